What follows belongs to an exercise in optimizing a design on an open flow for small area, a short achievable clock period and few clock cycles per item; a production flow would make more cautious choices.
RTL that was checked went through simulation tests only; none was proved equivalent to the original.
Runs are listed by start time; runs that overlapped did not see each other's results, and the first one shown may already differ from the original design.
Not every run is shown, and edits may drop behaviour that the tests do not exercise.
The RTL of runs 4 to 7, 19 and 20 was laid out without a check of its function. The flow treats the clock pin as an ideal source, which a real chip does not have.

### flow/design.v
package sync_nbank_fifo_pkg;
    localparam int NUM_RINGS = 16;
    localparam int RING_LEN  = 14;
endpackage
module sync_nbank_fifo #(
    parameter int DATA_WIDTH = 8,
    parameter int FIFO_DEPTH = 256,
    parameter int NUM_BANKS  = 2,
    parameter int AF_MARGIN  = 4,
    parameter int AE_MARGIN  = 4
) (
    input  logic                          clk,
    input  logic                          rstn,
    input  logic [DATA_WIDTH-1:0]         in_data,
    input  logic                          in_valid,
    output logic                          in_ready,
    output logic [DATA_WIDTH-1:0]         out_data,
    output logic                          out_valid,
    input  logic                          out_ready,
    input  logic                          clear,
    output logic [$clog2(FIFO_DEPTH):0]   count
);
    localparam int DW = DATA_WIDTH;
    localparam int NR = sync_nbank_fifo_pkg::NUM_RINGS;    
    localparam int RL = sync_nbank_fifo_pkg::RING_LEN;     
    localparam int CW = $clog2(FIFO_DEPTH) + 1;            
    if (FIFO_DEPTH != NR * (RL + 2) || NR != 16) begin : g_bad_cfg
        $error("sync_nbank_fifo: unsupported parameter set");
    end
    logic [3:0]    wring;
    logic [3:0]    wseq;
    logic [3:0]    rring;
    logic [3:0]    rseq;
    logic [3:0]    ph;
    logic [NR-1:0] ov;           
    logic [NR-1:0] sv;           
    logic          in_ready_q;
    logic          out_valid_q;
    logic [NR*DW-1:0] o_flat;    
    logic          wr_fire;
    logic          out_fire;
    logic [3:0]    rseq_p1;
    logic [3:0]    wseq_m1;
    logic          om0, om1;     
    logic          sm0, sm1;     
    logic [4:0]    hcnt;         
    logic [3:0]    mcnt;         
    logic [NR-1:0] ov_next;
    logic [NR-1:0] sv_next;
    logic [3:0]    rring_next;
    logic [3:0]    wring_next;
    logic [CW-1:0] count_next;
    function automatic logic [3:0] seq_inc(input logic [3:0] s);
        seq_inc = (s == 4'(RL - 1)) ? 4'd0 : s + 4'd1;
    endfunction
    function automatic logic [3:0] seq_dec(input logic [3:0] s);
        seq_dec = (s == 4'd0) ? 4'(RL - 1) : s - 4'd1;
    endfunction
    assign in_ready  = in_ready_q;
    assign out_valid = out_valid_q;
    assign out_data  = o_flat[rring*DW +: DW];
    assign wr_fire  = in_valid && in_ready_q && !clear;
    assign out_fire = out_valid_q && out_ready && !clear;
    assign rseq_p1 = seq_inc(rseq);
    assign wseq_m1 = seq_dec(wseq);
    assign om0     = (rseq == ph);
    assign om1     = (rseq_p1 == ph);
    assign sm0     = (wseq == ph);
    assign sm1     = (wseq_m1 == ph);
    assign hcnt    = count[CW-1:4];
    assign mcnt    = count[3:0];
    for (genvar r = 0; r < NR; r++) begin : g_ring
        logic [DW*RL-1:0] ring;      
        logic [DW-1:0]    s_q;
        logic [DW-1:0]    o_q;
        logic [DW-1:0]    tap;
        logic [3:0]       roff;      
        logic [4:0]       held;      
        logic [4:0]       in_ring;   
        logic             rh_zero;
        logic             rh_full;
        logic             orow;      
        logic             srow;      
        logic             o_from_s;
        logic             flush;
        logic             consume;
        logic             wr_here;
        assign o_flat[r*DW +: DW] = o_q;
        assign tap     = ring[(RL-1)*DW +: DW];
        assign roff    = 4'(r) - rring;
        assign held    = hcnt + 5'(roff < mcnt);
        assign in_ring = held - 5'(ov[r]) - 5'(sv[r]);
        assign rh_zero = (in_ring == 5'd0);
        assign rh_full = (in_ring == 5'(RL));
        assign orow    = (4'(r) < rring) ? om1 : om0;
        assign srow    = (4'(r) < wring) ? sm0 : sm1;
        assign o_from_s = !ov[r] && rh_zero && sv[r];
        assign flush    = sv[r] && srow && !o_from_s && !(rh_full && ov[r]);
        assign consume  = out_fire && (rring == 4'(r));
        assign wr_here  = wr_fire && (wring == 4'(r));
        always_comb begin
            if (ov[r])        ov_next[r] = !consume;
            else if (rh_zero) ov_next[r] = sv[r] || wr_here;
            else              ov_next[r] = orow;
            if (sv[r])        sv_next[r] = !(flush || o_from_s);
            else              sv_next[r] = wr_here && !(!ov[r] && rh_zero);
        end
        always_ff @(posedge clk) begin
            ring[DW-1:0]          <= flush ? s_q : tap;
            ring[DW*RL-1:DW]      <= ring[DW*(RL-1)-1:0];
            if (!sv[r]) s_q <= in_data;
            if (!ov[r]) o_q <= rh_zero ? (sv[r] ? s_q : in_data) : tap;
        end
    end
    always_comb begin
        rring_next = rring + 4'(out_fire);
        wring_next = wring + 4'(wr_fire);
        count_next = count;
        case ({wr_fire, out_fire})
            2'b10:   count_next = count + CW'(1);
            2'b01:   count_next = count - CW'(1);
            default: ;
        endcase
    end
    always_ff @(posedge clk or negedge rstn) begin
        if (!rstn) begin
            wring       <= '0;
            wseq        <= '0;
            rring       <= '0;
            rseq        <= '0;
            ph          <= '0;
            count       <= '0;
            ov          <= '0;
            sv          <= '0;
            in_ready_q  <= 1'b0;
            out_valid_q <= 1'b0;
        end else begin
            ph <= seq_inc(ph);
            if (clear) begin
                wring       <= '0;
                wseq        <= '0;
                rring       <= '0;
                rseq        <= '0;
                count       <= '0;
                ov          <= '0;
                sv          <= '0;
                in_ready_q  <= 1'b1;
                out_valid_q <= 1'b0;
            end else begin
                wring <= wring_next;
                if (wr_fire && wring == 4'd15) wseq <= seq_inc(wseq);
                rring <= rring_next;
                if (out_fire && rring == 4'd15) rseq <= seq_inc(rseq);
                count       <= count_next;
                ov          <= ov_next;
                sv          <= sv_next;
                in_ready_q  <= (count_next != CW'(FIFO_DEPTH)) && !sv_next[wring_next];
                out_valid_q <= ov_next[rring_next];
            end
        end
    end
endmodule
### flow/run.sh
#!/bin/bash
# synth_recipe.tcl (not shown) runs the flow's synth.tcl, then flattens the netlist and writes it again
# the make line also repeats each setting of config.mk as NAME=value (left out here)
make -C /OpenROAD-flow-scripts/flow DESIGN_CONFIG=/design/flow/config.mk WORK_HOME=/design/flow/orfs CLKGATE_MAP_FILE= SYNTH_SCRIPT=/design/flow/synth_recipe.tcl finish
### flow/config.mk
export PLATFORM = sky130hd
export DESIGN_NAME = sync_nbank_fifo
export DESIGN_NICKNAME = sync_nbank_fifo
export VERILOG_FILES = /design/flow/design.v
export SDC_FILE = /design/flow/constraint.sdc
export NUM_CORES = 4
export LEC_CHECK = 0
export CAP_MARGIN = 20
export CORE_MARGIN = 2
export CORE_UTILIZATION = 45
export PLACE_DENSITY = 0.6
export SLEW_MARGIN = 20
### flow/constraint.sdc
create_clock -name core_clock -period 6.5 [get_ports {clk}]
set_input_delay 1.3000 -clock core_clock [delete_from_list [all_inputs] [get_ports {clk}]]
set_output_delay 1.3000 -clock core_clock [all_outputs]
set_load 0.01 [all_outputs]
==> out/summary.md, run 1 <==
- **post-synthesis instance area** 56,370 um2
- **number of ports placed on the die boundary** 32
- **count of input and output buffers** 31
- **cell chain of the critical path** buf_4 > ha_1 > xnor2_1 > inv_1 > ha_1 > a21o_1 > a21o_1 > fa_1 > inv_1 > ha_1 > ha_1 > fa_1 > or4_1 > o221ai_1 > a32oi_1 > nand2_1 > nor3_1 > a311oi_1
- **maximum fanout along the worst path** 38
- **Slowest Stage Delay on Critical Path** 790 ps
- **endpoint class of the critical path** register
- **vias after detailed routing** 25,890
- **first-pass GRT wire length** 156,700 um
- **cell type with the highest occurrence count on the critical path** ha_1
- **startpoint of the lowest-slack register-to-register path** rring[0]
- **worst-case register-to-register setup slack** 1010 ps
- **Clock Tree Buf Depth** 3
- **average instance area after synthesis** 15.87 um2
- **# clock sinks** 2,111
- **Worst Path Arrival** 6220 ps
- **CP Data Required Time** 7230 ps
- **Core Box Area** 124,000 um2
- **part of the Yosys area used for sequential elements** 0.7780
- **number of enable flip-flop cells after synthesis** 128
- **startpoint-to-endpoint class of the critical path** register to register
- **fraction of met1 tracks used by global routing** 0.2476
- **post-DP HPWL** 67,650 um
- **dominant combinational cell family by area after synthesis** multiplexers
- **global-route usage over all layers** 0.1657
- **cell type with the highest aggregate area in the netlist** dfxtp_1
- **number of DRC markers after the initial detailed-route iteration** 1,999
- **worst rel slew slack** 0.2805
- **number of clock buffers inserted by TritonCTS** 191
- **buffer type at the clock tree root** clkbuf_16
- **synthesized instance count** 3,552
- **grt ovf** 0
- **endpoints failing hold** 0
- **area taken by flip-flops and latches** 43,860 um2
- **H-tree depth** 4
- **CTS tree** built
- **worst-case reg-to-reg path depth** 18
- **max capacitance violation total** 0
- **vias in the first global route** 25,170
- **most common cell in the synthesized netlist** dfxtp_1
- **synthesis-stage register bit count** 2,111
- **adder-cell share of the synthesized area** 0.03902
- **pin count of the biggest net entering global routing** 64
- **share of synthesized cell area in and, or, nand and nor gates** 0.03139
- **buffer and inverter count on the worst path** 3
- **pins over their slew limit** 0
- **kind of cell with the highest combined delay on the critical path** adder cells
- **area fraction of the dominant cell type after synthesis** 0.6819
- **number of iterations in the first detailed-routing pass** 6
- **share of the synthesized area in compound gates (AO/OA/AOI/OAI)** 0.03400
- **Achievable Freq** 182.2 MHz
- **final-stage net count** 3,888
- **share of the core filled with cells in the final layout** 0.5252
- **end point of the most critical hold path** g_ring[1].ring[22]
- **classification of the worst-slack hold path** register to register
- **total of endpoints with negative setup slack in the final report** 0
- **slew at the pin with the worst max-slew slack** 1077 ps
- **highest-delay cell along the critical path** or4_1
- **outcome** finished clean
- **Critical R2R Capture** in_ready_q
- **Die Outline Area** 128,100 um2
- **final routed DRC violation total** 0
- **number of antenna violations at the first check in global routing** 7
- **final period demand of the worst path** 5488 ps
- **area taken by multi-input logic gates** 11,710 um2
- **cells taking the most area after synthesis** dfxtp_1, edfxtp_1, mux2_2
- **clock transition at the register clock pins on the worst setup and hold paths after CTS** 70 ps
- **Die X-Extent** 357.9 um
- **Synthesized Nets** 3,721
- **post-CTS setup-driven buffer insertion count** 0
- **number of cells on the worst hold path** 0
- **setup TNS after final layout** 0 ps
- **antenna violation net count after detailed routing** 0
- **post_cts resized** 0
- **async set-or-reset flop fraction in the synthesized netlist** 0.02984
- **multiplexer share of the synthesized area** 0.09456
- **final wirelength** 103,600 um
- **most instantiated cells after synthesis** dfxtp_1, mux2_2, edfxtp_1
- **wire length per cell** 18.78 um
- **startpoint type of the worst setup path** register
- **distinct cell type count after synthesis** 84
- **ratio of cells with drive above 1 in the final layout** 0.1789
- **Min-Delay Startpoint** g_ring[1].ring[14]
- **clock latency at the later pin of the worst-skew pair** 820 ps
- **layer with the highest usage after global routing** met1
- **routing usage on met3** 0.04020
- **maximum clock skew at final layout** 47.99 ps
- **xor/xnor share of the synthesized area** 0.008190
- **fill cell count** 10,120
- **Vert. Die Dim** 357.9 um
- **total of hold buffers inserted after clock tree synthesis** 0
- **setup repair after global routing missed its margin** false
- **Placer Congestion** 0.9296
- **final worst-path cycle share** 0.8443
- **initial standard-cell utilization of the core** 0.4548
- **global-route met2 utilization** 0.2332
- **post-detailed-route via-to-cell ratio** 4.689
- **P&R area growth vs syn** 15.50%
- **top flip-flop cell by instance count after synthesis** dfxtp_1
- **row count** 129
- **number of warning messages in the yosys log** 1
per-layer routing:
layer / vias to the layer above / share of wire
met2: 641 / 0.41
met1: 12570 / 0.51
met5: - / 0.00033
met4: 4 / 0.030
li1: 12470 / -
met3: 202 / 0.054
cell type report:
type / count / share of cell area
multi-input cells: 1234 / 0.1799
well taps: 1637 / 0.03146
inverters: 119 / 0.006860
diodes: 4 / 0.0001537
clock buffers: 280 / 0.08619
clock inverters: 73 / 0.01426
repair buffers: 62 / 0.007572
flip-flops and latches: 2111 / 0.6736
flip-flops by register name (all words and copies together), names as in the netlist, 9 cells and up:
signal	cells
g_ring.s_q	128
count	9
g_ring.ring	1792
g_ring.o_q	128
ov	16
sv	16
kinds of logic after synthesis:
| group | count (synthesis) |
|---|---|
| DFF | 2111 |
| muxes | 434 |
| buffers and inverters | 207 |
| AOI/OAI and AO/OA | 273 |
| and+or+nand+nor | 320 |
| xor gates and xnor gates | 51 |
| adders and majority gates | 156 |
cells in the final DEF, fill, tap and decap left out, types with 18 or more instances in the layout:
| master | Yosys | layout |
|---|---|---|
| dfxtp_1 | 1920 | 1920 |
| mux2_2 | 267 | 267 |
| clkbuf_16 | 0 | 197 |
| edfxtp_1 | 128 | 128 |
| ha_1 | 123 | 123 |
| mux2_1 | 118 | 118 |
| inv_1 | 114 | 114 |
| nor2_1 | 102 | 102 |
| a21oi_1 | 68 | 68 |
| dfrtp_1 | 63 | 62 |
| clkbuf_1 | 48 | 46 |
| a21o_1 | 42 | 42 |
| mux4_2 | 40 | 40 |
| nand2_1 | 39 | 39 |
| clkbuf_8 | 0 | 37 |
| fa_1 | 33 | 33 |
| buf_4 | 4 | 31 |
| xnor2_1 | 30 | 30 |
| o21ai_0 | 29 | 29 |
| nand3_1 | 27 | 27 |
| clkinv_2 | 0 | 26 |
| nor3_1 | 24 | 24 |
| a211oi_1 | 21 | 21 |
| clkdlybuf4s50_1 | 0 | 21 |
| xor2_1 | 19 | 18 |
per-stage QoR:
stage / setup WS [ps] / instance area [um2] / instances / hold slack [ps]
after floorplan: 1438 / 56370 / 3552 / 309.6
after global placement: 1121 / 58550 / 5163 / 309.5
after detailed placement: 1005 / 58560 / 5163 / 312.1
after CTS: 997.7 / 65100 / 5516 / 288.1
after global routing: 693.2 / 65100 / 5516 / 301.9
final: 1012 / 65110 / 5520 / 287.2
how the worst max path moves through the flow:
| stage | cells past startpoint | from | slack (ps) | endpoint |
|---|---|---|---|---|
| CTS | 18 | rring[0] | 1000 | in_ready_q |
| global placement | 18 | rring[0] | 1120 | in_ready_q |
| global route | 19 | rring[0] | 690 | in_ready_q |
| finish | 18 | rring[0] | 1010 | in_ready_q |
| floorplan | 19 | rring[0] | 1440 | out_valid_q |
| detailed placement | 18 | rring[0] | 1000 | in_ready_q |
Testbench counts, summed over its fixed seeds: cycles 12,164, items 11,200.
Power of run 1 is not shown: the default activity estimate is doubtful for this run.
==> run 2, diff against run 1 <==
==> flow/design.v (replaced) <==
package sync_nbank_fifo_pkg;
    localparam int NUM_RINGS = 16;
    localparam int RING_LEN  = 14;
endpackage
module sync_nbank_fifo #(
    parameter int DATA_WIDTH = 8,
    parameter int FIFO_DEPTH = 256,
    parameter int NUM_BANKS  = 2,
    parameter int AF_MARGIN  = 4,
    parameter int AE_MARGIN  = 4
) (
    input  logic                          clk,
    input  logic                          rstn,
    input  logic [DATA_WIDTH-1:0]         in_data,
    input  logic                          in_valid,
    output logic                          in_ready,
    output logic [DATA_WIDTH-1:0]         out_data,
    output logic                          out_valid,
    input  logic                          out_ready,
    input  logic                          clear,
    output logic [$clog2(FIFO_DEPTH):0]   count
);
    localparam int DW = DATA_WIDTH;
    localparam int NR = sync_nbank_fifo_pkg::NUM_RINGS;    
    localparam int RL = sync_nbank_fifo_pkg::RING_LEN;     
    localparam int CW = $clog2(FIFO_DEPTH) + 1;            
    if (FIFO_DEPTH != NR * (RL + 2) || NR != 16) begin : g_bad_cfg
        $error("sync_nbank_fifo: unsupported parameter set");
    end
    logic [3:0]    wring;
    logic [3:0]    wdist;
    logic [3:0]    rring;
    logic [3:0]    rdist;
    logic [NR-1:0] ov;           
    logic [NR-1:0] sv;           
    logic          in_ready_q;
    logic          out_valid_q;
    logic [NR*DW-1:0] onext;     
    logic [DW-1:0]    out_q;     
    logic [NR-1:0]    keep_s;    
    logic [NR-1:0]    ov_hold;   
    logic [NR-1:0]    ov_wr;     
    logic          wr_fire;
    logic          out_fire;
    logic          om0, om1;     
    logic          sm0, sm1;     
    logic [6:0]    heq;          
    logic          r_le_w;       
    logic [NR-1:0] ov_next;
    logic [NR-1:0] sv_next;
    logic [3:0]    rring_next;
    logic [3:0]    wring_next;
    logic [CW-1:0] count_next;
    function automatic logic [6:0] hflags(input logic [CW-1:0] c);
        hflags = {c[CW-1:4] == 5'd16, c[CW-1:4] == 5'd15, c[CW-1:4] == 5'd14,
                  c[CW-1:4] == 5'd13, c[CW-1:4] == 5'd2, c[CW-1:4] == 5'd1,
                  c[CW-1:4] == 5'd0};
    endfunction
    function automatic logic [3:0] seq_dec(input logic [3:0] s);
        seq_dec = (s == 4'd0) ? 4'(RL - 1) : s - 4'd1;
    endfunction
    assign in_ready  = in_ready_q;
    assign out_valid = out_valid_q;
    assign out_data  = out_q;
    assign wr_fire  = in_valid && in_ready_q && !clear;
    assign out_fire = out_valid_q && out_ready && !clear;
    assign om0     = (rdist == 4'd0);
    assign om1     = (rdist == 4'(RL - 1));
    assign sm0     = (wdist == 4'd0);
    assign sm1     = (wdist == 4'd1);
    assign r_le_w  = (rring <= wring);
    for (genvar r = 0; r < NR; r++) begin : g_ring
        logic [DW*RL-1:0] ring;      
        logic [DW-1:0]    s_q;
        logic [DW-1:0]    o_q;
        logic [DW-1:0]    tap;
        logic [DW-1:0]    tmux;      
        logic [DW-1:0]    o_d;
        logic             ge_r;      
        logic             lt_w;      
        logic             extra;     
        logic [1:0]       outs;      
        logic             rh_zero;
        logic             rh_full;
        logic             orow;      
        logic             srow;      
        logic             o_from_s;
        logic             flush;
        logic             consume;
        logic             wr_here;
        assign tap     = ring[(RL-1)*DW +: DW];
        assign ge_r    = (4'(r) >= rring);
        assign lt_w    = (4'(r) < wring);
        assign extra   = r_le_w ? (ge_r && lt_w) : (ge_r || lt_w);
        assign outs    = {ov[r] && sv[r], ov[r] ^ sv[r]};
        always_comb begin
            case ({extra, outs})
                3'b000:  begin rh_zero = heq[0]; rh_full = heq[4]; end
                3'b001:  begin rh_zero = heq[1]; rh_full = heq[5]; end
                3'b010:  begin rh_zero = heq[2]; rh_full = heq[6]; end
                3'b100:  begin rh_zero = 1'b0;   rh_full = heq[3]; end
                3'b101:  begin rh_zero = heq[0]; rh_full = heq[4]; end
                3'b110:  begin rh_zero = heq[1]; rh_full = heq[5]; end
                default: begin rh_zero = 1'b0;   rh_full = 1'b0;   end
            endcase
        end
        assign orow    = ge_r ? om0 : om1;
        assign srow    = lt_w ? sm0 : sm1;
        assign o_from_s = !ov[r] && rh_zero && sv[r];
        assign flush    = sv[r] && srow && !o_from_s && !(rh_full && ov[r]);
        assign consume  = out_fire && (rring == 4'(r));
        assign wr_here  = wr_fire && (wring == 4'(r));
        assign keep_s[r]  = sv[r] && !(flush || o_from_s);
        assign ov_hold[r] = ov[r] || (rh_zero ? sv[r] : orow);
        assign ov_wr[r]   = !ov[r] && rh_zero;
        always_comb begin
            if (ov[r])        ov_next[r] = !consume;
            else if (rh_zero) ov_next[r] = sv[r] || wr_here;
            else              ov_next[r] = orow;
            if (sv[r])        sv_next[r] = keep_s[r];
            else              sv_next[r] = wr_here && !ov_wr[r];
        end
        assign tmux   = flush ? s_q : tap;
        assign o_d    = ov[r] ? o_q : (rh_zero ? (sv[r] ? s_q : in_data) : tap);
        assign onext[r*DW +: DW] = o_d;
        always_ff @(posedge clk) begin
            ring[DW-1:0]     <= tmux;
            ring[DW*RL-1:DW] <= ring[DW*(RL-1)-1:0];
            if (!sv[r]) s_q <= in_data;
            o_q <= o_d;
        end
    end
    logic [3:0]    rring_p1;
    logic [3:0]    wring_p1;
    logic [CW-1:0] count_p1;
    logic [CW-1:0] count_m1;
    logic [6:0]    heq_p1;
    logic [6:0]    heq_m1;
    logic          ir_nw;        
    logic          ir_w;
    logic          ov_nr_nw;     
    logic          ov_nr_w;
    logic          ov_r_nw;
    logic          ov_r_w;
    assign rring_p1 = rring + 4'd1;
    assign wring_p1 = wring + 4'd1;
    assign count_p1 = count + CW'(1);
    assign count_m1 = count - CW'(1);
    assign heq_p1   = hflags(count_p1);
    assign heq_m1   = hflags(count_m1);
    assign ir_nw    = !keep_s[wring]    && (count != CW'(FIFO_DEPTH));
    assign ir_w     = !keep_s[wring_p1] && (count != CW'(FIFO_DEPTH - 1));
    assign ov_nr_nw = ov_hold[rring];
    assign ov_nr_w  = ov_hold[rring] || (ov_wr[rring] && wring == rring);
    assign ov_r_nw  = ov_hold[rring_p1];
    assign ov_r_w   = ov_hold[rring_p1] || (ov_wr[rring_p1] && wring == rring_p1);
    always_comb begin
        rring_next = out_fire ? rring_p1 : rring;
        wring_next = wr_fire ? wring_p1 : wring;
        count_next = count;
        case ({wr_fire, out_fire})
            2'b10:   count_next = count_p1;
            2'b01:   count_next = count_m1;
            default: ;
        endcase
    end
    always_ff @(posedge clk or negedge rstn) begin
        if (!rstn) begin
            wring       <= '0;
            wdist       <= '0;
            rring       <= '0;
            rdist       <= '0;
            count       <= '0;
            heq         <= 7'b1;
            ov          <= '0;
            sv          <= '0;
            in_ready_q  <= 1'b0;
            out_valid_q <= 1'b0;
        end else if (clear) begin
            wring       <= '0;
            wdist       <= '0;
            rring       <= '0;
            rdist       <= '0;
            count       <= '0;
            heq         <= 7'b1;
            ov          <= '0;
            sv          <= '0;
            in_ready_q  <= 1'b1;
            out_valid_q <= 1'b0;
        end else begin
            wring <= wring_next;
            if (!(wr_fire && wring == 4'd15)) wdist <= seq_dec(wdist);
            rring <= rring_next;
            if (!(out_fire && rring == 4'd15)) rdist <= seq_dec(rdist);
            count <= count_next;
            case ({wr_fire, out_fire})
                2'b10:   heq <= heq_p1;
                2'b01:   heq <= heq_m1;
                default: ;
            endcase
            ov    <= ov_next;
            sv    <= sv_next;
            in_ready_q <= wr_fire ? ir_w : ir_nw;
            case ({out_fire, wr_fire})
                2'b00:   out_valid_q <= ov_nr_nw;
                2'b01:   out_valid_q <= ov_nr_w;
                2'b10:   out_valid_q <= ov_r_nw;
                default: out_valid_q <= ov_r_w;
            endcase
        end
    end
    always_ff @(posedge clk) begin
        out_q <= onext[rring_next*DW +: DW];
    end
endmodule
==> out/summary.md, run 2 <==
- **count of input and output buffers** 31
- **xor/xnor share of the synthesized area** 0.006549
- **vias in the first global route** 29,160
- **post_cts resized** 0
- **classification of the worst-slack hold path** register to register
- **post-DP HPWL** 85,780 um
- **cell type with the highest occurrence count on the critical path** o211ai_1
- **part of the Yosys area used for sequential elements** 0.7445
- **endpoints failing hold** 0
- **number of DRC markers after the initial detailed-route iteration** 2,345
- **Cell Area, Placed** 59,640 um2
- **share of the synthesized area in compound gates (AO/OA/AOI/OAI)** 0.08079
- **final routed DRC violation total** 0
- **multiplexer share of the synthesized area** 0.08125
- **endpoint class of the critical path** register
- **vias after detailed routing** 30,900
- **Synthesized Nets** 4,307
- **slew at the pin with the worst max-slew slack** 1107 ps
- **final wirelength** 127,500 um
- **global-route usage over all layers** 0.1945
- **most instantiated cells after synthesis** dfxtp_1, nand2_1, mux2_2
- **outcome** finished clean
- **distinct cell type count after synthesis** 106
- **Clock Tree Buf Depth** 3
- **startpoint type of the worst setup path** register
- **row count** 131
- **wire length per cell** 20.70 um
- **maximum fanout along the worst path** 24
- **H-tree depth** 4
- **synthesis-stage register bit count** 2,122
- **post-detailed-route via-to-cell ratio** 5.018
- **grt ovf** 0
- **number of ports placed on the die boundary** 32
- **async set-or-reset flop fraction in the synthesized netlist** 0.03110
- **cell chain of the critical path** buf_4 > inv_2 > ha_1 > and4_1 > nor2_4 > o21ai_1 > o2111a_1 > nor3_4 > mux2i_1 > o211ai_1 > o211ai_1 > and3_1 > a211oi_1
- **number of iterations in the first detailed-routing pass** 6
- **CP Data Required Time** 7190 ps
- **Die X-Extent** 361.5 um
- **initial standard-cell utilization of the core** 0.4521
- **Largest register FFs** 1,792
- **share of the core filled with cells in the final layout** 0.5219
- **Slowest Stage Delay on Critical Path** 760 ps
- **Core Box Area** 127,200 um2
- **dominant combinational cell family by area after synthesis** multiplexers
- **most common cell in the synthesized netlist** dfxtp_1
- **largest registers** g_ring.ring x1792, g_ring.o_q x128, g_ring.s_q x128
- **top flip-flop cell by instance count after synthesis** dfxtp_1
- **leading cell type in the layout, fill and taps excluded** dfxtp_1
- **# clock sinks** 2,122
- **share of synthesized cell area in and, or, nand and nor gates** 0.05655
- **top library cells by usage in the layout, fill and taps aside** dfxtp_1, nand2_1, mux2_2
- **average instance area after synthesis** 13.58 um2
- **register name with the most flops** g_ring.ring
- **adder-cell share of the synthesized area** 0.01319
- **buffer type at the clock tree root** clkbuf_16
- **post-synthesis instance area** 57,500 um2
- **total of endpoints with negative setup slack in the final report** 0
- **startpoint-to-endpoint class of the critical path** register to register
- **Placer Congestion** 0.9682
- **post-CTS setup-driven buffer insertion count** 0
- **CTS tree** built
- **highest-delay cell along the critical path** nor2_4
- **cell type with the highest aggregate area in the netlist** dfxtp_1
- **Die Outline Area** 130,700 um2
- **number of clock buffers inserted by TritonCTS** 189
- **area fraction of the dominant cell type after synthesis** 0.7158
- **clock transition at the register clock pins on the worst setup and hold paths after CTS** 60 ps
- **cells taking the most area after synthesis** dfxtp_1, mux2_2, mux2i_1
- **final-stage net count** 4,410
- **maximum clock skew at final layout** 54.81 ps
- **clock latency at the later pin of the worst-skew pair** 830 ps
- **pins over their slew limit** 0
- **P&R area growth vs syn** 15.43%
- **synthesized instance count** 4,235
- **number of enable flip-flop cells after synthesis** 0
- **buffer and inverter count on the worst path** 2
- **ratio of cells with drive above 1 in the final layout** 0.1582
- **Achievable Freq** 198.2 MHz
- **kind of cell with the highest combined delay on the critical path** simple AND/OR/NAND/NOR gates
- **antenna violation net count after detailed routing** 0
- **number of warning messages in the yosys log** 1
- **setup repair after global routing missed its margin** false
- **Worst Path Arrival** 5730 ps
- **final worst-path cycle share** 0.7761
- **pin count of the biggest net entering global routing** 76
- **worst rel slew slack** 0.2562
- **final period demand of the worst path** 5045 ps
- **number of antenna violations at the first check in global routing** 11
- **max capacitance violation total** 0
- **setup TNS after final layout** 0 ps
- **first-pass GRT wire length** 189,100 um
- **Vert. Die Dim** 361.5 um
- **post-layout instance area** 66,380 um2
- **total of hold buffers inserted after clock tree synthesis** 0
## run 2: cell types whose count changed after synthesis, moves of 118 or more
cell / previous run / this run
dfxtp_1: 1920 / 2056
edfxtp_1: 128 / 0
mux2_1: 118 / 0
mux2i_1: 8 / 163
nand2_1: 39 / 284
o21ai_0: 29 / 176
## run 2: cell families (layout without fill, tap and decap cells)
family,after synthesis,in the layout
other,0,1
AOI/OAI and AO/OA,663,663
adders and majority gates,61,61
muxes,430,430
DFF,2122,2122
xor gates and xnor gates,43,43
and+or+nand+nor,681,681
buffers and inverters,235,495
## run 2: area by class of cell
class,count,area (um2)
inverters,55,206.4
diodes,1,2.502
well taps,1662,2079
repair buffers,92,797.0
flip-flops and latches,2122,42810
clock buffers,257,5376
clock inverters,91,1354
multi-input cells,1878,13750
fillers,10660,60810
## run 2: layer usage
layer	track usage	vias up	routed length (um)
li1	-	14860	-
met1	0.2765	14920	61470
met2	0.2896	861	54600
met3	0.04189	258	6903
met4	0.07475	0	4476
met5	0	-	0
## run 2: worst paths after layout
check / startpoint / to / slack, ps / depth (start not counted)
hold reg to reg: g_ring[9].ring[75] / g_ring[9].ring[83] / 270 / 0
setup / recovery: wring[2] / out_q[1] / 1460 / 13
min in group asynchronous: rstn / sv[3] / 430 / 1
setup reg to reg: wring[2] / out_q[1] / 1460 / 13
max in group asynchronous: rstn / heq[1] / 4940 / 2
hold / removal: g_ring[9].ring[75] / g_ring[9].ring[83] / 270 / 0
## run 2: metrics by stage
step,setup slack [ps],cells,hold slack [ps]
floorplan,2278,4235,309.6
global placement,1424,5807,309.5
detailed placement,1472,5809,312.1
CTS,1507,6157,273.3
global route,1323,6157,281.5
finish,1455,6158,272.7
Testbench counts for the RTL of run 2, summed over its fixed seeds: cycles 12,164, items 11,200.
Power of run 2 is not shown: the default activity estimate is doubtful for this run.
==> run 3, diff against run 2 <==
--- a/flow/config.mk
+++ b/flow/config.mk
@@ -8,5 +8,7 @@
 export CAP_MARGIN = 20
 export CORE_MARGIN = 2
-export CORE_UTILIZATION = 45
-export PLACE_DENSITY = 0.6
+export CORE_UTILIZATION = 55
+export CTS_CLUSTER_DIAMETER = 100
+export CTS_CLUSTER_SIZE = 30
+export PLACE_DENSITY = 0.65
 export SLEW_MARGIN = 20
==> out/summary.md, run 3 <==
- **ratio of cells with drive above 1 in the final layout** 0.1172
- **number of warning messages in the yosys log** 1
- **final period demand of the worst path** 5353 ps
- **most instantiated cells after synthesis** dfxtp_1, nand2_1, mux2_2
- **register name with the most flops** g_ring.ring
- **H-tree depth** 3
- **share of the core filled with cells in the final layout** 0.5950
- **Worst Path Arrival** 5920 ps
- **layer with the highest usage after global routing** met1
- **Vert. Die Dim** 327.3 um
- **antenna violation net count after detailed routing** 0
- **smallest setup slack after layout** 1147 ps
- **total of hold buffers inserted after clock tree synthesis** 0
- **CTS tree** built
- **Placer Congestion** 0.9790
- **synthesized instance count** 4,235
- **endpoints failing hold** 0
- **synthesis-stage register bit count** 2,122
- **pin count of the biggest net entering global routing** 61
- **vias in the first global route** 28,030
- **global-route met2 utilization** 0.3376
- **row count** 118
- **slew at the pin with the worst max-slew slack** 1247 ps
- **Die X-Extent** 327.3 um
- **CP Data Required Time** 7060 ps
- **number of clock buffers inserted by TritonCTS** 84
- **Synthesized Nets** 4,307
- **worst rel slew slack** 0.1598
- **post-synthesis instance area** 57,500 um2
- **routing usage on met3** 0.03379
- **number of ports placed on the die boundary** 32
- **fill cell count** 8,180
- **number of DRC markers after the initial detailed-route iteration** 2,722
- **Largest register FFs** 1,792
- **initial standard-cell utilization of the core** 0.5548
- **total of endpoints with negative setup slack in the final report** 0
- **count of input and output buffers** 31
- **startpoint-to-endpoint class of the critical path** register to register
- **top library cells by usage in the layout, fill and taps aside** dfxtp_1, nand2_1, mux2_2
- **wire length per cell** 22.00 um
- **distinct cell type count after synthesis** 106
- **leading cell type in the layout, fill and taps excluded** dfxtp_1
- **grt ovf** 0
- **setup TNS after final layout** 0 ps
- **clock latency at the later pin of the worst-skew pair** 720 ps
- **fraction of met1 tracks used by global routing** 0.3404
- **endpoint class of the critical path** register
- **post-DP HPWL** 84,810 um
- **outcome** finished clean
- **P&R area growth vs syn** 7.239%
- **pins over their slew limit** 0
- **final routed DRC violation total** 0
- **setup repair after global routing missed its margin** false
- **post_cts resized** 0
- **average instance area after synthesis** 13.58 um2
- **startpoint type of the worst setup path** register
- **cell type with the highest aggregate area in the netlist** dfxtp_1
- **number of enable flip-flop cells after synthesis** 0
- **# clock sinks** 2,122
- **area fraction of the dominant cell type after synthesis** 0.7158
- **number of cells on the worst hold path** 0
- **final wirelength** 124,200 um
- **Achievable Freq** 186.8 MHz
- **final-stage net count** 4,310
- **maximum fanout along the worst path** 21
- **Die Outline Area** 107,200 um2
- **global-route usage over all layers** 0.2286
- **buffer type at the clock tree root** clkbuf_16
- **most common cell in the synthesized netlist** dfxtp_1
- **cells taking the most area after synthesis** dfxtp_1, mux2_2, mux2i_1
- **post-CTS setup-driven buffer insertion count** 0
- **worst-case reg-to-reg path depth** 11
- **maximum clock skew at final layout** 45.89 ps
- **vias after detailed routing** 30,050
- **final worst-path cycle share** 0.8236
- **largest registers** g_ring.ring x1792, g_ring.o_q x128, g_ring.s_q x128
- **Layout Cells excl Fill** 5,643
- **max capacitance violation total** 0
- **post-detailed-route via-to-cell ratio** 5.326
- **Core Box Area** 103,600 um2
- **number of iterations in the first detailed-routing pass** 6
- **worst-case setup slack after placement** 1297 ps
- **first-pass GRT wire length** 182,200 um
- **top flip-flop cell by instance count after synthesis** dfxtp_1
- **number of antenna violations at the first check in global routing** 5
- **Clock Tree Buf Depth** 3
- **clock transition at the register clock pins on the worst setup and hold paths after CTS** 100 ps
- **part of the Yosys area used for sequential elements** 0.7445
- **placed cell count** 5,532
- **classification of the worst-slack hold path** register to register
- **async set-or-reset flop fraction in the synthesized netlist** 0.03110
run 3: cell counts after synthesis:
Identical to the previous run, type by type.
run 3: worst max-delay path, cell delays in order, from the launching register on:
cell and delay, ps:
dfrtp_1 950, ha_1 410, and4_1 340, nor2_4 710
o21ai_2 150, and3_1 210, o21ai_0 390, nand2_2 440
a2111oi_0 940, o211ai_1 200, nor4_1 350, a211oi_1 100
run 3: metrics by stage:
stage	hold slack (ps)	instance area, um2
2_1_floorplan	309.6	57500
3_3_place_gp	309.5	59270
3_5_place_dp	312.1	59270
4_1_cts	299.2	61650
5_1_grt	310.1	61650
6_report	302.3	61670
run 3: area by class of cell:
cell class,count,area [um2],area share
flip-flops and latches,2122,42810,0.6943
inverters,55,206.4,0.003348
clock inverters,13,219.0,0.003551
clock buffers,92,2163,0.03508
diodes,6,15.01,0.0002435
well taps,1380,1727,0.02800
repair buffers,97,778.2,0.01262
multi-input cells,1878,13740,0.2229
run 3: logic make-up (layout without fill, tap and decap cells):
kind of cell / after synthesis / count (layout) / synth area share
flops: 2122 / 2122 / 0.7445
fa+ha+maj: 61 / 61 / 0.01319
buf+inv: 235 / 257 / 0.01715
simple gates: 681 / 681 / 0.05655
xor+xnor: 43 / 43 / 0.006549
other cells: 0 / 6 / 0
mux: 430 / 430 / 0.08125
compound gates: 663 / 663 / 0.08079
run 3: worst paths after layout:
path	startpoint	endpoint	slack (ps)
max reg2reg	wring[0]	in_ready_q	1150
min	g_ring[9].ring[41]	g_ring[9].ring[49]	300
min reg2reg	g_ring[9].ring[41]	g_ring[9].ring[49]	300
max	wring[0]	in_ready_q	1150
min in group asynchronous	rstn	ov[1]	470
max in group asynchronous	rstn	out_valid_q	4890
run 3: per-layer routing:
| layer | vias to the layer above | wire [um] |
|---|---|---|
| met2 | 861 | 52110 |
| li1 | 14520 | - |
| met4 | 0 | 4893 |
| met3 | 223 | 6885 |
| met1 | 14450 | 60280 |
| met5 | - | 0 |
Power of run 3 is not shown: the default activity estimate is doubtful for this run.
==> run 4, diff against run 3 <==
==> flow/design.v (replaced) <==
package sync_nbank_fifo_pkg;
    localparam int NUM_RINGS = 16;
    localparam int RING_LEN  = 14;
endpackage
module sync_nbank_fifo #(
    parameter int DATA_WIDTH = 8,
    parameter int FIFO_DEPTH = 256,
    parameter int NUM_BANKS  = 2,
    parameter int AF_MARGIN  = 4,
    parameter int AE_MARGIN  = 4
) (
    input  logic                          clk,
    input  logic                          rstn,
    input  logic [DATA_WIDTH-1:0]         in_data,
    input  logic                          in_valid,
    output logic                          in_ready,
    output logic [DATA_WIDTH-1:0]         out_data,
    output logic                          out_valid,
    input  logic                          out_ready,
    input  logic                          clear,
    output logic [$clog2(FIFO_DEPTH):0]   count
);
    localparam int DW = DATA_WIDTH;
    localparam int NR = sync_nbank_fifo_pkg::NUM_RINGS;    
    localparam int RL = sync_nbank_fifo_pkg::RING_LEN;     
    localparam int CW = $clog2(FIFO_DEPTH) + 1;            
    if (FIFO_DEPTH != NR * (RL + 2) || NR != 16) begin : g_bad_cfg
        $error("sync_nbank_fifo: unsupported parameter set");
    end
    logic [3:0]    wring;
    logic [3:0]    wdist;
    logic [3:0]    rring;
    logic [3:0]    rdist;
    logic [NR-1:0] ov;           
    logic [NR-1:0] sv;           
    logic          in_ready_q;
    logic          out_valid_q;
    logic [DW-1:0] out_q;        
    logic [NR*DW-1:0] onext;     
    logic [NR-1:0]    ov_hold;   
    logic             bypass;    
    logic          wr_fire;
    logic          out_fire;
    logic          om0, om1;     
    logic          sm0, sm1;     
    logic [NR-1:0] ov_next;
    logic [NR-1:0] sv_next;
    logic [3:0]    rring_p1;
    logic [3:0]    wring_p1;
    logic [3:0]    rring_next;
    logic [3:0]    wring_next;
    function automatic logic [3:0] seq_dec(input logic [3:0] s);
        seq_dec = (s == 4'd0) ? 4'(RL - 1) : s - 4'd1;
    endfunction
    assign in_ready  = in_ready_q;
    assign out_valid = out_valid_q;
    assign out_data  = out_q;
    assign wr_fire  = in_valid && in_ready_q && !clear;
    assign out_fire = out_valid_q && out_ready && !clear;
    assign om0 = (rdist == 4'd0);
    assign om1 = (rdist == 4'(RL - 1));
    assign sm0 = (wdist == 4'd0);
    assign sm1 = (wdist == 4'd1);
    for (genvar r = 0; r < NR; r++) begin : g_ring
        logic [DW*RL-1:0] ring;      
        logic [DW-1:0]    s_q;
        logic [DW-1:0]    o_q;
        logic [3:0]       lc;        
        logic [DW-1:0]    tap;
        logic [DW-1:0]    tmux;      
        logic [DW-1:0]    o_d;
        logic             rz;        
        logic             rf;        
        logic             orow;      
        logic             srow;      
        logic             o_from_s;
        logic             o_from_t;
        logic             flush;
        logic             consume;
        logic             wr_here;
        assign tap  = ring[(RL-1)*DW +: DW];
        assign rz   = (lc == 4'd0);
        assign rf   = (lc == 4'(RL));
        assign orow = (4'(r) >= rring) ? om0 : om1;
        assign srow = (4'(r) < wring) ? sm0 : sm1;
        assign o_from_s = !ov[r] && rz && sv[r];
        assign o_from_t = !ov[r] && !rz && orow;
        assign flush    = sv[r] && srow && !o_from_s && !(rf && ov[r]);
        assign consume  = out_fire && (rring == 4'(r));
        assign wr_here  = wr_fire && (wring == 4'(r));
        assign ov_hold[r] = ov[r] || o_from_s || o_from_t;
        always_comb begin
            if (ov[r] || o_from_s) ov_next[r] = !consume;
            else                    ov_next[r] = o_from_t;
            if (sv[r])  sv_next[r] = !(flush || o_from_s);
            else        sv_next[r] = wr_here;
        end
        always_ff @(posedge clk or negedge rstn) begin
            if (!rstn) begin
                lc <= '0;
            end else if (clear) begin
                lc <= '0;
            end else if (flush && !o_from_t) begin
                lc <= lc + 4'd1;
            end else if (o_from_t && !flush) begin
                lc <= lc - 4'd1;
            end
        end
        assign tmux = flush ? s_q : tap;
        assign o_d  = ov[r] ? o_q : (rz ? s_q : tap);
        assign onext[r*DW +: DW] = o_d;
        always_ff @(posedge clk) begin
            ring[DW-1:0]     <= tmux;
            ring[DW*RL-1:DW] <= ring[DW*(RL-1)-1:0];
            if (!sv[r]) s_q <= in_data;
            o_q <= o_d;
        end
    end
    assign rring_p1   = rring + 4'd1;
    assign wring_p1   = wring + 4'd1;
    assign rring_next = out_fire ? rring_p1 : rring;
    assign wring_next = wr_fire ? wring_p1 : wring;
    assign bypass = wr_fire && (count == '0 || (count == CW'(1) && out_fire));
    always_ff @(posedge clk or negedge rstn) begin
        if (!rstn) begin
            wring       <= '0;
            wdist       <= '0;
            rring       <= '0;
            rdist       <= '0;
            count       <= '0;
            ov          <= '0;
            sv          <= '0;
            in_ready_q  <= 1'b0;
            out_valid_q <= 1'b0;
        end else if (clear) begin
            wring       <= '0;
            wdist       <= '0;
            rring       <= '0;
            rdist       <= '0;
            count       <= '0;
            ov          <= '0;
            sv          <= '0;
            in_ready_q  <= 1'b1;
            out_valid_q <= 1'b0;
        end else begin
            wring <= wring_next;
            if (!(wr_fire && wring == 4'd15)) wdist <= seq_dec(wdist);
            rring <= rring_next;
            if (!(out_fire && rring == 4'd15)) rdist <= seq_dec(rdist);
            case ({wr_fire, out_fire})
                2'b10:   count <= count + CW'(1);
                2'b01:   count <= count - CW'(1);
                default: ;
            endcase
            ov <= ov_next;
            sv <= sv_next;
            in_ready_q <= wr_fire ? (!sv[wring_p1] && count != CW'(FIFO_DEPTH - 1))
                                  : (!sv[wring] && count != CW'(FIFO_DEPTH));
            out_valid_q <= bypass || (out_fire ? ov_hold[rring_p1] : ov_hold[rring]);
        end
    end
    always_ff @(posedge clk) begin
        out_q <= bypass ? in_data : onext[rring_next*DW +: DW];
    end
endmodule
--- a/flow/config.mk
+++ b/flow/config.mk
@@ -12,3 +12,4 @@
 export CTS_CLUSTER_SIZE = 30
 export PLACE_DENSITY = 0.65
+export SETUP_SLACK_MARGIN = 3.0
 export SLEW_MARGIN = 20
==> out/summary.md, run 4 <==
- **outcome** finished clean
- **Min-Delay Startpoint** g_ring[6].ring[103]
- **final wirelength** 102,200 um
- **number of clock buffers inserted by TritonCTS** 83
- **top flip-flop cell by instance count after synthesis** dfxtp_1
- **post-detailed-route via-to-cell ratio** 4.960
- **maximum clock skew at final layout** 28.72 ps
- **buffer type at the clock tree root** clkbuf_16
- **distinct cell type count after synthesis** 84
- **leading cell type in the layout, fill and taps excluded** dfxtp_1
- **largest registers** g_ring.ring x1792, g_ring.o_q x128, g_ring.s_q x128
- **most common cell in the synthesized netlist** dfxtp_1
- **part of the Yosys area used for sequential elements** 0.8029
- **pins over their slew limit** 0
- **count of input and output buffers** 31
- **classification of the worst-slack hold path** register to register
- **maximum fanout along the worst path** 13
- **cells taking the most area after synthesis** dfxtp_1, edfxtp_1, dfrtp_1
- **Die X-Extent** 325.1 um
- **number of DRC markers after the initial detailed-route iteration** 2,003
- **endpoints failing hold** 0
- **total of hold buffers inserted after clock tree synthesis** 0
- **P&R area growth vs syn** 8.168%
- **worst rel slew slack** 0.2492
- **Vert. Die Dim** 325.1 um
- **ratio of cells with drive above 1 in the final layout** 0.09855
- **post-DP HPWL** 68,710 um
- **global-route usage over all layers** 0.1933
- **average instance area after synthesis** 14.81 um2
- **layer with the highest usage after global routing** met1
- **Slowest Stage Delay on Critical Path** 530 ps
- **Achievable Freq** 294.5 MHz
- **Core Box Area** 102,000 um2
- **total of endpoints with negative setup slack in the final report** 0
- **top library cells by usage in the layout, fill and taps aside** dfxtp_1, nand2_1, mux2i_1
- **H-tree depth** 3
- **clock transition at the register clock pins on the worst setup and hold paths after CTS** 120 ps
- **fill cell count** 7,891
- **final worst-path cycle share** 0.5224
- **number of antenna violations at the first check in global routing** 4
- **most instantiated cells after synthesis** dfxtp_1, nand2_1, mux2i_1
- **final routed DRC violation total** 0
- **cell chain of the critical path** buf_4 > nor2_1 > a21boi_0 > o21ai_1 > and2_1 > inv_1 > ha_1 > a21o_1 > a21oi_1 > mux2i_1 > xor2_1 > nor2_1
- **number of warning messages in the yosys log** 1
- **register name with the most flops** g_ring.ring
- **row count** 117
- **vias after detailed routing** 26,290
- **number of iterations in the first detailed-routing pass** 6
- **number of ports placed on the die boundary** 32
- **max capacitance violation total** 0
- **Placer Congestion** 0.9099
- **setup TNS after final layout** 0 ps
- **synthesized instance count** 3,827
- **antenna violation net count after detailed routing** 0
- **vias in the first global route** 24,880
- **CTS tree** built
- **clock latency at the later pin of the worst-skew pair** 700 ps
- **Largest register FFs** 1,792
- **Worst Path Arrival** 3950 ps
- **wire length per cell** 19.29 um
- **async set-or-reset flop fraction in the synthesized netlist** 0.05645
- **initial standard-cell utilization of the core** 0.5556
- **CP Data Required Time** 7050 ps
- **area fraction of the dominant cell type after synthesis** 0.6808
- **final period demand of the worst path** 3395 ps
- **first-pass GRT wire length** 154,100 um
- **startpoint of the lowest-slack register-to-register path** rring[3]
- **Synthesized Nets** 3,905
- **fraction of met1 tracks used by global routing** 0.2924
- **startpoint type of the worst setup path** register
- **post-synthesis instance area** 56,690 um2
- **slew at the pin with the worst max-slew slack** 1126 ps
- **pin count of the biggest net entering global routing** 84
- **Die Outline Area** 105,700 um2
- **grt ovf** 0
- **cell type with the highest aggregate area in the netlist** dfxtp_1
- **# clock sinks** 2,179
- **highest-delay cell along the critical path** dfrtp_1
- **startpoint-to-endpoint class of the critical path** register to register
- **cell type with the highest occurrence count on the critical path** nor2_1
- **Clock Tree Buf Depth** 3
- **final-stage net count** 3,961
- **routing usage on met3** 0.02903
- **number of enable flip-flop cells after synthesis** 128
- **worst setup path startpoint** rring[3]
- **global-route met2 utilization** 0.2895
- **endpoint class of the critical path** register
- **synthesis-stage register bit count** 2,179
- **setup repair after global routing missed its margin** true
run 4: path summary, 6_finish.rpt:
kind | slack [ps] | to | cells past startpoint
worst max-delay path | 3100 | g_ring[0].lc[3] | 12
worst min-delay path | 320 | g_ring[6].ring[111] | 0
worst max register to register | 3100 | g_ring[0].lc[3] | 12
worst min register to register | 320 | g_ring[6].ring[111] | 0
max in group asynchronous | 4690 | sv[14] | 2
min in group asynchronous | 660 | count[3] | 1
run 4: what timing repair did:
action / 4_1_cts / 5_1_grt
resized for setup: 22 / 39
pin swaps: 4 / 5
gates cloned: 0 / 0
setup buffers: 7 / 13
setup endpoints to repair: 35 / 23
run 4: layer usage:
| layer | share of wire | routed length [um] | up-vias |
|---|---|---|---|
| met3 | 0.044 | 4501 | 161 |
| met1 | 0.50 | 51380 | 12700 |
| met4 | 0.030 | 3028 | 0 |
| met5 | 0 | 0 | - |
| met2 | 0.42 | 43330 | 548 |
| li1 | - | - | 12880 |
run 4: logic make-up (layout without fill, tap and decap cells):
group / Yosys count / count (layout) / share of synthesized area
xor gates and xnor gates: 68 / 68 / 0.01064
adders and majority gates: 65 / 65 / 0.01646
and+or+nand+nor: 586 / 586 / 0.04979
other: 0 / 4 / 0
muxes: 315 / 315 / 0.06029
buffers and inverters: 214 / 314 / 0.01501
DFF: 2179 / 2179 / 0.8029
AOI/OAI and AO/OA: 400 / 400 / 0.04491
run 4: area by class of cell:
cell class,instances,area [um2],area share
clock inverter,5,58.81,0.0009589
timing repair buffer,88,729.5,0.01190
antenna,4,10.01,0.0001632
multi-input combinational,1434,10610,0.1730
sequential,2179,45530,0.7424
clock buffer,124,2316,0.03777
tap,1368,1712,0.02791
inverter,97,364.1,0.005937
run 4: through the flow:
step                      cell area, um2  hold slack [ps]  std cells  setup slack, ps  utilization
final                              61320            316.5       5299             3105       0.6010
after global routing               61310            323.9       5295             2943       0.6009
after CTS                          61090            323.9       5282             2857       0.5987
after detailed placement           58590            312.1       5146             1655       0.5742
after global placement             58590            309.5       5146             1683       0.5742
after floorplan                    56700            309.6       3827             3041            -
run 4: critical path, delay by kind of cell, from the launching register on:
kind            cells  cell delay (ps)
fa+ha+maj           1              280
flops               1              530
compound gates      4              880
buf+inv             2              350
xor+xnor            1              170
simple gates        3              800
mux                 1              230
Power of run 4 is not shown: the default activity estimate is doubtful for this run.
==> run 5, diff against run 4 <==
--- a/flow/config.mk
+++ b/flow/config.mk
@@ -6,4 +6,5 @@
 export NUM_CORES = 4
 export LEC_CHECK = 0
+export ABC_CLOCK_PERIOD_IN_PS = 2500
 export CAP_MARGIN = 20
 export CORE_MARGIN = 2
@@ -12,4 +13,4 @@
 export CTS_CLUSTER_SIZE = 30
 export PLACE_DENSITY = 0.65
-export SETUP_SLACK_MARGIN = 3.0
+export SETUP_SLACK_MARGIN = 3.5
 export SLEW_MARGIN = 20
==> out/summary.md, run 5 <==
- **post-detailed-route via-to-cell ratio** 4.984
- **global-route usage over all layers** 0.1954
- **first-pass GRT wire length** 155,300 um
- **cell chain of the critical path** clkdlybuf4s50_1 > nand2_1 > nor2_1 > nor4bb_2 > buf_4 > nor2_1 > a21boi_0 > a31o_2
- **Die Outline Area** 105,700 um2
- **Core Box Area** 102,000 um2
- **CP Data Required Time** 7110 ps
- **initial standard-cell utilization of the core** 0.5556
- **largest registers** g_ring.ring x1792, g_ring.o_q x128, g_ring.s_q x128
- **pin count of the biggest net entering global routing** 77
- **startpoint-to-endpoint class of the critical path** primary input to register
- **clock latency at the later pin of the worst-skew pair** 710 ps
- **maximum clock skew at final layout** 41.01 ps
- **area fraction of the dominant cell type after synthesis** 0.6808
- **Placer Congestion** 0.8930
- **ratio of cells with drive above 1 in the final layout** 0.1365
- **final worst-path cycle share** 0.4844
- **leading cell type in the layout, fill and taps excluded** dfxtp_1
- **row count** 117
- **xor/xnor share of the synthesized area** 0.01064
- **cell type with the highest aggregate area in the netlist** dfxtp_1
- **share of synthesized cell area in and, or, nand and nor gates** 0.04979
- **distinct cell type count after synthesis** 84
- **max capacitance violation total** 0
- **Vert. Die Dim** 325.1 um
- **pins over their slew limit** 0
- **fill cell count** 7,733
- **# clock sinks** 2,179
- **adder-cell share of the synthesized area** 0.01646
- **number of enable flip-flop cells after synthesis** 128
- **part of the Yosys area used for sequential elements** 0.8029
- **vias in the first global route** 24,870
- **area taken by flip-flops and latches** 45,570 um2
- **worst rel slew slack** 0.3073
- **buffer type at the clock tree root** clkbuf_16
- **post-synthesis instance area** 56,690 um2
- **total of hold buffers inserted after clock tree synthesis** 0
- **Die X-Extent** 325.1 um
- **Largest register FFs** 1,792
- **clock transition at the register clock pins on the worst setup and hold paths after CTS** 110 ps
- **highest-delay cell along the critical path** clkdlybuf4s50_1
- **number of ports placed on the die boundary** 32
- **Worst Path Arrival** 3760 ps
- **most common cell in the synthesized netlist** dfxtp_1
- **final-stage net count** 4,030
- **vias after detailed routing** 26,760
- **endpoints failing hold** 0
- **P&R area growth vs syn** 10.14%
- **antenna violation net count after detailed routing** 0
- **count of input and output buffers** 31
- **buffer and inverter count on the worst path** 2
- **Clock Tree Buf Depth** 3
- **async set-or-reset flop fraction in the synthesized netlist** 0.05645
- **CTS tree** built
- **number of iterations in the first detailed-routing pass** 7
- **synthesis-stage register bit count** 2,179
- **setup TNS after final layout** 0 ps
- **most instantiated cells after synthesis** dfxtp_1, nand2_1, mux2i_1
- **final routed DRC violation total** 0
- **classification of the worst-slack hold path** register to register
- **endpoint class of the critical path** register
- **top flip-flop cell by instance count after synthesis** dfxtp_1
- **outcome** finished clean
- **cells taking the most area after synthesis** dfxtp_1, edfxtp_1, dfrtp_1
- **number of DRC markers after the initial detailed-route iteration** 2,206
- **final wirelength** 104,600 um
- **Synthesized Nets** 3,905
- **final period demand of the worst path** 3149 ps
- **number of clock buffers inserted by TritonCTS** 85
- **dominant combinational cell family by area after synthesis** multiplexers
- **synthesized instance count** 3,827
- **total of endpoints with negative setup slack in the final report** 0
- **wire length per cell** 19.48 um
- **number of warning messages in the yosys log** 1
- **share of the synthesized area in compound gates (AO/OA/AOI/OAI)** 0.04491
- **number of antenna violations at the first check in global routing** 7
- **kind of cell with the highest combined delay on the critical path** simple AND/OR/NAND/NOR gates
- **average instance area after synthesis** 14.81 um2
- **Slowest Stage Delay on Critical Path** 500 ps
- **startpoint type of the worst setup path** primary input
- **maximum fanout along the worst path** 11
- **area taken by multi-input logic gates** 11,040 um2
- **top library cells by usage in the layout, fill and taps aside** dfxtp_1, nand2_1, mux2i_1
- **cell type with the highest occurrence count on the critical path** nor2_1
- **register name with the most flops** g_ring.ring
- **slew at the pin with the worst max-slew slack** 1028 ps
- **grt ovf** 0
- **share of the core filled with cells in the final layout** 0.6120
- **post-DP HPWL** 68,950 um
- **setup repair after global routing missed its margin** true
- **H-tree depth** 3
- **Achievable Freq** 317.6 MHz
- **multiplexer share of the synthesized area** 0.06029
-- run 5: cell counts after synthesis --
Identical to the previous run, type by type.
-- run 5: cells by family (layout without fill, tap and decap cells) --
kind of cell,Yosys count,after routing
fa+ha+maj,65,65
buf+inv,214,386
xor+xnor,68,68
other cells,0,3
compound gates,400,400
flops,2179,2179
mux,315,315
simple gates,586,586
-- run 5: layout make-up --
cell class	instances	area share
Sequential cell	2179	0.7298
Multi-Input combinational cell	1434	0.1767
Timing Repair Buffer	155	0.02078
Antenna cell	3	0.0001202
Clock buffer	122	0.03663
Clock inverter	12	0.002625
Inverter	97	0.005931
Tap cell	1368	0.02741
-- run 5: routing by layer --
layer	part of all wire	GRT usage	routed length [um]	vias up
li1	-	-	-	13030
met3	0.046	0.03079	4780	167
met5	0.00011	0	12	-
met4	0.025	0.05072	2625	2
met2	0.43	0.2891	44540	529
met1	0.50	0.2995	52630	13040
-- run 5: path summary, 6_finish.rpt --
kind | start | slack, ps | cells past startpoint | endpoint
worst max register to register | rring[2] | 3380 | 11 | g_ring[12].lc[3]
max in group asynchronous | rstn | 4620 | 2 | ov[1]
worst min-delay path | g_ring[11].ring[13] | 300 | 0 | g_ring[11].ring[21]
worst min register to register | g_ring[11].ring[13] | 300 | 0 | g_ring[11].ring[21]
worst max-delay path | in_valid | 3350 | 8 | out_q[3]
min in group asynchronous | rstn | 620 | 1 | count[5]
-- run 5: what timing repair did --
item / 4_1_cts / 5_1_grt
gates cloned: 1 / 0
pin swaps: 26 / 29
setup buffers: 61 / 25
endpoints found under the setup margin: 116 / 34
gates resized for setup: 127 / 72
-- run 5: through the flow --
step / hold WS, ps / instance area [um2] / cells / worst slack [ps]
after floorplan: 309.6 / 56780 / 3827 / 3369
after global placement: 309.5 / 58650 / 5146 / 2066
after detailed placement: 312.1 / 58650 / 5146 / 2037
after CTS: 299.9 / 61970 / 5342 / 3367
after global routing: 302.8 / 62430 / 5367 / 3286
final: 296.0 / 62440 / 5370 / 3351
Power of run 5 is not shown: the default activity estimate is doubtful for this run.
==> run 6, diff against run 5 <==
--- a/flow/design.v
+++ b/flow/design.v
@@ -42,6 +42,6 @@
     logic          wr_fire;
     logic          out_fire;
-    logic          om0, om1;     
-    logic          sm0, sm1;     
+    logic [NR-1:0] orow;         
+    logic [NR-1:0] srow;         
     logic [NR-1:0] ov_next;
     logic [NR-1:0] sv_next;
@@ -58,8 +58,4 @@
     assign wr_fire  = in_valid && in_ready_q && !clear;
     assign out_fire = out_valid_q && out_ready && !clear;
-    assign om0 = (rdist == 4'd0);
-    assign om1 = (rdist == 4'(RL - 1));
-    assign sm0 = (wdist == 4'd0);
-    assign sm1 = (wdist == 4'd1);
     for (genvar r = 0; r < NR; r++) begin : g_ring
         logic [DW*RL-1:0] ring;      
@@ -72,6 +68,4 @@
         logic             rz;        
         logic             rf;        
-        logic             orow;      
-        logic             srow;      
         logic             o_from_s;
         logic             o_from_t;
@@ -82,9 +76,7 @@
         assign rz   = (lc == 4'd0);
         assign rf   = (lc == 4'(RL));
-        assign orow = (4'(r) >= rring) ? om0 : om1;
-        assign srow = (4'(r) < wring) ? sm0 : sm1;
         assign o_from_s = !ov[r] && rz && sv[r];
-        assign o_from_t = !ov[r] && !rz && orow;
-        assign flush    = sv[r] && srow && !o_from_s && !(rf && ov[r]);
+        assign o_from_t = !ov[r] && !rz && orow[r];
+        assign flush    = sv[r] && srow[r] && !o_from_s && !(rf && ov[r]);
         assign consume  = out_fire && (rring == 4'(r));
         assign wr_here  = wr_fire && (wring == 4'(r));
@@ -122,4 +114,26 @@
     assign wring_next = wr_fire ? wring_p1 : wring;
     assign bypass = wr_fire && (count == '0 || (count == CW'(1) && out_fire));
+    logic [NR-1:0] orow_nr;      
+    logic [NR-1:0] orow_r;
+    logic [NR-1:0] srow_nw;      
+    logic [NR-1:0] srow_w;
+    for (genvar r = 0; r < NR; r++) begin : g_row
+        assign orow_nr[r] = (4'(r) >= rring) ? (rdist == 4'd1) : (rdist == 4'd0);
+        assign orow_r[r]  = (4'(r) > rring)  ? (rdist == 4'd1) : (rdist == 4'd0);
+        assign srow_nw[r] = (4'(r) < wring)  ? (wdist == 4'd1) : (wdist == 4'd2);
+        assign srow_w[r]  = (4'(r) <= wring) ? (wdist == 4'd1) : (wdist == 4'd2);
+    end
+    always_ff @(posedge clk or negedge rstn) begin
+        if (!rstn) begin
+            orow <= '1;
+            srow <= '0;
+        end else if (clear) begin
+            orow <= '1;
+            srow <= '0;
+        end else begin
+            orow <= out_fire ? orow_r : orow_nr;
+            srow <= wr_fire ? srow_w : srow_nw;
+        end
+    end
     always_ff @(posedge clk or negedge rstn) begin
         if (!rstn) begin
==> flow/flow/run.sh (new file) <==
#!/bin/bash
# Layout flow: the standard flow (standard.sh, all ORFS steps from
# its unchanged synthesis to the final layout) with one change: the port
# buffers that ORFS puts on every input and output are sky130_fd_sc_hd__buf_4
# cells instead of the delay cell buffer_ports picks by default.
set -o pipefail
export BUFFER_PORTS_ARGS="-buffer_cell sky130_fd_sc_hd__buf_4"
bash standard.sh > standard.log 2>&1
==> flow/standard.sh (new file) <==
#!/bin/bash
# synth_recipe.tcl (not shown) runs the flow's synth.tcl, then flattens the netlist and writes it again
# the make line also repeats each setting of config.mk as NAME=value (left out here)
make -C /OpenROAD-flow-scripts/flow DESIGN_CONFIG=/design/flow/config.mk WORK_HOME=/design/flow/orfs CLKGATE_MAP_FILE= SYNTH_SCRIPT=/design/flow/synth_recipe.tcl "${@:-finish}"
--- a/flow/config.mk
+++ b/flow/config.mk
@@ -10,7 +10,7 @@
 export CORE_MARGIN = 2
 export CORE_UTILIZATION = 55
-export CTS_CLUSTER_DIAMETER = 100
-export CTS_CLUSTER_SIZE = 30
+export CTS_CLUSTER_DIAMETER = 90
+export CTS_CLUSTER_SIZE = 26
 export PLACE_DENSITY = 0.65
-export SETUP_SLACK_MARGIN = 3.5
+export SETUP_SLACK_MARGIN = 4.0
 export SLEW_MARGIN = 20
removed: flow/run.sh
==> out/summary.md, run 6 <==
- **area taken by multi-input logic gates** 12,440 um2
- **# clock sinks** 2,211
- **largest registers** g_ring.ring x1792, g_ring.o_q x128, g_ring.s_q x128
- **clock latency at the later pin of the worst-skew pair** 730 ps
- **Largest register FFs** 1,792
- **register name with the most flops** g_ring.ring
- **Achievable Freq** 374.9 MHz
- **async set-or-reset flop fraction in the synthesized netlist** 0.07010
- **number of iterations in the first detailed-routing pass** 5
- **cell chain of the critical path** buf_12 > buf_16 > nand4b_4 > or3_4 > and2_4 > nand3_4 > o211ai_1 > a211o_1 > mux2_4
- **initial standard-cell utilization of the core** 0.5536
- **endpoint class of the critical path** register
- **distinct cell type count after synthesis** 74
- **cell type with the highest aggregate area in the netlist** dfxtp_1
- **Synthesized Nets** 4,047
- **fill cell count** 7,880
- **final wirelength** 111,800 um
- **final routed DRC violation total** 0
- **worst-case register-to-register setup slack** 3840 ps
- **final period demand of the worst path** 2667 ps
- **leading cell type in the layout, fill and taps excluded** dfxtp_1
- **total of hold buffers inserted after clock tree synthesis** 0
- **Min-Delay Startpoint** g_ring[15].ring[62]
- **post-layout instance area** 65,860 um2
- **global-route usage over all layers** 0.2043
- **area fraction of the dominant cell type after synthesis** 0.6633
- **cells taking the most area after synthesis** dfxtp_1, edfxtp_1, dfrtp_1
- **Vert. Die Dim** 329.3 um
- **final worst-path cycle share** 0.4104
- **number of antenna violations at the first check in global routing** 6
- **Slowest Stage Delay on Critical Path** 480 ps
- **highest-delay cell along the critical path** or3_4
- **synthesized instance count** 3,975
- **post-synthesis instance area** 58,190 um2
- **number of warning messages in the yosys log** 1
- **Core Box Area** 105,100 um2
- **Placer Congestion** 0.9166
- **Worst Path Arrival** 3280 ps
- **outcome** finished clean
- **maximum fanout along the worst path** 7
- **startpoint of the lowest-slack register-to-register path** g_ring[2].lc[1]
- **Clock Tree Buf Depth** 3
- **setup repair after global routing missed its margin** true
- **end point of the most critical hold path** g_ring[15].ring[70]
- **count of input and output buffers** 31
- **startpoint type of the worst setup path** primary input
- **number of cells on the worst hold path** 0
- **Die Outline Area** 108,400 um2
- **Die X-Extent** 329.3 um
- **number of DRC markers after the initial detailed-route iteration** 2,104
- **post-detailed-route via-to-cell ratio** 5.035
- **post-DP HPWL** 71,560 um
- **clock transition at the register clock pins on the worst setup and hold paths after CTS** 100 ps
- **total of endpoints with negative setup slack in the final report** 0
- **ratio of cells with drive above 1 in the final layout** 0.1965
- **endpoints failing hold** 0
- **worst-case reg-to-reg path depth** 7
- **final-stage net count** 4,257
- **number of clock buffers inserted by TritonCTS** 97
- **top flip-flop cell by instance count after synthesis** dfxtp_1
- **CP Data Required Time** 7110 ps
- **most common cell in the synthesized netlist** dfxtp_1
- **number of ports placed on the die boundary** 32
- **P&R area growth vs syn** 13.19%
- **slew at the pin with the worst max-slew slack** 866.5 ps
- **part of the Yosys area used for sequential elements** 0.7964
- **Hold Slack** 299.4 ps
- **top library cells by usage in the layout, fill and taps aside** dfxtp_1, nor2_1, nand2_1
- **Critical R2R Capture** out_q[5]
- **average instance area after synthesis** 14.64 um2
- **worst rel slew slack** 0.4202
- **worst-case setup slack after placement** 2300 ps
- **vias after detailed routing** 28,360
- **first-pass GRT wire length** 165,400 um
- **vias in the first global route** 26,600
- **grt ovf** 0
- **smallest setup slack after layout** 3833 ps
- **max capacitance violation total** 0
- **number of enable flip-flop cells after synthesis** 128
- **CTS tree** built
- **synthesis-stage register bit count** 2,211
- **most instantiated cells after synthesis** dfxtp_1, nor2_1, nand2_1
- **antenna violation net count after detailed routing** 0
- **H-tree depth** 3
- **area taken by flip-flops and latches** 46,450 um2
- **pins over their slew limit** 0
- **Cell Area, Placed** 60,090 um2
- **buffer type at the clock tree root** clkbuf_16
- **wire length per cell** 19.84 um
- **setup TNS after final layout** 0 ps
- **classification of the worst-slack hold path** register to register
- **row count** 119
- **pin count of the biggest net entering global routing** 91
- **startpoint-to-endpoint class of the critical path** primary input to register
- **maximum clock skew at final layout** 45.74 ps
-- run 6: metrics by stage --
stage | std cells | utilization
detailed placement | 5299 | 0.5717
global placement | 5298 | 0.5715
global route | 5631 | 0.6265
finish | 5632 | 0.6266
CTS | 5547 | 0.6122
floorplan | 3975 | -
-- run 6: critical path, delay by kind of cell --
kind	cells	cell delay (ps)
buffers and inverters	2	230
muxes	1	250
and+or+nand+nor	4	1060
AOI/OAI and AO/OA	2	440
-- run 6: worst max-delay path by stage --
stage               startpoint               to  cells past startpoint
2_1_floorplan            clear         out_q[5]                     10
3_3_place_gp             clear         out_q[7]                      8
3_5_place_dp             clear         out_q[7]                      8
4_1_cts            out_valid_q        out_valid                      1
5_1_grt        g_ring[4].lc[0]  g_ring[4].lc[3]                     10
6_report                 clear         out_q[5]                      9
-- run 6: cells by family after synthesis --
group	count (synthesis)	synth area share
multiplexers	307	0.05904
AND/OR/NAND/NOR	660	0.05378
XOR/XNOR	76	0.01157
AO/OA/AOI/OAI	455	0.05019
adder cells (fa/ha/maj)	59	0.01475
flip-flops	2211	0.7964
buffers and inverters	207	0.01432
-- run 6: timing repair --
action                                  CTS  global route
endpoints found under the setup margin  118            52
pin swaps                                32            68
setup buffers                            91            80
gates cloned                              3             4
resized for setup                       209           199
-- run 6: final cells by class --
type                            count  area share
Clock buffer                      140     0.03995
Multi-Input combinational cell   1559      0.1889
Clock inverter                     14    0.002432
Antenna cell                        1  0.00003799
Sequential cell                  2211      0.7053
Inverter                           88    0.005186
Tap cell                         1391     0.02642
Timing Repair inverter              1  0.00007599
Timing Repair Buffer              227     0.03169
-- run 6: per-layer routing --
| metal | wire (um) | vias to the layer above | track usage | part of all wire |
|---|---|---|---|---|
| met5 | 0 | - | 0 | 0 |
| met4 | 3627 | 0 | 0.06769 | 0.032 |
| met3 | 5263 | 189 | 0.03402 | 0.047 |
| met2 | 48190 | 544 | 0.3034 | 0.43 |
| met1 | 54680 | 13830 | 0.3057 | 0.49 |
| li1 | - | 13790 | - | - |
Power of run 6 is not shown: the default activity estimate is doubtful for this run.
==> run 7, diff against run 6 <==
==> flow/design.v: back to that of run 4 <==
==> out/summary.md, run 7 <==
- **register name with the most flops** g_ring.ring
- **pin count of the biggest net entering global routing** 75
- **cell type with the highest aggregate area in the netlist** dfxtp_1
- **P&R area growth vs syn** 15.44%
- **count of input and output buffers** 31
- **CP Data Required Time** 7070 ps
- **maximum fanout along the worst path** 8
- **startpoint-to-endpoint class of the critical path** register to register
- **worst-case reg-to-reg path depth** 14
- **final routed DRC violation total** 0
- **largest registers** g_ring.ring x1792, g_ring.o_q x128, g_ring.s_q x128
- **routing usage on met3** 0.02701
- **max capacitance violation total** 0
- **Worst Path Arrival** 3680 ps
- **Die Outline Area** 105,700 um2
- **grt ovf** 0
- **CTS tree** built
- **number of iterations in the first detailed-routing pass** 5
- **initial standard-cell utilization of the core** 0.5556
- **first-pass GRT wire length** 158,600 um
- **Core Box Area** 102,000 um2
- **vias in the first global route** 25,690
- **number of antenna violations at the first check in global routing** 7
- **average instance area after synthesis** 14.81 um2
- **outcome** finished clean
- **Placer Congestion** 0.9281
- **top library cells by usage in the layout, fill and taps aside** dfxtp_1, nand2_1, buf_4
- **endpoints failing hold** 0
- **Clock Tree Buf Depth** 3
- **Synthesized Nets** 3,905
- **synthesized instance count** 3,827
- **final period demand of the worst path** 3111 ps
- **antenna violation net count after detailed routing** 0
- **total of endpoints with negative setup slack in the final report** 0
- **number of DRC markers after the initial detailed-route iteration** 2,230
- **final-stage net count** 4,165
- **Vert. Die Dim** 325.1 um
- **ratio of cells with drive above 1 in the final layout** 0.2095
- **slew at the pin with the worst max-slew slack** 836.7 ps
- **Die X-Extent** 325.1 um
- **buffer type at the clock tree root** clkbuf_16
- **smallest setup slack after layout** 3389 ps
- **final wirelength** 108,200 um
- **worst rel slew slack** 0.4422
- **most common cell in the synthesized netlist** dfxtp_1
- **setup repair after global routing missed its margin** true
- **layer with the highest usage after global routing** met1
- **Hold Slack** 302.3 ps
- **cells taking the most area after synthesis** dfxtp_1, edfxtp_1, dfrtp_1
- **post-DP HPWL** 68,140 um
- **number of clock buffers inserted by TritonCTS** 95
- **top flip-flop cell by instance count after synthesis** dfxtp_1
- **post-synthesis instance area** 56,690 um2
- **endpoint class of the critical path** register
- **fraction of met1 tracks used by global routing** 0.3020
- **classification of the worst-slack hold path** register to register
- **row count** 117
- **distinct cell type count after synthesis** 84
- **# clock sinks** 2,179
- **number of warning messages in the yosys log** 1
- **Achievable Freq** 321.4 MHz
- **pins over their slew limit** 0
- **clock transition at the register clock pins on the worst setup and hold paths after CTS** 110 ps
- **area fraction of the dominant cell type after synthesis** 0.6808
- **number of ports placed on the die boundary** 32
- **H-tree depth** 3
- **total of hold buffers inserted after clock tree synthesis** 0
- **synthesis-stage register bit count** 2,179
- **wire length per cell** 19.64 um
- **vias after detailed routing** 27,710
- **leading cell type in the layout, fill and taps excluded** dfxtp_1
- **worst-case register-to-register setup slack** 3390 ps
- **async set-or-reset flop fraction in the synthesized netlist** 0.05645
- **maximum clock skew at final layout** 43.17 ps
- **number of enable flip-flop cells after synthesis** 128
- **startpoint type of the worst setup path** register
- **Layout Cells excl Fill** 5,511
- **final worst-path cycle share** 0.4787
- **post-detailed-route via-to-cell ratio** 5.027
- **placed cell count** 5,135
- **worst-case setup slack after placement** 2355 ps
- **number of cells on the worst hold path** 0
- **Largest register FFs** 1,792
- **part of the Yosys area used for sequential elements** 0.8029
- **global-route usage over all layers** 0.1983
- **clock latency at the later pin of the worst-skew pair** 720 ps
- **most instantiated cells after synthesis** dfxtp_1, nand2_1, mux2i_1
- **global-route met2 utilization** 0.2874
- **setup TNS after final layout** 0 ps
==> run 7: logic make-up (layout without fill, tap and decap cells) <==
group / Yosys count / after routing / share of synthesized area
DFF: 2179 / 2179 / 0.8029
adders and majority gates: 65 / 65 / 0.01646
and+or+nand+nor: 586 / 586 / 0.04979
muxes: 315 / 315 / 0.06029
AOI/OAI and AO/OA: 400 / 400 / 0.04491
buffers and inverters: 214 / 525 / 0.01501
xor gates and xnor gates: 68 / 69 / 0.01064
other: 0 / 4 / 0
==> run 7: path summary, 6_finish.rpt <==
| check | start | end |
|---|---|---|
| setup reg to reg | wdist[1] | g_ring[7].lc[3] |
| setup / recovery | wdist[1] | g_ring[7].lc[3] |
| min in group asynchronous | rstn | count[7] |
| hold reg to reg | g_ring[0].ring[92] | g_ring[0].ring[100] |
| hold / removal | g_ring[0].ring[92] | g_ring[0].ring[100] |
| max in group asynchronous | rstn | wring[2] |
==> run 7: through the flow <==
step / cell area, um2 / utilization
finish: 65440 / 0.6414
floorplan: 57420 / -
global route: 65430 / 0.6413
detailed placement: 58940 / 0.5776
CTS: 63580 / 0.6231
global placement: 58940 / 0.5776
==> run 7: worst max-delay path, stage by stage, from the launching register on <==
cell and delay [ps]:
dfrtp_1 420, inv_2 110, ha_4 140, or3b_4 510, buf_6 170, mux2i_4 180
and4_4 290, nand2b_4 80, ha_4 260, a21o_1 120, a21oi_2 60, nor3b_1 230
o21bai_2 190, xnor2_1 140, nor2_1 50
==> run 7: per-layer routing <==
layer | up-vias | wire [um]
li1 | 13300 | -
met1 | 13530 | 52370
met2 | 675 | 45860
met3 | 204 | 5841
met4 | 0 | 4175
met5 | - | 0
==> run 7: timing repair <==
| item | in CTS | in global routing |
|---|---|---|
| gates resized for setup | 254 | 218 |
| endpoints found under the setup margin | 210 | 142 |
| pin swaps | 61 | 107 |
| cloned | 2 | 6 |
| endpoints found under the hold margin | 0 | 0 |
| setup buffers | 109 | 106 |
==> run 7: layout make-up <==
cell class / instances / area, um2
Inverter: 97 / 379.1
Multi-Input combinational cell: 1435 / 12320
Sequential cell: 2179 / 45590
Clock buffer: 141 / 2656
Tap cell: 1368 / 1712
Clock inverter: 8 / 93.84
Antenna cell: 4 / 10.01
Timing Repair Buffer: 279 / 2686
Fill cell: 7474 / 36590
Power of run 7 is not shown: the default activity estimate is doubtful for this run.
==> run 8, diff against run 7 <==
--- a/flow/design.v
+++ b/flow/design.v
@@ -42,6 +42,6 @@
     logic          wr_fire;
     logic          out_fire;
-    logic          om0, om1;     
-    logic          sm0, sm1;     
+    logic [NR-1:0] orow;         
+    logic [NR-1:0] srow;         
     logic [NR-1:0] ov_next;
     logic [NR-1:0] sv_next;
@@ -58,8 +58,4 @@
     assign wr_fire  = in_valid && in_ready_q && !clear;
     assign out_fire = out_valid_q && out_ready && !clear;
-    assign om0 = (rdist == 4'd0);
-    assign om1 = (rdist == 4'(RL - 1));
-    assign sm0 = (wdist == 4'd0);
-    assign sm1 = (wdist == 4'd1);
     for (genvar r = 0; r < NR; r++) begin : g_ring
         logic [DW*RL-1:0] ring;      
@@ -67,4 +63,6 @@
         logic [DW-1:0]    o_q;
         logic [3:0]       lc;        
+        logic             inc;       
+        logic             dec;
         logic [DW-1:0]    tap;
         logic [DW-1:0]    tmux;      
@@ -72,6 +70,4 @@
         logic             rz;        
         logic             rf;        
-        logic             orow;      
-        logic             srow;      
         logic             o_from_s;
         logic             o_from_t;
@@ -80,11 +76,7 @@
         logic             wr_here;
         assign tap  = ring[(RL-1)*DW +: DW];
-        assign rz   = (lc == 4'd0);
-        assign rf   = (lc == 4'(RL));
-        assign orow = (4'(r) >= rring) ? om0 : om1;
-        assign srow = (4'(r) < wring) ? sm0 : sm1;
         assign o_from_s = !ov[r] && rz && sv[r];
-        assign o_from_t = !ov[r] && !rz && orow;
-        assign flush    = sv[r] && srow && !o_from_s && !(rf && ov[r]);
+        assign o_from_t = !ov[r] && !rz && orow[r];
+        assign flush    = sv[r] && srow[r] && !o_from_s && !(rf && ov[r]);
         assign consume  = out_fire && (rring == 4'(r));
         assign wr_here  = wr_fire && (wring == 4'(r));
@@ -96,13 +88,23 @@
             else        sv_next[r] = wr_here;
         end
+        assign inc = flush && !o_from_t;
+        assign dec = o_from_t && !flush;
         always_ff @(posedge clk or negedge rstn) begin
             if (!rstn) begin
                 lc <= '0;
+                rz <= 1'b1;
+                rf <= 1'b0;
             end else if (clear) begin
                 lc <= '0;
-            end else if (flush && !o_from_t) begin
+                rz <= 1'b1;
+                rf <= 1'b0;
+            end else if (inc) begin
                 lc <= lc + 4'd1;
-            end else if (o_from_t && !flush) begin
+                rz <= 1'b0;
+                rf <= (lc == 4'(RL - 1));
+            end else if (dec) begin
                 lc <= lc - 4'd1;
+                rz <= (lc == 4'd1);
+                rf <= 1'b0;
             end
         end
@@ -120,6 +122,32 @@
     assign wring_p1   = wring + 4'd1;
     assign rring_next = out_fire ? rring_p1 : rring;
+    logic rd_raw;
+    logic byp_raw;
+    assign rd_raw  = out_valid_q && out_ready;
+    assign byp_raw = in_valid && in_ready_q && (count == '0 || (count == CW'(1) && rd_raw));
     assign wring_next = wr_fire ? wring_p1 : wring;
     assign bypass = wr_fire && (count == '0 || (count == CW'(1) && out_fire));
+    logic [NR-1:0] orow_nr;      
+    logic [NR-1:0] orow_r;
+    logic [NR-1:0] srow_nw;      
+    logic [NR-1:0] srow_w;
+    for (genvar r = 0; r < NR; r++) begin : g_row
+        assign orow_nr[r] = (4'(r) >= rring) ? (rdist == 4'd1) : (rdist == 4'd0);
+        assign orow_r[r]  = (4'(r) > rring)  ? (rdist == 4'd1) : (rdist == 4'd0);
+        assign srow_nw[r] = (4'(r) < wring)  ? (wdist == 4'd1) : (wdist == 4'd2);
+        assign srow_w[r]  = (4'(r) <= wring) ? (wdist == 4'd1) : (wdist == 4'd2);
+    end
+    always_ff @(posedge clk or negedge rstn) begin
+        if (!rstn) begin
+            orow <= '1;
+            srow <= '0;
+        end else if (clear) begin
+            orow <= '1;
+            srow <= '0;
+        end else begin
+            orow <= out_fire ? orow_r : orow_nr;
+            srow <= wr_fire ? srow_w : srow_nw;
+        end
+    end
     always_ff @(posedge clk or negedge rstn) begin
         if (!rstn) begin
@@ -161,5 +189,5 @@
     end
     always_ff @(posedge clk) begin
-        out_q <= bypass ? in_data : onext[rring_next*DW +: DW];
+        out_q <= byp_raw ? in_data : onext[(rd_raw ? rring_p1 : rring)*DW +: DW];
     end
 endmodule
--- a/flow/config.mk
+++ b/flow/config.mk
@@ -13,4 +13,4 @@
 export CTS_CLUSTER_SIZE = 26
 export PLACE_DENSITY = 0.65
-export SETUP_SLACK_MARGIN = 4.0
+export SETUP_SLACK_MARGIN = 3.7
 export SLEW_MARGIN = 20
==> out/summary.md, run 8 <==
- **most common cell in the synthesized netlist** dfxtp_1
- **area taken by flip-flops and latches** 47,170 um2
- **average instance area after synthesis** 14.64 um2
- **fill cell count** 8,278
- **Core Box Area** 106,900 um2
- **endpoints failing hold** 0
- **placed cell count** 5,367
- **Layout Cells excl Fill** 5,530
- **P&R area growth vs syn** 7.844%
- **leading cell type in the layout, fill and taps excluded** dfxtp_1
- **startpoint type of the worst setup path** register
- **startpoint of the lowest-slack register-to-register path** g_ring[13].rz
- **area taken by multi-input logic gates** 11,280 um2
- **largest registers** g_ring.ring x1792, g_ring.o_q x128, g_ring.s_q x128
- **slew at the pin with the worst max-slew slack** 1211 ps
- **Synthesized Nets** 4,116
- **worst rel slew slack** 0.1845
- **classification of the worst-slack hold path** register to register
- **number of enable flip-flop cells after synthesis** 128
- **endpoint class of the critical path** register
- **number of ports placed on the die boundary** 32
- **Worst Path Arrival** 3520 ps
- **most instantiated cells after synthesis** dfxtp_1, nand2_1, nor2_1
- **vias in the first global route** 26,130
- **initial standard-cell utilization of the core** 0.5538
- **number of iterations in the first detailed-routing pass** 5
- **top flip-flop cell by instance count after synthesis** dfxtp_1
- **Clock Tree Buf Depth** 3
- **CTS tree** built
- **final worst-path cycle share** 0.4401
- **CP Data Required Time** 7160 ps
- **setup repair after global routing missed its margin** false
- **pin count of the biggest net entering global routing** 107
- **end point of the most critical hold path** g_ring[13].ring[34]
- **row count** 120
- **cells taking the most area after synthesis** dfxtp_1, dfrtp_1, edfxtp_1
- **count of input and output buffers** 31
- **post-detailed-route via-to-cell ratio** 5.029
- **register name with the most flops** g_ring.ring
- **post-synthesis instance area** 59,210 um2
- **wire length per cell** 19.93 um
- **number of antenna violations at the first check in global routing** 10
- **final wirelength** 110,200 um
- **ratio of cells with drive above 1 in the final layout** 0.1001
- **number of clock buffers inserted by TritonCTS** 98
- **pins over their slew limit** 0
- **final routed DRC violation total** 0
- **Die X-Extent** 332.1 um
- **clock latency at the later pin of the worst-skew pair** 720 ps
- **max capacitance violation total** 0
- **grt ovf** 0
- **Vert. Die Dim** 332.1 um
- **synthesized instance count** 4,044
- **part of the Yosys area used for sequential elements** 0.7965
- **buffer type at the clock tree root** clkbuf_16
- **total of hold buffers inserted after clock tree synthesis** 0
- **final period demand of the worst path** 2861 ps
- **Placer Congestion** 0.9156
- **worst-case reg-to-reg path depth** 6
- **final-stage net count** 4,143
- **number of cells on the worst hold path** 0
- **# clock sinks** 2,243
- **first-pass GRT wire length** 163,400 um
- **maximum fanout along the worst path** 14
- **setup TNS after final layout** 0 ps
- **outcome** finished clean
- **top library cells by usage in the layout, fill and taps aside** dfxtp_1, nand2_1, nor2_1
- **Critical R2R Capture** out_q[5]
- **async set-or-reset flop fraction in the synthesized netlist** 0.08337
- **number of DRC markers after the initial detailed-route iteration** 2,106
- **H-tree depth** 3
- **clock transition at the register clock pins on the worst setup and hold paths after CTS** 100 ps
- **vias after detailed routing** 27,810
- **startpoint-to-endpoint class of the critical path** register to register
- **area fraction of the dominant cell type after synthesis** 0.6519
- **Min-Delay Startpoint** g_ring[13].ring[26]
- **Achievable Freq** 349.6 MHz
- **distinct cell type count after synthesis** 82
- **post-DP HPWL** 73,650 um
- **number of warning messages in the yosys log** 1
- **cell type with the highest aggregate area in the netlist** dfxtp_1
- **Largest register FFs** 1,792
- **global-route usage over all layers** 0.1983
- **antenna violation net count after detailed routing** 0
- **Die Outline Area** 110,300 um2
- **maximum clock skew at final layout** 30.97 ps
- **synthesis-stage register bit count** 2,243
- **worst-case register-to-register setup slack** 3640 ps
- **total of endpoints with negative setup slack in the final report** 0
## run 8: cell count changes in the layout (fill, tap and decap cells not counted), sizes merged, moves of 16 or more
cell   before  now
a21o       27    5
fa         16    0
xor2       16   43
nor2      144  184
nor2b      14   34
buf       275   47
dfstp       0   32
o21ai     142  174
dfrtp     123  155
a21oi      85  110
## run 8: how the worst max path moves through the flow
stage	end	cells after the start	slack [ps]	startpoint
floorplan	out_q[3]	8	3540	out_ready
global placement	out_q[0]	7	2610	out_ready
detailed placement	out_q[1]	7	2650	out_ready
CTS	out_q[6]	6	3640	g_ring[15].rz
global route	out_q[6]	6	3720	g_ring[13].rz
finish	out_q[5]	6	3640	g_ring[13].rz
## run 8: per-stage QoR
stage / hold slack [ps] / worst slack, ps / util / instance area [um2]
finish: 319.4 / 3639 / 0.5973 / 63850
global route: 326.7 / 3715 / 0.5973 / 63850
CTS: 322.3 / 3643 / 0.5963 / 63750
detailed placement: 312.1 / 2652 / 0.5690 / 60830
global placement: 309.5 / 2611 / 0.5690 / 60820
floorplan: 309.6 / 3542 / - / 59260
## run 8: what timing repair did
action / CTS / global route
endpoints found under the setup margin: 16 / 34
resized for setup: 14 / 21
cloned: 1 / 1
pin swaps: 1 / 2
setup buffers: 2 / 3
## run 8: layer usage
layer / vias to the layer above / track usage / wire [um]
met1: 13490 / 0.2919 / 53750
met2: 558 / 0.2991 / 47770
met5: - / 0 / 34
li1: 13590 / - / -
met3: 165 / 0.03579 / 5434
met4: 6 / 0.06209 / 3235
## run 8: cells by family (layout without fill, tap and decap cells)
| logic type | Yosys count | count (layout) | synth area share |
|---|---|---|---|
| adder cells (fa/ha/maj) | 59 | 59 | 0.01247 |
| AND/OR/NAND/NOR | 649 | 651 | 0.05201 |
| XOR/XNOR | 85 | 85 | 0.01270 |
| multiplexers | 310 | 310 | 0.05974 |
| flip-flops | 2243 | 2243 | 0.7965 |
| buffers and inverters | 231 | 311 | 0.01576 |
| AO/OA/AOI/OAI | 467 | 467 | 0.05078 |
| other | 0 | 1 | 0 |
## run 8: layout make-up
class	instances	share of cell area
clock inverter	9	0.001822
multi-input combinational	1572	0.1767
sequential	2243	0.7388
timing repair buffer	48	0.005800
antenna	1	0.00003919
tap	1403	0.02749
clock buffer	146	0.04305
inverter	108	0.006349
## run 8: critical path, stage by stage, from the launching register on
cell      delay (ps)
dfstp_2          770
mux2i_1          130
o21ai_0          940
mux4_2           440
nor2_1            50
o311ai_1         290
o22a_1           190
Testbench counts for the RTL of run 8, summed over its fixed seeds: cycles 12,164, items 11,200.
Power of run 8 is not shown: the default activity estimate is doubtful for this run.
==> run 9, diff against run 8 <==
--- a/flow/config.mk
+++ b/flow/config.mk
@@ -13,4 +13,4 @@
 export CTS_CLUSTER_SIZE = 26
 export PLACE_DENSITY = 0.65
-export SETUP_SLACK_MARGIN = 3.7
+export SETUP_SLACK_MARGIN = 4.0
 export SLEW_MARGIN = 20
==> out/summary.md, run 9 <==
- **top library cells by usage in the layout, fill and taps aside** dfxtp_1, nand2_1, nor2_1
- **part of the Yosys area used for sequential elements** 0.7965
- **pin count of the biggest net entering global routing** 116
- **worst-case reg-to-reg path depth** 9
- **distinct cell type count after synthesis** 82
- **highest-delay cell along the critical path** a311o_2
- **register name with the most flops** g_ring.ring
- **cell type with the highest occurrence count on the critical path** buf_12
- **top flip-flop cell by instance count after synthesis** dfxtp_1
- **number of iterations in the first detailed-routing pass** 6
- **grt ovf** 0
- **maximum clock skew at final layout** 42.01 ps
- **Synthesized Nets** 4,116
- **final worst-path cycle share** 0.4063
- **synthesized instance count** 4,044
- **CP Data Required Time** 7120 ps
- **number of antenna violations at the first check in global routing** 9
- **global-route usage over all layers** 0.1986
- **async set-or-reset flop fraction in the synthesized netlist** 0.08337
- **worst rel slew slack** 0.3520
- **ratio of cells with drive above 1 in the final layout** 0.1185
- **CTS tree** built
- **worst-case register-to-register setup slack** 3940 ps
- **startpoint type of the worst setup path** primary input
- **# clock sinks** 2,243
- **vias after detailed routing** 28,290
- **largest registers** g_ring.ring x1792, g_ring.o_q x128, g_ring.s_q x128
- **final routed DRC violation total** 0
- **post-detailed-route via-to-cell ratio** 5.083
- **Worst Path Arrival** 3260 ps
- **endpoint class of the critical path** register
- **final wirelength** 111,300 um
- **Placer Congestion** 0.9116
- **antenna violation net count after detailed routing** 0
- **area fraction of the dominant cell type after synthesis** 0.6519
- **synthesis-stage register bit count** 2,243
- **setup TNS after final layout** 0 ps
- **total of endpoints with negative setup slack in the final report** 0
- **buffer type at the clock tree root** clkbuf_16
- **Die X-Extent** 332.1 um
- **outcome** finished clean
- **max capacitance violation total** 0
- **Clock Tree Buf Depth** 3
- **first-pass GRT wire length** 165,100 um
- **post-DP HPWL** 72,780 um
- **endpoints failing hold** 0
- **cells taking the most area after synthesis** dfxtp_1, dfrtp_1, edfxtp_1
- **most instantiated cells after synthesis** dfxtp_1, nand2_1, nor2_1
- **Core Box Area** 106,900 um2
- **Largest register FFs** 1,792
- **number of ports placed on the die boundary** 32
- **number of clock buffers inserted by TritonCTS** 98
- **number of enable flip-flop cells after synthesis** 128
- **P&R area growth vs syn** 8.981%
- **average instance area after synthesis** 14.64 um2
- **number of cells on the worst hold path** 0
- **critical path endpoint** out_valid_q
- **row count** 120
- **number of warning messages in the yosys log** 1
- **cell type with the highest aggregate area in the netlist** dfxtp_1
- **cell chain of the critical path** buf_12 > buf_12 > and4b_1 > xnor2_1 > a311o_2 > o31ai_2 > a21oi_2
- **pins over their slew limit** 0
- **worst setup path startpoint** clear
- **Critical R2R Capture** out_valid_q
- **slew at the pin with the worst max-slew slack** 961.9 ps
- **H-tree depth** 3
- **clock transition at the register clock pins on the worst setup and hold paths after CTS** 110 ps
- **Slowest Stage Delay on Critical Path** 440 ps
- **final period demand of the worst path** 2641 ps
- **setup repair after global routing missed its margin** true
- **post-synthesis instance area** 59,210 um2
- **most common cell in the synthesized netlist** dfxtp_1
- **clock latency at the later pin of the worst-skew pair** 730 ps
- **startpoint of the lowest-slack register-to-register path** out_valid_q
- **Achievable Freq** 378.7 MHz
- **leading cell type in the layout, fill and taps excluded** dfxtp_1
- **wire length per cell** 19.99 um
- **classification of the worst-slack hold path** register to register
- **initial standard-cell utilization of the core** 0.5538
- **Vert. Die Dim** 332.1 um
- **maximum fanout along the worst path** 81
- **final-stage net count** 4,178
- **count of input and output buffers** 31
- **vias in the first global route** 26,130
- **Die Outline Area** 110,300 um2
- **number of DRC markers after the initial detailed-route iteration** 2,280
- **startpoint-to-endpoint class of the critical path** primary input to register
run 9: worst min path at each step:
stage                                  start                  end  slack, ps
after floorplan           g_ring[0].ring[92]  g_ring[0].ring[100]        310
after global placement    g_ring[2].ring[38]   g_ring[2].ring[46]        310
after detailed placement   g_ring[2].ring[8]   g_ring[2].ring[16]        310
after CTS                 g_ring[6].ring[58]   g_ring[6].ring[66]        290
after global routing      g_ring[6].ring[58]   g_ring[6].ring[66]        300
final                     g_ring[6].ring[58]   g_ring[6].ring[66]        290
run 9: metrics by stage:
step | std cells | hold slack (ps) | instance area (um2) | util | worst slack (ps)
after global routing | 5563 | 302.2 | 64520 | 0.6035 | 3828
final | 5566 | 293.5 | 64520 | 0.6036 | 3859
after CTS | 5541 | 294.0 | 64210 | 0.6006 | 3819
after detailed placement | 5363 | 312.1 | 60820 | 0.5690 | 2403
after global placement | 5363 | 309.5 | 60820 | 0.5689 | 2398
after floorplan | 4044 | 309.6 | 59280 | - | 3542
run 9: repair_timing:
action | 4_1_cts | 5_1_grt
hold buffers | 0 | 0
resized for setup | 124 | 45
pin swaps | 3 | 8
setup buffers | 20 | 20
gates cloned | 4 | 2
setup endpoints to repair | 82 | 66
run 9: layout make-up:
class                           instances  area [um2]
Inverter                              108       405.4
Antenna cell                            3       7.507
Clock buffer                          147        2743
Sequential cell                      2243       47250
Fill cell                            8189       42380
Multi-Input combinational cell       1576       11520
Timing Repair Buffer                   79       740.7
Tap cell                             1403        1755
Clock inverter                          7       102.6
run 9: cells by family after synthesis:
kind of cell               after synthesis  synth area share
DFF                                   2243            0.7965
and+or+nand+nor                        649           0.05201
AOI/OAI and AO/OA                      467           0.05078
muxes                                  310           0.05974
buffers and inverters                  231           0.01576
xor gates and xnor gates                85           0.01270
adders and majority gates               59           0.01247
run 9: per-layer routing:
| layer | vias to the layer above | GRT usage | wire (um) |
|---|---|---|---|
| met5 | - | 0 | 0 |
| met4 | 0 | 0.06132 | 3377 |
| met3 | 183 | 0.03456 | 5206 |
| met2 | 592 | 0.2987 | 48190 |
| met1 | 13830 | 0.2943 | 54510 |
| li1 | 13690 | - | - |
run 9: worst max-delay path, delay by kind of cell:
kind / cells / cell delay [ps]
AND/OR/NAND/NOR: 1 / 270
AO/OA/AOI/OAI: 3 / 750
XOR/XNOR: 1 / 170
buffers and inverters: 2 / 600
Power of run 9 is not shown: the default activity estimate is doubtful for this run.
==> run 10, diff against run 9 <==
--- a/flow/config.mk
+++ b/flow/config.mk
@@ -6,5 +6,5 @@
 export NUM_CORES = 4
 export LEC_CHECK = 0
-export ABC_CLOCK_PERIOD_IN_PS = 2500
+export ABC_CLOCK_PERIOD_IN_PS = 4000
 export CAP_MARGIN = 20
 export CORE_MARGIN = 2
==> out/summary.md, run 10 <==
- **outcome** finished clean
- **Worst Path Arrival** 3260 ps
- **final wirelength** 111,300 um
- **number of clock buffers inserted by TritonCTS** 98
- **final routed DRC violation total** 0
- **xor/xnor share of the synthesized area** 0.01270
- **initial standard-cell utilization of the core** 0.5538
- **most instantiated cells after synthesis** dfxtp_1, nand2_1, nor2_1
- **pins over their slew limit** 0
- **synthesized instance count** 4,044
- **max capacitance violation total** 0
- **number of iterations in the first detailed-routing pass** 6
- **Die Outline Area** 110,300 um2
- **cell type with the highest aggregate area in the netlist** dfxtp_1
- **dominant combinational cell family by area after synthesis** multiplexers
- **first-pass GRT wire length** 165,100 um
- **worst rel slew slack** 0.3520
- **largest registers** g_ring.ring x1792, g_ring.o_q x128, g_ring.s_q x128
- **CP Data Required Time** 7120 ps
- **startpoint-to-endpoint class of the critical path** primary input to register
- **clock latency at the later pin of the worst-skew pair** 730 ps
- **Achievable Freq** 378.7 MHz
- **final worst-path cycle share** 0.4063
- **global-route usage over all layers** 0.1986
- **P&R area growth vs syn** 8.981%
- **Hold Slack** 293.5 ps
- **top flip-flop cell by instance count after synthesis** dfxtp_1
- **final period demand of the worst path** 2641 ps
- **setup repair after global routing missed its margin** true
- **H-tree depth** 3
- **maximum clock skew at final layout** 42.01 ps
- **total of endpoints with negative setup slack in the final report** 0
- **Core Box Area** 106,900 um2
- **Synthesized Nets** 4,116
- **slew at the pin with the worst max-slew slack** 961.9 ps
- **CTS tree** built
- **number of ports placed on the die boundary** 32
- **leading cell type in the layout, fill and taps excluded** dfxtp_1
- **grt ovf** 0
- **classification of the worst-slack hold path** register to register
- **adder-cell share of the synthesized area** 0.01247
- **cells taking the most area after synthesis** dfxtp_1, dfrtp_1, edfxtp_1
- **wire length per cell** 19.99 um
- **total of hold buffers inserted after clock tree synthesis** 0
- **setup TNS after final layout** 0 ps
- **post-DP HPWL** 72,780 um
- **number of DRC markers after the initial detailed-route iteration** 2,280
- **Largest register FFs** 1,792
- **endpoints failing hold** 0
- **buffer type at the clock tree root** clkbuf_16
- **share of the synthesized area in compound gates (AO/OA/AOI/OAI)** 0.05078
- **clock transition at the register clock pins on the worst setup and hold paths after CTS** 110 ps
- **Critical R2R Capture** out_valid_q
- **share of the core filled with cells in the final layout** 0.6036
- **# clock sinks** 2,243
- **worst-case reg-to-reg path depth** 9
- **async set-or-reset flop fraction in the synthesized netlist** 0.08337
- **register name with the most flops** g_ring.ring
- **pin count of the biggest net entering global routing** 116
- **startpoint of the lowest-slack register-to-register path** out_valid_q
- **distinct cell type count after synthesis** 82
- **endpoint class of the critical path** register
- **Cell Area, Placed** 60,820 um2
- **multiplexer share of the synthesized area** 0.05974
- **post-detailed-route via-to-cell ratio** 5.083
- **Vert. Die Dim** 332.1 um
- **number of warning messages in the yosys log** 1
- **top library cells by usage in the layout, fill and taps aside** dfxtp_1, nand2_1, nor2_1
- **number of enable flip-flop cells after synthesis** 128
- **post-synthesis instance area** 59,210 um2
- **vias after detailed routing** 28,290
- **Clock Tree Buf Depth** 3
- **most common cell in the synthesized netlist** dfxtp_1
- **critical path endpoint** out_valid_q
- **maximum fanout along the worst path** 81
- **final-stage net count** 4,178
- **row count** 120
- **vias in the first global route** 26,130
- **post-layout instance area** 64,520 um2
- **worst setup path startpoint** clear
- **startpoint type of the worst setup path** primary input
- **worst-case register-to-register setup slack** 3940 ps
- **Die X-Extent** 332.1 um
- **fill cell count** 8,189
- **ratio of cells with drive above 1 in the final layout** 0.1185
- **number of antenna violations at the first check in global routing** 9
- **count of input and output buffers** 31
- **synthesis-stage register bit count** 2,243
- **part of the Yosys area used for sequential elements** 0.7965
- **average instance area after synthesis** 14.64 um2
- **Placer Congestion** 0.9116
- **antenna violation net count after detailed routing** 0
- **share of synthesized cell area in and, or, nand and nor gates** 0.05201
- **area fraction of the dominant cell type after synthesis** 0.6519
==> run 10: layer usage <==
metal | GRT usage | vias up | part of all wire
li1 | - | 13690 | -
met1 | 0.2943 | 13830 | 0.49
met2 | 0.2987 | 592 | 0.43
met3 | 0.03456 | 183 | 0.047
met4 | 0.06132 | 0 | 0.030
met5 | 0 | - | 0
==> run 10: stage by stage <==
stage               std cells  setup WS [ps]
floorplan                4044           3542
global route             5563           3828
CTS                      5541           3819
detailed placement       5363           2403
finish                   5566           3859
global placement         5363           2398
==> run 10: kinds of logic after synthesis <==
kind of cell,Yosys count
muxes,310
xor gates and xnor gates,85
DFF,2243
and+or+nand+nor,649
buffers and inverters,231
AOI/OAI and AO/OA,467
adders and majority gates,59
==> run 10: area by class of cell <==
cell class | count | area (um2) | area share
Clock buffer | 147 | 2743 | 0.04251
Timing Repair Buffer | 79 | 740.7 | 0.01148
Inverter | 108 | 405.4 | 0.006283
Clock inverter | 7 | 102.6 | 0.001590
Tap cell | 1403 | 1755 | 0.02721
Sequential cell | 2243 | 47250 | 0.7323
Multi-Input combinational cell | 1576 | 11520 | 0.1785
Antenna cell | 3 | 7.507 | 0.0001163
==> run 10: repair_timing <==
| action | in CTS | in global routing |
|---|---|---|
| setup buffers | 20 | 20 |
| gates resized for setup | 124 | 45 |
| endpoints found under the setup margin | 82 | 66 |
| cloned | 4 | 2 |
| pin swaps | 3 | 8 |
==> run 10: critical path, cell delays in order <==
cell	delay, ps
buf_12	300
buf_12	300
and4b_1	270
xnor2_1	170
a311o_2	440
o31ai_2	270
a21oi_2	40
==> run 10: how the worst min path moves through the flow <==
stage | startpoint | end | slack [ps] | depth (start not counted)
2_1_floorplan | g_ring[0].ring[92] | g_ring[0].ring[100] | 310 | 0
3_3_place_gp | g_ring[2].ring[38] | g_ring[2].ring[46] | 310 | 0
3_5_place_dp | g_ring[2].ring[8] | g_ring[2].ring[16] | 310 | 0
4_1_cts | g_ring[6].ring[58] | g_ring[6].ring[66] | 290 | 0
5_1_grt | g_ring[6].ring[58] | g_ring[6].ring[66] | 300 | 0
6_report | g_ring[6].ring[58] | g_ring[6].ring[66] | 290 | 0
Power of run 10 is not shown: the default activity estimate is doubtful for this run.
==> run 11, diff against run 10 <==
--- a/flow/design.v
+++ b/flow/design.v
@@ -58,11 +58,23 @@
     assign wr_fire  = in_valid && in_ready_q && !clear;
     assign out_fire = out_valid_q && out_ready && !clear;
+    logic [NR-1:0] ge_r;         
+    logic [NR-1:0] lt_w;         
+    logic          r_le_w;       
+    logic [15:0]   hz;           
+    assign r_le_w = (rring <= wring);
+    for (genvar k = 0; k < 16; k++) begin : g_dec
+        assign ge_r[k] = (4'(k) >= rring);
+        assign lt_w[k] = (4'(k) < wring);
+        assign hz[k]   = (count[CW-1:4] == 5'(k));
+    end
     for (genvar r = 0; r < NR; r++) begin : g_ring
         logic [DW*RL-1:0] ring;      
         logic [DW-1:0]    s_q;
         logic [DW-1:0]    o_q;
-        logic [3:0]       lc;        
         logic             inc;       
         logic             dec;
+        logic             extra;     
+        logic             is1;       
+        logic             is13;
         logic [DW-1:0]    tap;
         logic [DW-1:0]    tmux;      
@@ -88,22 +100,31 @@
             else        sv_next[r] = wr_here;
         end
-        assign inc = flush && !o_from_t;
-        assign dec = o_from_t && !flush;
+        assign inc   = flush && !o_from_t;
+        assign dec   = o_from_t && !flush;
+        assign extra = r_le_w ? (ge_r[r] && lt_w[r]) : (ge_r[r] || lt_w[r]);
+        always_comb begin
+            case ({ov[r], sv[r], extra})
+                3'b000:  begin is1 = hz[1]; is13 = hz[13]; end
+                3'b001:  begin is1 = hz[0]; is13 = hz[12]; end
+                3'b010,
+                3'b100:  begin is1 = hz[2]; is13 = hz[14]; end
+                3'b011,
+                3'b101:  begin is1 = hz[1]; is13 = hz[13]; end
+                3'b110:  begin is1 = hz[3]; is13 = hz[15]; end
+                default: begin is1 = hz[2]; is13 = hz[14]; end
+            endcase
+        end
         always_ff @(posedge clk or negedge rstn) begin
             if (!rstn) begin
-                lc <= '0;
                 rz <= 1'b1;
                 rf <= 1'b0;
             end else if (clear) begin
-                lc <= '0;
                 rz <= 1'b1;
                 rf <= 1'b0;
             end else if (inc) begin
-                lc <= lc + 4'd1;
                 rz <= 1'b0;
-                rf <= (lc == 4'(RL - 1));
+                rf <= is13;
             end else if (dec) begin
-                lc <= lc - 4'd1;
-                rz <= (lc == 4'd1);
+                rz <= is1;
                 rf <= 1'b0;
             end
@@ -138,15 +159,7 @@
         assign srow_w[r]  = (4'(r) <= wring) ? (wdist == 4'd1) : (wdist == 4'd2);
     end
-    always_ff @(posedge clk or negedge rstn) begin
-        if (!rstn) begin
-            orow <= '1;
-            srow <= '0;
-        end else if (clear) begin
-            orow <= '1;
-            srow <= '0;
-        end else begin
-            orow <= out_fire ? orow_r : orow_nr;
-            srow <= wr_fire ? srow_w : srow_nw;
-        end
+    always_ff @(posedge clk) begin
+        orow <= out_fire ? orow_r : orow_nr;
+        srow <= wr_fire ? srow_w : srow_nw;
     end
     always_ff @(posedge clk or negedge rstn) begin
--- a/flow/config.mk
+++ b/flow/config.mk
@@ -6,5 +6,5 @@
 export NUM_CORES = 4
 export LEC_CHECK = 0
-export ABC_CLOCK_PERIOD_IN_PS = 4000
+export ABC_CLOCK_PERIOD_IN_PS = 2500
 export CAP_MARGIN = 20
 export CORE_MARGIN = 2
==> out/summary.md, run 11 <==
- **Vert. Die Dim** 327.1 um
- **clock latency at the later pin of the worst-skew pair** 740 ps
- **final worst-path cycle share** 0.4152
- **register name with the most flops** g_ring.ring
- **post-synthesis instance area** 57,430 um2
- **Synthesized Nets** 4,133
- **first-pass GRT wire length** 175,000 um
- **Largest register FFs** 1,792
- **number of ports placed on the die boundary** 32
- **Min-Delay Startpoint** g_ring[2].ring[18]
- **Worst Path Arrival** 3330 ps
- **area fraction of the dominant cell type after synthesis** 0.6833
- **Achievable Freq** 370.6 MHz
- **slew at the pin with the worst max-slew slack** 1115 ps
- **Core Box Area** 103,500 um2
- **synthesis-stage register bit count** 2,179
- **cells taking the most area after synthesis** dfxtp_1, edfxtp_1, dfrtp_1
- **grt ovf** 0
- **setup repair after global routing missed its margin** true
- **cell chain of the critical path** clkinvlp_4 > ha_4 > nand2_4 > o21ba_4 > o21ai_4 > maj3_2 > nand2_2 > a2111o_1 > a311oi_1
- **most common cell in the synthesized netlist** dfxtp_1
- **row count** 118
- **most instantiated cells after synthesis** dfxtp_1, nand2_1, o21ai_0
- **post-DP HPWL** 77,650 um
- **initial standard-cell utilization of the core** 0.5548
- **number of cells on the worst hold path** 0
- **number of warning messages in the yosys log** 1
- **worst-case reg-to-reg path depth** 9
- **fill cell count** 7,825
- **startpoint-to-endpoint class of the critical path** register to register
- **number of DRC markers after the initial detailed-route iteration** 2,406
- **startpoint of the lowest-slack register-to-register path** rring[3]
- **endpoints failing hold** 0
- **Placer Congestion** 0.9452
- **worst rel slew slack** 0.2568
- **maximum clock skew at final layout** 29.64 ps
- **# clock sinks** 2,179
- **kind of cell with the highest combined delay on the critical path** compound AO/OA/AOI/OAI gates
- **top library cells by usage in the layout, fill and taps aside** dfxtp_1, nand2_1, o21ai_0
- **buffer type at the clock tree root** clkbuf_16
- **antenna violation net count after detailed routing** 0
- **pins over their slew limit** 0
- **final routed DRC violation total** 0
- **setup TNS after final layout** 0 ps
- **clock transition at the register clock pins on the worst setup and hold paths after CTS** 100 ps
- **number of clock buffers inserted by TritonCTS** 96
- **total of hold buffers inserted after clock tree synthesis** 0
- **worst-case register-to-register setup slack** 3800 ps
- **wire length per cell** 21.19 um
- **Die X-Extent** 327.1 um
- **final wirelength** 119,300 um
- **ratio of cells with drive above 1 in the final layout** 0.1482
- **final period demand of the worst path** 2698 ps
- **count of input and output buffers** 31
- **Clock Tree Buf Depth** 3
- **vias in the first global route** 27,420
- **largest registers** g_ring.ring x1792, g_ring.o_q x128, g_ring.s_q x128
- **global-route usage over all layers** 0.2202
- **end point of the most critical hold path** g_ring[2].ring[26]
- **outcome** finished clean
- **buffer and inverter count on the worst path** 1
- **Critical R2R Capture** g_ring[4].rf
- **synthesized instance count** 4,103
- **Die Outline Area** 107,000 um2
- **Diodes inserted** 0
- **pin count of the biggest net entering global routing** 52
- **async set-or-reset flop fraction in the synthesized netlist** 0.04176
- **distinct cell type count after synthesis** 90
- **P&R area growth vs syn** 11.28%
- **vias after detailed routing** 29,380
- **CP Data Required Time** 7130 ps
- **average instance area after synthesis** 14.00 um2
- **top flip-flop cell by instance count after synthesis** dfxtp_1
- **classification of the worst-slack hold path** register to register
- **maximum fanout along the worst path** 6
- **CTS tree** built
- **share of the core filled with cells in the final layout** 0.6174
- **total of endpoints with negative setup slack in the final report** 0
- **final-stage net count** 4,227
- **endpoint class of the critical path** register
- **cell type with the highest aggregate area in the netlist** dfxtp_1
- **number of enable flip-flop cells after synthesis** 128
- **number of iterations in the first detailed-routing pass** 5
- **part of the Yosys area used for sequential elements** 0.7902
- **number of antenna violations at the first check in global routing** 10
- **Slowest Stage Delay on Critical Path** 410 ps
- **leading cell type in the layout, fill and taps excluded** dfxtp_1
- **H-tree depth** 3
- **max capacitance violation total** 0
- **highest-delay cell along the critical path** dfrtp_2
- **post-detailed-route via-to-cell ratio** 5.218
- **startpoint type of the worst setup path** register
[run 11: worst max path at each step]
stage | depth (start not counted) | from | slack [ps] | end
2_1_floorplan | 6 | clear | 3670 | out_valid_q
3_3_place_gp | 8 | out_ready | 2710 | out_q[6]
3_5_place_dp | 8 | out_ready | 2630 | out_q[3]
4_1_cts | 2 | count[4] | 3760 | count[4]
5_1_grt | 2 | count[4] | 3740 | count[4]
6_report | 9 | rring[3] | 3800 | g_ring[4].rf
[run 11: logic make-up (layout without fill, tap and decap cells)]
| logic type | after synthesis | in the layout | synth area share |
|---|---|---|---|
| and+or+nand+nor | 747 | 749 | 0.05865 |
| buffers and inverters | 223 | 369 | 0.01582 |
| DFF | 2179 | 2179 | 0.7902 |
| muxes | 330 | 330 | 0.06334 |
| AOI/OAI and AO/OA | 541 | 541 | 0.05789 |
| xor gates and xnor gates | 59 | 59 | 0.009129 |
| adders and majority gates | 24 | 24 | 0.004946 |
[run 11: area by class of cell]
type                       instances  area [um2]  share of cell area
tap                             1380        1727             0.02702
clock buffer                     138        2591             0.04055
inverter                          54       214.0            0.003348
multi-input combinational       1703       12110              0.1894
clock inverter                    14       252.7            0.003955
sequential                      2179       45450              0.7113
timing repair buffer             163        1559             0.02440
[run 11: through the flow]
stage / setup slack [ps] / hold slack, ps / cell area [um2] / cells
floorplan: 3669 / 309.6 / 57650 / 4103
global placement: 2706 / 309.5 / 59030 / 5370
detailed placement: 2631 / 312.1 / 59040 / 5370
CTS: 3756 / 316.2 / 63130 / 5608
global route: 3742 / 312.0 / 63900 / 5631
finish: 3802 / 313.3 / 63900 / 5631
[run 11: repair_timing]
action,CTS,global route
setup buffers,82,22
gates cloned,4,1
resized for setup,142,143
endpoints found under the setup margin,67,76
pin swaps,32,54
[run 11: routing by layer]
metal  share of wire  wire (um)  vias up  GRT usage
met3           0.059       7052      283    0.03845
met2            0.44      52150      935     0.3313
met1            0.46      54460    14180     0.3125
met4           0.047       5614        4     0.1011
met5         0.00023         28        -          0
li1                -          -    13980          -
Testbench counts for the RTL of run 11, summed over its fixed seeds: cycles 12,164, items 11,200.
Power of run 11 is not shown: the default activity estimate is doubtful for this run.
==> run 12, diff against run 11 <==
--- a/flow/config.mk
+++ b/flow/config.mk
@@ -15,2 +15,3 @@
 export SETUP_SLACK_MARGIN = 4.0
 export SLEW_MARGIN = 20
+export TNS_END_PERCENT = 5
==> out/summary.md, run 12 <==
- **post-DP HPWL** 77,280 um
- **initial standard-cell utilization of the core** 0.5548
- **final wirelength** 117,900 um
- **worst setup path startpoint** count[4]
- **buffer type at the clock tree root** clkbuf_16
- **count of input and output buffers** 31
- **antenna violation net count after detailed routing** 0
- **highest-delay cell along the critical path** dfrtp_2
- **Achievable Freq** 372.3 MHz
- **number of DRC markers after the initial detailed-route iteration** 2,546
- **total of endpoints with negative setup slack in the final report** 0
- **Min-Delay Startpoint** g_ring[10].ring[97]
- **final worst-path cycle share** 0.4133
- **distinct cell type count after synthesis** 90
- **maximum fanout along the worst path** 2
- **clock latency at the later pin of the worst-skew pair** 730 ps
- **startpoint of the lowest-slack register-to-register path** rring[3]
- **pins over their slew limit** 0
- **number of enable flip-flop cells after synthesis** 128
- **kind of cell with the highest combined delay on the critical path** flip-flops
- **top flip-flop cell by instance count after synthesis** dfxtp_1
- **async set-or-reset flop fraction in the synthesized netlist** 0.04176
- **top library cells by usage in the layout, fill and taps aside** dfxtp_1, nand2_1, o21ai_0
- **H-tree depth** 3
- **final period demand of the worst path** 2686 ps
- **first-pass GRT wire length** 173,400 um
- **cells taking the most area after synthesis** dfxtp_1, edfxtp_1, dfrtp_1
- **maximum clock skew at final layout** 50.21 ps
- **wire length per cell** 21.09 um
- **number of clock buffers inserted by TritonCTS** 96
- **setup TNS after final layout** 0 ps
- **Synthesized Nets** 4,133
- **clock transition at the register clock pins on the worst setup and hold paths after CTS** 100 ps
- **outcome** finished clean
- **synthesis-stage register bit count** 2,179
- **cell chain of the critical path** buf_12 > buf_6
- **post-synthesis instance area** 57,430 um2
- **startpoint type of the worst setup path** register
- **post-detailed-route via-to-cell ratio** 5.156
- **endpoints failing hold** 0
- **part of the Yosys area used for sequential elements** 0.7902
- **DR top layer** met5
- **largest registers** g_ring.ring x1792, g_ring.o_q x128, g_ring.s_q x128
- **# clock sinks** 2,179
- **most instantiated cells after synthesis** dfxtp_1, nand2_1, o21ai_0
- **Die Outline Area** 107,000 um2
- **grt ovf** 0
- **detailed-routing wirelength on met1** 55,020 um
- **number of ports placed on the die boundary** 32
- **fill cell count** 7,940
- **Vert. Die Dim** 327.1 um
- **startpoint-to-endpoint class of the critical path** register to output port
- **max capacitance violation total** 0
- **slew at the pin with the worst max-slew slack** 1131 ps
- **Placer Congestion** 0.9588
- **number of warning messages in the yosys log** 1
- **register name with the most flops** g_ring.ring
- **cell type with the highest aggregate area in the netlist** dfxtp_1
- **number of antenna violations at the first check in global routing** 11
- **pin count of the biggest net entering global routing** 50
- **most common cell in the synthesized netlist** dfxtp_1
- **setup repair after global routing missed its margin** true
- **CTS tree** built
- **number of iterations in the first detailed-routing pass** 5
- **Die X-Extent** 327.1 um
- **placed cell count** 5,377
- **Core Box Area** 103,500 um2
- **synthesized instance count** 4,103
- **vias after detailed routing** 28,810
- **Worst Path Arrival** 1390 ps
- **Slowest Stage Delay on Critical Path** 430 ps
- **average instance area after synthesis** 14.00 um2
- **global-route usage over all layers** 0.2191
- **buffer and inverter count on the worst path** 2
- **final-stage net count** 4,188
- **worst rel slew slack** 0.2379
- **worst-case register-to-register setup slack** 3820 ps
- **routed length on met2** 50,410 um
- **final routed DRC violation total** 0
- **classification of the worst-slack hold path** register to register
- **ratio of cells with drive above 1 in the final layout** 0.1192
- **endpoint class of the critical path** output port
- **row count** 118
- **vias in the first global route** 26,820
- **Routed met3 length** 6496 um
- **leading cell type in the layout, fill and taps excluded** dfxtp_1
- **P&R area growth vs syn** 9.304%
- **Clock Tree Buf Depth** 3
- **CP Data Required Time** 5200 ps
- **area fraction of the dominant cell type after synthesis** 0.6833
- **Largest register FFs** 1,792
- **Layout Cells excl Fill** 5,587
## run 12: cell types whose count changed in the layout (fill, tap and decap cells not counted), moves of 7 or more
cell / previous run / this run
o21ai_0: 183 / 213
buf_6: 32 / 4
o21ai_1: 38 / 10
dfrtp_1: 52 / 60
dfrtp_2: 20 / 12
dfxtp_4: 8 / 0
dfxtp_1: 1952 / 1959
nand2_1: 332 / 339
## run 12: worst paths after layout
check | endpoint | cells past startpoint
worst min-delay path | g_ring[10].ring[105] | 0
worst min register to register | g_ring[10].ring[105] | 0
worst max register to register | g_ring[13].rz | 10
worst max-delay path | count[4] | 2
max in group asynchronous | wring[2] | 2
min in group asynchronous | sv[3] | 1
## run 12: area by class of cell
cell class              count  area [um2]  share of cell area
flip-flops and latches   2179       45410              0.7234
clock buffers             135        2623             0.04178
clock inverters             9       127.6            0.002033
multi-input cells        1703       11610              0.1850
well taps                1380        1727             0.02751
inverters                  54       217.7            0.003468
repair buffers            124        1046             0.01666
diodes                      3       7.507           0.0001196
## run 12: metal layers
layer	vias to the layer above	track usage
met4	4	0.09424
met1	13820	0.3157
met2	837	0.3283
met5	-	0
met3	247	0.03730
li1	13900	-
## run 12: through the flow
step                utilization  instance area (um2)  setup WS [ps]  hold WS (ps)
floorplan                     -                57530           3669         309.6
global placement         0.5701                59000           2728         309.5
detailed placement       0.5702                59010           2671         312.1
CTS                      0.6031                62420           3736         311.6
global route             0.6064                62760           3740         320.3
finish                   0.6065                62770           3814         302.9
## run 12: kinds of logic (layout without fill, tap and decap cells)
family,after synthesis,in the layout,synth area share
xor gates and xnor gates,59,59,0.009129
and+or+nand+nor,747,749,0.05865
DFF,2179,2179,0.7902
other,0,3,0
adders and majority gates,24,24,0.004946
buffers and inverters,223,322,0.01582
AOI/OAI and AO/OA,541,541,0.05789
muxes,330,330,0.06334
## run 12: what timing repair did
item / 4_1_cts / 5_1_grt
endpoints found under the setup margin: 98 / 92
gates cloned: 3 / 0
resized for setup: 69 / 48
hold buffers: 0 / 0
setup buffers: 43 / 16
pin swaps: 15 / 6
Power of run 12 is not shown: the default activity estimate is doubtful for this run.
==> run 13, diff against run 12 <==
--- a/flow/config.mk
+++ b/flow/config.mk
@@ -10,8 +10,8 @@
 export CORE_MARGIN = 2
 export CORE_UTILIZATION = 55
-export CTS_CLUSTER_DIAMETER = 90
-export CTS_CLUSTER_SIZE = 26
+export CTS_BUF_LIST = sky130_fd_sc_hd__clkbuf_8
+export CTS_CLUSTER_DIAMETER = 70
+export CTS_CLUSTER_SIZE = 18
 export PLACE_DENSITY = 0.65
 export SETUP_SLACK_MARGIN = 4.0
 export SLEW_MARGIN = 20
-export TNS_END_PERCENT = 5
==> out/summary.md, run 13 <==
- **outcome** finished clean
- **Vert. Die Dim** 327.1 um
- **endpoints failing hold** 0
- **worst rel slew slack** 0.2962
- **clock latency at the later pin of the worst-skew pair** 860 ps
- **number of ports placed on the die boundary** 32
- **# clock sinks** 2,179
- **area fraction of the dominant cell type after synthesis** 0.6833
- **row count** 118
- **Slowest Stage Delay on Critical Path** 430 ps
- **final routed DRC violation total** 0
- **xor/xnor share of the synthesized area** 0.009129
- **top library cells by usage in the layout, fill and taps aside** dfxtp_1, nand2_1, o21ai_0
- **grt ovf** 0
- **number of clock buffers inserted by TritonCTS** 144
- **largest registers** g_ring.ring x1792, g_ring.o_q x128, g_ring.s_q x128
- **clock transition at the register clock pins on the worst setup and hold paths after CTS** 110 ps
- **maximum clock skew at final layout** 60.83 ps
- **buffer type at the clock tree root** clkbuf_8
- **cells taking the most area after synthesis** dfxtp_1, edfxtp_1, dfrtp_1
- **share of the synthesized area in compound gates (AO/OA/AOI/OAI)** 0.05789
- **adder-cell share of the synthesized area** 0.004946
- **Largest register FFs** 1,792
- **maximum fanout along the worst path** 2
- **ratio of cells with drive above 1 in the final layout** 0.1496
- **post-DP HPWL** 77,650 um
- **Worst Path Arrival** 1520 ps
- **Synthesized Nets** 4,133
- **Die X-Extent** 327.1 um
- **synthesis-stage register bit count** 2,179
- **post-detailed-route via-to-cell ratio** 5.170
- **H-tree depth** 4
- **vias after detailed routing** 29,330
- **average instance area after synthesis** 14.00 um2
- **max capacitance violation total** 0
- **total of endpoints with negative setup slack in the final report** 0
- **share of synthesized cell area in and, or, nand and nor gates** 0.05865
- **part of the Yosys area used for sequential elements** 0.7902
- **CTS tree** built
- **wire length per cell** 20.87 um
- **startpoint-to-endpoint class of the critical path** register to output port
- **post-synthesis instance area** 57,430 um2
- **Clock Tree Buf Depth** 3
- **vias in the first global route** 27,620
- **final period demand of the worst path** 2816 ps
- **final worst-path cycle share** 0.4332
- **final wirelength** 118,400 um
- **count of input and output buffers** 31
- **number of iterations in the first detailed-routing pass** 6
- **pins over their slew limit** 0
- **multiplexer share of the synthesized area** 0.06334
- **leading cell type in the layout, fill and taps excluded** dfxtp_1
- **total of hold buffers inserted after clock tree synthesis** 0
- **Die Outline Area** 107,000 um2
- **first-pass GRT wire length** 175,100 um
- **setup repair after global routing missed its margin** true
- **pin count of the biggest net entering global routing** 52
- **number of enable flip-flop cells after synthesis** 128
- **synthesized instance count** 4,103
- **register name with the most flops** g_ring.ring
- **dominant combinational cell family by area after synthesis** multiplexers
- **number of antenna violations at the first check in global routing** 10
- **highest-delay cell along the critical path** dfrtp_2
- **startpoint type of the worst setup path** register
- **initial standard-cell utilization of the core** 0.5548
- **number of warning messages in the yosys log** 1
- **CP Data Required Time** 5200 ps
- **final-stage net count** 4,249
- **global-route usage over all layers** 0.2209
- **number of DRC markers after the initial detailed-route iteration** 2,322
- **endpoint class of the critical path** output port
- **setup TNS after final layout** 0 ps
- **async set-or-reset flop fraction in the synthesized netlist** 0.04176
- **cell type with the highest aggregate area in the netlist** dfxtp_1
- **most common cell in the synthesized netlist** dfxtp_1
- **classification of the worst-slack hold path** register to register
- **P&R area growth vs syn** 9.881%
- **most instantiated cells after synthesis** dfxtp_1, nand2_1, o21ai_0
- **antenna violation net count after detailed routing** 0
- **top flip-flop cell by instance count after synthesis** dfxtp_1
- **slew at the pin with the worst max-slew slack** 1045 ps
- **cell chain of the critical path** buf_12 > buf_6
- **distinct cell type count after synthesis** 90
- **Placer Congestion** 0.9452
- **Achievable Freq** 355.2 MHz
- **Core Box Area** 103,500 um2
-- run 13: final cells by class --
type / instances / area, um2
flip-flops and latches: 2179 / 45450
well taps: 1380 / 1727
inverters: 54 / 217.7
repair buffers: 135 / 1280
fillers: 7992 / 40400
diodes: 2 / 5.005
clock buffers: 147 / 2023
clock inverters: 71 / 402.9
multi-input cells: 1705 / 12000
-- run 13: kinds of logic after synthesis --
family / Yosys count
flops: 2179
buf+inv: 223
compound gates: 541
fa+ha+maj: 24
xor+xnor: 59
simple gates: 747
mux: 330
-- run 13: through the flow --
step / std cells / setup slack (ps) / utilization / hold WS, ps / cell area (um2)
global route: 5672 / 3601 / 0.6097 / 296.7 / 63100
global placement: 5370 / 2706 / 0.5704 / 309.5 / 59030
finish: 5673 / 3684 / 0.6097 / 294.6 / 63100
CTS: 5647 / 3581 / 0.6034 / 300.0 / 62450
floorplan: 4103 / 3669 / - / 309.6 / 57650
detailed placement: 5370 / 2631 / 0.5705 / 312.1 / 59040
-- run 13: worst max-delay path, delay by kind of cell, from the launching register on --
family                 cells  cell delay, ps
buffers and inverters      2             240
DFF                        1             430
-- run 13: path summary, 6_finish.rpt --
kind | startpoint | to | slack (ps) | cells past startpoint
worst max-delay path | count[4] | count[4] | 3680 | 2
worst min-delay path | g_ring[2].ring[63] | g_ring[2].ring[71] | 290 | 0
worst max register to register | rring[3] | g_ring[6].rf | 3810 | 10
worst min register to register | g_ring[2].ring[63] | g_ring[2].ring[71] | 290 | 0
max in group asynchronous | rstn | wring[0] | 4810 | 2
min in group asynchronous | rstn | g_ring[7].rf | 460 | 1
-- run 13: repair_timing --
action,4_1_cts,5_1_grt
setup endpoints to repair,64,75
cloned,5,0
pin swaps,26,45
setup buffers,54,24
gates resized for setup,139,112
-- run 13: layer usage --
| metal | wire, um | part of all wire | global-route usage | vias up |
|---|---|---|---|---|
| met5 | 26 | 0.00022 | 0 | - |
| met4 | 6148 | 0.052 | 0.1154 | 4 |
| met3 | 7199 | 0.061 | 0.04148 | 308 |
| met2 | 50900 | 0.43 | 0.3270 | 938 |
| met1 | 54120 | 0.46 | 0.3109 | 14040 |
| li1 | - | - | - | 14040 |
Power of run 13 is not shown: the default activity estimate is doubtful for this run.
==> run 14, diff against run 13 <==
==> flow/config.mk (replaced) <==
export PLATFORM = sky130hd
export DESIGN_NAME = sync_nbank_fifo
export DESIGN_NICKNAME = sync_nbank_fifo
export VERILOG_FILES = /design/flow/design.v
export SDC_FILE = /design/flow/constraint.sdc
export NUM_CORES = 4
export LEC_CHECK = 0
export ABC_AREA = 1
export CAP_MARGIN = 20
export CORE_MARGIN = 2
export CORE_UTILIZATION = 55
export CTS_CLUSTER_DIAMETER = 90
export CTS_CLUSTER_SIZE = 26
export PLACE_DENSITY = 0.65
export SETUP_SLACK_MARGIN = 4.0
export SLEW_MARGIN = 20
==> out/summary.md, run 14 <==
- **outcome** finished clean
- **Critical R2R Capture** out_q[1]
- **final worst-path cycle share** 0.4043
- **P&R area growth vs syn** 9.529%
- **xor/xnor share of the synthesized area** 0.001097
- **Synthesized Nets** 4,872
- **worst-case reg-to-reg path depth** 12
- **multiplexer share of the synthesized area** 0
- **ratio of cells with drive above 1 in the final layout** 0.07739
- **most common cell in the synthesized netlist** dfxtp_1
- **clock latency at the later pin of the worst-skew pair** 710 ps
- **number of clock buffers inserted by TritonCTS** 97
- **largest registers** g_ring.ring x1792, g_ring.o_q x128, g_ring.s_q x128
- **final wirelength** 119,900 um
- **Worst Path Arrival** 1330 ps
- **final routed DRC violation total** 0
- **area taken by multi-input logic gates** 10,740 um2
- **number of iterations in the first detailed-routing pass** 8
- **Die Outline Area** 106,300 um2
- **average instance area after synthesis** 11.78 um2
- **pins over their slew limit** 0
- **async set-or-reset flop fraction in the synthesized netlist** 0.04176
- **max capacitance violation total** 0
- **number of enable flip-flop cells after synthesis** 128
- **fill cell count** 8,259
- **top flip-flop cell by instance count after synthesis** dfxtp_1
- **highest-delay cell along the critical path** dfrtp_2
- **vias after detailed routing** 32,080
- **area taken by flip-flops and latches** 45,440 um2
- **initial standard-cell utilization of the core** 0.5526
- **slew at the pin with the worst max-slew slack** 1227 ps
- **distinct cell type count after synthesis** 50
- **share of the synthesized area in compound gates (AO/OA/AOI/OAI)** 0.02975
- **first-pass GRT wire length** 179,700 um
- **adder-cell share of the synthesized area** 0.003730
- **maximum clock skew at final layout** 36.19 ps
- **post-detailed-route via-to-cell ratio** 5.038
- **post-synthesis instance area** 57,030 um2
- **clock transition at the register clock pins on the worst setup and hold paths after CTS** 100 ps
- **startpoint type of the worst setup path** register
- **synthesis-stage register bit count** 2,179
- **Slowest Stage Delay on Critical Path** 470 ps
- **startpoint of the lowest-slack register-to-register path** rring[0]
- **count of input and output buffers** 31
- **row count** 118
- **area fraction of the dominant cell type after synthesis** 0.6881
- **Largest register FFs** 1,792
- **number of DRC markers after the initial detailed-route iteration** 2,507
- **# clock sinks** 2,179
- **final-stage net count** 4,970
- **number of antenna violations at the first check in global routing** 8
- **cells taking the most area after synthesis** dfxtp_1, nand2_1, edfxtp_1
- **worst-case register-to-register setup slack** 4000 ps
- **Clock Tree Buf Depth** 3
- **Achievable Freq** 380.5 MHz
- **antenna violation net count after detailed routing** 0
- **endpoint class of the critical path** output port
- **Vert. Die Dim** 326 um
- **H-tree depth** 3
- **CTS tree** built
- **classification of the worst-slack hold path** register to register
- **cell type with the highest aggregate area in the netlist** dfxtp_1
- **part of the Yosys area used for sequential elements** 0.7957
- **setup TNS after final layout** 0 ps
- **post-DP HPWL** 79,280 um
- **CP Data Required Time** 5200 ps
- **dominant combinational cell family by area after synthesis** simple AND/OR/NAND/NOR gates
- **global-route usage over all layers** 0.2239
- **leading cell type in the layout, fill and taps excluded** dfxtp_1
- **wire length per cell** 18.82 um
- **most instantiated cells after synthesis** dfxtp_1, nand2_1, nand3_1
- **startpoint-to-endpoint class of the critical path** register to output port
- **kind of cell with the highest combined delay on the critical path** flip-flops
- **grt ovf** 0
- **buffer and inverter count on the worst path** 1
- **buffer type at the clock tree root** clkbuf_16
- **end point of the most critical hold path** g_ring[5].ring[65]
- **total of endpoints with negative setup slack in the final report** 0
- **cell chain of the critical path** buf_6
- **final period demand of the worst path** 2628 ps
- **register name with the most flops** g_ring.ring
- **Core Box Area** 103,200 um2
- **Placer Congestion** 1.002
- **number of cells on the worst hold path** 0
- **top library cells by usage in the layout, fill and taps aside** dfxtp_1, nand2_1, nand3_1
- **Die X-Extent** 326 um
- **setup repair after global routing missed its margin** true
- **share of synthesized cell area in and, or, nand and nor gates** 0.1470
- **Min-Delay Startpoint** g_ring[5].ring[57]
- **endpoints failing hold** 0
- **number of ports placed on the die boundary** 32
- **vias in the first global route** 30,260
- **synthesized instance count** 4,842
- **pin count of the biggest net entering global routing** 66
- **number of warning messages in the yosys log** 1
- **worst rel slew slack** 0.1798
- **maximum fanout along the worst path** 2
==> run 14: changes by cell type after synthesis, moves of 44 or more <==
cell,previous run,this run
o21ai_0,222,163
mux2i_1,183,0
nand3_1,76,344
nor2_1,133,314
inv_1,51,173
nand2_1,344,1201
clkbuf_1,121,49
a21oi_1,113,69
mux2_2,134,0
nand4_1,16,62
==> run 14: worst max-delay path by stage <==
| stage | startpoint | endpoint | slack, ps | depth (start not counted) |
|---|---|---|---|---|
| finish | in_ready_q | in_ready | 3870 | 1 |
| global route | out_valid_q | out_valid | 3830 | 1 |
| CTS | out_valid_q | out_valid | 3820 | 1 |
| detailed placement | clear | wdist[2] | 2610 | 9 |
| global placement | out_ready | out_q[0] | 2730 | 12 |
| floorplan | out_ready | out_valid_q | 4020 | 13 |
==> run 14: final cells by class <==
cell class	count	area share
diodes	1	0.00004006
clock buffers	135	0.04233
clock inverters	12	0.002824
inverters	220	0.01390
multi-input cells	2352	0.1719
flip-flops and latches	2179	0.7274
well taps	1380	0.02764
repair buffers	89	0.01386
repair inverters	1	0.00008013
==> run 14: per-stage QoR <==
| stage | setup WS (ps) | utilization | area, um2 | hold slack, ps | instances |
|---|---|---|---|---|---|
| global route | 3826 | 0.6052 | 62460 | 320.9 | 6369 |
| global placement | 2732 | 0.5685 | 58670 | 309.6 | 6175 |
| floorplan | 4017 | - | 57040 | 309.6 | 4842 |
| detailed placement | 2610 | 0.5685 | 58670 | 312.1 | 6175 |
| finish | 3872 | 0.6052 | 62460 | 322.2 | 6369 |
| CTS | 3816 | 0.6002 | 61940 | 307.9 | 6347 |
==> run 14: timing repair <==
action	in CTS	in global routing
pin swaps	5	10
setup buffers	21	20
hold buffers	0	0
resized for setup	89	79
endpoints found under the setup margin	100	79
cloned	4	1
==> run 14: cell families (layout without fill, tap and decap cells) <==
logic type | Yosys count | in the layout
AOI/OAI and AO/OA | 311 | 311
xor gates and xnor gates | 5 | 5
adders and majority gates | 17 | 17
buffers and inverters | 314 | 457
DFF | 2179 | 2179
other | 0 | 1
and+or+nand+nor | 2016 | 2019
==> run 14: routing by layer <==
layer,up-vias,global-route usage,part of all wire,wire [um]
met5,-,0,0,0
met4,0,0.1268,0.061,7257
met3,322,0.03501,0.065,7837
met2,1095,0.3344,0.42,50670
met1,15040,0.3128,0.45,54090
li1,15630,-,-,-
Power of run 14 is not shown: the default activity estimate is doubtful for this run.
==> run 15, diff against run 14 <==
--- a/flow/config.mk
+++ b/flow/config.mk
@@ -13,4 +13,4 @@
 export CTS_CLUSTER_SIZE = 26
 export PLACE_DENSITY = 0.65
-export SETUP_SLACK_MARGIN = 4.0
+export SETUP_SLACK_MARGIN = 3.85
 export SLEW_MARGIN = 20
==> out/summary.md, run 15 <==
- **pins over their slew limit** 0
- **setup TNS after final layout** 0 ps
- **post-synthesis instance area** 57,030 um2
- **final routed DRC violation total** 0
- **global-route met2 utilization** 0.3461
- **distinct cell type count after synthesis** 50
- **post-DP HPWL** 82,470 um
- **# clock sinks** 2,179
- **maximum fanout along the worst path** 2
- **number of clock buffers inserted by TritonCTS** 97
- **row count** 118
- **Die X-Extent** 326 um
- **clock transition at the register clock pins on the worst setup and hold paths after CTS** 100 ps
- **buffer type at the clock tree root** clkbuf_16
- **fraction of met1 tracks used by global routing** 0.3260
- **number of enable flip-flop cells after synthesis** 128
- **P&R area growth vs syn** 8.965%
- **final-stage net count** 4,972
- **worst rel slew slack** 0.2761
- **highest-delay cell along the critical path** dfrtp_2
- **H-tree depth** 3
- **ratio of cells with drive above 1 in the final layout** 0.06937
- **first-pass GRT wire length** 183,200 um
- **routing usage on met3** 0.04153
- **endpoints failing hold** 0
- **total of hold buffers inserted after clock tree synthesis** 0
- **Worst Path Arrival** 1370 ps
- **cells taking the most area after synthesis** dfxtp_1, nand2_1, edfxtp_1
- **worst-case register-to-register setup slack** 3920 ps
- **average instance area after synthesis** 11.78 um2
- **max capacitance violation total** 0
- **setup repair after global routing missed its margin** true
- **classification of the worst-slack hold path** register to register
- **pin count of the biggest net entering global routing** 66
- **final period demand of the worst path** 2671 ps
- **top library cells by usage in the layout, fill and taps aside** dfxtp_1, nand2_1, nand3_1
- **maximum clock skew at final layout** 30.55 ps
- **synthesized instance count** 4,842
- **layer with the highest usage after global routing** met2
- **async set-or-reset flop fraction in the synthesized netlist** 0.04176
- **Slowest Stage Delay on Critical Path** 510 ps
- **largest registers** g_ring.ring x1792, g_ring.o_q x128, g_ring.s_q x128
- **Clock Tree Buf Depth** 3
- **wire length per cell** 19.42 um
- **CP Data Required Time** 5200 ps
- **synthesis-stage register bit count** 2,179
- **part of the Yosys area used for sequential elements** 0.7957
- **cell type with the highest aggregate area in the netlist** dfxtp_1
- **end point of the most critical hold path** g_ring[13].ring[66]
- **buffer and inverter count on the worst path** 1
- **most instantiated cells after synthesis** dfxtp_1, nand2_1, nand3_1
- **number of warning messages in the yosys log** 1
- **outcome** finished clean
- **top flip-flop cell by instance count after synthesis** dfxtp_1
- **vias after detailed routing** 31,970
- **Die Outline Area** 106,300 um2
- **startpoint of the lowest-slack register-to-register path** wdist[2]
- **grt ovf** 0
- **antenna violation net count after detailed routing** 0
- **endpoint class of the critical path** output port
- **clock latency at the later pin of the worst-skew pair** 710 ps
- **number of DRC markers after the initial detailed-route iteration** 2,748
- **global-route usage over all layers** 0.2304
- **Vert. Die Dim** 326 um
- **CTS tree** built
- **number of cells on the worst hold path** 0
- **initial standard-cell utilization of the core** 0.5526
- **most common cell in the synthesized netlist** dfxtp_1
- **count of input and output buffers** 31
- **vias in the first global route** 29,760
- **worst-case reg-to-reg path depth** 7
- **kind of cell with the highest combined delay on the critical path** flip-flops
- **total of endpoints with negative setup slack in the final report** 0
- **startpoint type of the worst setup path** register
- **number of antenna violations at the first check in global routing** 7
- **area fraction of the dominant cell type after synthesis** 0.6881
- **Min-Delay Startpoint** g_ring[13].ring[58]
- **final wirelength** 123,700 um
- **post-detailed-route via-to-cell ratio** 5.016
- **Placer Congestion** 0.9790
- **final worst-path cycle share** 0.4110
- **Critical R2R Capture** srow[2]
- **number of iterations in the first detailed-routing pass** 6
- **leading cell type in the layout, fill and taps excluded** dfxtp_1
- **Largest register FFs** 1,792
- **number of ports placed on the die boundary** 32
- **register name with the most flops** g_ring.ring
- **Core Box Area** 103,200 um2
- **Synthesized Nets** 4,872
- **slew at the pin with the worst max-slew slack** 1083 ps
- **cell chain of the critical path** buf_6
- **Achievable Freq** 374.3 MHz
- **startpoint-to-endpoint class of the critical path** register to output port
-- run 15: cell types whose count changed in the layout (fill, tap and decap cells not counted), sizes merged --
cell	delta
diode	+3
nand3	+1
xor2	+1
clkinvlp	-3
bufinv	-1
inv	+3
nand2	-1
-- run 15: kinds of logic after synthesis --
kind of cell / after synthesis / share of synthesized area
AO/OA/AOI/OAI: 311 / 0.02975
XOR/XNOR: 5 / 0.001097
adder cells (fa/ha/maj): 17 / 0.003730
buffers and inverters: 314 / 0.02264
flip-flops: 2179 / 0.7957
AND/OR/NAND/NOR: 2016 / 0.1470
-- run 15: metrics by stage --
stage               setup WS (ps)  instance area [um2]  hold WS (ps)  std cells  utilization
floorplan                    3960                57030         309.6       4842            -
global placement             2688                58670         309.5       6175       0.5685
detailed placement           2658                58670         312.1       6175       0.5685
CTS                          3773                61740         319.1       6332       0.5982
global route                 3765                62130         331.6       6369       0.6020
finish                       3829                62140         315.5       6372       0.6021
-- run 15: worst max path at each step --
stage	from	end	slack, ps	cells past startpoint
after floorplan	out_ready	out_valid_q	3960	13
after global placement	clear	out_valid_q	2690	13
after detailed placement	clear	out_valid_q	2660	13
after CTS	out_valid_q	out_valid	3770	1
after global routing	ov[9]	out_valid_q	3770	11
final	out_valid_q	out_valid	3830	1
-- run 15: area by class of cell --
| cell class | count | area, um2 |
|---|---|---|
| clock buffer | 134 | 2725 |
| multi-input combinational | 2353 | 10530 |
| timing repair inverter | 1 | 5.005 |
| tap | 1380 | 1727 |
| inverter | 220 | 847.1 |
| antenna | 4 | 10.01 |
| sequential | 2179 | 45400 |
| clock inverter | 11 | 138.9 |
| fill | 8260 | 41060 |
| timing repair buffer | 90 | 754.5 |
-- run 15: repair_timing --
item                       in CTS  in global routing
gates cloned                    4                  1
setup buffers                   8                 35
setup endpoints to repair      88                 42
gates resized for setup        41                 29
pin swaps                       3                  6
-- run 15: worst reg2reg max path, delay by kind of cell (launching register included) --
kind	cells	cell delay (ps)
AO/OA/AOI/OAI	2	680
buffers and inverters	2	530
flip-flops	1	420
AND/OR/NAND/NOR	3	780
-- run 15: metal layers --
| layer | wire, um | up-vias |
|---|---|---|
| met4 | 6123 | 8 |
| met5 | 46 | - |
| li1 | - | 15610 |
| met2 | 52760 | 962 |
| met3 | 7843 | 310 |
| met1 | 56970 | 15070 |
Power of run 15 is not shown: the default activity estimate is doubtful for this run.
==> run 16, diff against run 15 <==
--- a/flow/config.mk
+++ b/flow/config.mk
@@ -13,4 +13,5 @@
 export CTS_CLUSTER_SIZE = 26
 export PLACE_DENSITY = 0.65
-export SETUP_SLACK_MARGIN = 3.85
+export SETUP_SLACK_MARGIN = 4.0
 export SLEW_MARGIN = 20
+export TNS_END_PERCENT = 5
==> out/summary.md, run 16 <==
- **top library cells by usage in the layout, fill and taps aside** dfxtp_1, nand2_1, nand3_1
- **Layout Cells excl Fill** 6,358
- **distinct cell type count after synthesis** 50
- **async set-or-reset flop fraction in the synthesized netlist** 0.04176
- **Clock Tree Buf Depth** 3
- **buffer type at the clock tree root** clkbuf_16
- **most common cell in the synthesized netlist** dfxtp_1
- **top flip-flop cell by instance count after synthesis** dfxtp_1
- **number of warning messages in the yosys log** 1
- **cell chain of the critical path** buf_4
- **register name with the most flops** g_ring.ring
- **endpoint class of the critical path** output port
- **antenna violation net count after detailed routing** 0
- **grt ovf** 0
- **layer with the highest usage after global routing** met2
- **vias after detailed routing** 32,000
- **total of endpoints with negative setup slack in the final report** 0
- **P&R area growth vs syn** 8.879%
- **Achievable Freq** 379.0 MHz
- **endpoints failing hold** 0
- **area fraction of the dominant cell type after synthesis** 0.6881
- **count of input and output buffers** 31
- **placed cell count** 6,175
- **fill cell count** 8,305
- **most instantiated cells after synthesis** dfxtp_1, nand2_1, nand3_1
- **wire length per cell** 18.77 um
- **setup TNS after final layout** 0 ps
- **initial standard-cell utilization of the core** 0.5526
- **Hold Slack** 321.1 ps
- **post-synthesis instance area** 57,030 um2
- **startpoint-to-endpoint class of the critical path** register to output port
- **average instance area after synthesis** 11.78 um2
- **synthesis-stage register bit count** 2,179
- **area taken by multi-input logic gates** 10,620 um2
- **final worst-path cycle share** 0.4059
- **final-stage net count** 4,958
- **pin count of the biggest net entering global routing** 66
- **setup repair after global routing missed its margin** true
- **area taken by flip-flops and latches** 45,400 um2
- **first-pass GRT wire length** 179,000 um
- **# clock sinks** 2,179
- **final routed DRC violation total** 0
- **final wirelength** 119,300 um
- **Worst Path Arrival** 1340 ps
- **Die Outline Area** 106,300 um2
- **maximum fanout along the worst path** 2
- **CTS tree** built
- **largest registers** g_ring.ring x1792, g_ring.o_q x128, g_ring.s_q x128
- **final period demand of the worst path** 2638 ps
- **number of iterations in the first detailed-routing pass** 6
- **number of ports placed on the die boundary** 32
- **CP Data Required Time** 5200 ps
- **classification of the worst-slack hold path** register to register
- **vias in the first global route** 30,170
- **clock latency at the later pin of the worst-skew pair** 710 ps
- **routing usage on met3** 0.03745
- **total of hold buffers inserted after clock tree synthesis** 0
- **buffer and inverter count on the worst path** 1
- **max capacitance violation total** 0
- **startpoint type of the worst setup path** register
- **Slowest Stage Delay on Critical Path** 460 ps
- **part of the Yosys area used for sequential elements** 0.7957
- **outcome** finished clean
- **ratio of cells with drive above 1 in the final layout** 0.06953
- **H-tree depth** 3
- **Die X-Extent** 326 um
- **cells taking the most area after synthesis** dfxtp_1, nand2_1, edfxtp_1
- **global-route met2 utilization** 0.3334
- **Placer Congestion** 1.002
- **Synthesized Nets** 4,872
- **highest-delay cell along the critical path** dfrtp_2
- **pins over their slew limit** 0
- **maximum clock skew at final layout** 35.44 ps
- **post-DP HPWL** 79,280 um
- **number of clock buffers inserted by TritonCTS** 97
- **clock transition at the register clock pins on the worst setup and hold paths after CTS** 100 ps
- **number of DRC markers after the initial detailed-route iteration** 2,581
- **post-detailed-route via-to-cell ratio** 5.033
- **Core Box Area** 103,200 um2
- **leading cell type in the layout, fill and taps excluded** dfxtp_1
- **kind of cell with the highest combined delay on the critical path** flip-flops
- **Vert. Die Dim** 326 um
- **cell type with the highest aggregate area in the netlist** dfxtp_1
- **number of antenna violations at the first check in global routing** 9
- **worst rel slew slack** 0.1523
- **slew at the pin with the worst max-slew slack** 1268 ps
- **row count** 118
- **number of enable flip-flop cells after synthesis** 128
- **global-route usage over all layers** 0.2232
- **synthesized instance count** 4,842
- **fraction of met1 tracks used by global routing** 0.3112
- **Largest register FFs** 1,792
## run 16: cell counts after synthesis
No cell type changed its count.
## run 16: area by class of cell
type,count,area share
sequential,2179,0.7313
multi-input combinational,2352,0.1710
clock buffer,135,0.04258
tap,1380,0.02781
inverter,220,0.01364
timing repair buffer,77,0.01068
clock inverter,12,0.002841
timing repair inverter,1,0.00008060
antenna,2,0.00008060
## run 16: kinds of logic (layout without fill, tap and decap cells)
| kind of cell | Yosys count | count (layout) | synth area share |
|---|---|---|---|
| xor gates and xnor gates | 5 | 5 | 0.001097 |
| buffers and inverters | 314 | 445 | 0.02264 |
| other | 0 | 2 | 0 |
| DFF | 2179 | 2179 | 0.7957 |
| and+or+nand+nor | 2016 | 2019 | 0.1470 |
| adders and majority gates | 17 | 17 | 0.003730 |
| AOI/OAI and AO/OA | 311 | 311 | 0.02975 |
## run 16: per-stage QoR
step	worst slack, ps	util	area (um2)
final	3862	0.6016	62090
after global placement	2732	0.5685	58670
after global routing	3827	0.6016	62090
after floorplan	4017	-	57040
after detailed placement	2610	0.5685	58670
after CTS	3816	0.5978	61690
## run 16: repair_timing
item / CTS / global route
pin swaps: 4 / 6
cloned: 3 / 1
setup endpoints to repair: 100 / 103
endpoints found under the hold margin: 0 / 0
resized for setup: 37 / 59
setup buffers: 10 / 20
## run 16: layer usage
| metal | vias to the layer above | share of wire | wire, um |
|---|---|---|---|
| met2 | 1041 | 0.42 | 50700 |
| met5 | - | 0.000059 | 7 |
| met1 | 15050 | 0.45 | 53980 |
| met4 | 2 | 0.058 | 6870 |
| li1 | 15610 | - | - |
| met3 | 297 | 0.065 | 7750 |
## run 16: final timing paths
path	startpoint	end	slack (ps)	cells after the start
worst min register to register	g_ring[5].ring[57]	g_ring[5].ring[65]	320	0
min in group asynchronous	rstn	in_ready_q	600	1
worst max register to register	wdist[2]	srow[14]	3890	7
worst min-delay path	g_ring[5].ring[57]	g_ring[5].ring[65]	320	0
max in group asynchronous	rstn	out_valid_q	4560	2
worst max-delay path	in_ready_q	in_ready	3860	1
Power of run 16 is not shown: the default activity estimate is doubtful for this run.
==> run 17, diff against run 16 <==
==> flow/design.v (replaced) <==
package sync_nbank_fifo_pkg;
    localparam int NUM_RINGS = 16;
    localparam int RING_LEN  = 15;
endpackage
module sync_nbank_fifo #(
    parameter int DATA_WIDTH = 8,
    parameter int FIFO_DEPTH = 256,
    parameter int NUM_BANKS  = 2,
    parameter int AF_MARGIN  = 4,
    parameter int AE_MARGIN  = 4
) (
    input  logic                          clk,
    input  logic                          rstn,
    input  logic [DATA_WIDTH-1:0]         in_data,
    input  logic                          in_valid,
    output logic                          in_ready,
    output logic [DATA_WIDTH-1:0]         out_data,
    output logic                          out_valid,
    input  logic                          out_ready,
    input  logic                          clear,
    output logic [$clog2(FIFO_DEPTH):0]   count
);
    localparam int DW = DATA_WIDTH;
    localparam int NR = sync_nbank_fifo_pkg::NUM_RINGS;    
    localparam int RL = sync_nbank_fifo_pkg::RING_LEN;     
    localparam int CW = $clog2(FIFO_DEPTH) + 1;            
    if (FIFO_DEPTH != NR * (RL + 1) || NR != 16) begin : g_bad_cfg
        $error("sync_nbank_fifo: unsupported parameter set");
    end
    logic [3:0]    wring;
    logic [3:0]    wdist;
    logic [3:0]    rring;
    logic [3:0]    rdist;
    logic [NR-1:0] ov;           
    logic [NR-1:0] orow;         
    logic          in_ready_q;
    logic          out_valid_q;
    logic [DW-1:0] out_q;        
    logic [NR*DW-1:0] onext;     
    logic [NR-1:0]    ov_hold;   
    logic             bypass;    
    logic          wr_fire;
    logic          out_fire;
    logic          wr_raw;
    logic          rd_raw;
    logic          byp_raw;
    logic          empty_next;   
    logic [NR-1:0] ov_next;
    logic [3:0]    rring_p1;
    logic [3:0]    wring_p1;
    logic [3:0]    rring_next;
    logic [3:0]    wring_next;
    function automatic logic [3:0] dist_dec(input logic [3:0] s);
        dist_dec = (s == 4'd0) ? 4'(RL - 1) : s - 4'd1;
    endfunction
    function automatic logic [NR-1:0] tap_rings(input logic [3:0] rr,
                                                 input logic [3:0] rd);
        logic [3:0] k;
        k = (rd == 4'd0) ? 4'd0 : 4'(RL) - rd;
        tap_rings = NR'(1) << (rr + k);
        if (k == 4'd0) tap_rings = tap_rings | (NR'(1) << (rr + 4'(NR - 1)));
    endfunction
    assign in_ready  = in_ready_q;
    assign out_valid = out_valid_q;
    assign out_data  = out_q;
    assign wr_fire  = in_valid && in_ready_q && !clear;
    assign out_fire = out_valid_q && out_ready && !clear;
    assign wr_raw   = in_valid && in_ready_q;
    assign rd_raw   = out_valid_q && out_ready;
    logic [NR-1:0] ge_r;         
    logic [NR-1:0] lt_w;         
    logic          r_le_w;       
    logic [3:0]    hz;           
    assign r_le_w = (rring <= wring);
    for (genvar k = 0; k < NR; k++) begin : g_dec
        assign ge_r[k] = (4'(k) >= rring);
        assign lt_w[k] = (4'(k) < wring);
    end
    for (genvar k = 0; k < 4; k++) begin : g_hz
        assign hz[k] = (count[CW-1:4] == 5'(k));
    end
    for (genvar r = 0; r < NR; r++) begin : g_ring
        logic [DW*RL-1:0] ring;      
        logic [DW-1:0]    o_q;
        logic [DW-1:0]    tap;
        logic [DW-1:0]    o_d;
        logic             wr_here;
        logic             wr_data;   
        logic             o_from_t;
        logic             o_direct;
        logic             consume;
        logic             inc;       
        logic             dec;
        logic             extra;     
        logic             is1;       
        logic             rz;        
        assign tap      = ring[(RL-1)*DW +: DW];
        assign wr_here  = wr_fire && (wring == 4'(r));
        assign wr_data  = wr_raw && (wring == 4'(r));
        assign consume  = out_fire && (rring == 4'(r));
        assign o_from_t = !ov[r] && !rz && orow[r];
        assign o_direct = !ov[r] && rz && wr_here;
        assign inc = wr_here && !(!ov[r] && rz);
        assign dec = o_from_t;
        assign extra = r_le_w ? (ge_r[r] && lt_w[r]) : (ge_r[r] || lt_w[r]);
        always_comb begin
            case ({ov[r], extra})
                2'b00:   is1 = hz[1];
                2'b01:   is1 = hz[0];
                2'b10:   is1 = hz[2];
                default: is1 = hz[1];
            endcase
        end
        assign ov_hold[r] = ov[r] || o_from_t;
        assign ov_next[r] = ov[r] ? !consume : (o_from_t || o_direct);
        always_ff @(posedge clk or negedge rstn) begin
            if (!rstn) begin
                rz <= 1'b1;
            end else if (clear) begin
                rz <= 1'b1;
            end else if (inc && !dec) begin
                rz <= 1'b0;
            end else if (dec && !inc) begin
                rz <= is1;
            end
        end
        assign o_d = ov[r] ? o_q : (rz ? in_data : tap);
        assign onext[r*DW +: DW] = o_d;
        always_ff @(posedge clk) begin
            ring[DW-1:0]     <= wr_data ? in_data : tap;
            ring[DW*RL-1:DW] <= ring[DW*(RL-1)-1:0];
            o_q <= o_d;
        end
    end
    assign rring_p1   = rring + 4'd1;
    assign wring_p1   = wring + 4'd1;
    assign rring_next = out_fire ? rring_p1 : rring;
    assign wring_next = wr_fire ? wring_p1 : wring;
    assign bypass  = wr_fire && (count == '0 || (count == CW'(1) && out_fire));
    assign byp_raw = wr_raw && (count == '0 || (count == CW'(1) && rd_raw));
    assign empty_next = clear || (!wr_fire && (count == '0 || (count == CW'(1) && out_fire)));
    always_ff @(posedge clk) begin
        orow <= out_fire ? tap_rings(rring_p1, rdist) : tap_rings(rring, dist_dec(rdist));
    end
    always_ff @(posedge clk or negedge rstn) begin
        if (!rstn) begin
            wring       <= '0;
            wdist       <= '0;
            rring       <= '0;
            rdist       <= '0;
            count       <= '0;
            ov          <= '0;
            in_ready_q  <= 1'b0;
            out_valid_q <= 1'b0;
        end else if (clear) begin
            wring       <= '0;
            wdist       <= '0;
            rring       <= '0;
            rdist       <= '0;
            count       <= '0;
            ov          <= '0;
            in_ready_q  <= 1'b1;
            out_valid_q <= 1'b0;
        end else begin
            wring <= wring_next;
            rring <= rring_next;
            if (empty_next) begin
                wdist <= '0;
                rdist <= '0;
            end else begin
                if (!wr_fire)  wdist <= dist_dec(wdist);
                if (!out_fire) rdist <= dist_dec(rdist);
            end
            case ({wr_fire, out_fire})
                2'b10:   count <= count + CW'(1);
                2'b01:   count <= count - CW'(1);
                default: ;
            endcase
            ov <= ov_next;
            case ({wr_fire, out_fire})
                2'b00:   in_ready_q <= (count == '0 || wdist == 4'd1) && count != CW'(FIFO_DEPTH);
                2'b10:   in_ready_q <= (count != CW'(FIFO_DEPTH - 1));
                2'b01:   in_ready_q <= (count == CW'(1) || wdist == 4'd1);
                default: in_ready_q <= 1'b1;
            endcase
            out_valid_q <= bypass || (out_fire ? ov_hold[rring_p1] : ov_hold[rring]);
        end
    end
    always_ff @(posedge clk) begin
        out_q <= byp_raw ? in_data : onext[(rd_raw ? rring_p1 : rring)*DW +: DW];
    end
endmodule
--- a/flow/config.mk
+++ b/flow/config.mk
@@ -15,3 +15,2 @@
 export SETUP_SLACK_MARGIN = 4.0
 export SLEW_MARGIN = 20
-export TNS_END_PERCENT = 5
==> out/summary.md, run 17 <==
- **outcome** finished clean
- **synthesis-stage register bit count** 2,131
- **distinct cell type count after synthesis** 54
- **Achievable Freq** 373.0 MHz
- **post-DP HPWL** 67,830 um
- **vias after detailed routing** 28,140
- **detailed-routing wirelength on met1** 51,100 um
- **number of warning messages in the yosys log** 1
- **area fraction of the dominant cell type after synthesis** 0.7774
- **Clock Tree Buf Depth** 3
- **setup TNS after final layout** 0 ps
- **DR top layer** met4
- **routed length on met2** 42,970 um
- **part of the Yosys area used for sequential elements** 0.8054
- **number of ports placed on the die boundary** 32
- **cells taking the most area after synthesis** dfxtp_1, nand2_1, nand3_1
- **number of iterations in the first detailed-routing pass** 5
- **cell type with the highest aggregate area in the netlist** dfxtp_1
- **fill cell count** 7,611
- **Vert. Die Dim** 315.5 um
- **final-stage net count** 4,539
- **CTS tree** built
- **top library cells by usage in the layout, fill and taps aside** dfxtp_1, nand2_1, nand3_1
- **# clock sinks** 2,131
- **Die X-Extent** 315.5 um
- **initial standard-cell utilization of the core** 0.5534
- **most instantiated cells after synthesis** dfxtp_1, nand2_1, nand3_1
- **post-detailed-route via-to-cell ratio** 4.880
- **startpoint-to-endpoint class of the critical path** register to register
- **Synthesized Nets** 4,429
- **P&R area growth vs syn** 10.19%
- **Core Box Area** 96,420 um2
- **pin count of the biggest net entering global routing** 66
- **number of DRC markers after the initial detailed-route iteration** 2,165
- **average instance area after synthesis** 12.27 um2
- **maximum clock skew at final layout** 43.96 ps
- **slew at the pin with the worst max-slew slack** 1033 ps
- **total of endpoints with negative setup slack in the final report** 0
- **Placer Congestion** 0.9548
- **number of clock buffers inserted by TritonCTS** 94
- **first-pass GRT wire length** 154,300 um
- **setup repair after global routing missed its margin** true
- **number of enable flip-flop cells after synthesis** 0
- **wire length per cell** 17.93 um
- **count of input and output buffers** 31
- **clock transition at the register clock pins on the worst setup and hold paths after CTS** 100 ps
- **endpoint class of the critical path** register
- **area taken by multi-input logic gates** 9610 um2
- **buffer type at the clock tree root** clkbuf_16
- **ratio of cells with drive above 1 in the final layout** 0.08880
- **CP Data Required Time** 7150 ps
- **antenna violation net count after detailed routing** 0
- **vias in the first global route** 25,820
- **post-synthesis instance area** 53,360 um2
- **final wirelength** 103,400 um
- **maximum fanout along the worst path** 5
- **final routed DRC violation total** 0
- **H-tree depth** 3
- **number of antenna violations at the first check in global routing** 3
- **clock latency at the later pin of the worst-skew pair** 720 ps
- **largest registers** g_ring.ring x1920, g_ring.o_q x128
- **Die Outline Area** 99,520 um2
- **endpoints failing hold** 0
- **async set-or-reset flop fraction in the synthesized netlist** 0.02769
- **classification of the worst-slack hold path** register to register
- **Worst Path Arrival** 3340 ps
- **worst rel slew slack** 0.3113
- **row count** 114
- **leading cell type in the layout, fill and taps excluded** dfxtp_1
- **final worst-path cycle share** 0.4125
- **most common cell in the synthesized netlist** dfxtp_1
- **final period demand of the worst path** 2681 ps
- **max capacitance violation total** 0
- **area taken by flip-flops and latches** 43,020 um2
- **Routed met3 length** 5443 um
- **global-route usage over all layers** 0.2065
- **top flip-flop cell by instance count after synthesis** dfxtp_1
- **pins over their slew limit** 0
- **synthesized instance count** 4,350
- **startpoint type of the worst setup path** register
- **grt ovf** 0
- **Largest register FFs** 1,920
- **register name with the most flops** g_ring.ring
-- run 17: per-stage QoR --
stage                     utilization  hold WS, ps  cell area (um2)  setup WS (ps)  cells
final                          0.6098        313.1            58800           3819   5765
after CTS                      0.6048        313.9            58320           3857   5738
after floorplan                     -        309.6            53370           3972   4350
after detailed placement       0.5687        312.1            54840           2207   5573
after global placement         0.5685        309.5            54820           2234   5572
after global routing           0.6096        326.0            58780           3689   5758
-- run 17: cell type report --
cell class / count / area share
clock buffers: 107 / 0.04245
well taps: 1276 / 0.02715
repair buffers: 112 / 0.01824
repair inverters: 1 / 0.00008512
inverters: 194 / 0.01364
clock inverters: 11 / 0.003022
flip-flops and latches: 2131 / 0.7317
diodes: 7 / 0.0002979
multi-input cells: 1926 / 0.1635
-- run 17: worst max-delay path, cell delays in order (launching register included) --
cell and delay, ps:
dfrtp_1 400, inv_2 90, ha_4 180, a21oi_4 130
nand2_2 90, nand2_4 90, nand3_4 80, nand2_2 80
inv_2 40, ha_4 150, inv_2 50, fa_2 490
buf_6 160, nor3_4 210, nand2_1 110, o21ai_2 70
nand2_1 110, nand2_1 90
-- run 17: worst paths after layout --
kind | start | end | slack (ps) | cells past startpoint
max | rdist[1] | orow[2] | 3820 | 17
min | g_ring[8].ring[2] | g_ring[8].ring[10] | 310 | 0
max reg2reg | rdist[1] | orow[2] | 3820 | 17
min reg2reg | g_ring[8].ring[2] | g_ring[8].ring[10] | 310 | 0
max in group asynchronous | rstn | wring[3] | 5140 | 1
min in group asynchronous | rstn | count[0] | 690 | 1
-- run 17: routing by layer --
layer  vias up  GRT usage
li1      13960          -
met1     13270     0.3082
met2       715     0.3027
met3       197    0.03122
met4         0    0.08218
met5         -          0
-- run 17: timing repair --
| action | in CTS | in global routing |
|---|---|---|
| resized for setup | 133 | 76 |
| gates cloned | 3 | 1 |
| pin swaps | 27 | 27 |
| hold buffers | 0 | 0 |
| setup buffers | 44 | 19 |
| endpoints found under the setup margin | 100 | 80 |
-- run 17: kinds of logic (layout without fill, tap and decap cells) --
family | Yosys count | count (layout) | synth area share
xor+xnor | 11 | 11 | 0.001946
other cells | 0 | 7 | 0
simple gates | 1518 | 1520 | 0.1197
fa+ha+maj | 66 | 66 | 0.01576
flops | 2131 | 2131 | 0.8054
buf+inv | 295 | 425 | 0.02307
compound gates | 329 | 329 | 0.03407
Testbench counts for the RTL of run 17, summed over its fixed seeds: cycles 12,164, items 11,200.
Power of run 17 is not shown: the default activity estimate is doubtful for this run.
==> run 18, diff against run 17 <==
--- a/flow/config.mk
+++ b/flow/config.mk
@@ -15,2 +15,3 @@
 export SETUP_SLACK_MARGIN = 4.0
 export SLEW_MARGIN = 20
+export TNS_END_PERCENT = 5
==> out/summary.md, run 18 <==
- **Largest register FFs** 1,920
- **CTS tree** built
- **Placer Congestion** 0.9560
- **max capacitance violation total** 0
- **worst-case register-to-register setup slack** 3850 ps
- **most common cell in the synthesized netlist** dfxtp_1
- **Achievable Freq** 376.8 MHz
- **part of the Yosys area used for sequential elements** 0.8054
- **maximum fanout along the worst path** 4
- **slew at the pin with the worst max-slew slack** 1055 ps
- **maximum clock skew at final layout** 32.00 ps
- **final worst-path cycle share** 0.4083
- **# clock sinks** 2,131
- **initial standard-cell utilization of the core** 0.5534
- **number of iterations in the first detailed-routing pass** 6
- **endpoint class of the critical path** register
- **pins over their slew limit** 0
- **ratio of cells with drive above 1 in the final layout** 0.07860
- **largest registers** g_ring.ring x1920, g_ring.o_q x128
- **startpoint-to-endpoint class of the critical path** register to register
- **clock transition at the register clock pins on the worst setup and hold paths after CTS** 110 ps
- **final routed DRC violation total** 0
- **H-tree depth** 3
- **worst rel slew slack** 0.2956
- **async set-or-reset flop fraction in the synthesized netlist** 0.02769
- **Clock Tree Buf Depth** 3
- **count of input and output buffers** 31
- **number of enable flip-flop cells after synthesis** 0
- **Vert. Die Dim** 315.5 um
- **total of endpoints with negative setup slack in the final report** 0
- **setup TNS after final layout** 0 ps
- **row count** 114
- **worst setup path startpoint** rdist[1]
- **clock latency at the later pin of the worst-skew pair** 710 ps
- **area fraction of the dominant cell type after synthesis** 0.7774
- **vias in the first global route** 25,870
- **wire length per cell** 18.03 um
- **top flip-flop cell by instance count after synthesis** dfxtp_1
- **total of hold buffers inserted after clock tree synthesis** 0
- **first-pass GRT wire length** 154,200 um
- **number of clock buffers inserted by TritonCTS** 94
- **number of antenna violations at the first check in global routing** 5
- **fill cell count** 7,724
- **register name with the most flops** g_ring.ring
- **most instantiated cells after synthesis** dfxtp_1, nand2_1, nand3_1
- **number of DRC markers after the initial detailed-route iteration** 2,529
- **grt ovf** 0
- **cells taking the most area after synthesis** dfxtp_1, nand2_1, nand3_1
- **synthesis-stage register bit count** 2,131
- **distinct cell type count after synthesis** 54
- **classification of the worst-slack hold path** register to register
- **antenna violation net count after detailed routing** 0
- **buffer type at the clock tree root** clkbuf_16
- **cell type with the highest aggregate area in the netlist** dfxtp_1
- **endpoints failing hold** 0
- **post-DP HPWL** 67,830 um
- **outcome** finished clean
- **Die X-Extent** 315.5 um
- **Layout Cells excl Fill** 5,733
- **synthesized instance count** 4,350
- **pin count of the biggest net entering global routing** 66
- **Min-Delay Startpoint** g_ring[6].ring[86]
- **number of warning messages in the yosys log** 1
- **post-detailed-route via-to-cell ratio** 4.906
- **number of ports placed on the die boundary** 32
- **top library cells by usage in the layout, fill and taps aside** dfxtp_1, nand2_1, nand3_1
- **Worst Path Arrival** 3310 ps
- **CP Data Required Time** 7150 ps
- **final-stage net count** 4,515
- **average instance area after synthesis** 12.27 um2
- **startpoint of the lowest-slack register-to-register path** rdist[1]
- **Core Box Area** 96,420 um2
- **placed cell count** 5,571
- **global-route usage over all layers** 0.2063
- **Synthesized Nets** 4,429
- **leading cell type in the layout, fill and taps excluded** dfxtp_1
- **setup repair after global routing missed its margin** true
- **Die Outline Area** 99,520 um2
- **final period demand of the worst path** 2654 ps
- **P&R area growth vs syn** 9.199%
- **startpoint type of the worst setup path** register
- **post-synthesis instance area** 53,360 um2
- **vias after detailed routing** 28,130
- **final wirelength** 103,400 um
[run 18: cell count changes in the layout (fill, tap and decap cells not counted), sizes merged]
| cell | before | now |
|---|---|---|
| inv | 194 | 196 |
| buf | 111 | 87 |
| clkbuf | 108 | 103 |
| clkinvlp | 3 | 1 |
| diode | 7 | 4 |
[run 18: area by class of cell]
class                      instances  area (um2)  share of cell area
clock buffer                     103        2450             0.04205
timing repair inverter             2       13.76           0.0002362
inverter                         194       768.2             0.01319
antenna                            4       10.01           0.0001718
timing repair buffer              87       703.2             0.01207
clock inverter                    10       172.7            0.002963
tap                             1276        1597             0.02740
sequential                      2131       43000              0.7380
multi-input combinational       1926        9554              0.1640
[run 18: final timing paths]
| check | endpoint | depth (start not counted) |
|---|---|---|
| worst max-delay path | orow[12] | 16 |
| worst min-delay path | g_ring[6].ring[94] | 0 |
| worst max register to register | orow[12] | 16 |
| worst min register to register | g_ring[6].ring[94] | 0 |
| max in group asynchronous | rring[0] | 1 |
| min in group asynchronous | in_ready_q | 1 |
[run 18: logic make-up after synthesis]
logic type	share of synthesized area
buf+inv	0.02307
flops	0.8054
xor+xnor	0.001946
simple gates	0.1197
fa+ha+maj	0.01576
compound gates	0.03407
[run 18: critical path, cell delays in order, from the launching register on]
cell	delay [ps]
dfrtp_1	420
inv_2	120
ha_4	160
xor2_2	180
nor2_4	60
nand3_4	90
nand2_2	50
inv_2	60
ha_4	130
inv_2	30
fa_2	630
inv_4	90
nor3_4	250
nand3_2	100
o21ai_2	90
nand2_1	80
nand2_1	70
[run 18: metrics by stage]
step | utilization | hold slack (ps) | setup slack, ps | instance area [um2]
final | 0.6043 | 306.7 | 3846 | 58270
after global routing | 0.6042 | 306.4 | 3739 | 58260
after CTS | 0.6013 | 301.3 | 3858 | 57980
after detailed placement | 0.5685 | 312.1 | 2167 | 54810
after global placement | 0.5685 | 309.5 | 2201 | 54810
after floorplan | - | 309.6 | 3972 | 53370
[run 18: repair_timing]
item,CTS,global route
pin swaps,20,18
gates cloned,2,2
setup buffers,31,10
setup endpoints to repair,103,92
gates resized for setup,82,48
[run 18: metal layers]
layer	GRT usage	wire (um)	share of wire	vias up
li1	-	-	-	13890
met1	0.3104	50870	0.49	13310
met2	0.3035	43540	0.42	759
met3	0.02958	5617	0.054	170
met4	0.07594	3338	0.032	2
met5	0	18	0.00017	-
Power of run 18 is not shown: the default activity estimate is doubtful for this run.
==> run 19, diff against run 18 <==
--- a/flow/design.v
+++ b/flow/design.v
@@ -34,4 +34,5 @@
     logic [NR-1:0] ov;           
     logic [NR-1:0] orow;         
+    logic [NR-1:0] tap1;         
     logic          in_ready_q;
     logic          out_valid_q;
@@ -53,11 +54,4 @@
     function automatic logic [3:0] dist_dec(input logic [3:0] s);
         dist_dec = (s == 4'd0) ? 4'(RL - 1) : s - 4'd1;
-    endfunction
-    function automatic logic [NR-1:0] tap_rings(input logic [3:0] rr,
-                                                 input logic [3:0] rd);
-        logic [3:0] k;
-        k = (rd == 4'd0) ? 4'd0 : 4'(RL) - rd;
-        tap_rings = NR'(1) << (rr + k);
-        if (k == 4'd0) tap_rings = tap_rings | (NR'(1) << (rr + 4'(NR - 1)));
     endfunction
     assign in_ready  = in_ready_q;
@@ -125,6 +119,6 @@
             end
         end
-        assign o_d = ov[r] ? o_q : (rz ? in_data : tap);
-        assign onext[r*DW +: DW] = o_d;
+        assign onext[r*DW +: DW] = ov[r] ? o_q : tap;
+        assign o_d = (rz && !ov[r]) ? in_data : onext[r*DW +: DW];
         always_ff @(posedge clk) begin
             ring[DW-1:0]     <= wr_data ? in_data : tap;
@@ -140,6 +134,14 @@
     assign byp_raw = wr_raw && (count == '0 || (count == CW'(1) && rd_raw));
     assign empty_next = clear || (!wr_fire && (count == '0 || (count == CW'(1) && out_fire)));
+    assign orow = tap1 | ((rdist == 4'd0) ? {tap1[0], tap1[NR-1:1]} : '0);
     always_ff @(posedge clk) begin
-        orow <= out_fire ? tap_rings(rring_p1, rdist) : tap_rings(rring, dist_dec(rdist));
+        if (clear)
+            tap1 <= NR'(1);
+        else if (empty_next)
+            tap1 <= NR'(1) << (out_fire ? rring_p1 : rring);
+        else if (!out_fire && rdist == 4'd1)
+            tap1 <= {tap1[NR-3:0], tap1[NR-1:NR-2]};
+        else
+            tap1 <= {tap1[NR-2:0], tap1[NR-1]};
     end
     always_ff @(posedge clk or negedge rstn) begin
==> out/summary.md, run 19 <==
- **outcome** finished clean
- **fraction of met1 tracks used by global routing** 0.2907
- **count of input and output buffers** 31
- **global-route usage over all layers** 0.1989
- **row count** 113
- **average instance area after synthesis** 13.10 um2
- **Synthesized Nets** 4,087
- **Cell Area, Placed** 53,940 um2
- **synthesis-stage register bit count** 2,131
- **async set-or-reset flop fraction in the synthesized netlist** 0.02769
- **area taken by flip-flops and latches** 43,000 um2
- **kind of cell with the highest combined delay on the critical path** buffers and inverters
- **grt ovf** 0
- **pin count of the biggest net entering global routing** 68
- **endpoint class of the critical path** register
- **number of clock buffers inserted by TritonCTS** 94
- **worst rel slew slack** 0.2874
- **CTS tree** built
- **cell chain of the critical path** buf_4 > ha_1 > inv_1 > nor2_1 > inv_1 > nor2_1 > clkinv_1 > o21ai_0
- **vias in the first global route** 24,250
- **Die X-Extent** 313.5 um
- **maximum clock skew at final layout** 45.83 ps
- **fill cell count** 7,493
- **final routed DRC violation total** 0
- **most instantiated cells after synthesis** dfxtp_1, nand2_1, o21ai_0
- **number of warning messages in the yosys log** 1
- **placed cell count** 5,202
- **largest registers** g_ring.ring x1920, g_ring.o_q x128
- **Layout Cells excl Fill** 5,350
- **classification of the worst-slack hold path** register to register
- **cells taking the most area after synthesis** dfxtp_1, nand2_1, o21ai_0
- **number of DRC markers after the initial detailed-route iteration** 2,245
- **cell type with the highest aggregate area in the netlist** dfxtp_1
- **part of the Yosys area used for sequential elements** 0.8156
- **Largest register FFs** 1,920
- **global-route met2 utilization** 0.3012
- **post-detailed-route via-to-cell ratio** 4.866
- **synthesized instance count** 4,022
- **layer with the highest usage after global routing** met2
- **Clock Tree Buf Depth** 3
- **area fraction of the dominant cell type after synthesis** 0.7872
- **startpoint-to-endpoint class of the critical path** register to register
- **routing usage on met3** 0.03417
- **Placer Congestion** 0.9413
- **total of endpoints with negative setup slack in the final report** 0
- **Core Box Area** 95,010 um2
- **total stage count of the critical path** 8
- **top library cells by usage in the layout, fill and taps aside** dfxtp_1, nand2_1, o21ai_0
- **post-DP HPWL** 64,600 um
- **wire length per cell** 18.30 um
- **total of hold buffers inserted after clock tree synthesis** 0
- **CP Data Required Time** 7020 ps
- **ratio of cells with drive above 1 in the final layout** 0.07227
- **slew at the pin with the worst max-slew slack** 1068 ps
- **initial standard-cell utilization of the core** 0.5546
- **register name with the most flops** g_ring.ring
- **clock transition at the register clock pins on the worst setup and hold paths after CTS** 100 ps
- **post-synthesis instance area** 52,700 um2
- **buffer and inverter count on the worst path** 4
- **Slowest Stage Delay on Critical Path** 690 ps
- **final worst-path cycle share** 0.4200
- **final wirelength** 97,890 um
- **vias after detailed routing** 26,030
- **most common cell in the synthesized netlist** dfxtp_1
- **H-tree depth** 3
- **number of antenna violations at the first check in global routing** 2
- **Worst Path Arrival** 3250 ps
- **startpoint type of the worst setup path** register
- **area taken by multi-input logic gates** 8544 um2
- **# clock sinks** 2,131
- **number of cells on the worst hold path** 0
- **pins over their slew limit** 0
- **maximum fanout along the worst path** 18
- **setup repair after global routing missed its margin** true
- **top flip-flop cell by instance count after synthesis** dfxtp_1
- **highest-delay cell along the critical path** o21ai_0
- **Vert. Die Dim** 313.5 um
- **leading cell type in the layout, fill and taps excluded** dfxtp_1
- **antenna violation net count after detailed routing** 0
- **number of iterations in the first detailed-routing pass** 6
- **clock latency at the later pin of the worst-skew pair** 710 ps
- **final period demand of the worst path** 2730 ps
- **number of ports placed on the die boundary** 32
- **Achievable Freq** 366.3 MHz
- **max capacitance violation total** 0
- **number of enable flip-flop cells after synthesis** 0
- **worst-case reg-to-reg path depth** 8
- **distinct cell type count after synthesis** 59
- **first-pass GRT wire length** 147,300 um
- **endpoints failing hold** 0
- **Hold Slack** 298.1 ps
- **final-stage net count** 4,131
- **setup TNS after final layout** 0 ps
- **Die Outline Area** 98,300 um2
- **buffer type at the clock tree root** clkbuf_16
- **P&R area growth vs syn** 8.078%
- **post-layout instance area** 56,950 um2
## run 19: per-layer routing
layer,up-vias,routed length (um)
met5,-,10
met4,2,2844
met3,163,5146
met2,598,41980
met1,12390,47920
li1,12880,-
## run 19: final cells by class
type / count / area share
diodes: 3 / 0.0001318
clock buffers: 102 / 0.04258
clock inverters: 10 / 0.002395
inverters: 180 / 0.01274
multi-input cells: 1592 / 0.1500
flip-flops and latches: 2131 / 0.7550
well taps: 1265 / 0.02779
repair buffers: 67 / 0.009315
## run 19: metrics by stage
step	worst slack, ps	utilization
final	3770	0.5994
after global routing	3630	0.5993
after CTS	3844	0.5982
after detailed placement	2704	0.5677
after global placement	2687	0.5677
after floorplan	3990	-
## run 19: kinds of logic (layout without fill, tap and decap cells)
kind of cell	after synthesis	after routing	share of synthesized area
AO/OA/AOI/OAI	469	469	0.04815
XOR/XNOR	4	4	0.0006650
adder cells (fa/ha/maj)	53	53	0.01254
buffers and inverters	301	359	0.02498
flip-flops	2131	2131	0.8156
multiplexers	119	119	0.02260
other	0	3	0
AND/OR/NAND/NOR	945	947	0.07551
## run 19: worst register-to-register path, cell delays in order, from the launching register on
cell,delay [ps]
dfrtp_2,410
buf_4,160
ha_1,200
inv_1,90
nor2_1,100
inv_1,120
nor2_1,180
clkinv_1,570
o21ai_0,710
## run 19: final timing paths
path | startpoint | endpoint | slack, ps
hold / removal | g_ring[8].ring[110] | g_ring[8].ring[118] | 300
min in group asynchronous | rstn | ov[3] | 680
setup / recovery | wring[1] | g_ring[11].ring[3] | 3770
setup reg to reg | wring[1] | g_ring[11].ring[3] | 3770
hold reg to reg | g_ring[8].ring[110] | g_ring[8].ring[118] | 300
max in group asynchronous | rstn | count[7] | 5160
## run 19: repair_timing
item	CTS	global route
endpoints found under the setup margin	75	93
setup buffers	28	2
pin swaps	2	2
endpoints found under the hold margin	0	0
resized for setup	44	10
cloned	0	2
Power of run 19 is not shown: the default activity estimate is doubtful for this run.
==> run 20, diff against run 19 <==
--- a/flow/config.mk
+++ b/flow/config.mk
@@ -15,3 +15,2 @@
 export SETUP_SLACK_MARGIN = 4.0
 export SLEW_MARGIN = 20
-export TNS_END_PERCENT = 5
==> out/summary.md, run 20 <==
- **total of endpoints with negative setup slack in the final report** 0
- **antenna violation net count after detailed routing** 0
- **number of clock buffers inserted by TritonCTS** 94
- **Worst Path Arrival** 3160 ps
- **Placer Congestion** 0.9413
- **smallest setup slack after layout** 3856 ps
- **number of DRC markers after the initial detailed-route iteration** 2,245
- **async set-or-reset flop fraction in the synthesized netlist** 0.02769
- **vias after detailed routing** 26,150
- **post-synthesis instance area** 52,700 um2
- **kind of cell with the highest combined delay on the critical path** compound AO/OA/AOI/OAI gates
- **most instantiated cells after synthesis** dfxtp_1, nand2_1, o21ai_0
- **Synthesized Nets** 4,087
- **CP Data Required Time** 7020 ps
- **Die X-Extent** 313.5 um
- **Clock Tree Buf Depth** 3
- **maximum clock skew at final layout** 46.78 ps
- **pins over their slew limit** 0
- **cells taking the most area after synthesis** dfxtp_1, nand2_1, o21ai_0
- **clock transition at the register clock pins on the worst setup and hold paths after CTS** 100 ps
- **Achievable Freq** 378.2 MHz
- **count of input and output buffers** 31
- **worst-case setup slack after placement** 2704 ps
- **setup TNS after final layout** 0 ps
- **first-pass GRT wire length** 147,700 um
- **clock latency at the later pin of the worst-skew pair** 710 ps
- **part of the Yosys area used for sequential elements** 0.8156
- **average instance area after synthesis** 13.10 um2
- **cell type with the highest occurrence count on the critical path** inv_1
- **number of antenna violations at the first check in global routing** 1
- **endpoints failing hold** 0
- **register name with the most flops** g_ring.ring
- **final-stage net count** 4,156
- **synthesis-stage register bit count** 2,131
- **top flip-flop cell by instance count after synthesis** dfxtp_1
- **vias in the first global route** 24,360
- **cell type with the highest aggregate area in the netlist** dfxtp_1
- **leading cell type in the layout, fill and taps excluded** dfxtp_1
- **final worst-path cycle share** 0.4068
- **slew at the pin with the worst max-slew slack** 1057 ps
- **final routed DRC violation total** 0
- **P&R area growth vs syn** 9.127%
- **post-DP HPWL** 64,600 um
- **pin count of the biggest net entering global routing** 68
- **most common cell in the synthesized netlist** dfxtp_1
- **number of warning messages in the yosys log** 1
- **row count** 113
- **classification of the worst-slack hold path** register to register
- **endpoint class of the critical path** register
- **final period demand of the worst path** 2644 ps
- **number of enable flip-flop cells after synthesis** 0
- **maximum fanout along the worst path** 17
- **highest-delay cell along the critical path** o21ai_0
- **Slowest Stage Delay on Critical Path** 640 ps
- **post-detailed-route via-to-cell ratio** 4.865
- **cell chain of the critical path** buf_4 > nand2_2 > nor2_2 > inv_1 > nor2_1 > inv_1 > o21ai_0
- **Core Box Area** 95,010 um2
- **Largest register FFs** 1,920
- **setup repair after global routing missed its margin** true
- **ratio of cells with drive above 1 in the final layout** 0.08692
- **global-route usage over all layers** 0.1994
- **synthesized instance count** 4,022
- **initial standard-cell utilization of the core** 0.5546
- **worst rel slew slack** 0.2926
- **number of iterations in the first detailed-routing pass** 6
- **top library cells by usage in the layout, fill and taps aside** dfxtp_1, nand2_1, o21ai_0
- **H-tree depth** 3
- **buffer and inverter count on the worst path** 3
- **startpoint-to-endpoint class of the critical path** primary input to register
- **outcome** finished clean
- **number of ports placed on the die boundary** 32
- **buffer type at the clock tree root** clkbuf_16
- **CTS tree** built
- **grt ovf** 0
- **Vert. Die Dim** 313.5 um
- **startpoint type of the worst setup path** primary input
- **wire length per cell** 18.32 um
- **largest registers** g_ring.ring x1920, g_ring.o_q x128
- **final wirelength** 98,450 um
- **# clock sinks** 2,131
- **Die Outline Area** 98,300 um2
- **distinct cell type count after synthesis** 59
- **max capacitance violation total** 0
- **area fraction of the dominant cell type after synthesis** 0.7872
## run 20: changes by cell type in the layout (fill, tap and decap cells not counted), sizes merged
cell,delta
buf,+25
clkinvlp,+2
inv,-2
## run 20: worst paths after layout
| check | depth (start not counted) | from | endpoint | slack [ps] |
|---|---|---|---|---|
| min in group asynchronous | 1 | rstn | ov[3] | 680 |
| worst min register to register | 0 | g_ring[8].ring[110] | g_ring[8].ring[118] | 290 |
| worst max-delay path | 7 | in_valid | g_ring[1].ring[5] | 3860 |
| worst min-delay path | 0 | g_ring[8].ring[110] | g_ring[8].ring[118] | 290 |
| worst max register to register | 8 | wring[3] | g_ring[1].ring[5] | 3860 |
| max in group asynchronous | 1 | rstn | count[7] | 5170 |
## run 20: area by class of cell
type,count,area [um2]
timing repair buffer,92,834.6
clock inverter,10,136.4
fill,7435,37510
inverter,180,749.5
sequential,2131,43020
multi-input combinational,1592,8746
clock buffer,102,2425
antenna,3,7.507
tap,1265,1583
## run 20: cell families (layout without fill, tap and decap cells)
| logic type | count (synthesis) | count (layout) | share of synthesized area |
|---|---|---|---|
| flops | 2131 | 2131 | 0.8156 |
| compound gates | 469 | 469 | 0.04815 |
| mux | 119 | 119 | 0.02260 |
| fa+ha+maj | 53 | 53 | 0.01254 |
| other cells | 0 | 3 | 0 |
| simple gates | 945 | 947 | 0.07551 |
| xor+xnor | 4 | 4 | 0.0006650 |
| buf+inv | 301 | 384 | 0.02498 |
## run 20: repair_timing
item                                   CTS  global route
pin swaps                                6            12
hold buffers                             0             0
endpoints found under the hold margin    0             0
gates resized for setup                 90            58
gates cloned                             0             2
setup endpoints to repair               75            70
setup buffers                           35            20
## run 20: through the flow
stage               instance area [um2]  std cells    util  hold slack [ps]
CTS                               57040       5349  0.6003            290.3
global placement                  53940       5202  0.5677            309.5
floorplan                         52720       4022       -            309.6
detailed placement                53940       5202  0.5677            312.1
finish                            57510       5375  0.6052            290.8
global route                      57500       5372  0.6052            308.6
## run 20: layer usage
metal / track usage / vias up / share of wire
met5: 0 / - / 0.00010
met4: 0.06873 / 2 / 0.030
met3: 0.03285 / 168 / 0.052
met2: 0.3023 / 617 / 0.43
met1: 0.2916 / 12440 / 0.49
li1: - / 12920 / -
Power of run 20 is not shown: the default activity estimate is doubtful for this run.
==> run 21, diff against run 20 <==
--- a/flow/design.v
+++ b/flow/design.v
@@ -91,5 +91,5 @@
         assign tap      = ring[(RL-1)*DW +: DW];
         assign wr_here  = wr_fire && (wring == 4'(r));
-        assign wr_data  = wr_raw && (wring == 4'(r));
+        assign wr_data  = in_ready_q && (wring == 4'(r));
         assign consume  = out_fire && (rring == 4'(r));
         assign o_from_t = !ov[r] && !rz && orow[r];
--- a/flow/config.mk
+++ b/flow/config.mk
@@ -9,8 +9,8 @@
 export CAP_MARGIN = 20
 export CORE_MARGIN = 2
-export CORE_UTILIZATION = 55
+export CORE_UTILIZATION = 65
 export CTS_CLUSTER_DIAMETER = 90
 export CTS_CLUSTER_SIZE = 26
-export PLACE_DENSITY = 0.65
+export PLACE_DENSITY = 0.75
 export SETUP_SLACK_MARGIN = 4.0
 export SLEW_MARGIN = 20
==> out/summary.md, run 21 <==
- **part of the Yosys area used for sequential elements** 0.8178
- **average instance area after synthesis** 13.05 um2
- **setup TNS after final layout** 0 ps
- **CP Data Required Time** 5200 ps
- **final worst-path cycle share** 0.4060
- **worst-case register-to-register setup slack** 3950 ps
- **worst-case setup slack after placement** 2686 ps
- **async set-or-reset flop fraction in the synthesized netlist** 0.02769
- **cells taking the most area after synthesis** dfxtp_1, nand2_1, o21ai_0
- **number of cells on the worst hold path** 0
- **maximum clock skew at final layout** 43.46 ps
- **number of iterations in the first detailed-routing pass** 6
- **number of enable flip-flop cells after synthesis** 0
- **final period demand of the worst path** 2639 ps
- **vias after detailed routing** 26,680
- **synthesis-stage register bit count** 2,131
- **Critical R2R Capture** g_ring[9].ring[6]
- **max capacitance violation total** 0
- **pins over their slew limit** 0
- **P&R area growth vs syn** 8.898%
- **final routed DRC violation total** 0
- **Vert. Die Dim** 288.3 um
- **Die X-Extent** 288.3 um
- **Worst Path Arrival** 1340 ps
- **final wirelength** 106,500 um
- **Synthesized Nets** 4,091
- **most instantiated cells after synthesis** dfxtp_1, nand2_1, o21ai_0
- **startpoint of the lowest-slack register-to-register path** wring[1]
- **global-route usage over all layers** 0.2541
- **distinct cell type count after synthesis** 50
- **startpoint type of the worst setup path** register
- **initial standard-cell utilization of the core** 0.6545
- **number of antenna violations at the first check in global routing** 3
- **H-tree depth** 3
- **clock latency at the later pin of the worst-skew pair** 700 ps
- **register name with the most flops** g_ring.ring
- **worst-case reg-to-reg path depth** 5
- **post-detailed-route via-to-cell ratio** 5.145
- **maximum fanout along the worst path** 2
- **endpoint class of the critical path** output port
- **classification of the worst-slack hold path** register to register
- **Clock Tree Buf Depth** 3
- **setup repair after global routing missed its margin** true
- **Die Outline Area** 83,130 um2
- **startpoint-to-endpoint class of the critical path** register to output port
- **number of DRC markers after the initial detailed-route iteration** 2,309
- **post-DP HPWL** 68,280 um
- **first-pass GRT wire length** 155,700 um
- **area fraction of the dominant cell type after synthesis** 0.7894
- **worst rel slew slack** 0.2418
- **total of hold buffers inserted after clock tree synthesis** 0
- **vias in the first global route** 25,140
- **leading cell type in the layout, fill and taps excluded** dfxtp_1
- **largest registers** g_ring.ring x1920, g_ring.o_q x128
- **smallest setup slack after layout** 3861 ps
- **Cell Area, Placed** 53,680 um2
- **Placer Congestion** 0.9569
- **count of input and output buffers** 31
- **top flip-flop cell by instance count after synthesis** dfxtp_1
- **buffer type at the clock tree root** clkbuf_16
- **CTS tree** built
- **row count** 104
- **Core Box Area** 80,290 um2
- **number of clock buffers inserted by TritonCTS** 94
- **endpoints failing hold** 0
- **slew at the pin with the worst max-slew slack** 1136 ps
- **number of ports placed on the die boundary** 32
- **wire length per cell** 20.53 um
- **Min-Delay Startpoint** g_ring[0].ring[25]
- **fill cell count** 5,258
- **top library cells by usage in the layout, fill and taps aside** dfxtp_1, nand2_1, o21ai_0
- **number of warning messages in the yosys log** 1
- **total of endpoints with negative setup slack in the final report** 0
- **final-stage net count** 4,167
- **ratio of cells with drive above 1 in the final layout** 0.08109
- **grt ovf** 0
- **Largest register FFs** 1,920
- **antenna violation net count after detailed routing** 0
- **clock transition at the register clock pins on the worst setup and hold paths after CTS** 100 ps
- **pin count of the biggest net entering global routing** 68
- **Achievable Freq** 378.9 MHz
- **cell type with the highest aggregate area in the netlist** dfxtp_1
- **synthesized instance count** 4,026
- **# clock sinks** 2,131
- **post-synthesis instance area** 52,550 um2
- **outcome** finished clean
- **most common cell in the synthesized netlist** dfxtp_1
- **post-layout instance area** 57,220 um2
- **end point of the most critical hold path** g_ring[0].ring[33]
==> run 21: cell types whose count changed in the layout (fill, tap and decap cells not counted), moves of 6 or more <==
cell,delta
mux2i_1,-6
o211ai_1,+11
a21oi_1,-9
nand2_1,+38
nor2_1,-10
or2_2,+9
buf_4,+9
nand2_2,-11
==> run 21: how the worst max path moves through the flow <==
stage	start	endpoint	slack, ps	cells past startpoint
2_1_floorplan	clear	out_valid_q	4000	15
3_3_place_gp	out_ready	out_q[6]	2760	12
3_5_place_dp	out_ready	out_q[4]	2690	12
4_1_cts	in_ready_q	in_ready	3840	2
5_1_grt	in_ready_q	in_ready	3850	2
6_report	in_ready_q	in_ready	3860	2
==> run 21: area by class of cell <==
class,count,area (um2),area share
repair inverters,1,5.005,0.00008746
diodes,6,15.01,0.0002624
well taps,1060,1326,0.02318
clock buffers,101,2389,0.04174
multi-input cells,1603,8631,0.1508
repair buffers,97,870.8,0.01522
flip-flops and latches,2131,43020,0.7518
clock inverters,12,264.0,0.004614
inverters,174,703.2,0.01229
==> run 21: metal layers <==
metal	track usage	routed length (um)	vias up
met5	0	0	-
met4	0.09961	4259	0
met3	0.02859	5700	196
met2	0.3988	47660	814
met1	0.3657	48840	12710
li1	-	-	12960
==> run 21: repair_timing <==
action,4_1_cts,5_1_grt
cloned,2,1
setup buffers,37,19
resized for setup,83,57
pin swaps,4,7
endpoints found under the setup margin,87,85
==> run 21: kinds of logic after synthesis <==
logic type / share of synthesized area
and+or+nand+nor: 0.07608
muxes: 0.02152
DFF: 0.8178
buffers and inverters: 0.02236
xor gates and xnor gates: 0.001834
adders and majority gates: 0.01257
AOI/OAI and AO/OA: 0.04779
==> run 21: critical path, stage by stage (launching register included) <==
cell     delay (ps)
dfrtp_1         420
buf_12          140
buf_6           110
==> run 21: through the flow <==
stage / cells / hold WS, ps / utilization
2_1_floorplan: 4026 / 309.6 / -
3_3_place_gp: 5006 / 309.5 / 0.6686
3_5_place_dp: 5006 / 312.1 / 0.6687
4_1_cts: 5158 / 289.2 / 0.7080
5_1_grt: 5179 / 296.9 / 0.7126
6_report: 5185 / 295.8 / 0.7127
Testbench counts for the RTL of run 21, summed over its fixed seeds: cycles 12,164, items 11,200.
Power of run 21 is not shown: the default activity estimate is doubtful for this run.
==> run 22, diff against run 21 <==
--- a/flow/config.mk
+++ b/flow/config.mk
@@ -9,8 +9,8 @@
 export CAP_MARGIN = 20
 export CORE_MARGIN = 2
-export CORE_UTILIZATION = 65
+export CORE_UTILIZATION = 55
 export CTS_CLUSTER_DIAMETER = 90
 export CTS_CLUSTER_SIZE = 26
-export PLACE_DENSITY = 0.75
+export PLACE_DENSITY = 0.65
 export SETUP_SLACK_MARGIN = 4.0
 export SLEW_MARGIN = 20
==> out/summary.md, run 22 <==
- **outcome** finished clean
- **leading cell type in the layout, fill and taps excluded** dfxtp_1
- **number of enable flip-flop cells after synthesis** 0
- **antenna violation net count after detailed routing** 0
- **number of clock buffers inserted by TritonCTS** 93
- **setup repair after global routing missed its margin** true
- **classification of the worst-slack hold path** register to register
- **Core Box Area** 94,870 um2
- **first-pass GRT wire length** 148,800 um
- **clock transition at the register clock pins on the worst setup and hold paths after CTS** 100 ps
- **area taken by flip-flops and latches** 43,020 um2
- **Worst Path Arrival** 1370 ps
- **synthesis-stage register bit count** 2,131
- **count of input and output buffers** 31
- **register name with the most flops** g_ring.ring
- **most instantiated cells after synthesis** dfxtp_1, nand2_1, o21ai_0
- **maximum clock skew at final layout** 31.73 ps
- **Largest register FFs** 1,920
- **Synthesized Nets** 4,091
- **cell type with the highest aggregate area in the netlist** dfxtp_1
- **top flip-flop cell by instance count after synthesis** dfxtp_1
- **number of DRC markers after the initial detailed-route iteration** 2,437
- **Die X-Extent** 313.1 um
- **startpoint type of the worst setup path** register
- **number of iterations in the first detailed-routing pass** 6
- **post-DP HPWL** 66,080 um
- **area taken by multi-input logic gates** 8706 um2
- **final-stage net count** 4,157
- **fill cell count** 7,382
- **Achievable Freq** 375.2 MHz
- **area fraction of the dominant cell type after synthesis** 0.7894
- **setup TNS after final layout** 0 ps
- **final worst-path cycle share** 0.4101
- **ratio of cells with drive above 1 in the final layout** 0.08132
- **Clock Tree Buf Depth** 3
- **number of warning messages in the yosys log** 1
- **H-tree depth** 3
- **clock latency at the later pin of the worst-skew pair** 710 ps
- **maximum fanout along the worst path** 2
- **distinct cell type count after synthesis** 50
- **number of antenna violations at the first check in global routing** 3
- **initial standard-cell utilization of the core** 0.5539
- **Placer Congestion** 0.9306
- **final routed DRC violation total** 0
- **CTS tree** built
- **Die Outline Area** 98,030 um2
- **smallest setup slack after layout** 3835 ps
- **endpoint class of the critical path** output port
- **Vert. Die Dim** 313.1 um
- **P&R area growth vs syn** 9.062%
- **final period demand of the worst path** 2665 ps
- **# clock sinks** 2,131
- **startpoint-to-endpoint class of the critical path** register to output port
- **final wirelength** 99,990 um
- **post-detailed-route via-to-cell ratio** 4.908
- **synthesized instance count** 4,026
- **total of endpoints with negative setup slack in the final report** 0
- **largest registers** g_ring.ring x1920, g_ring.o_q x128
- **number of ports placed on the die boundary** 32
- **vias in the first global route** 24,090
- **slew at the pin with the worst max-slew slack** 1121 ps
- **pins over their slew limit** 0
- **vias after detailed routing** 26,400
- **average instance area after synthesis** 13.05 um2
- **global-route usage over all layers** 0.2028
- **max capacitance violation total** 0
- **total of hold buffers inserted after clock tree synthesis** 0
- **part of the Yosys area used for sequential elements** 0.8178
- **CP Data Required Time** 5200 ps
- **row count** 113
- **wire length per cell** 18.59 um
- **most common cell in the synthesized netlist** dfxtp_1
- **top library cells by usage in the layout, fill and taps aside** dfxtp_1, nand2_1, o21ai_0
- **post-synthesis instance area** 52,550 um2
- **worst-case setup slack after placement** 2647 ps
- **endpoints failing hold** 0
- **async set-or-reset flop fraction in the synthesized netlist** 0.02769
- **buffer type at the clock tree root** clkbuf_16
- **cells taking the most area after synthesis** dfxtp_1, nand2_1, o21ai_0
- **pin count of the biggest net entering global routing** 68
- **grt ovf** 0
- **worst rel slew slack** 0.2529
-- run 22: cell counts after synthesis --
No cell type changed its count.
-- run 22: critical path: stages, from the launching register on --
cell and delay (ps):
dfrtp_1 430, buf_12 140, buf_6 110
-- run 22: routing by layer --
| layer | up-vias | part of all wire | GRT usage |
|---|---|---|---|
| li1 | 12950 | - | - |
| met1 | 12560 | 0.49 | 0.3046 |
| met2 | 710 | 0.42 | 0.3009 |
| met3 | 185 | 0.053 | 0.02924 |
| met4 | 0 | 0.035 | 0.07057 |
| met5 | - | 0 | 0 |
-- run 22: cell type report --
type                            instances  share of cell area
Sequential cell                      2131              0.7507
Multi-Input combinational cell       1605              0.1519
Clock buffer                           97             0.04087
Tap cell                             1265             0.02762
Timing Repair Buffer                   87             0.01312
Inverter                              174             0.01216
Clock inverter                         13            0.003340
Antenna cell                            7           0.0003056
-- run 22: kinds of logic (layout without fill, tap and decap cells) --
kind of cell    after synthesis  in the layout  share of synthesized area
buf+inv                     293            371                    0.02236
other cells                   0              7                          0
fa+ha+maj                    53             53                    0.01257
mux                         113            113                    0.02152
simple gates                964            966                    0.07608
flops                      2131           2131                     0.8178
compound gates              464            465                    0.04779
xor+xnor                      8              8                   0.001834
-- run 22: worst paths after layout --
kind	start	to	slack [ps]	cells past startpoint
min reg2reg	g_ring[13].ring[105]	g_ring[13].ring[113]	320	0
max in group asynchronous	rstn	rring[1]	5200	1
max	in_ready_q	in_ready	3830	2
min	g_ring[13].ring[105]	g_ring[13].ring[113]	320	0
min in group asynchronous	rstn	count[3]	700	1
max reg2reg	rring[1]	g_ring[4].rz	3910	13
-- run 22: through the flow --
step	area, um2	hold slack, ps	utilization	cells
after detailed placement	53980	312.1	0.5690	5216
after global routing	57290	318.1	0.6039	5372
after global placement	53960	309.5	0.5688	5215
after floorplan	52580	309.6	-	4026
after CTS	56980	319.0	0.6006	5361
final	57310	318.5	0.6041	5379
-- run 22: timing repair --
item                       CTS  global route
setup endpoints to repair   88            94
pin swaps                    4             9
cloned                       1             2
setup buffers               34             9
resized for setup           83            63
Power of run 22 is not shown: the default activity estimate is doubtful for this run.
==> run 23, diff against run 22 <==
==> flow/flow/run.sh (replaced) <==
#!/bin/bash
set -o pipefail
export BUFFER_PORTS_ARGS="-buffer_cell sky130_fd_sc_hd__buf_4"
export CTS_ARGS="-sink_clustering_enable -repair_clock_nets -sink_clustering_size 26 -sink_clustering_max_diameter 90 -dont_use_dummy_load"
bash standard.sh > standard.log 2>&1
==> out/summary.md, run 23 <==
- **cell type with the highest aggregate area in the netlist** dfxtp_1
- **# clock sinks** 2,131
- **endpoint class of the critical path** output port
- **Slowest Stage Delay on Critical Path** 430 ps
- **Vert. Die Dim** 313.1 um
- **grt ovf** 0
- **ratio of cells with drive above 1 in the final layout** 0.07828
- **total of hold buffers inserted after clock tree synthesis** 0
- **Die Outline Area** 98,030 um2
- **distinct cell type count after synthesis** 50
- **cells taking the most area after synthesis** dfxtp_1, nand2_1, o21ai_0
- **worst rel slew slack** 0.2582
- **Clock Tree Buf Depth** 3
- **most instantiated cells after synthesis** dfxtp_1, nand2_1, o21ai_0
- **worst-case reg-to-reg path depth** 13
- **endpoints failing hold** 0
- **slew at the pin with the worst max-slew slack** 1109 ps
- **final wirelength** 99,610 um
- **P&R area growth vs syn** 8.688%
- **area fraction of the dominant cell type after synthesis** 0.7894
- **final period demand of the worst path** 2645 ps
- **pin count of the biggest net entering global routing** 68
- **antenna violation net count after detailed routing** 0
- **CP Data Required Time** 5200 ps
- **most common cell in the synthesized netlist** dfxtp_1
- **buffer and inverter count on the worst path** 2
- **Die X-Extent** 313.1 um
- **maximum clock skew at final layout** 52.68 ps
- **number of antenna violations at the first check in global routing** 3
- **worst-case register-to-register setup slack** 3980 ps
- **number of DRC markers after the initial detailed-route iteration** 2,412
- **clock transition at the register clock pins on the worst setup and hold paths after CTS** 100 ps
- **clock latency at the later pin of the worst-skew pair** 680 ps
- **global-route usage over all layers** 0.2025
- **setup repair after global routing missed its margin** true
- **part of the Yosys area used for sequential elements** 0.8178
- **synthesized instance count** 4,026
- **total stage count of the critical path** 2
- **highest-delay cell along the critical path** dfrtp_1
- **maximum fanout along the worst path** 2
- **critical path endpoint** in_ready
- **Layout Cells excl Fill** 5,359
- **DR top layer** met4
- **final routed DRC violation total** 0
- **synthesis-stage register bit count** 2,131
- **initial standard-cell utilization of the core** 0.5539
- **vias in the first global route** 24,100
- **worst setup path startpoint** in_ready_q
- **number of warning messages in the yosys log** 1
- **Placer Congestion** 0.9306
- **Achievable Freq** 378.1 MHz
- **leading cell type in the layout, fill and taps excluded** dfxtp_1
- **final-stage net count** 4,155
- **pins over their slew limit** 0
- **startpoint-to-endpoint class of the critical path** register to output port
- **CTS tree** built
- **Critical R2R Capture** g_ring[4].rz
- **kind of cell with the highest combined delay on the critical path** flip-flops
- **cell chain of the critical path** buf_12 > buf_6
- **register name with the most flops** g_ring.ring
- **Synthesized Nets** 4,091
- **startpoint of the lowest-slack register-to-register path** rring[1]
- **top flip-flop cell by instance count after synthesis** dfxtp_1
- **outcome** finished clean
- **number of ports placed on the die boundary** 32
- **buffer type at the clock tree root** clkbuf_16
- **first-pass GRT wire length** 148,600 um
- **top library cells by usage in the layout, fill and taps aside** dfxtp_1, nand2_1, o21ai_0
- **max capacitance violation total** 0
- **total of endpoints with negative setup slack in the final report** 0
- **Largest register FFs** 1,920
- **placed cell count** 5,216
- **routed length on met2** 41,610 um
- **setup TNS after final layout** 0 ps
- **largest registers** g_ring.ring x1920, g_ring.o_q x128
- **row count** 113
- **Core Box Area** 94,870 um2
- **post-DP HPWL** 66,080 um
- **vias after detailed routing** 26,270
- **final worst-path cycle share** 0.4069
- **count of input and output buffers** 31
- **Worst Path Arrival** 1340 ps
- **number of iterations in the first detailed-routing pass** 6
- **async set-or-reset flop fraction in the synthesized netlist** 0.02769
- **startpoint type of the worst setup path** register
- **post-detailed-route via-to-cell ratio** 4.902
- **H-tree depth** 3
- **average instance area after synthesis** 13.05 um2
- **wire length per cell** 18.59 um
- **classification of the worst-slack hold path** register to register
- **Routed met3 length** 5496 um
- **detailed-routing wirelength on met1** 48,980 um
- **number of clock buffers inserted by TritonCTS** 93
- **number of enable flip-flop cells after synthesis** 0
- **post-synthesis instance area** 52,550 um2
==> run 23: cell type report <==
type	instances	area, um2
Antenna cell	6	15.01
Clock buffer	93	2327
Fill cell	7418	37760
Inverter	174	713.2
Multi-Input combinational cell	1605	8705
Sequential cell	2131	43020
Tap cell	1265	1583
Timing Repair Buffer	85	749.5
==> run 23: kinds of logic after synthesis <==
kind of cell / synth area share
simple gates: 0.07608
compound gates: 0.04779
buf+inv: 0.02236
flops: 0.8178
xor+xnor: 0.001834
fa+ha+maj: 0.01257
mux: 0.02152
==> run 23: worst min-delay path by stage <==
stage                         from              endpoint  depth (start not counted)
2_1_floorplan   g_ring[0].ring[92]   g_ring[0].ring[100]                          0
3_3_place_gp   g_ring[12].ring[93]  g_ring[12].ring[101]                          0
3_5_place_dp   g_ring[15].ring[86]   g_ring[15].ring[94]                          0
4_1_cts         g_ring[10].ring[1]    g_ring[10].ring[9]                          0
5_1_grt         g_ring[14].ring[6]   g_ring[14].ring[14]                          0
6_report       g_ring[14].ring[11]   g_ring[14].ring[19]                          0
==> run 23: stage by stage <==
step           hold slack, ps  cell area, um2  utilization  setup WS [ps]
6_report                298.3           57110       0.6020           3855
5_1_grt                 299.8           57100       0.6019           3798
4_1_cts                 299.7           56810       0.5988           3811
3_5_place_dp            312.1           53980       0.5690           2647
3_3_place_gp            309.5           53960       0.5688           2238
2_1_floorplan           309.6           52580            -           4001
==> run 23: worst register-to-register path, delay by kind of cell, from the launching register on <==
family                     cells  cell delay [ps]
buffers and inverters          3              300
AOI/OAI and AO/OA              4              560
and+or+nand+nor                4              610
DFF                            1              470
adders and majority gates      2              540
==> run 23: timing repair <==
action                     in CTS  in global routing
gates cloned                    1                  2
setup endpoints to repair      86                 67
pin swaps                       4                 10
setup buffers                  35                  6
gates resized for setup        84                 61
==> run 23: routing by layer <==
layer	vias up	track usage
li1	12920	-
met1	12440	0.3033
met2	715	0.3004
met3	195	0.03110
met4	0	0.06981
met5	-	0
Power of run 23 is not shown: the default activity estimate is doubtful for this run.
==> run 24, diff against run 23 <==
--- a/flow/config.mk
+++ b/flow/config.mk
@@ -9,8 +9,8 @@
 export CAP_MARGIN = 20
 export CORE_MARGIN = 2
-export CORE_UTILIZATION = 55
+export CORE_UTILIZATION = 65
 export CTS_CLUSTER_DIAMETER = 90
 export CTS_CLUSTER_SIZE = 26
-export PLACE_DENSITY = 0.65
+export PLACE_DENSITY = 0.75
 export SETUP_SLACK_MARGIN = 4.0
 export SLEW_MARGIN = 20
==> out/summary.md, run 24 <==
- **outcome** finished clean
- **vias after detailed routing** 26,630
- **worst rel slew slack** 0.2190
- **most instantiated cells after synthesis** dfxtp_1, nand2_1, o21ai_0
- **startpoint-to-endpoint class of the critical path** register to output port
- **async set-or-reset flop fraction in the synthesized netlist** 0.02769
- **vias in the first global route** 24,970
- **number of ports placed on the die boundary** 32
- **largest registers** g_ring.ring x1920, g_ring.o_q x128
- **number of iterations in the first detailed-routing pass** 5
- **clock transition at the register clock pins on the worst setup and hold paths after CTS** 90 ps
- **ratio of cells with drive above 1 in the final layout** 0.07720
- **Die X-Extent** 288.3 um
- **register name with the most flops** g_ring.ring
- **post-layout instance area** 56,830 um2
- **maximum fanout along the worst path** 2
- **cells taking the most area after synthesis** dfxtp_1, nand2_1, o21ai_0
- **row count** 104
- **total of endpoints with negative setup slack in the final report** 0
- **antenna violation net count after detailed routing** 0
- **grt ovf** 0
- **number of warning messages in the yosys log** 1
- **Placer Congestion** 0.9569
- **Clock Tree Buf Depth** 3
- **post-synthesis instance area** 52,550 um2
- **area fraction of the dominant cell type after synthesis** 0.7894
- **pin count of the biggest net entering global routing** 68
- **number of DRC markers after the initial detailed-route iteration** 2,305
- **slew at the pin with the worst max-slew slack** 1167 ps
- **final worst-path cycle share** 0.3944
- **first-pass GRT wire length** 154,400 um
- **Slowest Stage Delay on Critical Path** 410 ps
- **cell type with the highest aggregate area in the netlist** dfxtp_1
- **startpoint type of the worst setup path** register
- **count of input and output buffers** 31
- **buffer type at the clock tree root** clkbuf_16
- **cell chain of the critical path** buf_12 > buf_6
- **Vert. Die Dim** 288.3 um
- **share of the core filled with cells in the final layout** 0.7078
- **worst-case setup slack after placement** 2686 ps
- **number of enable flip-flop cells after synthesis** 0
- **endpoint class of the critical path** output port
- **total of hold buffers inserted after clock tree synthesis** 0
- **final period demand of the worst path** 2564 ps
- **number of antenna violations at the first check in global routing** 5
- **fill cell count** 5,304
- **number of clock buffers inserted by TritonCTS** 94
- **pins over their slew limit** 0
- **maximum clock skew at final layout** 101.2 ps
- **Largest register FFs** 1,920
- **synthesis-stage register bit count** 2,131
- **max capacitance violation total** 0
- **part of the Yosys area used for sequential elements** 0.8178
- **Synthesized Nets** 4,091
- **Cell Area, Placed** 53,680 um2
- **clock latency at the later pin of the worst-skew pair** 710 ps
- **post-DP HPWL** 68,280 um
- **average instance area after synthesis** 13.05 um2
- **Core Box Area** 80,290 um2
- **global-route usage over all layers** 0.2524
- **P&R area growth vs syn** 8.146%
- **final wirelength** 105,400 um
- **top flip-flop cell by instance count after synthesis** dfxtp_1
- **initial standard-cell utilization of the core** 0.6545
- **setup TNS after final layout** 0 ps
- **CP Data Required Time** 5200 ps
- **distinct cell type count after synthesis** 50
- **setup repair after global routing missed its margin** true
- **classification of the worst-slack hold path** register to register
- **most common cell in the synthesized netlist** dfxtp_1
- **endpoints failing hold** 0
- **Achievable Freq** 390.1 MHz
- **top library cells by usage in the layout, fill and taps aside** dfxtp_1, nand2_1, o21ai_0
- **CTS tree** built
- **# clock sinks** 2,131
- **post-detailed-route via-to-cell ratio** 5.160
- **wire length per cell** 20.43 um
- **leading cell type in the layout, fill and taps excluded** dfxtp_1
- **Die Outline Area** 83,130 um2
- **synthesized instance count** 4,026
- **final routed DRC violation total** 0
- **H-tree depth** 3
- **final-stage net count** 4,160
- **highest-delay cell along the critical path** dfrtp_1
- **smallest setup slack after layout** 3936 ps
- **Worst Path Arrival** 1260 ps
run 24: cell counts after synthesis:
Identical to the previous run, type by type.
run 24: repair_timing:
action,4_1_cts,5_1_grt
setup buffers,40,9
endpoints found under the setup margin,85,74
gates resized for setup,75,51
pin swaps,5,7
gates cloned,2,1
run 24: path summary, 6_finish.rpt:
| path | from | to | slack [ps] | cells after the start |
|---|---|---|---|---|
| max in group asynchronous | rstn | rring[2] | 5070 | 1 |
| worst min-delay path | g_ring[6].ring[7] | g_ring[6].ring[15] | 270 | 0 |
| worst min register to register | g_ring[6].ring[7] | g_ring[6].ring[15] | 270 | 0 |
| min in group asynchronous | rstn | count[2] | 740 | 1 |
| worst max-delay path | in_ready_q | in_ready | 3940 | 2 |
| worst max register to register | wring[1] | g_ring[11].ring[7] | 3970 | 4 |
run 24: metrics by stage:
| step | hold WS, ps | cells |
|---|---|---|
| global route | 278.8 | 5153 |
| floorplan | 309.6 | 4026 |
| CTS | 272.0 | 5142 |
| global placement | 309.5 | 5006 |
| detailed placement | 312.1 | 5006 |
| finish | 269.2 | 5160 |
run 24: critical path: cells and delay by family (launching register included):
family                 cells  cell delay, ps
DFF                        1             410
buffers and inverters      2             250
run 24: layer usage:
layer  global-route usage  wire, um  vias up
met5                    0        34        -
met4              0.09547      3975        6
met3              0.03278      5575      194
met2               0.3953     47260      756
met1               0.3622     48550    12740
li1                     -         -    12930
run 24: area by class of cell:
type / count / area (um2) / share of cell area
flip-flops and latches: 2131 / 43010 / 0.7568
multi-input cells: 1603 / 8642 / 0.1521
clock buffers: 94 / 2352 / 0.04139
well taps: 1060 / 1326 / 0.02334
repair buffers: 90 / 779.5 / 0.01372
inverters: 174 / 700.7 / 0.01233
diodes: 7 / 17.52 / 0.0003082
repair inverters: 1 / 5.005 / 0.00008807
run 24: cell families after synthesis:
family,Yosys count,synth area share
multiplexers,113,0.02152
flip-flops,2131,0.8178
buffers and inverters,293,0.02236
AO/OA/AOI/OAI,464,0.04779
AND/OR/NAND/NOR,964,0.07608
adder cells (fa/ha/maj),53,0.01257
XOR/XNOR,8,0.001834
Power of run 24 is not shown: the default activity estimate is doubtful for this run.
==> run 25, diff against run 24 <==
==> flow/flow/run.sh (replaced) <==
#!/bin/bash
set -o pipefail
export BUFFER_PORTS_ARGS="-buffer_cell sky130_fd_sc_hd__buf_4"
export CTS_ARGS="-sink_clustering_enable -repair_clock_nets -sink_clustering_size 30 -sink_clustering_max_diameter 100 -dont_use_dummy_load"
bash standard.sh > standard.log 2>&1
--- a/flow/config.mk
+++ b/flow/config.mk
@@ -10,6 +10,6 @@
 export CORE_MARGIN = 2
 export CORE_UTILIZATION = 65
-export CTS_CLUSTER_DIAMETER = 90
-export CTS_CLUSTER_SIZE = 26
+export CTS_CLUSTER_DIAMETER = 100
+export CTS_CLUSTER_SIZE = 30
 export PLACE_DENSITY = 0.75
 export SETUP_SLACK_MARGIN = 4.0
==> out/summary.md, run 25 <==
- **outcome** finished clean
- **final worst-path cycle share** 0.4006
- **final routed DRC violation total** 0
- **startpoint of the lowest-slack register-to-register path** wring[3]
- **area taken by multi-input logic gates** 8653 um2
- **post-layout instance area** 56,580 um2
- **pin count of the biggest net entering global routing** 68
- **final-stage net count** 4,149
- **maximum clock skew at final layout** 91.94 ps
- **number of iterations in the first detailed-routing pass** 5
- **endpoints failing hold** 0
- **worst rel slew slack** 0.2498
- **setup TNS after final layout** 0 ps
- **number of clock buffers inserted by TritonCTS** 82
- **maximum fanout along the worst path** 16
- **buffer type at the clock tree root** clkbuf_16
- **final period demand of the worst path** 2604 ps
- **Hold Slack** 290.5 ps
- **clock transition at the register clock pins on the worst setup and hold paths after CTS** 100 ps
- **global-route usage over all layers** 0.2498
- **average instance area after synthesis** 13.05 um2
- **most instantiated cells after synthesis** dfxtp_1, nand2_1, o21ai_0
- **Vert. Die Dim** 288.3 um
- **worst-case register-to-register setup slack** 3900 ps
- **Cell Area, Placed** 53,680 um2
- **count of input and output buffers** 31
- **row count** 104
- **post-synthesis instance area** 52,550 um2
- **clock latency at the later pin of the worst-skew pair** 680 ps
- **post-DP HPWL** 68,280 um
- **top flip-flop cell by instance count after synthesis** dfxtp_1
- **number of antenna violations at the first check in global routing** 5
- **endpoint class of the critical path** register
- **leading cell type in the layout, fill and taps excluded** dfxtp_1
- **top library cells by usage in the layout, fill and taps aside** dfxtp_1, nand2_1, o21ai_0
- **cells taking the most area after synthesis** dfxtp_1, nand2_1, o21ai_0
- **Largest register FFs** 1,920
- **most common cell in the synthesized netlist** dfxtp_1
- **startpoint type of the worst setup path** register
- **critical path endpoint** g_ring[5].ring[3]
- **worst-case reg-to-reg path depth** 7
- **first-pass GRT wire length** 152,700 um
- **number of ports placed on the die boundary** 32
- **area taken by flip-flops and latches** 43,020 um2
- **Core Box Area** 80,290 um2
- **antenna violation net count after detailed routing** 0
- **vias after detailed routing** 26,560
- **setup repair after global routing missed its margin** true
- **startpoint-to-endpoint class of the critical path** register to register
- **post-detailed-route via-to-cell ratio** 5.161
- **classification of the worst-slack hold path** register to register
- **Die Outline Area** 83,130 um2
- **distinct cell type count after synthesis** 50
- **vias in the first global route** 24,680
- **Worst Path Arrival** 3120 ps
- **slew at the pin with the worst max-slew slack** 1121 ps
- **max capacitance violation total** 0
- **number of enable flip-flop cells after synthesis** 0
- **pins over their slew limit** 0
- **Clock Tree Buf Depth** 3
- **synthesized instance count** 4,026
- **worst setup path startpoint** wring[3]
- **Die X-Extent** 288.3 um
- **H-tree depth** 3
- **Placer Congestion** 0.9569
- **async set-or-reset flop fraction in the synthesized netlist** 0.02769
- **largest registers** g_ring.ring x1920, g_ring.o_q x128
- **synthesis-stage register bit count** 2,131
- **Critical R2R Capture** g_ring[5].ring[3]
- **Synthesized Nets** 4,091
- **Achievable Freq** 384.1 MHz
- **initial standard-cell utilization of the core** 0.6545
- **wire length per cell** 20.41 um
- **area fraction of the dominant cell type after synthesis** 0.7894
- **fill cell count** 5,311
- **CP Data Required Time** 7010 ps
- **CTS tree** built
- **total of endpoints with negative setup slack in the final report** 0
- **part of the Yosys area used for sequential elements** 0.8178
- **number of warning messages in the yosys log** 1
- **grt ovf** 0
- **final wirelength** 105,000 um
- **register name with the most flops** g_ring.ring
- **# clock sinks** 2,131
- **ratio of cells with drive above 1 in the final layout** 0.07496
- **cell type with the highest aggregate area in the netlist** dfxtp_1
- **number of DRC markers after the initial detailed-route iteration** 2,253
- **P&R area growth vs syn** 7.681%
## run 25: repair_timing
item	4_1_cts	5_1_grt
setup endpoints to repair	87	79
pin swaps	5	9
cloned	2	1
hold buffers	0	0
setup buffers	37	13
resized for setup	79	61
## run 25: routing by layer
layer	wire length (um)	vias to the layer above	global-route usage
met1	48390	12710	0.3574
li1	-	12890	-
met3	5630	184	0.03112
met4	3784	2	0.09262
met5	13	-	0
met2	47200	771	0.3943
## run 25: cells by family (layout without fill, tap and decap cells)
logic type      Yosys count  after routing  synth area share
flops                  2131           2131            0.8178
simple gates            964            964           0.07608
compound gates          464            465           0.04779
buf+inv                 293            348           0.02236
mux                     113            113           0.02152
fa+ha+maj                53             53           0.01257
xor+xnor                  8              8          0.001834
other cells               0              4                 0
## run 25: worst max-delay path: stages (launching register included)
cell	delay [ps]
dfrtp_2	440
buf_4	160
buf_4	160
nor2_1	310
inv_1	110
nor3_1	200
nand2_1	470
o21ai_0	670
## run 25: layout make-up
cell class	instances	area share
Antenna cell	4	0.0001769
Clock buffer	82	0.03626
Inverter	174	0.01243
Multi-Input combinational cell	1603	0.1529
Sequential cell	2131	0.7602
Tap cell	1060	0.02344
Timing Repair Buffer	91	0.01444
Timing Repair inverter	1	0.00008845
## run 25: per-stage QoR
stage	setup WS (ps)	util	cells
2_1_floorplan	4001	-	4026
3_3_place_gp	2761	0.6686	5006
3_5_place_dp	2686	0.6687	5006
4_1_cts	3934	0.7001	5127
5_1_grt	3802	0.7047	5142
6_report	3896	0.7048	5146
## run 25: worst min path at each step
| stage | cells after the start | slack (ps) | to | from |
|---|---|---|---|---|
| 2_1_floorplan | 0 | 310 | g_ring[0].ring[100] | g_ring[0].ring[92] |
| 4_1_cts | 0 | 290 | g_ring[0].ring[15] | g_ring[0].ring[7] |
| 5_1_grt | 0 | 290 | g_ring[0].ring[15] | g_ring[0].ring[7] |
| 6_report | 0 | 290 | g_ring[0].ring[15] | g_ring[0].ring[7] |
| 3_5_place_dp | 0 | 310 | g_ring[11].ring[100] | g_ring[11].ring[92] |
| 3_3_place_gp | 0 | 310 | g_ring[1].ring[51] | g_ring[1].ring[43] |
Power of run 25 is not shown: the default activity estimate is doubtful for this run.

what the ideal ports hide:
In the flow no input, the clock included, has a driving cell. The finished layouts below were timed again as built, in two steps. Step 1 (the two cells are an assumption about what drives the block):
set clk [get_ports {clk}]
set_driving_cell -lib_cell sky130_fd_sc_hd__clkbuf_16 $clk
set_driving_cell -lib_cell sky130_fd_sc_hd__buf_2 [delete_from_list [all_inputs] $clk]
Step 2 adds t to the input delays and takes it off the output delays; t is the mean of the earliest and latest rising clock arrival at the registers after step 1. Input paths then give back, and output paths get back, about the clock's delay inside the block. Slacks: no drivers / after step 1 / after step 2; pairs: no drivers / after step 1.
| run | t (ns) | slack for setup (ns) | worst hold slack (ns) | clock arrival spread, ns |
|---|---|---|---|---|
| run 1 | 0.864 | 1.012 / 1.012 / 1.012 | 0.287 / 0.287 / 0.287 | 0.049 / 0.050 |
| run 2 | 0.887 | 1.455 / 1.455 / 1.447 | 0.273 / 0.273 / 0.273 | 0.067 / 0.067 |
| run 3 | 0.772 | 1.147 / 1.147 / 1.147 | 0.302 / 0.302 / 0.302 | 0.047 / 0.047 |
| run 4 | 0.756 | 3.105 / 3.105 / 2.402 | 0.317 / 0.317 / 0.317 | 0.031 / 0.031 |
| run 5 | 0.758 | 3.351 / 3.378 / 2.633 | 0.296 / 0.296 / 0.296 | 0.045 / 0.045 |
| run 6 | 0.776 | 3.833 / 3.791 / 3.016 | 0.299 / 0.299 / 0.299 | 0.051 / 0.051 |
| run 7 | 0.769 | 3.389 / 3.389 / 3.063 | 0.302 / 0.302 / 0.302 | 0.050 / 0.050 |
| run 8 | 0.776 | 3.639 / 3.639 / 2.947 | 0.319 / 0.319 / 0.319 | 0.035 / 0.035 |
| run 9 | 0.774 | 3.859 / 3.793 / 3.071 | 0.294 / 0.294 / 0.294 | 0.054 / 0.054 |
| run 10 | 0.774 | 3.859 / 3.793 / 3.071 | 0.294 / 0.294 / 0.294 | 0.054 / 0.054 |
| run 11 | 0.790 | 3.802 / 3.734 / 3.157 | 0.313 / 0.313 / 0.313 | 0.039 / 0.039 |
| run 12 | 0.772 | 3.814 / 3.746 / 3.099 | 0.303 / 0.303 / 0.303 | 0.054 / 0.053 |
| run 13 | 0.893 | 3.684 / 3.620 / 3.112 | 0.295 / 0.295 / 0.295 | 0.065 / 0.065 |
| run 14 | 0.769 | 3.872 / 3.800 / 3.301 | 0.322 / 0.322 / 0.322 | 0.038 / 0.038 |
| run 15 | 0.764 | 3.829 / 3.758 / 3.072 | 0.316 / 0.316 / 0.316 | 0.035 / 0.035 |
| run 16 | 0.766 | 3.862 / 3.792 / 3.232 | 0.321 / 0.321 / 0.321 | 0.036 / 0.037 |
| run 17 | 0.767 | 3.819 / 3.819 / 3.207 | 0.313 / 0.313 / 0.313 | 0.047 / 0.048 |
| run 18 | 0.756 | 3.846 / 3.833 / 3.077 | 0.307 / 0.307 / 0.307 | 0.039 / 0.039 |
| run 19 | 0.758 | 3.770 / 3.770 / 3.088 | 0.298 / 0.298 / 0.298 | 0.053 / 0.053 |
| run 20 | 0.760 | 3.856 / 3.843 / 3.136 | 0.291 / 0.291 / 0.291 | 0.053 / 0.053 |
| run 21 | 0.749 | 3.861 / 3.794 / 3.335 | 0.296 / 0.296 / 0.296 | 0.047 / 0.046 |
| run 22 | 0.756 | 3.835 / 3.767 / 3.244 | 0.318 / 0.318 / 0.318 | 0.035 / 0.035 |
| run 23 | 0.730 | 3.855 / 3.786 / 3.263 | 0.298 / 0.298 / 0.298 | 0.062 / 0.062 |
| run 24 | 0.728 | 3.936 / 3.871 / 3.299 | 0.269 / 0.269 / 0.269 | 0.104 / 0.105 |
| run 25 | 0.698 | 3.896 / 3.896 / 3.355 | 0.291 / 0.291 / 0.291 | 0.092 / 0.093 |
After both steps every run listed still meets setup and hold. The setup slack of run 6, which loses most, moves by -0.042 ns with the drivers and by -0.817 ns with both steps.
